This is an optimization exercise on Yosys and OpenROAD, whose aim is small area and a short achievable clock period, not a production implementation.
The RTL was checked by simulation tests, not by an equivalence proof against the original design.
The runs stand in the order in which they began. Some may have run side by side, so a run need not build on the results above it, and the first need not be the original design.
Some runs may be left out. An edit can pass the tests and still lose a function that they never use.
No activity file was given, so power comes from the tool's default toggle rates.

## design/flow/run.sh

```bash
#!/bin/bash
# synth_recipe.tcl (not shown) runs the flow's synth.tcl, then flattens the netlist and writes it again
# the make line also repeats each setting of config.mk as NAME=value (left out here)
make -C /OpenROAD-flow-scripts/flow DESIGN_CONFIG=/design/flow/config.mk WORK_HOME=/design/flow/orfs CLKGATE_MAP_FILE= SYNTH_SCRIPT=/design/flow/synth_recipe.tcl finish
```

## design/flow/config.mk

```make
export PLATFORM = sky130hd
export DESIGN_NAME = rv_core
export DESIGN_NICKNAME = rv_core
export VERILOG_FILES = /design/flow/design.v
export SDC_FILE = /design/flow/constraint.sdc
export NUM_CORES = 4
export LEC_CHECK = 0
export CAP_MARGIN = 20
export CORE_MARGIN = 2
export CORE_UTILIZATION = 40
export SLEW_MARGIN = 20
```

## design/flow/constraint.sdc

```tcl
create_clock -name core_clock -period 8.5 [get_ports {clk}]
set_input_delay 1.7000 -clock core_clock [delete_from_list [all_inputs] [get_ports {clk}]]
set_output_delay 1.7000 -clock core_clock [all_outputs]
set_load 0.01 [all_outputs]
```

## design/flow/design.v

```verilog
`default_nettype none
package rv_isa_pkg;
    typedef enum logic [6:0] {
        OPC_OP_IMM = 7'b0010011,
        OPC_OP     = 7'b0110011,
        OPC_LUI    = 7'b0110111,
        OPC_AUIPC  = 7'b0010111,
        OPC_BRANCH = 7'b1100011,
        OPC_JAL    = 7'b1101111,
        OPC_JALR   = 7'b1100111
    } opcode_e;
    typedef enum logic [2:0] {
        F3_ADD  = 3'b000,
        F3_SLL  = 3'b001,
        F3_SLT  = 3'b010,
        F3_SLTU = 3'b011,
        F3_XOR  = 3'b100,
        F3_SRL  = 3'b101,
        F3_OR   = 3'b110,
        F3_AND  = 3'b111
    } funct3_e;
    localparam funct3_e F3_BEQ  = F3_ADD;
    localparam funct3_e F3_BNE  = F3_SLL;
    localparam funct3_e F3_BLT  = F3_XOR;
    localparam funct3_e F3_BGE  = F3_SRL;
    localparam funct3_e F3_BLTU = F3_OR;
    localparam funct3_e F3_BGEU = F3_AND;
    typedef enum logic [2:0] {
        FMT_NONE,
        FMT_R,
        FMT_I,
        FMT_U,
        FMT_B,
        FMT_J
    } instr_fmt_e;
endpackage
`default_nettype wire
`default_nettype none
package rv_core_pkg;
    typedef enum logic [3:0] {
        ALU_ADD,
        ALU_SUB,
        ALU_SLL,
        ALU_SLT,
        ALU_SLTU,
        ALU_XOR,
        ALU_SRL,
        ALU_SRA,
        ALU_OR,
        ALU_AND,
        ALU_PASS_B,
        ALU_ADD_PC
    } alu_op_e;
    typedef enum logic [3:0] {
        BR_NONE,
        BR_EQ,
        BR_NE,
        BR_LT,
        BR_GE,
        BR_LTU,
        BR_GEU,
        BR_JAL,
        BR_JALR
    } br_cond_e;
    typedef struct packed {
        logic [5-1:0] rs1;
        logic [5-1:0] rs2;
        logic [5-1:0] rd;
        logic                  reg_write;
        logic                  use_imm;
        alu_op_e               alu_op;
        br_cond_e              br_cond;
        logic [32-1:0]   imm;
    } decoded_t;
    typedef struct packed {
        logic                  we;
        logic [5-1:0] rd;
        logic [32-1:0]   value;
    } wb_t;
endpackage
`default_nettype wire
`timescale 1ns/1ns
`default_nettype none
import rv_isa_pkg::*;
import rv_core_pkg::*;
module rv_decoder (
    input  wire [32-1:0] instr_i,
    output rv_core_pkg::decoded_t dec_o
);
    logic [6:0] opcode;
    logic [2:0] funct3;
    logic       alt;
    logic [2:0] fmt;
    assign opcode = instr_i[6:0];
    assign funct3 = instr_i[14:12];
    assign alt    = instr_i[30];
    always_comb begin
        dec_o.rs1       = instr_i[19:15];
        dec_o.rs2       = instr_i[24:20];
        dec_o.rd        = instr_i[11:7];
        dec_o.reg_write = 1'b0;
        dec_o.use_imm   = 1'b0;
        dec_o.alu_op    = ALU_ADD;
        dec_o.br_cond   = BR_NONE;
        fmt             = FMT_NONE;
        case (opcode)
            OPC_OP_IMM, OPC_OP: begin
                dec_o.reg_write = 1'b1;
                dec_o.use_imm   = (opcode == OPC_OP_IMM);
                fmt             = (opcode == OPC_OP_IMM) ? FMT_I : FMT_R;
                case (funct3)
                    F3_ADD:  dec_o.alu_op = (alt && opcode == OPC_OP) ? ALU_SUB : ALU_ADD;
                    F3_SLL:  dec_o.alu_op = ALU_SLL;
                    F3_SLT:  dec_o.alu_op = ALU_SLT;
                    F3_SLTU: dec_o.alu_op = ALU_SLTU;
                    F3_XOR:  dec_o.alu_op = ALU_XOR;
                    F3_SRL:  dec_o.alu_op = alt ? ALU_SRA : ALU_SRL;
                    F3_OR:   dec_o.alu_op = ALU_OR;
                    default: dec_o.alu_op = ALU_AND;
                endcase
            end
            OPC_LUI: begin
                dec_o.reg_write = 1'b1;
                dec_o.use_imm   = 1'b1;
                dec_o.alu_op    = ALU_PASS_B;
                fmt             = FMT_U;
            end
            OPC_AUIPC: begin
                dec_o.reg_write = 1'b1;
                dec_o.use_imm   = 1'b1;
                dec_o.alu_op    = ALU_ADD_PC;
                fmt             = FMT_U;
            end
            OPC_BRANCH: begin
                fmt = FMT_B;
                case (funct3)
                    F3_BEQ:  dec_o.br_cond = BR_EQ;
                    F3_BNE:  dec_o.br_cond = BR_NE;
                    F3_BLT:  dec_o.br_cond = BR_LT;
                    F3_BGE:  dec_o.br_cond = BR_GE;
                    F3_BLTU: dec_o.br_cond = BR_LTU;
                    F3_BGEU: dec_o.br_cond = BR_GEU;
                    default: dec_o.br_cond = BR_NONE;
                endcase
            end
            OPC_JAL: begin
                dec_o.reg_write = 1'b1;
                dec_o.br_cond   = BR_JAL;
                fmt             = FMT_J;
            end
            OPC_JALR: begin
                dec_o.reg_write = 1'b1;
                dec_o.br_cond   = BR_JALR;
                fmt             = FMT_I;
            end
            default: begin
                dec_o.reg_write = 1'b0;
            end
        endcase
        case (fmt)
            FMT_I:   dec_o.imm = {{20{instr_i[31]}}, instr_i[31:20]};
            FMT_U:   dec_o.imm = {instr_i[31:12], 12'b0};
            FMT_B:   dec_o.imm = {{20{instr_i[31]}}, instr_i[7], instr_i[30:25],
                                  instr_i[11:8], 1'b0};
            FMT_J:   dec_o.imm = {{12{instr_i[31]}}, instr_i[19:12], instr_i[20],
                                  instr_i[30:21], 1'b0};
            default: dec_o.imm = '0;
        endcase
    end
endmodule
`default_nettype wire
`timescale 1ns/1ns
`default_nettype none
module reg_file (
    input  wire                                  clk,
    input  wire                                  reset,
    input  wire [5-1:0]                 rs1_idx_i,
    input  wire [5-1:0]                 rs2_idx_i,
    input  wire rv_core_pkg::wb_t                wb_i,
    output logic [32-1:0]                  rs1_data_o,
    output logic [32-1:0]                  rs2_data_o,
    output logic [32-1:0][32-1:0]   regs_o
);
    logic [32-1:0][32-1:0] regs_q;
    always_ff @(posedge clk) begin
        if (reset) begin
            for (int i = 0; i < 32; i++) begin
                regs_q[i] <= '0;
            end
        end else if (wb_i.we && wb_i.rd != '0) begin
            regs_q[wb_i.rd] <= wb_i.value;
        end
    end
    assign rs1_data_o = regs_q[rs1_idx_i];
    assign rs2_data_o = regs_q[rs2_idx_i];
    assign regs_o = regs_q;
endmodule
`default_nettype wire
`timescale 1ns/1ns
`default_nettype none
import rv_core_pkg::*;
module int_alu (
    input  wire rv_core_pkg::decoded_t dec_i,
    input  wire [32-1:0]         rs1_data_i,
    input  wire [32-1:0]         rs2_data_i,
    input  wire [32-1:0]         pc_i,
    output logic [32-1:0]        result_o
);
    logic [32-1:0]    op_b;
    logic [5-1:0] shamt;
    logic                   lt_s;
    logic                   lt_u;
    assign op_b  = dec_i.use_imm ? dec_i.imm : rs2_data_i;
    assign shamt = op_b[5-1:0];
    assign lt_s  = $signed(rs1_data_i) < $signed(op_b);
    assign lt_u  = rs1_data_i < op_b;
    always_comb begin
        case (dec_i.alu_op)
            ALU_ADD:    result_o = rs1_data_i + op_b;
            ALU_SUB:    result_o = rs1_data_i - op_b;
            ALU_SLL:    result_o = rs1_data_i << shamt;
            ALU_SLT:    result_o = {{(32-1){1'b0}}, lt_s};
            ALU_SLTU:   result_o = {{(32-1){1'b0}}, lt_u};
            ALU_XOR:    result_o = rs1_data_i ^ op_b;
            ALU_SRL:    result_o = rs1_data_i >> shamt;
            ALU_SRA:    result_o = $unsigned($signed(rs1_data_i) >>> shamt);
            ALU_OR:     result_o = rs1_data_i | op_b;
            ALU_AND:    result_o = rs1_data_i & op_b;
            ALU_PASS_B: result_o = op_b;
            ALU_ADD_PC: result_o = pc_i + op_b;
            default:    result_o = op_b;
        endcase
    end
endmodule
`default_nettype wire
`timescale 1ns/1ns
`default_nettype none
import rv_core_pkg::*;
module branch_unit (
    input  wire rv_core_pkg::decoded_t dec_i,
    input  wire [32-1:0]         rs1_data_i,
    input  wire [32-1:0]         rs2_data_i,
    input  wire [32-1:0]         pc_i,
    output logic                       redirect_o,
    output logic [32-1:0]        target_o,
    output logic [32-1:0]        link_o
);
    logic [32-1:0] jalr_sum;
    assign jalr_sum = rs1_data_i + dec_i.imm;
    always_comb begin
        target_o = pc_i + dec_i.imm;
        case (dec_i.br_cond)
            BR_EQ:   redirect_o = (rs1_data_i == rs2_data_i);
            BR_NE:   redirect_o = (rs1_data_i != rs2_data_i);
            BR_LT:   redirect_o = ($signed(rs1_data_i) < $signed(rs2_data_i));
            BR_GE:   redirect_o = ($signed(rs1_data_i) >= $signed(rs2_data_i));
            BR_LTU:  redirect_o = (rs1_data_i < rs2_data_i);
            BR_GEU:  redirect_o = (rs1_data_i >= rs2_data_i);
            BR_JAL:  redirect_o = 1'b1;
            BR_JALR: begin
                redirect_o = 1'b1;
                target_o   = {jalr_sum[32-1:1], 1'b0};
            end
            default: redirect_o = 1'b0;
        endcase
    end
    assign link_o = pc_i + 32'(4);
endmodule
`default_nettype wire
`timescale 1ns/1ns
`default_nettype none
import rv_core_pkg::*;
module commit_unit (
    input  wire                        clk,
    input  wire                        reset,
    input  wire rv_core_pkg::decoded_t dec_i,
    input  wire [32-1:0]         alu_result_i,
    input  wire                        redirect_i,
    input  wire [32-1:0]         target_i,
    input  wire [32-1:0]         link_i,
    output logic [32-1:0]        pc_o,
    output rv_core_pkg::wb_t           wb_o
);
    logic [32-1:0] pc_q;
    logic [32-1:0] pc_next;
    logic                is_jump;
    assign is_jump = (dec_i.br_cond == BR_JAL) || (dec_i.br_cond == BR_JALR);
    assign pc_next = redirect_i ? target_i : link_i;
    always_ff @(posedge clk) begin
        if (reset) begin
            pc_q <= 32'h0000_0000;
        end else begin
            pc_q <= pc_next;
        end
    end
    assign pc_o = pc_q;
    assign wb_o.we    = dec_i.reg_write;
    assign wb_o.rd    = dec_i.rd;
    assign wb_o.value = is_jump ? link_i : alu_result_i;
endmodule
`default_nettype wire
`timescale 1ns/1ns
`default_nettype none
import rv_core_pkg::*;
module rv_core (
    input  wire                                 clk,
    input  wire                                 reset,
    output logic [32-1:0]                 iaddr_o,
    input  wire [32-1:0]                  idata_i,
    output logic [32*32-1:0]       registers_o
);
    rv_core_pkg::decoded_t            dec;
    rv_core_pkg::wb_t                 wb;
    logic [32-1:0] pc;
    logic [32-1:0] rs1_data;
    logic [32-1:0] rs2_data;
    logic [32-1:0] alu_result;
    logic                redirect;
    logic [32-1:0] br_target;
    logic [32-1:0] link;
    logic [32-1:0][32-1:0] regs;
    assign registers_o = regs;
    assign iaddr_o = pc;
    rv_decoder decoder_i (
        .instr_i (idata_i),
        .dec_o   (dec)
    );
    reg_file reg_file_i (
        .clk        (clk),
        .reset      (reset),
        .rs1_idx_i  (dec.rs1),
        .rs2_idx_i  (dec.rs2),
        .wb_i       (wb),
        .rs1_data_o (rs1_data),
        .rs2_data_o (rs2_data),
        .regs_o     (regs)
    );
    int_alu int_alu_i (
        .dec_i      (dec),
        .rs1_data_i (rs1_data),
        .rs2_data_i (rs2_data),
        .pc_i       (pc),
        .result_o   (alu_result)
    );
    branch_unit branch_unit_i (
        .dec_i      (dec),
        .rs1_data_i (rs1_data),
        .rs2_data_i (rs2_data),
        .pc_i       (pc),
        .redirect_o (redirect),
        .target_o   (br_target),
        .link_o     (link)
    );
    commit_unit commit_unit_i (
        .clk          (clk),
        .reset        (reset),
        .dec_i        (dec),
        .alu_result_i (alu_result),
        .redirect_i   (redirect),
        .target_i     (br_target),
        .link_i       (link),
        .pc_o         (pc),
        .wb_o         (wb)
    );
endmodule
`default_nettype wire
```

==> flow_metrics.tcl, run 1 <==
set metrics [dict create \
    status "complete, no violations" \
    netlist_area_sq_mm 0.06957 \
    synth_edf_count 0 \
    ys_types 124 \
    post-route-cell-area_sq_mm 0.08935 \
    cp_data_arrival_time_ns 8.64 \
    synth.most_common_cell "nand2_1" \
    wire_per_inst_microns 39.69 \
    die_w_microns 421.0 \
    grt_pass1_wl_microns 609700 \
    post-route-min-period_ns 8.022 \
    yosysWarnings 5 \
    die-height_microns 421.0 \
    hold_class "reg -> reg" \
    clock_skew_ns 0.08261 \
    ioPinCount 1090 \
    drt_pre_antenna_iters 8 \
    ctsRootBufferMaster "clkbuf_16" \
    period_share_pct 94.38 \
    synth_common_cells "nand2_1 (1259), dfxtp_1 (1056), a21oi_1 (927), nor2_1 (671), mux2i_1 (452)" \
    synth_top_area_share_pct 30.39 \
    synth_top_area_cell "dfxtp_1" \
    h-tree-depth 3 \
    cts_buffer_depth 3 \
    port_buffers 1089 \
    rsz0062_at_grt "no" \
    worst_pin_slew_ns 1.245 \
    worstSetupPathType "in -> reg" \
    yosys_most_used_dff "dfxtp_1" \
    power.leakage_nw 32.54 \
    finalHoldViolCount 0 \
    timing.fmax_mhz 124.7 \
    rows 153 \
    path_max_fanout 24 \
    synthCells 7952 \
    fill_cells 16130 \
    worstSkewPairLatency_ns 0.84 \
    ant_nets 0 \
    whs_ns 0.4882 \
    drive_gt1_share_pct 16.25 \
    finalWeightedCongestion 1.092 \
    slew_violations 0 \
    async_flop_share_pct 0 \
    layout.nets 9242 \
    cts_sinks 1056 \
    initial_utilization_pct 40.15 \
    viasPerCell 6.774 \
    core_sq_mm 0.1732 \
    dpl-instance-area_sq_mm 0.08507 \
    grt-ovfl-total 0 \
    ys_seq_elements 1056 \
    synthTopCellsByArea "dfxtp_1 (30%), mux4_2 (13%), nand2_1 (6.8%), a21oi_1 (6.7%), mux2i_1 (6.5%)" \
    first_global_vias 69640 \
    cts_hold_repair.buffers 0 \
    die-area_sq_mm 0.1773 \
    syn_to_final_growth_pct 28.43 \
    post_cts_buffers 0 \
    routed_wl_microns 455000 \
    dp_cells 11220 \
    yosysSeqAreaShare_pct 30.39 \
    remaining_drc_errors 0 \
    hpwl_microns 352500 \
    vias 77670 \
    path_clk_slew_ns 0.07 \
    antenna_found_initial 39 \
    slew_headroom_pct 16.82 \
    cts_resized 0 \
    worstPathRequired_ns 9.12 \
    drtIter0Drc 12820 \
    start_kind "input port" \
    grt_max_degree 161 \
    cts_tree "done" \
    track_usage_pct 48.93 \
    final_cell_count_no_fill 11470 \
    avgSynthCellArea_sq_um 8.748 \
    power_w 0.01321 \
    finalSetupViolCount 0 \
    cts_buffers 118 \
    drv_cap 0 \
    end_kind "register" \
    peakVddDrop_mv 0.2035 \
    p_per_area_mw_per_mm2 147.9 \
]
[placed cells by master, fill, tap and decap left out, types with 173 or more instances in the layout]
| master | count |
|---|---|
| buf_4 | 518 |
| mux4_2 | 389 |
| nand3_1 | 173 |
| nand2_1 | 1258 |
| a211oi_1 | 301 |
| clkdlybuf4s50_1 | 1078 |
| dfxtp_1 | 1056 |
| a21oi_1 | 922 |
| ha_1 | 191 |
| nor2_1 | 631 |
| o21ai_0 | 325 |
| mux2i_1 | 452 |
[final cells by class]
| type | instances | area, sq um | share of cell area (%) |
|---|---|---|---|
| diodes | 27 | 67.56 | 0.07562 |
| clock buffers | 159 | 3418 | 3.826 |
| clock inverters | 58 | 723.2 | 0.8094 |
| inverters | 110 | 426.7 | 0.4775 |
| multi-input cells | 6047 | 44310 | 49.59 |
| flip-flops and latches | 1056 | 21140 | 23.66 |
| well taps | 2325 | 2909 | 3.256 |
| repair buffers | 1683 | 16350 | 18.30 |
[flip-flops by register name, summed over array words and instances (netlist names)]
register and flops:
reg_file_i.regs_q 1024, commit_unit_i.pc_q 32
[report_power, final]
group          internal [W]  switching (W)
logic              0.000849        0.00181
registers           0.00496      0.0000215
clock network       0.00316        0.00242
total               0.00896        0.00425
[layer usage]
layer	track usage, %	wire, microns	vias to the layer above
met2	70.12	187000	6660
met3	15.33	61600	1406
met1	62.94	167600	38280
met4	32.66	38690	28
li1	-	-	31290
met5	0	167	-
[cells by family after synthesis]
logic type      share of synthesized area [%]
mux                                     21.07
simple gates                            15.43
fa+ha+maj                               3.552
xor+xnor                                1.712
compound gates                          21.15
flops                                   30.39
buf+inv                                 6.700
[stage by stage]
| stage | util, % | TNS (ns) | worst slack (ns) |
|---|---|---|---|
| 6_report | 51.57 | 0 | 0.4778 |
| 2_1_floorplan | - | 0 | 0.009452 |
| 4_1_cts | 51.49 | 0 | 0.7474 |
| 5_1_grt | 51.55 | 0 | 0.3505 |
| 3_3_place_gp | 49.09 | -0.2850 | -0.02617 |
| 3_5_place_dp | 49.10 | -1.131 | -0.06098 |
[worst paths after layout]
path	start	end	slack (ns)	cells past startpoint
worst max-delay path	idata_i[16]	reg_file_i.regs_q[1020]$_SDFFE_PP0P_	0.48	28
worst min-delay path	reg_file_i.regs_q[505]$_SDFFE_PP0P_	reg_file_i.regs_q[505]$_SDFFE_PP0P_	0.49	2
worst max register to register	reg_file_i.regs_q[993]$_SDFFE_PP0P_	reg_file_i.regs_q[1020]$_SDFFE_PP0P_	1.50	25
worst min register to register	reg_file_i.regs_q[505]$_SDFFE_PP0P_	reg_file_i.regs_q[505]$_SDFFE_PP0P_	0.49	2
[critical path: stages]
cell and delay, ns:
buf_8 0.13, buf_12 0.18, and2_2 0.24, buf_12 0.17
a22oi_1 0.49, nand2_1 0.13, o21ai_0 0.73, or2_2 0.25
nor2_1 0.04, nor2_1 0.17, fa_1 0.23, a21oi_1 0.11
o2111ai_1 0.20, nand2_1 0.13, a21oi_1 0.30, a211oi_1 0.21
maj3_1 0.41, o21ai_0 0.33, a211oi_1 0.16, o41ai_2 0.58
buf_4 0.22, a2111oi_0 0.08, a41o_1 0.23, nand3_1 0.09
nand2_2 0.07, nor3_4 0.65, buf_4 0.26, a211oi_2 0.06
==> run 2, diff against run 1 <==
==> design/flow/design.v (replaced) <==
`timescale 1ns/1ns
`default_nettype none
module rv_core (
    input  wire            clk,
    input  wire            reset,
    output logic [31:0]    iaddr_o,
    input  wire  [31:0]    idata_i,
    output logic [1023:0]  registers_o
);
    logic [31:1]       pc_q;
    logic [31:1][31:0] regs_q;
    logic [31:0]       pc;
    assign pc      = {pc_q, 1'b0};
    assign iaddr_o = pc;
    always_comb begin
        registers_o[31:0] = 32'b0;
        for (int i = 1; i < 32; i++) registers_o[32*i +: 32] = regs_q[i];
    end
    logic [31:0] ins;
    logic [6:0]  opc;
    logic [2:0]  f3;
    logic [4:0]  rd, rs1, rs2;
    assign ins = idata_i;
    assign opc = ins[6:0];
    assign f3  = ins[14:12];
    assign rd  = ins[11:7];
    assign rs1 = ins[19:15];
    assign rs2 = ins[24:20];
    logic is_opimm, is_op, is_lui, is_auipc, is_br, is_jal, is_jalr, is_alu, is_link;
    assign is_opimm = (opc == 7'b0010011);
    assign is_op    = (opc == 7'b0110011);
    assign is_lui   = (opc == 7'b0110111);
    assign is_auipc = (opc == 7'b0010111);
    assign is_br    = (opc == 7'b1100011);
    assign is_jal   = (opc == 7'b1101111);
    assign is_jalr  = (opc == 7'b1100111);
    assign is_alu   = is_opimm | is_op;
    assign is_link  = is_jal | is_jalr;
    logic [31:0] imm_i, imm_u, imm_b, imm_j;
    assign imm_i = {{20{ins[31]}}, ins[31:20]};
    assign imm_u = {ins[31:12], 12'b0};
    assign imm_b = {{20{ins[31]}}, ins[7], ins[30:25], ins[11:8], 1'b0};
    assign imm_j = {{12{ins[31]}}, ins[19:12], ins[20], ins[30:21], 1'b0};
    logic [31:0] a, rs2v;
    logic [31:1] sel1, sel2;
    always_comb begin
        for (int i = 1; i < 32; i++) begin
            sel1[i] = (rs1 == 5'(i));
            sel2[i] = (rs2 == 5'(i));
        end
    end
    for (genvar j = 0; j < 32; j++) begin : g_rd
        logic [10:0] t1, t2;
        for (genvar k = 0; k < 10; k++) begin : g_grp
            aoi222 u1 (
                .a1 (sel1[3*k+1]), .a2 (regs_q[3*k+1][j]),
                .b1 (sel1[3*k+2]), .b2 (regs_q[3*k+2][j]),
                .c1 (sel1[3*k+3]), .c2 (regs_q[3*k+3][j]),
                .y  (t1[k])
            );
            aoi222 u2 (
                .a1 (sel2[3*k+1]), .a2 (regs_q[3*k+1][j]),
                .b1 (sel2[3*k+2]), .b2 (regs_q[3*k+2][j]),
                .c1 (sel2[3*k+3]), .c2 (regs_q[3*k+3][j]),
                .y  (t2[k])
            );
        end
        nand2m u1_31 (.a(sel1[31]), .b(regs_q[31][j]), .y(t1[10]));
        nand2m u2_31 (.a(sel2[31]), .b(regs_q[31][j]), .y(t2[10]));
        nand11 u1_or (.t(t1), .y(a[j]));
        nand11 u2_or (.t(t2), .y(rs2v[j]));
    end
    logic        use_rs2, sub;
    logic [31:0] bx, sum, p0, g0;
    logic        cout;
    assign use_rs2 = opc[5] & ~opc[2];
    assign sub = ~opc[2] & (opc[6] | (f3[2:1] == 2'b01) | ((f3 == 3'b000) & opc[5] & ins[30]));
    for (genvar j = 0; j < 32; j++) begin : g_b
        bsel u (.r(rs2v[j]), .i(imm_i[j]), .u(use_rs2), .s(sub), .y(bx[j]));
    end
    add32 adder_i (
        .a    (a),
        .b    (bx),
        .cin  (sub),
        .s    (sum),
        .cout (cout),
        .p    (p0),
        .g    (g0)
    );
    logic lts, eq;
    assign lts = cout ^ p0[31];
    assign eq  = &p0;
    logic        left, fill;
    logic [4:0]  shamt;
    logic [31:0] sh [0:6];
    logic [31:0] sr;
    assign left  = ~f3[2];
    assign shamt = use_rs2 ? rs2v[4:0] : imm_i[4:0];
    assign fill  = ins[30] & a[31] & ~left;
    for (genvar i = 0; i < 32; i++) begin : g_rev
        mux2i_m u (.a(a[i]), .b(a[31-i]), .s(left), .y(sh[0][i]));
    end
    for (genvar k = 0; k < 5; k++) begin : g_sh
        logic fk;
        assign fk = (k % 2 == 0) ? ~fill : fill;
        for (genvar i = 0; i < 32; i++) begin : g_bit
            if (i + (1 << k) < 32) begin : g_in
                mux2i_m u (.a(sh[k][i]), .b(sh[k][i + (1 << k)]), .s(shamt[k]), .y(sh[k+1][i]));
            end else begin : g_fill
                mux2i_m u (.a(sh[k][i]), .b(fk), .s(shamt[k]), .y(sh[k+1][i]));
            end
        end
    end
    assign sr = sh[5];
    logic [31:0] pimm, pcimm, pc4;
    assign pimm  = opc[3] ? imm_j : (opc[2] ? imm_u : imm_b);
    assign pcimm = pc + pimm;
    assign pc4   = pc + 32'd4;
    logic d_alu, d_lui, d_auipc, d_link;
    logic s_add, s_sl, s_slt, s_sltu, s_xor, s_sr, s_or, s_and;
    logic we;
    assign d_alu   = ~reset & opc[4] & ~opc[2];
    assign d_lui   = ~reset & opc[4] &  opc[2] &  opc[5];
    assign d_auipc = ~reset & opc[4] &  opc[2] & ~opc[5];
    assign d_link  = ~reset & ~opc[4];
    assign s_add   = d_alu & (f3 == 3'b000);
    assign s_sl    = d_alu & (f3 == 3'b001);
    assign s_slt   = d_alu & (f3 == 3'b010);
    assign s_sltu  = d_alu & (f3 == 3'b011);
    assign s_xor   = d_alu & (f3 == 3'b100);
    assign s_sr    = d_alu & (f3 == 3'b101);
    assign s_or    = d_alu & (f3 == 3'b110);
    assign s_and   = d_alu & (f3 == 3'b111);
    assign we = is_alu | is_lui | is_auipc | is_link;
    logic [31:0] early_n, wd;
    always_comb begin
        for (int j = 0; j < 32; j++) begin
            early_n[j] = ~((s_xor   & p0[j])
                         | (s_or    & (p0[j] | g0[j]))
                         | (s_and   & g0[j])
                         | (d_lui   & imm_u[j])
                         | (d_auipc & pcimm[j])
                         | (d_link  & pc4[j])
                         | ((j == 0) & ((s_slt & lts) | (s_sltu & ~cout))));
        end
    end
    for (genvar j = 0; j < 32; j++) begin : g_wd
        logic sn, shn;
        nand2m u_s  (.a(sum[j]), .b(s_add), .y(sn));
        aoi22m u_sh (.a1(s_sr), .a2(sr[j]), .b1(s_sl), .b2(sr[31-j]), .y(shn));
        nand3m u_w  (.a(sn), .b(shn), .c(early_n[j]), .y(wd[j]));
    end
    for (genvar i = 1; i < 32; i++) begin : g_reg
        logic wen;
        assign wen = reset | (we & (rd == 5'(i)));
        always_ff @(posedge clk) begin
            if (wen) regs_q[i] <= wd;
        end
    end
    logic n_jal, n_br, n_jalr;
    logic t0, t1, go0, go1;
    logic [31:1] q0, q1, pc_next;
    assign n_jal  = ~reset & is_jal;
    assign n_br   = ~reset & is_br;
    assign n_jalr = ~reset & is_jalr;
    always_comb begin
        case (f3)
            3'b000:  begin t0 = eq;        t1 = eq;        end
            3'b001:  begin t0 = ~eq;       t1 = ~eq;       end
            3'b100:  begin t0 = p0[31];    t1 = ~p0[31];   end
            3'b101:  begin t0 = ~p0[31];   t1 = p0[31];    end
            3'b110:  begin t0 = 1'b1;      t1 = 1'b0;      end
            3'b111:  begin t0 = 1'b0;      t1 = 1'b1;      end
            default: begin t0 = 1'b0;      t1 = 1'b0;      end
        endcase
    end
    assign go0 = n_jal | (n_br & t0);
    assign go1 = n_jal | (n_br & t1);
    assign q0  = go0 ? pcimm[31:1] : ({31{~reset}} & pc4[31:1]);
    assign q1  = go1 ? pcimm[31:1] : ({31{~reset}} & pc4[31:1]);
    for (genvar j = 1; j < 32; j++) begin : g_pcn
        pcsel u (.s(sum[j]), .j(n_jalr), .c(cout), .q1(q1[j]), .q0(q0[j]), .y(pc_next[j]));
    end
    always_ff @(posedge clk) begin
        pc_q <= pc_next;
    end
endmodule
module add32 (
    input  wire  [31:0] a,
    input  wire  [31:0] b,
    input  wire         cin,
    output logic [31:0] s,
    output logic        cout,
    output logic [31:0] p,
    output logic [31:0] g
);
    logic [32:0] gg [0:5];
    logic [32:0] pp [0:5];
    for (genvar i = 0; i < 32; i++) begin : g_pg
        and2m u_g (.a(a[i]), .b(b[i]), .y(gg[0][i+1]));
        xor2m u_p (.a(a[i]), .b(b[i]), .y(pp[0][i+1]));
    end
    assign gg[0][0] = cin;
    assign pp[0][0] = 1'b0;
    for (genvar k = 1; k <= 5; k++) begin : g_lvl
        localparam int D = 1 << (k - 1);
        for (genvar i = 0; i <= 32; i++) begin : g_pos
            if (i < D) begin : g_pass
                assign gg[k][i] = ~gg[k-1][i];
                assign pp[k][i] = 1'b0;
            end else if (k % 2 == 1) begin : g_n
                if (i < 2 * D) begin : g_g
                    pfx_gn u (.gh(gg[k-1][i]), .ph(pp[k-1][i]), .gl(gg[k-1][i-D]), .gn(gg[k][i]));
                    assign pp[k][i] = 1'b0;
                end else begin : g_gp
                    pfx_gpn u (.gh(gg[k-1][i]), .ph(pp[k-1][i]), .gl(gg[k-1][i-D]), .pl(pp[k-1][i-D]),
                               .gn(gg[k][i]), .pn(pp[k][i]));
                end
            end else begin : g_p
                if (i < 2 * D) begin : g_g
                    pfx_gp u (.gnh(gg[k-1][i]), .pnh(pp[k-1][i]), .gnl(gg[k-1][i-D]), .g(gg[k][i]));
                    assign pp[k][i] = 1'b0;
                end else begin : g_gp
                    pfx_gpp u (.gnh(gg[k-1][i]), .pnh(pp[k-1][i]), .gnl(gg[k-1][i-D]), .pnl(pp[k-1][i-D]),
                               .g(gg[k][i]), .p(pp[k][i]));
                end
            end
        end
    end
    assign s = ~(pp[0][32:1] ^ gg[5][31:0]);
    pfx_gp u_cout (.gnh(gg[5][32]), .pnh(pp[5][32]), .gnl(gg[5][0]), .g(cout));
    assign p = pp[0][32:1];
    assign g = gg[0][32:1];
endmodule
module nand2m (
    input  wire  a, b,
    output logic y
);
    assign y = ~(a & b);
endmodule
module nand3m (
    input  wire  a, b, c,
    output logic y
);
    assign y = ~(a & b & c);
endmodule
module aoi22m (
    input  wire  a1, a2, b1, b2,
    output logic y
);
    assign y = ~((a1 & a2) | (b1 & b2));
endmodule
module mux2i_m (
    input  wire  a, b, s,
    output logic y
);
    assign y = ~(s ? b : a);
endmodule
module pcsel (
    input  wire  s, j, c, q1, q0,
    output logic y
);
    assign y = j ? s : (c ? q1 : q0);
endmodule
module nand11 (
    input  wire  [10:0] t,
    output logic        y
);
    assign y = ~&t;
endmodule
module bsel (
    input  wire  r, i, u, s,
    output logic y
);
    assign y = (u ? r : i) ^ s;
endmodule
module and2m (
    input  wire  a, b,
    output logic y
);
    assign y = a & b;
endmodule
module xor2m (
    input  wire  a, b,
    output logic y
);
    assign y = a ^ b;
endmodule
module pfx_gn (
    input  wire  gh, ph, gl,
    output logic gn
);
    assign gn = ~(gh | (ph & gl));
endmodule
module pfx_gpn (
    input  wire  gh, ph, gl, pl,
    output logic gn, pn
);
    assign gn = ~(gh | (ph & gl));
    assign pn = ~(ph & pl);
endmodule
module pfx_gp (
    input  wire  gnh, pnh, gnl,
    output logic g
);
    assign g = ~(gnh & (pnh | gnl));
endmodule
module pfx_gpp (
    input  wire  gnh, pnh, gnl, pnl,
    output logic g, p
);
    assign g = ~(gnh & (pnh | gnl));
    assign p = ~(pnh | pnl);
endmodule
module aoi222 (
    input  wire  a1, a2, b1, b2, c1, c2,
    output logic y
);
    assign y = ~((a1 & a2) | (b1 & b2) | (c1 & c2));
endmodule
`default_nettype wire
==> design/flow/flow/run.sh (new file) <==
#!/bin/bash
# The standard ORFS layout (standard.sh, every step unchanged), except that the
# buffers buffer_ports puts on every input and output port are the smallest buffer
# (buf_1) instead of the clkdlybuf4s50_1 it picks by default.
set -euo pipefail
bash standard.sh "BUFFER_PORTS_ARGS=-buffer_cell sky130_fd_sc_hd__buf_1" finish > standard_flow.log 2>&1
==> design/flow/standard.sh (new file) <==
#!/bin/bash
# synth_recipe.tcl (not shown) runs the flow's synth.tcl, then flattens the netlist and writes it again
# the make line also repeats each setting of config.mk as NAME=value (left out here)
make -C /OpenROAD-flow-scripts/flow DESIGN_CONFIG=/design/flow/config.mk WORK_HOME=/design/flow/orfs CLKGATE_MAP_FILE= SYNTH_SCRIPT=/design/flow/synth_recipe.tcl "${@:-finish}"
--- a/design/flow/config.mk
+++ b/design/flow/config.mk
@@ -7,5 +7,8 @@
 export LEC_CHECK = 0
 export CAP_MARGIN = 20
 export CORE_MARGIN = 2
-export CORE_UTILIZATION = 40
+export CORE_UTILIZATION = 30
+export SETUP_SLACK_MARGIN = 2.5
 export SLEW_MARGIN = 20
+export SYNTH_HIERARCHICAL = 1
+export TNS_END_PERCENT = 10
removed: design/flow/run.sh
==> flow_metrics.tcl, run 2 <==
set metrics [dict create \
    worstSkewPairLatency_ns 0.80 \
    largest_reg_flops 992 \
    hold_class "reg -> reg" \
    rows 150 \
    setup_ws_ns 2.079 \
    die-height_microns 412.9 \
    die-area_sq_mm 0.1705 \
    start_kind "input port" \
    timing.critical_path.cells "buf_1 -> buf_4 -> nand2_2 -> buf_8 -> nor2_4 -> buf_4 -> a222oi_1 -> nand4_1 -> or3_4 -> xor2_2 -> buf_6 -> a21oi_4 -> o21ai_4 -> a21oi_2 -> o21ai_2 -> a21oi_2 -> o21ai_4 -> xor2_1 -> o21ai_1 -> a32oi_2 -> nand3_4 -> clkbuf_16" \
    port_buffers 1056 \
    peakVddDrop_mv 0.2034 \
    grt-ovfl-total 0 \
    slew_headroom_pct 18.06 \
    rsz0062_at_grt "yes" \
    vias 50180 \
    status "complete, no violations" \
    first_global_vias 45580 \
    ys_types 73 \
    core_sq_mm 0.1667 \
    drtIter0Drc 13480 \
    ctsRootBufferMaster "clkbuf_16" \
    cp_data_arrival_time_ns 6.93 \
    end_kind "register" \
    cts_buffer_depth 3 \
    worstSetupPathType "in -> reg" \
    finalHoldViolCount 0 \
    h-tree-depth 3 \
    synth.most_common_cell "edfxtp_1" \
    worst_pin_slew_ns 1.226 \
    hp-start "pc_q[1]$_DFF_P_" \
    syn_to_final_growth_pct 32.17 \
    synth_common_cells "edfxtp_1 (992), a222oi_1 (659), mux2i_1 (264), nand2_1 (231), nor2_1 (149)" \
    hpwl_microns 239400 \
    yosys_most_used_dff "edfxtp_1" \
    avgSynthCellArea_sq_um 13.95 \
    r2r_start "regs_q[867]$_DFFE_PP_" \
    power_w 0.01547 \
    synthTopCellsByArea "edfxtp_1 (59%), a222oi_1 (13%), mux2i_1 (5.3%), nand4_1 (1.8%), nand2_1 (1.7%)" \
    viasPerCell 6.765 \
    routed_wl_microns 326700 \
    remaining_drc_errors 0 \
    antenna_found_initial 23 \
    track_usage_pct 36.25 \
    path_clk_slew_ns 0.07 \
    rr_worst_depth 18 \
    fin_tns_setup_ns 0 \
    cts_tree "done" \
    yosysWarnings 13 \
    synth_top_area_cell "edfxtp_1" \
    dpl-instance-area_sq_mm 0.06054 \
    slew_violations 0 \
    async_flop_share_pct 0 \
    synthCells 3597 \
    finalSetupViolCount 0 \
    post-route-min-period_ns 6.421 \
    period_share_pct 75.54 \
    cts_buffers 109 \
    r2r_end "regs_q[704]$_DFFE_PP_" \
    timing.fmax_mhz 155.7 \
    ant_nets 0 \
    final_common_cell "buf_1" \
    mostFrequentLayoutCells "buf_1 (1044), edfxtp_1 (992), a222oi_1 (659)" \
    finalWeightedCongestion 1.051 \
    path_max_fanout 14 \
    whs_ns 0.8453 \
    layout.nets 5175 \
    top_regs "regs_q: 992 flops, pc_q: 31 flops" \
    p_per_area_mw_per_mm2 233.4 \
    ys_seq_elements 1023 \
    registers.top_by_ff_count "regs_q" \
    initial_utilization_pct 30.10 \
    slowest_delay_ns 0.66 \
    drt_pre_antenna_iters 17 \
    post-route-cell-area_sq_mm 0.06631 \
    grt_pass1_wl_microns 420600 \
    grt_max_degree 66 \
    die_w_microns 412.9 \
    ioPinCount 1090 \
    crit_slowest_cell "nand4_1" \
    drive_gt1_share_pct 20.38 \
    cts_sinks 1023 \
    power.leakage_nw 23.10 \
    drv_cap 0 \
    wire_per_inst_microns 44.04 \
    r2r_slack_ns 3.49 \
    netlist_area_sq_mm 0.05017 \
    synth_edf_count 992 \
    yosysSeqAreaShare_pct 60.61 \
    post-place-ws_ns 0.7158 \
    clock_skew_ns 0.09144 \
    worstPathRequired_ns 9.01 \
    hold_path_end "pc_q[1]$_DFF_P_" \
    hold_path_depth 4 \
    synth_top_area_share_pct 59.38 \
]
==> run 2: changes by cell type after synthesis, moves of 300 or more <==
cell	before	now
a211oi_1	301	1
mux4_2	389	0
edfxtp_1	0	992
nand2_1	1259	231
nor2_1	671	149
dfxtp_1	1056	31
clkbuf_1	403	58
a21oi_1	927	57
a222oi_1	1	659
==> run 2: stage by stage <==
stage	utilization, %	instances
finish	39.79	7418
global route	39.78	7410
CTS	39.25	7345
detailed placement	36.32	7067
global placement	36.31	7066
floorplan	-	3629
==> run 2: power by group <==
group | leakage [nW] | total [W] | internal [W] | switching [W]
sequential | 10.5 | 0.00659 | 0.00613 | 0.000459
combinational | 10.9 | 0.00407 | 0.00121 | 0.00286
clock | 1.72 | 0.00482 | 0.00265 | 0.00217
==> run 2: worst max-delay path by stage <==
stage / start / depth (start not counted) / endpoint
after floorplan: idata_i[22] / 19 / regs_q[0]$_DFFE_PP_
after global placement: idata_i[20] / 15 / regs_q[186]$_DFFE_PP_
after detailed placement: idata_i[20] / 21 / pc_q[20]$_DFF_P_
after CTS: idata_i[22] / 24 / regs_q[317]$_DFFE_PP_
after global routing: idata_i[20] / 23 / regs_q[480]$_DFFE_PP_
final: idata_i[18] / 22 / regs_q[704]$_DFFE_PP_
==> run 2: area by class of cell <==
cell class / instances / area (sq um)
diodes: 13 / 32.53
clock buffers: 133 / 2818
clock inverters: 71 / 738.2
fillers: 15960 / 100300
inverters: 21 / 78.83
multi-input cells: 2493 / 21220
flip-flops and latches: 1023 / 30410
well taps: 2204 / 2758
repair buffers: 1460 / 8262
==> run 2: what timing repair did <==
item / CTS / global route
setup buffers: 66 / 53
pin swaps: 98 / 67
hold buffers: 0 / 0
gates cloned: 8 / 7
endpoints found under the setup margin: 1023 / 1020
resized for setup: 125 / 62
==> run 2: layer usage <==
metal	GRT usage [%]	wire length, microns	part of all wire [%]
met1	44.14	109600	34
met2	52.96	136200	42
met3	12.99	49460	15
met4	26.03	31290	9.6
met5	0	86	0.026
==> run 2: cell families after synthesis <==
group	Yosys count	synth area share, %
multiplexers	323	6.591
flip-flops	1023	60.61
other	1	0.007475
adder cells (fa/ha/maj)	33	0.8380
AND/OR/NAND/NOR	866	8.674
XOR/XNOR	156	2.723
AO/OA/AOI/OAI	1077	19.41
buffers and inverters	118	1.145
==> run 2: modules after synthesis (local to each module, per instance), excerpt <==
module   cells  area (sq um)  times used
add32       40         310.3           1
and2m        1         6.256          32
aoi222       1         10.01         640
nand2m       1         3.754          96
nand3m       1         5.005          32
pcsel        3         18.77          31
pfx_gp       1         5.005          11
pfx_gpp      2         12.51          46
==> run 2: critical path, delay by kind of cell <==
| kind | cells | cell delay, ns |
|---|---|---|
| and+or+nand+nor | 5 | 1.78 |
| xor gates and xnor gates | 2 | 0.41 |
| AOI/OAI and AO/OA | 9 | 1.86 |
| buffers and inverters | 6 | 1.15 |
==> run 3, diff against run 2 <==
==> design/flow/config.mk (replaced) <==
export PLATFORM = sky130hd
export DESIGN_NAME = rv_core
export DESIGN_NICKNAME = rv_core
export VERILOG_FILES = /design/flow/design.v
export SDC_FILE = /design/flow/constraint.sdc
export NUM_CORES = 4
export LEC_CHECK = 0
export CAP_MARGIN = 30
export CELL_PAD_IN_SITES_DETAIL_PLACEMENT = 1
export CORE_MARGIN = 2
export CORE_UTILIZATION = 30
export CTS_CLUSTER_DIAMETER = 100
export CTS_CLUSTER_SIZE = 24
export SETUP_SLACK_MARGIN = 3
export SLEW_MARGIN = 30
export SYNTH_HIERARCHICAL = 1
export TNS_END_PERCENT = 10
==> flow_metrics.tcl, run 3 <==
set metrics [dict create \
    status "complete, no violations" \
    ys_types 73 \
    synthCells 3597 \
    drive_gt1_share_pct 22.27 \
    post-route-cell-area_sq_mm 0.06681 \
    comb_power_share_pct 31.4 \
    path_buf_inv 6 \
    drv_cap 0 \
    crit_path_frequent_cell "buf_12" \
    start_kind "input port" \
    synth-compound-area-share_pct 19.41 \
    cp_data_arrival_time_ns 6.95 \
    synthMuxAreaShare_pct 6.592 \
    worstSkewPairLatency_ns 0.74 \
    clock_skew_ns 0.06416 \
    die-height_microns 412.9 \
    post-place-ws_ns 0.4358 \
    p_sw_share_pct 37.89 \
    rsz0062_at_grt "yes" \
    finalWeightedCongestion 1.101 \
    async_flop_share_pct 0 \
    worstSetupPathType "in -> reg" \
    slowest_delay_ns 0.67 \
    power.leakage_nw 23.06 \
    synth.most_common_cell "edfxtp_1" \
    hpwl_microns 242400 \
    ant_nets 0 \
    synth_top_area_share_pct 59.38 \
    track_usage_pct 38.43 \
    ioPinCount 1090 \
    cts_tree "done" \
    yosys_most_used_dff "edfxtp_1" \
    yosysSeqAreaShare_pct 60.61 \
    netlist_area_sq_mm 0.05017 \
    registers.top_by_ff_count "regs_q" \
    cts_buffers 54 \
    yosys.area_share.simple_pct 8.674 \
    post-route-min-period_ns 6.403 \
    synthAdderAreaFrac_pct 0.8380 \
    grt-ovfl-total 0 \
    drtIter0Drc 12790 \
    layout.nets 5212 \
    timing.critical_path.cells "clkbuf_16 -> buf_12 -> nand3b_1 -> buf_6 -> nor2_4 -> buf_12 -> buf_12 -> a222oi_1 -> nand4_1 -> or3_1 -> mux2i_2 -> xnor2_2 -> xor2_4 -> nand4_1 -> nor4_2 -> nand2_1 -> xnor2_1 -> nand2_1 -> o21ai_4 -> buf_12 -> mux2_4 -> mux2i_1 -> o21ai_1" \
    remaining_drc_errors 0 \
    setup_ws_ns 2.097 \
    period_share_pct 75.33 \
    hold_class "reg -> reg" \
    ctsRootBufferMaster "clkbuf_16" \
    vias 51900 \
    synth_top_area_cell "edfxtp_1" \
    first_global_vias 48960 \
    ys_seq_elements 1023 \
    rows 150 \
    path_max_fanout 8 \
    h-tree-depth 2 \
    power_w 0.01409 \
    internal_power_w 0.008753 \
    avgSynthCellArea_sq_um 13.95 \
    synth_xor_area_share_pct 2.723 \
    grt_pass1_wl_microns 448000 \
    power_switching_w 0.005339 \
    finalHoldViolCount 0 \
    p_per_area_mw_per_mm2 210.9 \
    crit_slowest_cell "nand4_1" \
    die_w_microns 412.9 \
    fin_tns_setup_ns 0 \
    drt_pre_antenna_iters 15 \
    peakVddDrop_mv 0.2000 \
    wire_per_inst_microns 46.91 \
    syn_to_final_growth_pct 33.17 \
    worstPathRequired_ns 9.04 \
    pwr-share-clk_pct 21.7 \
    dpl-instance-area_sq_mm 0.05992 \
    synth_edf_count 992 \
    core_sq_mm 0.1667 \
    viasPerCell 7.033 \
    cts_sinks 1023 \
    timing.fmax_mhz 156.2 \
    initial_utilization_pct 30.10 \
    synthTopCellsByArea "edfxtp_1 (59%), a222oi_1 (13%), mux2i_1 (5.3%), nand4_1 (1.8%), nand2_1 (1.7%)" \
    slew_violations 0 \
    antenna_found_initial 28 \
    yosysWarnings 13 \
    routed_wl_microns 346200 \
    finalSetupViolCount 0 \
    synth_common_cells "edfxtp_1 (992), a222oi_1 (659), mux2i_1 (264), nand2_1 (231), nor2_1 (149)" \
    slew_headroom_pct 27.29 \
    die-area_sq_mm 0.1705 \
    end_kind "register" \
    top_regs "regs_q: 992 flops, pc_q: 31 flops" \
    mostFrequentLayoutCells "buf_1 (1044), edfxtp_1 (992), a222oi_1 (659)" \
    p_seq_share_pct 46.9 \
    largest_reg_flops 992 \
    synth_comb_area_leader "compound AO/OA/AOI/OAI gates" \
    path_clk_slew_ns 0.08 \
    port_buffers 1056 \
    cp_top_family "simple AND/OR/NAND/NOR gates" \
    worst_pin_slew_ns 1.074 \
    final_common_cell "buf_1" \
    cts_buffer_depth 3 \
    grt_max_degree 66 \
]
==> run 3: power by group through the flow <==
stage	logic [W]	registers [W]	clock network (W)
2_1_floorplan	0.00158	0.00673	0
3_3_place_gp	0.00342	0.00665	0
3_5_place_dp	0.00346	0.00668	0
4_1_cts	0.00396	0.00657	0.00304
5_1_grt	0.00446	0.00663	0.00319
6_report	0.00443	0.00660	0.00306
==> run 3: Yosys stat by module (local to each module, per instance), a selection <==
module | flip-flops and latches | cell area, sq um | copies in the design | cells inside
mux2i_m | 0 | 10.01 | 192 | 1
nand2m | 0 | 3.754 | 96 | 1
pfx_gpn | 0 | 12.51 | 57 | 2
add32 | 0 | 310.3 | 1 | 40
aoi22m | 0 | 12.51 | 32 | 1
pfx_gp | 0 | 5.005 | 11 | 1
xor2m | 0 | 8.758 | 32 | 1
and2m | 0 | 6.256 | 32 | 1
rv_core | 1023 | 35900 | 1 | 1850
bsel | 0 | 18.77 | 32 | 2
aoi222 | 0 | 10.01 | 640 | 1
==> run 3: area by class of cell <==
cell class                 instances  area (sq um)
multi-input combinational       2496         22170
fill                           17730         99850
inverter                          21         78.83
sequential                      1023         30410
clock buffer                      61          1399
timing repair buffer            1549          9727
clock inverter                    14         239.0
antenna                           12         30.03
tap                             2204          2758
==> run 3: stage by stage <==
step | hold WS (ns) | std cells | util (%)
3_3_place_gp | 0.7987 | 7011 | 35.91
6_report | 0.8502 | 7380 | 40.09
4_1_cts | 0.8307 | 7309 | 39.27
5_1_grt | 0.9108 | 7369 | 40.07
2_1_floorplan | 0.7160 | 3629 | -
3_5_place_dp | 0.8204 | 7014 | 35.95
==> run 3: worst register-to-register path: cells and delay by family, from the launching register on <==
kind / cells / cell delay [ns]
AND/OR/NAND/NOR: 3 / 1.72
AO/OA/AOI/OAI: 2 / 1.08
buffers and inverters: 1 / 0.26
flip-flops: 1 / 0.47
multiplexers: 6 / 1.23
==> run 3: final timing paths <==
path | endpoint | startpoint | slack (ns) | depth (start not counted)
setup / recovery | pc_q[2]$_DFF_P_ | idata_i[24] | 2.10 | 23
hold / removal | pc_q[1]$_DFF_P_ | pc_q[1]$_DFF_P_ | 0.85 | 4
setup reg to reg | regs_q[552]$_DFFE_PP_ | regs_q[872]$_DFFE_PP_ | 3.47 | 12
hold reg to reg | pc_q[1]$_DFF_P_ | pc_q[1]$_DFF_P_ | 0.85 | 4
==> run 3: layer usage <==
metal / track usage [%] / vias to the layer above / routed length, microns
li1: - / 18980 / -
met3: 14.36 / 1517 / 52060
met4: 31.10 / 24 / 37960
met5: 0 / - / 187
met2: 55.09 / 5536 / 142100
met1: 45.95 / 25850 / 113900
==> run 3: kinds of logic (layout without fill, tap and decap cells) <==
family	after synthesis	after routing
AOI/OAI and AO/OA	1077	1077
xor gates and xnor gates	156	156
adders and majority gates	33	33
buffers and inverters	118	1645
DFF	1023	1023
muxes	323	323
other	1	45
and+or+nand+nor	866	874
==> run 3: repair_timing <==
item                        CTS  global route
setup endpoints to repair  1023          1023
setup buffers               193            50
hold buffers                  0             0
resized for setup           319           129
cloned                       27             8
pin swaps                   226            84
==> run 4, diff against run 3 <==
--- a/design/flow/design.v
+++ b/design/flow/design.v
@@ -89,7 +89,7 @@
     );
     logic lts, eq;
     assign lts = cout ^ p0[31];
-    assign eq  = &p0;
+    assign eq  = ~|(a ^ rs2v);
     logic        left, fill;
     logic [4:0]  shamt;
     logic [31:0] sh [0:6];
==> flow_metrics.tcl, run 4 <==
set metrics [dict create \
    syn_to_final_growth_pct 33.23 \
    port_buffers 1056 \
    synthMuxAreaShare_pct 6.521 \
    post-route-cell-area_sq_mm 0.06725 \
    worstSkewPairLatency_ns 0.71 \
    drv_cap 0 \
    yosys.area_share.simple_pct 8.479 \
    timing.fmax_mhz 155.5 \
    wl_met1_microns 113000 \
    grt-ovfl-total 0 \
    post-route-min-period_ns 6.432 \
    synth_xor_area_share_pct 3.274 \
    slew_headroom_pct 25.01 \
    synth-compound-area-share_pct 19.40 \
    status "complete, no violations" \
    h-tree-depth 2 \
    cts_buffer_depth 3 \
    top_layer_used "met5" \
    fin_tns_setup_ns 0 \
    cts_tree "done" \
    top_regs "regs_q: 992 flops, pc_q: 31 flops" \
    internal_power_w 0.008742 \
    finalHoldViolCount 0 \
    p_seq_share_pct 46.9 \
    layout.nets 5288 \
    async_flop_share_pct 0 \
    start_kind "input port" \
    peakVddDrop_mv 0.2195 \
    grt_max_degree 41 \
    viasPerCell 7.062 \
    registers.top_by_ff_count "regs_q" \
    ioPinCount 1090 \
    routed_wl_microns 351400 \
    die_w_microns 414.2 \
    period_share_pct 75.68 \
    synth_top_area_cell "edfxtp_1" \
    mostFrequentLayoutCells "buf_1 (1044), edfxtp_1 (992), a222oi_1 (659)" \
    fill_cells 17770 \
    cts_sinks 1023 \
    antenna_found_initial 24 \
    core_sq_mm 0.1672 \
    met2_length_microns 143800 \
    finalWeightedCongestion 1.093 \
    drive_gt1_share_pct 23.59 \
    netlist_area_sq_mm 0.05048 \
    cts_buffers 51 \
    wire_per_inst_microns 47.18 \
    cp_data_arrival_time_ns 6.97 \
    synthCells 3620 \
    setup_ws_ns 2.068 \
    yosysSeqAreaShare_pct 60.24 \
    wl_met3_microns 53310 \
    largest_reg_flops 992 \
    synth_edf_count 992 \
    cp_top_family "simple AND/OR/NAND/NOR gates" \
    worstSetupPathType "in -> reg" \
    rows 150 \
    ys_seq_elements 1023 \
    ctsRootBufferMaster "clkbuf_16" \
    dpl-instance-area_sq_mm 0.06050 \
    avgSynthCellArea_sq_um 13.94 \
    timing.critical_path.cells "buf_12 -> buf_4 -> nand2b_4 -> or2_4 -> nor2_4 -> buf_6 -> a222oi_1 -> nand4_1 -> or3_4 -> mux2i_1 -> xnor2_1 -> xor2_2 -> nand2_2 -> o21ai_4 -> a21oi_2 -> buf_4 -> o21ai_2 -> a21oi_2 -> xnor2_1 -> nand2_1 -> nand3_1 -> buf_12" \
    p_sw_share_pct 38.13 \
    comb_power_share_pct 32.9 \
    synth_comb_area_leader "compound AO/OA/AOI/OAI gates" \
    worst_pin_slew_ns 1.124 \
    first_global_vias 48950 \
    drtIter0Drc 13330 \
    synthAdderAreaFrac_pct 0.8328 \
    path_clk_slew_ns 0.10 \
    rsz0062_at_grt "yes" \
    slew_violations 0 \
    synth_common_cells "edfxtp_1 (992), a222oi_1 (659), mux2i_1 (267), nand2_1 (232), nor2_1 (160)" \
    yosysWarnings 13 \
    die-area_sq_mm 0.1716 \
    drt_pre_antenna_iters 14 \
    finalSetupViolCount 0 \
    crit_slowest_cell "or3_4" \
    power_switching_w 0.005388 \
    hold_class "reg -> reg" \
    vias 52590 \
    hpwl_microns 249900 \
    end_kind "register" \
    synthTopCellsByArea "edfxtp_1 (59%), a222oi_1 (13%), mux2i_1 (5.3%), xnor2_1 (2.0%), nand4_1 (1.8%)" \
    yosys_most_used_dff "edfxtp_1" \
    ant_nets 0 \
    synth.most_common_cell "edfxtp_1" \
    pwr-share-clk_pct 20.2 \
    grt_pass1_wl_microns 452900 \
    power.leakage_nw 23.15 \
    worstPathRequired_ns 9.04 \
    slowest_delay_ns 0.60 \
    die-height_microns 414.2 \
    synth_top_area_share_pct 59.01 \
    path_buf_inv 5 \
    remaining_drc_errors 0 \
    p_per_area_mw_per_mm2 210.1 \
    cts_hold_repair.buffers 0 \
    post-place-ws_ns 0.1318 \
    path_max_fanout 31 \
    track_usage_pct 38.26 \
    final_common_cell "buf_1" \
    initial_utilization_pct 30.19 \
    clock_skew_ns 0.04801 \
    ys_types 77 \
]
-- run 4: layer usage --
| layer | GRT usage [%] | vias up |
|---|---|---|
| met4 | 32.02 | 12 |
| met5 | 0 | - |
| met1 | 45.20 | 26050 |
| li1 | - | 19130 |
| met3 | 13.16 | 1620 |
| met2 | 55.97 | 5783 |
-- run 4: worst paths after layout --
path	start	end	slack, ns	cells after the start
worst min-delay path	pc_q[2]$_DFF_P_	pc_q[2]$_DFF_P_	1.05	4
worst max register to register	regs_q[869]$_DFFE_PP_	regs_q[146]$_DFFE_PP_	3.43	16
worst max-delay path	idata_i[20]	regs_q[146]$_DFFE_PP_	2.07	22
worst min register to register	pc_q[2]$_DFF_P_	pc_q[2]$_DFF_P_	1.05	4
-- run 4: what timing repair did --
item / in CTS / in global routing
setup buffers: 191 / 71
setup endpoints to repair: 1023 / 1023
resized for setup: 355 / 120
pin swaps: 170 / 77
gates cloned: 14 / 16
-- run 4: metrics by stage --
step / utilization (%) / power [W] / hold slack [ns] / instances
after floorplan: - / 0.008371 / 0.8561 / 3652
after global placement: 36.14 / 0.01036 / 0.9484 / 7073
after detailed placement: 36.18 / 0.01041 / 1.000 / 7077
after CTS: 39.23 / 0.01364 / 1.021 / 7345
after global routing: 40.20 / 0.01427 / 1.105 / 7437
final: 40.22 / 0.01413 / 1.046 / 7447
-- run 4: logic make-up (layout without fill, tap and decap cells) --
| group | Yosys count | in the layout |
|---|---|---|
| AO/OA/AOI/OAI | 1073 | 1073 |
| multiplexers | 322 | 323 |
| flip-flops | 1023 | 1023 |
| AND/OR/NAND/NOR | 864 | 868 |
| XOR/XNOR | 187 | 187 |
| other | 1 | 45 |
| adder cells (fa/ha/maj) | 33 | 33 |
| buffers and inverters | 117 | 1691 |
-- run 4: final cells by class --
class / instances / area (sq um) / share of cell area, %
diodes: 12 / 30.03 / 0.04465
clock buffers: 53 / 1284 / 1.909
clock inverters: 10 / 143.9 / 0.2139
inverters: 24 / 90.09 / 0.1339
multi-input cells: 2517 / 22460 / 33.40
flip-flops and latches: 1023 / 30410 / 45.22
well taps: 2204 / 2758 / 4.100
repair buffers: 1604 / 10080 / 14.99
-- run 4: per-module statistics from Yosys, one instance, submodules excluded, a selection --
module | copies in the design | cells inside | cell area, sq um | flip-flops and latches
nand2m | 96 | 1 | 3.754 | 0
pfx_gp | 11 | 1 | 5.005 | 0
add32 | 1 | 40 | 310.3 | 0
bsel | 32 | 2 | 18.77 | 0
pcsel | 31 | 3 | 18.77 | 0
pfx_gpp | 46 | 2 | 12.51 | 0
and2m | 32 | 1 | 6.256 | 0
xor2m | 32 | 1 | 8.758 | 0
nand3m | 32 | 1 | 5.005 | 0
aoi22m | 32 | 1 | 12.51 | 0
aoi222 | 640 | 1 | 10.01 | 0
pfx_gn | 21 | 1 | 8.758 | 0
pfx_gpn | 57 | 2 | 12.51 | 0
mux2i_m | 192 | 1 | 10.01 | 0
-- run 4: power groups by stage --
| stage | registers (W) | clock network (W) | logic [W] |
|---|---|---|---|
| after floorplan | 0.00673 | 0 | 0.00164 |
| after global placement | 0.00667 | 0 | 0.00369 |
| after detailed placement | 0.00670 | 0 | 0.00371 |
| after CTS | 0.00658 | 0.00284 | 0.00423 |
| after global routing | 0.00665 | 0.00296 | 0.00466 |
| final | 0.00662 | 0.00286 | 0.00465 |
-- run 4: worst reg2reg max path: cells and delay by family (launching register included) --
| kind | cells | cell delay (ns) |
|---|---|---|
| buf+inv | 2 | 0.40 |
| mux | 1 | 0.25 |
| simple gates | 5 | 1.77 |
| xor+xnor | 3 | 0.97 |
| flops | 1 | 0.45 |
| compound gates | 5 | 1.06 |
==> run 5, diff against run 4 <==
--- a/design/flow/design.v
+++ b/design/flow/design.v
@@ -75,8 +75,11 @@
     logic        cout;
     assign use_rs2 = opc[5] & ~opc[2];
     assign sub = ~opc[2] & (opc[6] | (f3[2:1] == 2'b01) | ((f3 == 3'b000) & opc[5] & ins[30]));
+    logic [31:0] bx1, bx0;
+    assign bx1 = use_rs2 ? {32{~sub}} : (imm_i ^ {32{sub}});
+    assign bx0 = use_rs2 ? {32{sub}}  : (imm_i ^ {32{sub}});
     for (genvar j = 0; j < 32; j++) begin : g_b
-        bsel u (.r(rs2v[j]), .i(imm_i[j]), .u(use_rs2), .s(sub), .y(bx[j]));
+        mux2m u (.a(bx0[j]), .b(bx1[j]), .s(rs2v[j]), .y(bx[j]));
     end
     add32 adder_i (
         .a    (a),
@@ -268,11 +271,11 @@
 );
     assign y = ~&t;
 endmodule
-module bsel (
-    input  wire  r, i, u, s,
+module mux2m (
+    input  wire  a, b, s,
     output logic y
 );
-    assign y = (u ? r : i) ^ s;
+    assign y = s ? b : a;
 endmodule
 module and2m (
     input  wire  a, b,
--- a/design/flow/config.mk
+++ b/design/flow/config.mk
@@ -9,9 +9,7 @@
 export CELL_PAD_IN_SITES_DETAIL_PLACEMENT = 1
 export CORE_MARGIN = 2
 export CORE_UTILIZATION = 30
-export CTS_CLUSTER_DIAMETER = 100
-export CTS_CLUSTER_SIZE = 24
-export SETUP_SLACK_MARGIN = 3
+export SETUP_SLACK_MARGIN = 2.5
 export SLEW_MARGIN = 30
 export SYNTH_HIERARCHICAL = 1
 export TNS_END_PERCENT = 10
==> flow_metrics.tcl, run 5 <==
set metrics [dict create \
    internal_power_w 0.01030 \
    drv_cap 0 \
    mostFrequentLayoutCells "buf_1 (1045), edfxtp_1 (992), a222oi_1 (657)" \
    cts_buffer_depth 3 \
    die-height_microns 414.8 \
    wire_per_inst_microns 47.83 \
    slowest_delay_ns 1.13 \
    worstSkewPairLatency_ns 0.81 \
    cts_sinks 1023 \
    die-area_sq_mm 0.1721 \
    drtIter0Drc 13330 \
    drive_gt1_share_pct 22.77 \
    yosys_most_used_dff "edfxtp_1" \
    grt-ovfl-total 0 \
    port_buffers 1056 \
    viasPerCell 7.082 \
    path_clk_slew_ns 0.06 \
    drt_pre_antenna_iters 17 \
    initial_utilization_pct 30.25 \
    hold_class "reg -> reg" \
    multi_input_area_sq_mm 0.02238 \
    synthTopCellsByArea "edfxtp_1 (59%), a222oi_1 (13%), mux2i_1 (4.6%), nand2_1 (1.7%), nand4_1 (1.7%)" \
    worst_pin_slew_ns 1.184 \
    synth_top_area_share_pct 58.83 \
    start_kind "input port" \
    clock_skew_ns 0.06832 \
    vias 53230 \
    status "complete, no violations" \
    ioPinCount 1090 \
    final_common_cell "buf_1" \
    remaining_drc_errors 0 \
    finalWeightedCongestion 1.141 \
    layout.nets 5284 \
    worstPathRequired_ns 8.99 \
    routed_wl_microns 359500 \
    p_per_area_mw_per_mm2 236.9 \
    netlist_area_sq_mm 0.05064 \
    grt_pass1_wl_microns 457900 \
    setup_ws_ns 1.772 \
    hold_path_depth 4 \
    fin_tns_setup_ns 0 \
    hp-start "pc_q[1]$_DFF_P_" \
    finalHoldViolCount 0 \
    synth_edf_count 992 \
    post-place-ws_ns 0.6164 \
    avgSynthCellArea_sq_um 13.84 \
    r2r_slack_ns 2.52 \
    top_regs "regs_q: 992 flops, pc_q: 31 flops" \
    pwr-share-clk_pct 30.6 \
    post-route-min-period_ns 6.728 \
    core_sq_mm 0.1674 \
    ys_seq_elements 1023 \
    fill_cells 17850 \
    path_buf_inv 2 \
    ant_nets 0 \
    h-tree-depth 3 \
    power.leakage_nw 23.69 \
    grt_max_degree 49 \
    path_max_fanout 19 \
    p_sw_share_pct 36.27 \
    rows 150 \
    cp_data_arrival_time_ns 7.21 \
    cts_tree "done" \
    crit_path_frequent_cell "mux2i_1" \
    regArea_sq_mm 0.03041 \
    hold_path_end "pc_q[1]$_DFF_P_" \
    rsz0062_at_grt "yes" \
    async_flop_share_pct 0 \
    worstSetupPathType "in -> reg" \
    comb_power_share_pct 28.2 \
    timing.fmax_mhz 148.6 \
    syn_to_final_growth_pct 34.68 \
    die_w_microns 414.8 \
    ys_types 71 \
    rr_worst_depth 12 \
    ctsRootBufferMaster "clkbuf_16" \
    hpwl_microns 256200 \
    first_global_vias 49360 \
    yosysWarnings 13 \
    antenna_found_initial 34 \
    peakVddDrop_mv 0.2648 \
    synth_top_area_cell "edfxtp_1" \
    registers.top_by_ff_count "regs_q" \
    synth.most_common_cell "edfxtp_1" \
    end_kind "register" \
    track_usage_pct 38.65 \
    yosysSeqAreaShare_pct 60.05 \
    synth_common_cells "edfxtp_1 (992), a222oi_1 (657), mux2i_1 (235), nand2_1 (235), nor2_1 (150)" \
    r2r_end "regs_q[41]$_DFFE_PP_" \
    crit_slowest_cell "nand4_1" \
    timing.critical_path.cells "buf_16 -> nand3b_1 -> nor2_4 -> a222oi_1 -> nand4_1 -> or3_4 -> mux2i_1 -> mux2i_1 -> mux2i_1 -> mux2i_1 -> mux2i_1 -> mux2i_1 -> a22oi_2 -> nand3_2 -> buf_4" \
    largest_reg_flops 992 \
    finalSetupViolCount 0 \
    slew_violations 0 \
    cp_top_family "simple AND/OR/NAND/NOR gates" \
    power_switching_w 0.005861 \
    p_seq_share_pct 41.2 \
    period_share_pct 79.16 \
    r2r_start "regs_q[868]$_DFFE_PP_" \
    synthCells 3660 \
    slew_headroom_pct 21.04 \
    cts_buffers 105 \
]
==> run 5: changes by cell type after synthesis, moves of 8 or more <==
cell | before | now
o21a_1 | 4 | 15
o21ai_0 | 38 | 72
mux2_4 | 0 | 32
nor2b_1 | 16 | 8
inv_1 | 24 | 35
mux2i_1 | 267 | 235
xnor2_1 | 118 | 91
nor3_1 | 24 | 37
a21oi_1 | 50 | 66
nor2_1 | 160 | 150
clkbuf_1 | 45 | 59
==> run 5: worst max-delay path by stage <==
stage	startpoint	to	cells after the start
2_1_floorplan	idata_i[24]	regs_q[0]$_DFFE_PP_	18
3_3_place_gp	idata_i[16]	pc_q[27]$_DFF_P_	16
3_5_place_dp	idata_i[16]	pc_q[9]$_DFF_P_	16
4_1_cts	idata_i[23]	regs_q[298]$_DFFE_PP_	18
5_1_grt	idata_i[15]	pc_q[4]$_DFF_P_	17
6_report	idata_i[19]	regs_q[41]$_DFFE_PP_	15
==> run 5: kinds of logic after synthesis <==
kind of cell,after synthesis,share of synthesized area (%)
buffers and inverters,133,1.245
muxes,322,6.817
and+or+nand+nor,862,8.426
other,1,0.007405
DFF,1023,60.05
adders and majority gates,33,0.8302
AOI/OAI and AO/OA,1132,19.96
xor gates and xnor gates,154,2.664
==> run 5: cell type report <==
cell class / instances / area share (%)
timing repair buffer: 1511 / 13.11
tap: 2204 / 4.044
inverter: 35 / 0.1981
clock buffer: 127 / 4.036
multi-input combinational: 2541 / 32.81
antenna: 7 / 0.02569
sequential: 1023 / 44.59
clock inverter: 68 / 1.182
==> run 5: metrics by stage <==
stage               power [W]  utilization (%)  instance area [sq um]  hold slack [ns]  cells
floorplan            0.008525                -                  52400           0.8676   3692
global placement      0.01051            36.47                  61060           0.9447   7088
detailed placement    0.01056            36.51                  61130           0.9329   7091
CTS                   0.01554            39.21                  65630           0.9501   7337
global route          0.01632            40.73                  68190            1.041   7512
finish                0.01616            40.74                  68200           0.9630   7516
==> run 5: timing repair <==
| action | 4_1_cts | 5_1_grt |
|---|---|---|
| hold buffers | 0 | 0 |
| cloned | 2 | 22 |
| setup buffers | 49 | 149 |
| gates resized for setup | 103 | 180 |
| pin swaps | 77 | 94 |
| endpoints found under the hold margin | 0 | 0 |
| setup endpoints to repair | 1023 | 1023 |
==> run 5: power by group through the flow <==
| stage | clock (W) | combinational [W] | sequential, W |
|---|---|---|---|
| floorplan | 0 | 0.00180 | 0.00672 |
| global placement | 0 | 0.00383 | 0.00668 |
| detailed placement | 0 | 0.00385 | 0.00671 |
| CTS | 0.00492 | 0.00401 | 0.00661 |
| global route | 0.00509 | 0.00456 | 0.00667 |
| finish | 0.00495 | 0.00455 | 0.00666 |
==> run 5: modules after synthesis, one instance, submodules excluded, a selection <==
module | times used | flops+latches | cells | cell area (sq um)
aoi22m | 32 | 0 | 1 | 12.51
aoi222 | 640 | 0 | 1 | 10.01
xor2m | 32 | 0 | 1 | 8.758
pcsel | 31 | 0 | 3 | 18.77
nand11 | 64 | 0 | 4 | 23.77
pfx_gpp | 46 | 0 | 2 | 12.51
nand3m | 32 | 0 | 1 | 5.005
add32 | 1 | 0 | 40 | 310.3
pfx_gp | 11 | 0 | 1 | 5.005
rv_core | 1 | 1023 | 1945 | 36490
pfx_gn | 21 | 0 | 1 | 8.758
and2m | 32 | 0 | 1 | 6.256
nand2m | 96 | 0 | 1 | 3.754
==> run 5: worst min-delay path, cell delays in order (launching register included) <==
cell	delay (ns)
dfxtp_1	0.41
ha_1	0.20
mux2_2	0.15
mux2i_1	0.06
o21ai_1	0.11
==> run 5: metal layers <==
metal  vias up  routed length [microns]  share of wire (%)  global-route usage, %
met2      5988                   150100                 42                  57.77
li1      19300                        -                  -                      -
met1     26110                   111500                 31                  43.12
met5         -                      343              0.095                 0.5279
met4        24                    43220                 12                  34.18
met3      1811                    54210                 15                  14.41
==> run 6, diff against run 5 <==
--- a/design/flow/design.v
+++ b/design/flow/design.v
@@ -90,8 +90,7 @@
         .p    (p0),
         .g    (g0)
     );
-    logic lts, eq;
-    assign lts = cout ^ p0[31];
+    logic eq;
     assign eq  = ~|(a ^ rs2v);
     logic        left, fill;
     logic [4:0]  shamt;
@@ -143,15 +142,22 @@
                          | (s_and   & g0[j])
                          | (d_lui   & imm_u[j])
                          | (d_auipc & pcimm[j])
-                         | (d_link  & pc4[j])
-                         | ((j == 0) & ((s_slt & lts) | (s_sltu & ~cout))));
+                         | (d_link  & pc4[j]));
         end
     end
+    logic v0, v1, sltn;
+    assign v0 = (s_slt & p0[31]) | s_sltu;
+    assign v1 = s_slt & ~p0[31];
+    mux2i_m u_slt (.a(v0), .b(v1), .s(cout), .y(sltn));
     for (genvar j = 0; j < 32; j++) begin : g_wd
         logic sn, shn;
         nand2m u_s  (.a(sum[j]), .b(s_add), .y(sn));
         aoi22m u_sh (.a1(s_sr), .a2(sr[j]), .b1(s_sl), .b2(sr[31-j]), .y(shn));
-        nand3m u_w  (.a(sn), .b(shn), .c(early_n[j]), .y(wd[j]));
+        if (j == 0) begin : g_slt
+            nand4m u_w (.a(sn), .b(shn), .c(early_n[j]), .d(sltn), .y(wd[j]));
+        end else begin : g_nslt
+            nand3m u_w (.a(sn), .b(shn), .c(early_n[j]), .y(wd[j]));
+        end
     end
     for (genvar i = 1; i < 32; i++) begin : g_reg
         logic wen;
@@ -265,6 +271,12 @@
 );
     assign y = j ? s : (c ? q1 : q0);
 endmodule
+module nand4m (
+    input  wire  a, b, c, d,
+    output logic y
+);
+    assign y = ~(a & b & c & d);
+endmodule
 module nand11 (
     input  wire  [10:0] t,
     output logic        y
==> design/flow/config.mk (replaced) <==
export PLATFORM = sky130hd
export DESIGN_NAME = rv_core
export DESIGN_NICKNAME = rv_core
export VERILOG_FILES = /design/flow/design.v
export SDC_FILE = /design/flow/constraint.sdc
export NUM_CORES = 4
export LEC_CHECK = 0
export CAP_MARGIN = 20
export CORE_MARGIN = 2
export CORE_UTILIZATION = 30
export SETUP_SLACK_MARGIN = 2.5
export SLEW_MARGIN = 20
export SYNTH_HIERARCHICAL = 1
export TNS_END_PERCENT = 10
==> flow_metrics.tcl, run 6 <==
set metrics [dict create \
    status "complete, no violations" \
    track_usage_pct 36.27 \
    crit_path_frequent_cell "buf_12" \
    drtIter0Drc 13980 \
    cts_buffer_depth 3 \
    setup_ws_ns 2.155 \
    cp_top_family "simple AND/OR/NAND/NOR gates" \
    routed_wl_microns 333000 \
    power.leakage_nw 23.23 \
    multi_input_area_sq_mm 0.02222 \
    slowest_delay_ns 0.67 \
    die-area_sq_mm 0.1726 \
    path_clk_slew_ns 0.07 \
    period_share_pct 74.65 \
    synth_top_area_share_pct 58.64 \
    dp_cells 7075 \
    first_global_vias 46120 \
    path_buf_inv 9 \
    timing.critical_path.cells "buf_4 -> buf_12 -> nand2b_4 -> buf_12 -> nor2_4 -> buf_12 -> buf_4 -> a222oi_1 -> nand4_1 -> or3_4 -> buf_4 -> mux2_4 -> and2_1 -> a21oi_4 -> o21ai_4 -> a21oi_2 -> o21ai_2 -> a21oi_2 -> o21ai_4 -> buf_12 -> mux2i_1 -> nand4_1 -> buf_6 -> clkbuf_16" \
    die-height_microns 415.5 \
    dpl-instance-area_sq_mm 0.06083 \
    synthMuxAreaShare_pct 6.835 \
    cts_sinks 1023 \
    ys_types 77 \
    synth.most_common_cell "edfxtp_1" \
    fill_cells 16130 \
    initial_utilization_pct 30.11 \
    post-route-min-period_ns 6.345 \
    wire_per_inst_microns 44.76 \
    synth_comb_area_leader "compound AO/OA/AOI/OAI gates" \
    port_buffers 1056 \
    rsz0062_at_grt "yes" \
    synthTopCellsByArea "edfxtp_1 (59%), a222oi_1 (13%), mux2i_1 (4.6%), xor2_1 (1.8%), nand4_1 (1.7%)" \
    cp_data_arrival_time_ns 6.85 \
    drv_cap 0 \
    registers.top_by_ff_count "regs_q" \
    antenna_found_initial 20 \
    worstSetupPathType "in -> reg" \
    post-place-ws_ns 0.2787 \
    ant_nets 0 \
    crit_slowest_cell "nand4_1" \
    regArea_sq_mm 0.03041 \
    path_max_fanout 8 \
    rows 151 \
    layout.nets 5194 \
    final_cell_count_no_fill 7440 \
    synth_xor_area_share_pct 2.687 \
    end_kind "register" \
    finalWeightedCongestion 1.096 \
    peakVddDrop_mv 0.1686 \
    die_w_microns 415.5 \
    synth_edf_count 992 \
    grt-ovfl-total 0 \
    cts_tree "done" \
    syn_to_final_growth_pct 31.79 \
    post-route-cell-area_sq_mm 0.06694 \
    clock_skew_ns 0.03316 \
    ioPinCount 1090 \
    cts_hold_repair.buffers 0 \
    final_common_cell "buf_1" \
    top_regs "regs_q: 992 flops, pc_q: 31 flops" \
    finalSetupViolCount 0 \
    grt_max_degree 65 \
    drive_gt1_share_pct 21.72 \
    h-tree-depth 3 \
    yosysSeqAreaShare_pct 59.87 \
    hpwl_microns 239900 \
    synth_common_cells "edfxtp_1 (992), a222oi_1 (659), mux2i_1 (234), nand2_1 (223), nor2_1 (156)" \
    p_per_area_mw_per_mm2 232.1 \
    hold_class "reg -> reg" \
    slew_violations 0 \
    power_w 0.01553 \
    synth_top_area_cell "edfxtp_1" \
    finalHoldViolCount 0 \
    start_kind "input port" \
    slew_headroom_pct 12.29 \
    yosys_most_used_dff "edfxtp_1" \
    worstSkewPairLatency_ns 0.77 \
    core_sq_mm 0.1687 \
    worstPathRequired_ns 9.01 \
    cts_buffers 100 \
    remaining_drc_errors 0 \
    largest_reg_flops 992 \
    synthCells 3656 \
    grt_pass1_wl_microns 428200 \
    vias 51120 \
    yosys.area_share.simple_pct 8.363 \
    netlist_area_sq_mm 0.05079 \
    ctsRootBufferMaster "clkbuf_16" \
    viasPerCell 6.870 \
    ys_seq_elements 1023 \
    fin_tns_setup_ns 0 \
    synthAdderAreaFrac_pct 0.8276 \
    timing.fmax_mhz 157.6 \
    drt_pre_antenna_iters 17 \
    worst_pin_slew_ns 1.316 \
    yosysWarnings 13 \
    avgSynthCellArea_sq_um 13.89 \
    mostFrequentLayoutCells "buf_1 (1046), edfxtp_1 (992), a222oi_1 (659)" \
    r2r_slack_ns 3.49 \
    synth-compound-area-share_pct 20.00 \
    async_flop_share_pct 0 \
]
[run 6: tightest hold or removal path, cell delays in order (launching register included)]
cell	delay [ns]
dfxtp_1	0.40
nor2_1	0.17
mux2_2	0.16
mux2i_1	0.06
o21ai_1	0.10
[run 6: modules after synthesis (local to each module, per instance), excerpt]
module | cells | flip-flops and latches | cell area, sq um | times used
pfx_gpn | 2 | 0 | 12.51 | 57
rv_core | 1940 | 1023 | 36630 | 1
xor2m | 1 | 0 | 8.758 | 32
and2m | 1 | 0 | 6.256 | 32
mux2i_m | 1 | 0 | 10.01 | 193
nand2m | 1 | 0 | 3.754 | 96
add32 | 40 | 0 | 310.3 | 1
nand3m | 1 | 0 | 5.005 | 31
pfx_gn | 1 | 0 | 8.758 | 21
nand11 | 4 | 0 | 23.77 | 64
nand4m | 1 | 0 | 6.256 | 1
pfx_gpp | 2 | 0 | 12.51 | 46
aoi222 | 1 | 0 | 10.01 | 640
[run 6: kinds of logic (layout without fill, tap and decap cells)]
family / Yosys count / after routing
AO/OA/AOI/OAI: 1137 / 1137
XOR/XNOR: 155 / 155
adder cells (fa/ha/maj): 33 / 33
buffers and inverters: 136 / 1654
flip-flops: 1023 / 1023
multiplexers: 323 / 324
other: 1 / 44
AND/OR/NAND/NOR: 848 / 852
[run 6: where the power goes]
group	internal, W	leakage, nW	total (W)	switching (W)
clock	0.00263	1.63	0.00477	0.00213
combinational	0.00123	11.1	0.00417	0.00294
sequential	0.00612	10.5	0.00660	0.000473
[run 6: path summary, 6_finish.rpt]
check,start,end,depth (start not counted)
worst max-delay path,idata_i[22],regs_q[960]$_DFFE_PP_,24
worst min-delay path,pc_q[2]$_DFF_P_,pc_q[2]$_DFF_P_,4
worst max register to register,regs_q[198]$_DFFE_PP_,regs_q[960]$_DFFE_PP_,17
worst min register to register,pc_q[2]$_DFF_P_,pc_q[2]$_DFF_P_,4
[run 6: timing repair]
action	4_1_cts	5_1_grt
setup endpoints to repair	1023	1023
pin swaps	85	75
setup buffers	91	63
gates resized for setup	121	155
gates cloned	3	11
hold endpoints to repair	0	0
[run 6: layer usage]
metal / vias to the layer above / track usage [%] / wire length [microns] / part of all wire (%)
met5: - / 0 / 37 / 0.011
met4: 6 / 30.97 / 38820 / 12
met3: 1417 / 11.70 / 47620 / 14
met2: 5485 / 53.14 / 137400 / 41
met1: 25080 / 43.00 / 109200 / 33
li1: 19130 / - / - / -
[run 6: through the flow]
stage | hold slack [ns] | util (%)
after floorplan | 0.8405 | -
after global placement | 0.9282 | 36.05
after detailed placement | 0.9102 | 36.05
after CTS | 0.9236 | 38.84
after global routing | 1.019 | 39.66
final | 0.9278 | 39.68
[run 6: layout make-up]
| type | count | area share [%] |
|---|---|---|
| clock buffer | 113 | 3.875 |
| sequential | 1023 | 45.43 |
| clock inverter | 73 | 1.185 |
| inverter | 28 | 0.1570 |
| timing repair buffer | 1440 | 11.97 |
| multi-input combinational | 2534 | 33.20 |
| tap | 2218 | 4.146 |
| antenna | 11 | 0.04112 |
==> run 7, diff against run 6 <==
--- a/design/flow/design.v
+++ b/design/flow/design.v
@@ -41,16 +41,17 @@
     assign imm_u = {ins[31:12], 12'b0};
     assign imm_b = {{20{ins[31]}}, ins[7], ins[30:25], ins[11:8], 1'b0};
     assign imm_j = {{12{ins[31]}}, ins[19:12], ins[20], ins[30:21], 1'b0};
-    logic [31:0] a, rs2v;
-    logic [31:1] sel1, sel2;
-    always_comb begin
-        for (int i = 1; i < 32; i++) begin
-            sel1[i] = (rs1 == 5'(i));
-            sel2[i] = (rs2 == 5'(i));
-        end
+    logic [31:0] an, r2n;
+    logic [3:0][31:1] sel1l, sel2l;
+    for (genvar l = 0; l < 4; l++) begin : g_dec
+        dec31 u1 (.r(rs1), .sel(sel1l[l]));
+        dec31 u2 (.r(rs2), .sel(sel2l[l]));
     end
     for (genvar j = 0; j < 32; j++) begin : g_rd
         logic [10:0] t1, t2;
+        logic [31:1] sel1, sel2;
+        assign sel1 = sel1l[j / 8];
+        assign sel2 = sel2l[j / 8];
         for (genvar k = 0; k < 10; k++) begin : g_grp
             aoi222 u1 (
                 .a1 (sel1[3*k+1]), .a2 (regs_q[3*k+1][j]),
@@ -67,8 +68,8 @@
         end
         nand2m u1_31 (.a(sel1[31]), .b(regs_q[31][j]), .y(t1[10]));
         nand2m u2_31 (.a(sel2[31]), .b(regs_q[31][j]), .y(t2[10]));
-        nand11 u1_or (.t(t1), .y(a[j]));
-        nand11 u2_or (.t(t2), .y(rs2v[j]));
+        and11 u1_or (.t(t1), .y(an[j]));
+        and11 u2_or (.t(t2), .y(r2n[j]));
     end
     logic        use_rs2, sub;
     logic [31:0] bx, sum, p0, g0;
@@ -79,10 +80,10 @@
     assign bx1 = use_rs2 ? {32{~sub}} : (imm_i ^ {32{sub}});
     assign bx0 = use_rs2 ? {32{sub}}  : (imm_i ^ {32{sub}});
     for (genvar j = 0; j < 32; j++) begin : g_b
-        mux2m u (.a(bx0[j]), .b(bx1[j]), .s(rs2v[j]), .y(bx[j]));
+        mux2m u (.a(bx1[j]), .b(bx0[j]), .s(r2n[j]), .y(bx[j]));
     end
     add32 adder_i (
-        .a    (a),
+        .an   (an),
         .b    (bx),
         .cin  (sub),
         .s    (sum),
@@ -91,16 +92,16 @@
         .g    (g0)
     );
     logic eq;
-    assign eq  = ~|(a ^ rs2v);
+    assign eq  = ~|(an ^ r2n);
     logic        left, fill;
     logic [4:0]  shamt;
     logic [31:0] sh [0:6];
     logic [31:0] sr;
     assign left  = ~f3[2];
-    assign shamt = use_rs2 ? rs2v[4:0] : imm_i[4:0];
-    assign fill  = ins[30] & a[31] & ~left;
+    assign shamt = use_rs2 ? ~r2n[4:0] : imm_i[4:0];
+    assign fill  = ins[30] & ~an[31] & ~left;
     for (genvar i = 0; i < 32; i++) begin : g_rev
-        mux2i_m u (.a(a[i]), .b(a[31-i]), .s(left), .y(sh[0][i]));
+        mux2m u (.a(an[i]), .b(an[31-i]), .s(left), .y(sh[0][i]));
     end
     for (genvar k = 0; k < 5; k++) begin : g_sh
         logic fk;
@@ -195,7 +196,7 @@
     end
 endmodule
 module add32 (
-    input  wire  [31:0] a,
+    input  wire  [31:0] an,
     input  wire  [31:0] b,
     input  wire         cin,
     output logic [31:0] s,
@@ -206,8 +207,8 @@
     logic [32:0] gg [0:5];
     logic [32:0] pp [0:5];
     for (genvar i = 0; i < 32; i++) begin : g_pg
-        and2m u_g (.a(a[i]), .b(b[i]), .y(gg[0][i+1]));
-        xor2m u_p (.a(a[i]), .b(b[i]), .y(pp[0][i+1]));
+        andn2m u_g (.an(an[i]), .b(b[i]), .y(gg[0][i+1]));
+        xnor2m u_p (.a(an[i]), .b(b[i]), .y(pp[0][i+1]));
     end
     assign gg[0][0] = cin;
     assign pp[0][0] = 1'b0;
@@ -271,17 +272,25 @@
 );
     assign y = j ? s : (c ? q1 : q0);
 endmodule
+module dec31 (
+    input  wire  [4:0]  r,
+    output logic [31:1] sel
+);
+    always_comb begin
+        for (int i = 1; i < 32; i++) sel[i] = (r == 5'(i));
+    end
+endmodule
 module nand4m (
     input  wire  a, b, c, d,
     output logic y
 );
     assign y = ~(a & b & c & d);
 endmodule
-module nand11 (
+module and11 (
     input  wire  [10:0] t,
     output logic        y
 );
-    assign y = ~&t;
+    assign y = &t;
 endmodule
 module mux2m (
     input  wire  a, b, s,
@@ -289,17 +298,17 @@
 );
     assign y = s ? b : a;
 endmodule
-module and2m (
-    input  wire  a, b,
+module andn2m (
+    input  wire  an, b,
     output logic y
 );
-    assign y = a & b;
+    assign y = ~an & b;
 endmodule
-module xor2m (
+module xnor2m (
     input  wire  a, b,
     output logic y
 );
-    assign y = a ^ b;
+    assign y = ~(a ^ b);
 endmodule
 module pfx_gn (
     input  wire  gh, ph, gl,
==> flow_metrics.tcl, run 7 <==
set metrics [dict create \
    r2r_end "regs_q[702]$_DFFE_PP_" \
    remaining_drc_errors 0 \
    timing.critical_path.cells "buf_8 -> buf_4 -> nand3b_1 -> nor2_1 -> a222oi_1 -> nand3_1 -> nor3_4 -> mux2_4 -> xnor2_4 -> a222oi_1 -> o21ai_0 -> a21oi_1 -> nand3_1 -> buf_12" \
    die_w_microns 422.2 \
    fill_cells 16930 \
    drtIter0Drc 12680 \
    crit_slowest_cell "a222oi_1" \
    post-route-min-period_ns 6.089 \
    async_flop_share_pct 0 \
    initial_utilization_pct 30.18 \
    first_global_vias 46250 \
    period_share_pct 71.64 \
    finalWeightedCongestion 1.038 \
    multi_input_area_sq_mm 0.02321 \
    p_per_area_mw_per_mm2 237.9 \
    track_usage_pct 33.13 \
    worstSetupPathType "in -> reg" \
    start_kind "input port" \
    hold_class "reg -> reg" \
    netlist_area_sq_mm 0.05246 \
    syn_to_final_growth_pct 26.16 \
    crit_path_start "idata_i[22]" \
    cts_tree "done" \
    synth_edf_count 992 \
    synthTopCellsByArea "edfxtp_1 (57%), a222oi_1 (13%), mux2i_1 (3.7%), nor2_1 (2.6%), mux2_4 (1.9%)" \
    cp_data_arrival_time_ns 6.56 \
    ys_seq_elements 1023 \
    die-area_sq_mm 0.1782 \
    worstPathRequired_ns 8.97 \
    hold_path_depth 4 \
    drv_cap 0 \
    slew_headroom_pct 20.68 \
    cts_buffers 111 \
    cts_sinks 1023 \
    power.leakage_nw 22.40 \
    grt-ovfl-total 0 \
    mostFrequentLayoutCells "buf_1 (1045), edfxtp_1 (992), a222oi_1 (658)" \
    finalSetupViolCount 0 \
    synth_top_area_cell "edfxtp_1" \
    dpl-instance-area_sq_mm 0.06125 \
    ys_types 74 \
    slew_violations 0 \
    whs_ns 0.9396 \
    synth_top_area_share_pct 56.79 \
    vias 50500 \
    die-height_microns 422.2 \
    timing.fmax_mhz 164.2 \
    crit_end "regs_q[702]$_DFFE_PP_" \
    power_w 0.01574 \
    synthCells 3913 \
    r2r_slack_ns 3.76 \
    synth.most_common_cell "edfxtp_1" \
    final_common_cell "buf_1" \
    viasPerCell 6.643 \
    finish.utilization_pct 38.07 \
    clock_skew_ns 0.03541 \
    rr_worst_depth 10 \
    drt_pre_antenna_iters 17 \
    post-place-ws_ns -0.0003606 \
    registers.top_by_ff_count "regs_q" \
    largest_reg_flops 992 \
    h-tree-depth 3 \
    layout.nets 5244 \
    drive_gt1_share_pct 18.68 \
    finalHoldViolCount 0 \
    yosys_most_used_dff "edfxtp_1" \
    path_clk_slew_ns 0.06 \
    rsz0062_at_grt "yes" \
    slowest_delay_ns 0.70 \
    grt_max_degree 66 \
    path_max_fanout 31 \
    regArea_sq_mm 0.03041 \
    cts_buffer_depth 3 \
    top_regs "regs_q: 992 flops, pc_q: 31 flops" \
    yosysSeqAreaShare_pct 57.97 \
    r2r_start "regs_q[318]$_DFFE_PP_" \
    synth_common_cells "edfxtp_1 (992), a222oi_1 (658), nor2_1 (362), nand2_1 (243), mux2i_1 (196)" \
    setup_ws_ns 2.411 \
    peakVddDrop_mv 0.1581 \
    core_sq_mm 0.1738 \
    ant_nets 0 \
    yosysWarnings 14 \
    port_buffers 1056 \
    antenna_found_initial 14 \
    rows 153 \
    avgSynthCellArea_sq_um 13.41 \
    ioPinCount 1090 \
    ctsRootBufferMaster "clkbuf_16" \
    wire_per_inst_microns 41.23 \
    hpwl_microns 238400 \
    post-route-cell-area_sq_mm 0.06618 \
    worst_pin_slew_ns 1.190 \
    grt_pass1_wl_microns 410000 \
    worstSkewPairLatency_ns 0.79 \
    status "complete, no violations" \
    routed_wl_microns 313400 \
    end_kind "register" \
]
run 7: what timing repair did:
action	4_1_cts	5_1_grt
setup buffers	27	9
endpoints found under the setup margin	1023	1023
pin swaps	33	41
hold buffers	0	0
gates resized for setup	93	76
gates cloned	0	5
run 7: worst min-delay path by stage:
stage                     slack (ns)               to            start
after floorplan                 0.85  pc_q[2]$_DFF_P_  pc_q[2]$_DFF_P_
final                           0.94  pc_q[1]$_DFF_P_  pc_q[1]$_DFF_P_
after global routing            1.01  pc_q[1]$_DFF_P_  pc_q[1]$_DFF_P_
after CTS                       0.92  pc_q[1]$_DFF_P_  pc_q[1]$_DFF_P_
after global placement          0.89  pc_q[2]$_DFF_P_  pc_q[2]$_DFF_P_
after detailed placement        0.91  pc_q[1]$_DFF_P_  pc_q[1]$_DFF_P_
run 7: metrics by stage:
| stage | setup TNS [ns] | cells |
|---|---|---|
| 3_3_place_gp | -0.9337 | 7346 |
| 2_1_floorplan | 0 | 3945 |
| 6_report | 0 | 7602 |
| 3_5_place_dp | -0.0003606 | 7347 |
| 4_1_cts | 0 | 7582 |
| 5_1_grt | 0 | 7597 |
run 7: worst max-delay path, delay by kind of cell:
family / cells / cell delay [ns]
buffers and inverters: 3 / 0.73
multiplexers: 1 / 0.37
AND/OR/NAND/NOR: 5 / 1.36
AO/OA/AOI/OAI: 4 / 2.04
XOR/XNOR: 1 / 0.20
run 7: cell families (layout without fill, tap and decap cells):
logic type / after synthesis / after routing / share of synthesized area [%]
buf+inv: 139 / 1466 / 1.238
compound gates: 1134 / 1134 / 19.29
xor+xnor: 155 / 155 / 2.588
fa+ha+maj: 33 / 33 / 0.8014
other cells: 1 / 38 / 0.007149
simple gates: 1110 / 1110 / 11.29
mux: 318 / 318 / 6.824
flops: 1023 / 1023 / 57.97
run 7: layer usage:
| metal | routed length, microns | track usage [%] |
|---|---|---|
| met1 | 116900 | 43.12 |
| met2 | 137200 | 50.28 |
| met3 | 37770 | 8.416 |
| met4 | 21540 | 18.29 |
| met5 | 61 | 0 |
run 7: power by group:
part | internal (W) | switching (W) | leakage (nW)
sequential | 0.00613 | 0.000619 | 10.5
combinational | 0.00120 | 0.00267 | 10.1
clock | 0.00287 | 0.00224 | 1.83
run 7: layout make-up:
type | instances | area share [%]
diodes | 5 | 0.01891
inverters | 30 | 0.1739
well taps | 2325 | 4.396
multi-input cells | 2783 | 35.07
flip-flops and latches | 1023 | 45.95
repair buffers | 1228 | 8.697
clock inverters | 81 | 1.356
clock buffers | 127 | 4.335
run 7: Yosys stat by module (local to each module, per instance), excerpt:
module,cell area (sq um),cells inside
pfx_gp,5.005,1
andn2m,13.76,1
dec31,217.7,46
pcsel,18.77,3
nand2m,3.754,1
aoi222,10.01,1
and11,27.53,4
pfx_gn,8.758,1
mux2m,15.01,1
xnor2m,8.758,1
pfx_gpn,12.51,2
nand3m,5.005,1
mux2i_m,10.01,1
nand4m,6.256,1
==> run 8, diff against run 7 <==
--- a/design/flow/config.mk
+++ b/design/flow/config.mk
@@ -7,7 +7,7 @@
 export LEC_CHECK = 0
 export CAP_MARGIN = 20
 export CORE_MARGIN = 2
-export CORE_UTILIZATION = 30
+export CORE_UTILIZATION = 40
 export SETUP_SLACK_MARGIN = 2.5
 export SLEW_MARGIN = 20
 export SYNTH_HIERARCHICAL = 1
==> flow_metrics.tcl, run 8 <==
set metrics [dict create \
    status "complete, no violations" \
    synth_top_area_cell "edfxtp_1" \
    routed_wl_microns 313800 \
    drive_gt1_share_pct 18.92 \
    multi_input_area_sq_mm 0.02327 \
    gr-usage-met1_pct 60.31 \
    rows 132 \
    busiest_layer "met2" \
    synthCells 3913 \
    async_flop_share_pct 0 \
    post-route-min-period_ns 6.456 \
    netlist_area_sq_mm 0.05246 \
    hold_path_depth 4 \
    dpl-instance-area_sq_mm 0.06042 \
    top_regs "regs_q: 992 flops, pc_q: 31 flops" \
    power_w 0.01577 \
    viasPerCell 7.292 \
    synth_common_cells "edfxtp_1 (992), a222oi_1 (658), nor2_1 (362), nand2_1 (243), mux2i_1 (196)" \
    avgSynthCellArea_sq_um 13.41 \
    crit_end "regs_q[371]$_DFFE_PP_" \
    hold_class "reg -> reg" \
    path_max_fanout 31 \
    largest_reg_flops 992 \
    worst_pin_slew_ns 1.224 \
    yosys_most_used_dff "edfxtp_1" \
    worstSkewPairLatency_ns 0.78 \
    ant_nets 0 \
    regArea_sq_mm 0.03041 \
    setup_ws_ns 2.044 \
    die_w_microns 366.1 \
    power_switching_w 0.005589 \
    initial_utilization_pct 40.41 \
    r2r_end "regs_q[371]$_DFFE_PP_" \
    power.leakage_nw 22.49 \
    synth_edf_count 992 \
    grt_util_met2_pct 63.83 \
    wire_per_inst_microns 44.67 \
    registers.top_by_ff_count "regs_q" \
    r2r_slack_ns 3.36 \
    remaining_drc_errors 0 \
    cts_hold_repair.buffers 0 \
    internal_power_w 0.01018 \
    rsz0062_at_grt "yes" \
    finalHoldViolCount 0 \
    path_clk_slew_ns 0.06 \
    track_usage_pct 44.05 \
    slew_headroom_pct 18.20 \
    finalWeightedCongestion 1.076 \
    slew_violations 0 \
    synthTopCellsByArea "edfxtp_1 (57%), a222oi_1 (13%), mux2i_1 (3.7%), nor2_1 (2.6%), mux2_4 (1.9%)" \
    rr_worst_depth 10 \
    drt_pre_antenna_iters 14 \
    syn_to_final_growth_pct 24.87 \
    clock_skew_ns 0.07323 \
    ioPinCount 1090 \
    p_seq_share_pct 42.9 \
    grt_max_degree 66 \
    vias 51230 \
    ctsRootBufferMaster "clkbuf_16" \
    worstPathRequired_ns 8.98 \
    period_share_pct 75.95 \
    worstSetupPathType "in -> reg" \
    synth_top_area_share_pct 56.79 \
    drv_cap 0 \
    synth.most_common_cell "edfxtp_1" \
    grt_use_met3_pct 13.47 \
    yosysSeqAreaShare_pct 57.97 \
    ys_seq_elements 1023 \
    ys_types 74 \
    start_kind "input port" \
    cts_buffer_depth 3 \
    die-area_sq_mm 0.1341 \
    peakVddDrop_mv 0.1694 \
    first_global_vias 45950 \
    post-route-cell-area_sq_mm 0.06550 \
    final_common_cell "buf_1" \
    timing.fmax_mhz 154.9 \
    cts_tree "done" \
    hp-start "pc_q[1]$_DFF_P_" \
    whs_ns 0.9618 \
    cp_data_arrival_time_ns 6.93 \
    comb_power_share_pct 25.0 \
    grt-ovfl-total 0 \
    r2r_start "regs_q[499]$_DFFE_PP_" \
    fill_cells 11620 \
    port_buffers 1056 \
    p_sw_share_pct 35.44 \
    cts_buffers 110 \
    layout.nets 5253 \
    yosysWarnings 14 \
    die-height_microns 366.1 \
    h-tree-depth 3 \
    p_per_area_mw_per_mm2 240.8 \
    mostFrequentLayoutCells "buf_1 (1042), edfxtp_1 (992), a222oi_1 (658)" \
    pwr-share-clk_pct 32.1 \
    finalSetupViolCount 0 \
    post-place-ws_ns 0.2008 \
    drtIter0Drc 12660 \
    core_sq_mm 0.1298 \
    end_kind "register" \
    antenna_found_initial 10 \
    crit_path_start "idata_i[23]" \
    grt_pass1_wl_microns 409200 \
    hpwl_microns 236000 \
    finish.utilization_pct 50.46 \
    cts_sinks 1023 \
]
==> run 8: cell counts after synthesis <==
No cell type changed its count.
==> run 8: logic make-up after synthesis <==
family	synth area share, %
compound gates	19.29
xor+xnor	2.588
fa+ha+maj	0.8014
buf+inv	1.238
flops	57.97
mux	6.824
other cells	0.007149
simple gates	11.29
==> run 8: what timing repair did <==
action / in CTS / in global routing
setup endpoints to repair: 1023 / 1023
pin swaps: 35 / 64
gates cloned: 0 / 8
setup buffers: 23 / 20
gates resized for setup: 68 / 123
==> run 8: per-module statistics from Yosys (local to each module, per instance), excerpt <==
module / cells inside / flops+latches
nand4m: 1 / 0
nand2m: 1 / 0
pfx_gn: 1 / 0
pfx_gp: 1 / 0
add32: 40 / 0
rv_core: 1829 / 1023
pfx_gpn: 2 / 0
andn2m: 1 / 0
pcsel: 3 / 0
nand3m: 1 / 0
mux2m: 1 / 0
==> run 8: cell type report <==
cell class / instances / share of cell area (%)
well taps: 1742 / 3.328
flip-flops and latches: 1023 / 46.43
clock buffers: 123 / 4.340
clock inverters: 82 / 1.396
multi-input cells: 2786 / 35.53
diodes: 4 / 0.01528
repair buffers: 1235 / 8.793
inverters: 30 / 0.1757
==> run 8: metal layers <==
metal  share of wire, %  up-vias  routed length (microns)
met5              0.023        -                       72
met1                 38    26020                   119100
li1                   -    19470                        -
met2                 42     4945                   132800
met3                 14      787                    43430
met4                5.9        6                    18440
==> run 8: power groups by stage <==
| stage | sequential (W) | clock [W] | combinational [W] |
|---|---|---|---|
| after global routing | 0.00675 | 0.00528 | 0.00401 |
| after CTS | 0.00671 | 0.00508 | 0.00375 |
| after detailed placement | 0.00681 | 0 | 0.00364 |
| after floorplan | 0.00672 | 0 | 0.00190 |
| after global placement | 0.00684 | 0 | 0.00365 |
| final | 0.00676 | 0.00507 | 0.00394 |
==> run 8: worst max-delay path, stage by stage <==
cell and delay [ns]:
buf_8 0.23, nand2b_2 0.39, nor2_1 0.23, a222oi_1 0.67
nand4_1 0.32, nor3_2 0.40, mux2_4 0.38, xnor2_4 0.21
a222oi_1 0.90, o21ai_0 0.20, a21oi_1 0.71, nand3_1 0.26
buf_6 0.27
==> run 8: worst min-delay path by stage <==
stage	end	slack [ns]
3_3_place_gp	pc_q[1]$_DFF_P_	0.89
3_5_place_dp	pc_q[1]$_DFF_P_	0.93
5_1_grt	pc_q[2]$_DFF_P_	1.01
4_1_cts	pc_q[2]$_DFF_P_	0.94
6_report	pc_q[1]$_DFF_P_	0.96
2_1_floorplan	pc_q[2]$_DFF_P_	0.85
==> run 8: through the flow <==
step,TNS [ns],instances
3_3_place_gp,-0.6265,6765
3_5_place_dp,0,6765
6_report,0,7025
2_1_floorplan,0,3945
5_1_grt,0,7024
4_1_cts,0,6993
==> run 9, diff against run 8 <==
--- a/design/flow/config.mk
+++ b/design/flow/config.mk
@@ -7,8 +7,8 @@
 export LEC_CHECK = 0
 export CAP_MARGIN = 20
 export CORE_MARGIN = 2
-export CORE_UTILIZATION = 40
-export SETUP_SLACK_MARGIN = 2.5
+export CORE_UTILIZATION = 30
+export SETUP_SLACK_MARGIN = 3
 export SLEW_MARGIN = 20
 export SYNTH_HIERARCHICAL = 1
 export TNS_END_PERCENT = 10
==> flow_metrics.tcl, run 9 <==
set metrics [dict create \
    final_common_cell "buf_1" \
    die_w_microns 422.2 \
    drv_cap 0 \
    ant_nets 0 \
    clock_skew_ns 0.05438 \
    cts_sinks 1023 \
    antenna_found_initial 20 \
    first_global_vias 47030 \
    drtIter0Drc 13090 \
    rsz0062_at_grt "yes" \
    timing.fmax_mhz 168.7 \
    hp-start "pc_q[2]$_DFF_P_" \
    registers.top_by_ff_count "regs_q" \
    setup_ws_ns 2.573 \
    period_share_pct 69.73 \
    wl_met3_microns 43070 \
    cts_buffer_depth 3 \
    post-place-ws_ns 0.1155 \
    wire_per_inst_microns 42.53 \
    initial_utilization_pct 30.18 \
    yosysSeqAreaShare_pct 57.97 \
    hpwl_microns 242200 \
    synth_top_area_share_pct 56.79 \
    async_flop_share_pct 0 \
    wl_met1_microns 120300 \
    routed_wl_microns 329100 \
    synthCells 3913 \
    synth_common_cells "edfxtp_1 (992), a222oi_1 (658), nor2_1 (362), nand2_1 (243), mux2i_1 (196)" \
    core_sq_mm 0.1738 \
    post-route-min-period_ns 5.927 \
    worst_pin_slew_ns 1.259 \
    power_w 0.01608 \
    p_per_area_mw_per_mm2 234.6 \
    worstSkewPairLatency_ns 0.81 \
    port_buffers 1056 \
    track_usage_pct 34.34 \
    grt_max_degree 66 \
    ys_seq_elements 1023 \
    end_kind "register" \
    synth.most_common_cell "edfxtp_1" \
    cts_buffers 110 \
    rows 153 \
    status "complete, no violations" \
    met2_length_microns 142000 \
    largest_reg_flops 992 \
    start_kind "input port" \
    top_layer_used "met5" \
    vias 52030 \
    synthTopCellsByArea "edfxtp_1 (57%), a222oi_1 (13%), mux2i_1 (3.7%), nor2_1 (2.6%), mux2_4 (1.9%)" \
    cts_tree "done" \
    finalWeightedCongestion 1.041 \
    crit_path_start "idata_i[21]" \
    viasPerCell 6.724 \
    cp_data_arrival_time_ns 6.39 \
    slew_headroom_pct 15.63 \
    syn_to_final_growth_pct 30.64 \
    path_max_fanout 31 \
    worstSetupPathType "in -> reg" \
    ioPinCount 1090 \
    hold_class "reg -> reg" \
    die-height_microns 422.2 \
    slew_violations 0 \
    r2r_start "regs_q[210]$_DFFE_PP_" \
    remaining_drc_errors 0 \
    netlist_area_sq_mm 0.05246 \
    finalSetupViolCount 0 \
    grt-ovfl-total 0 \
    h-tree-depth 3 \
    finalHoldViolCount 0 \
    layout.nets 5377 \
    yosysWarnings 14 \
    top_regs "regs_q: 992 flops, pc_q: 31 flops" \
    path_clk_slew_ns 0.06 \
    synth_edf_count 992 \
    peakVddDrop_mv 0.1864 \
    power.leakage_nw 23.44 \
    cts_hold_repair.buffers 0 \
    worstPathRequired_ns 8.96 \
    ys_types 74 \
    ctsRootBufferMaster "clkbuf_16" \
    fin_tns_setup_ns 0 \
    drive_gt1_share_pct 23.14 \
    drt_pre_antenna_iters 22 \
    die-area_sq_mm 0.1782 \
    grt_pass1_wl_microns 423400 \
    avgSynthCellArea_sq_um 13.41 \
    synth_top_area_cell "edfxtp_1" \
    yosys_most_used_dff "edfxtp_1" \
    whs_ns 0.9608 \
    mostFrequentLayoutCells "buf_1 (1042), edfxtp_1 (992), a222oi_1 (658)" \
]
[run 9: cell counts after synthesis]
Identical to the previous run, type by type.
[run 9: report_power, final]
part | switching [W] | leakage (nW) | internal (W)
Clock | 0.00228 | 1.84 | 0.00283
Sequential | 0.000608 | 10.5 | 0.00613
Combinational | 0.00285 | 11.1 | 0.00138
Total | 0.00573 | 23.4 | 0.0103
[run 9: routing by layer]
layer  vias up  global-route usage (%)
met1     26450                   44.56
met2      4872                   51.54
met3       958                   9.500
met4        12                   19.01
li1      19740                       -
met5         -                  0.9409
[run 9: path summary, 6_finish.rpt]
check	endpoint	slack [ns]	cells after the start
setup reg to reg	regs_q[824]$_DFFE_PP_	3.73	14
hold reg to reg	pc_q[2]$_DFF_P_	0.96	4
setup / recovery	regs_q[896]$_DFFE_PP_	2.57	22
hold / removal	pc_q[2]$_DFF_P_	0.96	4
[run 9: layout make-up]
class	count	area, sq um
Clock inverter	81	938.4
Tap cell	2325	2909
Timing Repair Buffer	1360	7283
Sequential cell	1023	30410
Clock buffer	128	2840
Multi-Input combinational cell	2785	24020
Fill cell	16750	105300
Antenna cell	6	15.01
Inverter	30	120.1
[run 9: kinds of logic after synthesis]
family | synth area share, %
XOR/XNOR | 2.588
multiplexers | 6.824
flip-flops | 57.97
adder cells (fa/ha/maj) | 0.8014
other | 0.007149
buffers and inverters | 1.238
AO/OA/AOI/OAI | 19.29
AND/OR/NAND/NOR | 11.29
[run 9: what timing repair did]
item / CTS / global route
gates cloned: 10 / 16
setup endpoints to repair: 1023 / 1023
gates resized for setup: 271 / 113
setup buffers: 91 / 60
pin swaps: 116 / 98
[run 9: stage by stage]
stage / std cells / instance area (sq um) / util [%]
2_1_floorplan: 3945 / 53770 / -
3_3_place_gp: 7345 / 61300 / 35.26
3_5_place_dp: 7346 / 61320 / 35.28
4_1_cts: 7656 / 67210 / 38.67
5_1_grt: 7732 / 68520 / 39.42
6_report: 7738 / 68530 / 39.43
[run 9: critical path: stages]
cell       delay (ns)
clkbuf_16        0.17
buf_8            0.14
nand3b_1         0.15
buf_4            0.12
buf_4            0.11
nor2_1           0.04
buf_4            0.17
a222oi_1         0.51
nand4_1          0.47
nor3_4           0.30
buf_4            0.19
mux2_4           0.34
xnor2_4          0.35
nand2_2          0.12
nor2_2           0.18
nand2_1          0.12
nor2_2           0.14
nand2_1          0.11
o21ai_4          0.21
mux2i_1          0.23
nand4_1          0.14
buf_4            0.32
[run 9: modules after synthesis, one instance, submodules excluded, a selection]
module	flip-flops and latches	times used	area, sq um
pfx_gp	0	11	5.005
dec31	0	8	217.7
pfx_gn	0	21	8.758
pcsel	0	31	18.77
nand3m	0	31	5.005
add32	0	1	310.3
nand4m	0	1	6.256
pfx_gpn	0	57	12.51
rv_core	1023	1	35910
mux2i_m	0	161	10.01
andn2m	0	32	13.76
and11	0	64	27.53
aoi222	0	640	10.01
mux2m	0	64	15.01
aoi22m	0	32	12.51
nand2m	0	96	3.754
==> run 10, diff against run 9 <==
--- a/design/flow/config.mk
+++ b/design/flow/config.mk
@@ -8,7 +8,7 @@
 export CAP_MARGIN = 20
 export CORE_MARGIN = 2
 export CORE_UTILIZATION = 30
-export SETUP_SLACK_MARGIN = 3
+export SETUP_SLACK_MARGIN = 2.5
 export SLEW_MARGIN = 20
 export SYNTH_HIERARCHICAL = 1
-export TNS_END_PERCENT = 10
+export TNS_END_PERCENT = 100
==> flow_metrics.tcl, run 10 <==
set metrics [dict create \
    status "complete, no violations" \
    drt_pre_antenna_iters 14 \
    wl_met3_microns 38830 \
    grt_pass1_wl_microns 409800 \
    worstSetupPathType "in -> reg" \
    hpwl_microns 238400 \
    crit_slowest_cell "a222oi_1" \
    cts_buffer_depth 3 \
    die-height_microns 422.2 \
    synthCells 3913 \
    initial_utilization_pct 30.18 \
    cp_top_family "simple AND/OR/NAND/NOR gates" \
    core_sq_mm 0.1738 \
    rsz0062_at_grt "no" \
    synth_common_cells "edfxtp_1 (992), a222oi_1 (658), nor2_1 (362), nand2_1 (243), mux2i_1 (196)" \
    drv_cap 0 \
    finish.utilization_pct 38.17 \
    cts_sinks 1023 \
    synth_top_area_share_pct 56.79 \
    synthAdderAreaFrac_pct 0.8014 \
    ant_nets 0 \
    cts_buffers 111 \
    finalSetupViolCount 0 \
    path_clk_slew_ns 0.06 \
    wl_met1_microns 116300 \
    top_layer_used "met5" \
    yosys_most_used_dff "edfxtp_1" \
    top_regs "regs_q: 992 flops, pc_q: 31 flops" \
    grt_max_degree 66 \
    registers.top_by_ff_count "regs_q" \
    finalWeightedCongestion 1.038 \
    clock_skew_ns 0.03217 \
    slowest_delay_ns 0.62 \
    yosys.area_share.simple_pct 11.29 \
    die_w_microns 422.2 \
    ctsRootBufferMaster "clkbuf_16" \
    antenna_found_initial 15 \
    synthMuxAreaShare_pct 6.824 \
    synth_top_area_cell "edfxtp_1" \
    vias 50480 \
    start_kind "input port" \
    viasPerCell 6.634 \
    track_usage_pct 33.13 \
    rows 153 \
    die-area_sq_mm 0.1782 \
    routed_wl_microns 314600 \
    slew_violations 0 \
    remaining_drc_errors 0 \
    slew_headroom_pct 21.74 \
    avgSynthCellArea_sq_um 13.41 \
    port_buffers 1056 \
    r2r_slack_ns 3.65 \
    synth_edf_count 992 \
    worstSkewPairLatency_ns 0.78 \
    wire_per_inst_microns 41.35 \
    post-route-min-period_ns 6.115 \
    hold_class "reg -> reg" \
    cp_data_arrival_time_ns 6.76 \
    yosysWarnings 14 \
    h-tree-depth 3 \
    first_global_vias 46280 \
    yosysSeqAreaShare_pct 57.97 \
    mostFrequentLayoutCells "buf_1 (1044), edfxtp_1 (992), a222oi_1 (658)" \
    layout.nets 5252 \
    synthTopCellsByArea "edfxtp_1 (57%), a222oi_1 (13%), mux2i_1 (3.7%), nor2_1 (2.6%), mux2_4 (1.9%)" \
    path_buf_inv 4 \
    met2_length_microns 137700 \
    ys_seq_elements 1023 \
    netlist_area_sq_mm 0.05246 \
    synth-compound-area-share_pct 19.29 \
    path_max_fanout 18 \
    power.leakage_nw 22.48 \
    finalHoldViolCount 0 \
    syn_to_final_growth_pct 26.48 \
    final_common_cell "buf_1" \
    async_flop_share_pct 0 \
    drive_gt1_share_pct 19.09 \
    worst_pin_slew_ns 1.174 \
    fin_tns_setup_ns 0 \
    cts_tree "done" \
    synth.most_common_cell "edfxtp_1" \
    synth_comb_area_leader "compound AO/OA/AOI/OAI gates" \
    grt-ovfl-total 0 \
    end_kind "register" \
    timing.fmax_mhz 163.5 \
    p_per_area_mw_per_mm2 237.6 \
    drtIter0Drc 12650 \
    ioPinCount 1090 \
    cts_hold_repair.buffers 0 \
    peakVddDrop_mv 0.1593 \
    worstPathRequired_ns 9.14 \
    period_share_pct 71.94 \
    synth_xor_area_share_pct 2.588 \
    timing.critical_path.cells "clkbuf_8 -> nand2_1 -> nor2_1 -> a222oi_1 -> nand4_1 -> nor3_2 -> buf_6 -> xor2_1 -> nor4_4 -> nand4_1 -> nor2_4 -> xnor2_1 -> nor3_2 -> a31oi_1 -> o22ai_4 -> buf_12 -> clkbuf_16 -> mux2_1 -> mux2i_1 -> o21ai_1" \
    largest_reg_flops 992 \
    ys_types 74 \
]
run 10: worst min-delay path, cell delays in order, from the launching register on:
cell,delay (ns)
dfxtp_1,0.39
nor2b_1,0.18
mux2_2,0.16
mux2i_1,0.05
o21ai_1,0.12
run 10: power by group:
| group | internal, W | total (W) | switching, W |
|---|---|---|---|
| Clock | 0.00287 | 0.00512 | 0.00224 |
| Combinational | 0.00122 | 0.00390 | 0.00268 |
| Sequential | 0.00613 | 0.00675 | 0.000622 |
run 10: kinds of logic (layout without fill, tap and decap cells):
group | Yosys count | after routing
fa+ha+maj | 33 | 33
simple gates | 1110 | 1110
compound gates | 1134 | 1134
mux | 318 | 318
xor+xnor | 155 | 155
flops | 1023 | 1023
other cells | 1 | 37
buf+inv | 139 | 1474
run 10: routing by layer:
layer,track usage (%),vias to the layer above
li1,-,19470
met1,42.85,25540
met2,50.21,4613
met3,8.819,853
met4,18.44,8
met5,0,-
run 10: layout make-up:
| type | count | area, sq um |
|---|---|---|
| diodes | 4 | 10.01 |
| clock buffers | 127 | 2869 |
| clock inverters | 81 | 897.1 |
| fillers | 16910 | 107500 |
| inverters | 30 | 115.1 |
| multi-input cells | 2783 | 23250 |
| flip-flops and latches | 1023 | 30410 |
| well taps | 2325 | 2909 |
| repair buffers | 1236 | 5888 |
run 10: what timing repair did:
action | in CTS | in global routing
gates resized for setup | 96 | 96
pin swaps | 34 | 52
setup buffers | 27 | 16
cloned | 0 | 6
endpoints found under the setup margin | 1023 | 1023
run 10: path summary, 6_finish.rpt:
kind                                            start               to  depth (start not counted)
worst max-delay path                      idata_i[18]  pc_q[5]$_DFF_P_                         20
worst min-delay path                  pc_q[1]$_DFF_P_  pc_q[1]$_DFF_P_                          4
worst max register to register  regs_q[125]$_DFFE_PP_  pc_q[5]$_DFF_P_                         17
worst min register to register        pc_q[1]$_DFF_P_  pc_q[1]$_DFF_P_                          4
run 10: per-module statistics from Yosys, one instance, submodules excluded, excerpt:
module | cells inside | copies in the design
rv_core | 1829 | 1
add32 | 40 | 1
dec31 | 46 | 8
and11 | 4 | 64
mux2m | 1 | 64
pfx_gpp | 2 | 46
pfx_gpn | 2 | 57
aoi22m | 1 | 32
aoi222 | 1 | 640
xnor2m | 1 | 32
pfx_gn | 1 | 21
nand4m | 1 | 1
nand3m | 1 | 31
run 10: stage by stage:
stage          hold slack (ns)  setup slack [ns]  area, sq um  instances  power, W
2_1_floorplan           0.8501             2.500        53600       3945  0.008621
3_3_place_gp            0.8918          -0.05420        61210       7346   0.01046
3_5_place_dp            0.9078        -0.0003606        61250       7347   0.01045
4_1_cts                 0.9209             2.488        65690       7582   0.01561
5_1_grt                  1.014             2.490        66340       7605   0.01608
6_report                0.9384             2.385        66350       7609   0.01576
==> run 11, diff against run 10 <==
--- a/design/flow/design.v
+++ b/design/flow/design.v
@@ -72,7 +72,7 @@
         and11 u2_or (.t(t2), .y(r2n[j]));
     end
     logic        use_rs2, sub;
-    logic [31:0] bx, sum, p0, g0;
+    logic [31:0] bxn, sum, p0, g0;
     logic        cout;
     assign use_rs2 = opc[5] & ~opc[2];
     assign sub = ~opc[2] & (opc[6] | (f3[2:1] == 2'b01) | ((f3 == 3'b000) & opc[5] & ins[30]));
@@ -80,11 +80,11 @@
     assign bx1 = use_rs2 ? {32{~sub}} : (imm_i ^ {32{sub}});
     assign bx0 = use_rs2 ? {32{sub}}  : (imm_i ^ {32{sub}});
     for (genvar j = 0; j < 32; j++) begin : g_b
-        mux2m u (.a(bx1[j]), .b(bx0[j]), .s(r2n[j]), .y(bx[j]));
+        mux2i_m u (.a(bx1[j]), .b(bx0[j]), .s(r2n[j]), .y(bxn[j]));
     end
     add32 adder_i (
         .an   (an),
-        .b    (bx),
+        .bn   (bxn),
         .cin  (sub),
         .s    (sum),
         .cout (cout),
@@ -197,7 +197,7 @@
 endmodule
 module add32 (
     input  wire  [31:0] an,
-    input  wire  [31:0] b,
+    input  wire  [31:0] bn,
     input  wire         cin,
     output logic [31:0] s,
     output logic        cout,
@@ -207,8 +207,8 @@
     logic [32:0] gg [0:5];
     logic [32:0] pp [0:5];
     for (genvar i = 0; i < 32; i++) begin : g_pg
-        andn2m u_g (.an(an[i]), .b(b[i]), .y(gg[0][i+1]));
-        xnor2m u_p (.a(an[i]), .b(b[i]), .y(pp[0][i+1]));
+        nor2m u_g (.a(an[i]), .b(bn[i]), .y(gg[0][i+1]));
+        xor2m u_p (.a(an[i]), .b(bn[i]), .y(pp[0][i+1]));
     end
     assign gg[0][0] = cin;
     assign pp[0][0] = 1'b0;
@@ -304,6 +304,18 @@
 );
     assign y = ~an & b;
 endmodule
+module nor2m (
+    input  wire  a, b,
+    output logic y
+);
+    assign y = ~(a | b);
+endmodule
+module xor2m (
+    input  wire  a, b,
+    output logic y
+);
+    assign y = a ^ b;
+endmodule
 module xnor2m (
     input  wire  a, b,
     output logic y
--- a/design/flow/config.mk
+++ b/design/flow/config.mk
@@ -11,4 +11,4 @@
 export SETUP_SLACK_MARGIN = 2.5
 export SLEW_MARGIN = 20
 export SYNTH_HIERARCHICAL = 1
-export TNS_END_PERCENT = 100
+export TNS_END_PERCENT = 10
==> flow_metrics.tcl, run 11 <==
set metrics [dict create \
    status "complete, no violations" \
    ys_seq_elements 1023 \
    comb_power_share_pct 24.2 \
    drive_gt1_share_pct 18.69 \
    layout.nets 5285 \
    setup_ws_ns 2.288 \
    power_switching_w 0.005580 \
    grt_max_degree 66 \
    routed_wl_microns 325100 \
    synthCells 3913 \
    die-area_sq_mm 0.1766 \
    synth_edf_count 992 \
    cts_buffers 110 \
    worstSkewPairLatency_ns 0.81 \
    p_per_area_mw_per_mm2 241.1 \
    fin_tns_setup_ns 0 \
    worst_pin_slew_ns 1.157 \
    finalWeightedCongestion 1.050 \
    finalHoldViolCount 0 \
    synthTopCellsByArea "edfxtp_1 (57%), a222oi_1 (13%), mux2i_1 (4.4%), nor2_1 (2.8%), xor2_1 (1.8%)" \
    clock_skew_ns 0.07195 \
    slowest_delay_ns 0.82 \
    port_buffers 1056 \
    post-route-min-period_ns 6.212 \
    crit_path_frequent_cell "a222oi_1" \
    worstPathRequired_ns 8.98 \
    drt_pre_antenna_iters 14 \
    cp_top_family "compound AO/OA/AOI/OAI gates" \
    period_share_pct 73.08 \
    hpwl_microns 246100 \
    drtIter0Drc 12890 \
    cp_data_arrival_time_ns 6.70 \
    async_flop_share_pct 0 \
    top_regs "regs_q: 992 flops, pc_q: 31 flops" \
    p_sw_share_pct 35.04 \
    hold_class "reg -> reg" \
    ioPinCount 1090 \
    p_seq_share_pct 42.4 \
    grt_pass1_wl_microns 419600 \
    drv_cap 0 \
    finalSetupViolCount 0 \
    cts_hold_repair.buffers 0 \
    synth_common_cells "edfxtp_1 (992), a222oi_1 (658), nor2_1 (394), nand2_1 (243), mux2i_1 (228)" \
    post-place-ws_ns 0.5321 \
    cts_tree "done" \
    largest_reg_flops 992 \
    cts_buffer_depth 3 \
    path_buf_inv 3 \
    slew_violations 0 \
    slew_headroom_pct 22.89 \
    power.leakage_nw 22.31 \
    avgSynthCellArea_sq_um 13.28 \
    die_w_microns 420.2 \
    synth.most_common_cell "edfxtp_1" \
    first_global_vias 46360 \
    rows 152 \
    antenna_found_initial 11 \
    synth_top_area_share_pct 57.31 \
    yosys_most_used_dff "edfxtp_1" \
    cts_sinks 1023 \
    yosysSeqAreaShare_pct 58.50 \
    remaining_drc_errors 0 \
    synth_top_area_cell "edfxtp_1" \
    crit_cells 14 \
    ctsRootBufferMaster "clkbuf_16" \
    die-height_microns 420.2 \
    timing.fmax_mhz 161.0 \
    h-tree-depth 3 \
    initial_utilization_pct 30.23 \
    track_usage_pct 34.83 \
    ant_nets 0 \
    core_sq_mm 0.1719 \
    hold_path_depth 4 \
    rr_worst_depth 16 \
    vias 50980 \
    ys_types 73 \
    end_kind "register" \
    timing.critical_path.cells "clkbuf_4 -> buf_8 -> or3_1 -> nor2_2 -> a222oi_1 -> nand4_1 -> nor3_4 -> mux2i_4 -> xor2_4 -> a222oi_1 -> o21ai_0 -> a21oi_2 -> nand3_1 -> buf_6" \
    start_kind "input port" \
    internal_power_w 0.01034 \
    wire_per_inst_microns 42.60 \
    grt-ovfl-total 0 \
    peakVddDrop_mv 0.1726 \
    crit_slowest_cell "a222oi_1" \
    netlist_area_sq_mm 0.05198 \
    path_max_fanout 31 \
    pwr-share-clk_pct 33.5 \
    registers.top_by_ff_count "regs_q" \
    mostFrequentLayoutCells "buf_1 (1045), edfxtp_1 (992), a222oi_1 (658)" \
    yosysWarnings 14 \
    worstSetupPathType "in -> reg" \
    final_common_cell "buf_1" \
    rsz0062_at_grt "yes" \
    path_clk_slew_ns 0.06 \
    syn_to_final_growth_pct 27.06 \
    viasPerCell 6.681 \
]
==> run 11: power groups by stage <==
| stage | sequential (W) | combinational, W | clock [W] |
|---|---|---|---|
| floorplan | 0.00672 | 0.00167 | 0 |
| global placement | 0.00681 | 0.00348 | 0 |
| detailed placement | 0.00680 | 0.00347 | 0 |
| CTS | 0.00670 | 0.00358 | 0.00535 |
| global route | 0.00674 | 0.00396 | 0.00553 |
| finish | 0.00674 | 0.00385 | 0.00533 |
==> run 11: worst paths after layout <==
| path | start | endpoint | slack, ns |
|---|---|---|---|
| max | idata_i[20] | regs_q[500]$_DFFE_PP_ | 2.29 |
| min | pc_q[2]$_DFF_P_ | pc_q[2]$_DFF_P_ | 0.92 |
| max reg2reg | regs_q[578]$_DFFE_PP_ | regs_q[571]$_DFFE_PP_ | 3.60 |
| min reg2reg | pc_q[2]$_DFF_P_ | pc_q[2]$_DFF_P_ | 0.92 |
==> run 11: repair_timing <==
| item | CTS | global route |
|---|---|---|
| gates resized for setup | 112 | 145 |
| endpoints found under the setup margin | 1023 | 1023 |
| pin swaps | 35 | 84 |
| setup buffers | 18 | 56 |
| endpoints found under the hold margin | 0 | 0 |
| gates cloned | 1 | 1 |
==> run 11: final cells by class <==
type | count | area [sq um]
fill | 16780 | 105900
sequential | 1023 | 30410
multi-input combinational | 2784 | 22650
timing repair buffer | 1269 | 6032
tap | 2310 | 2890
clock buffer | 125 | 2809
clock inverter | 82 | 1111
inverter | 30 | 120.1
antenna | 8 | 20.02
==> run 11: kinds of logic (layout without fill, tap and decap cells) <==
family | after synthesis | after routing | share of synthesized area [%]
flip-flops | 1023 | 1023 | 58.50
other | 1 | 41 | 0.007215
multiplexers | 318 | 318 | 6.579
AO/OA/AOI/OAI | 1134 | 1135 | 19.46
AND/OR/NAND/NOR | 1110 | 1110 | 10.77
buffers and inverters | 139 | 1506 | 1.249
adder cells (fa/ha/maj) | 33 | 33 | 0.8088
XOR/XNOR | 155 | 155 | 2.612
==> run 11: per-stage QoR <==
stage | power (W) | instance area (sq um) | util (%) | hold slack [ns] | cells
after floorplan | 0.008382 | 52540 | - | 0.8391 | 3945
after global placement | 0.01029 | 60270 | 35.05 | 0.8950 | 7340
after detailed placement | 0.01027 | 60270 | 35.05 | 0.8987 | 7340
after CTS | 0.01563 | 64900 | 37.75 | 0.9123 | 7566
after global routing | 0.01623 | 66030 | 38.40 | 1.036 | 7624
final | 0.01592 | 66040 | 38.41 | 0.9166 | 7631
==> run 11: tightest hold or removal path: cells and delay by family, from the launching register on <==
family	cells	cell delay (ns)
DFF	1	0.40
muxes	2	0.22
and+or+nand+nor	1	0.16
AOI/OAI and AO/OA	1	0.10
==> run 11: Yosys stat by module, one instance, submodules excluded, excerpt <==
module / cells / area (sq um)
add32: 40 / 310.3
and11: 4 / 27.53
aoi222: 1 / 10.01
mux2i_m: 1 / 10.01
mux2m: 1 / 15.01
nand3m: 1 / 5.005
nand4m: 1 / 6.256
pfx_gp: 1 / 5.005
xor2m: 1 / 8.758
==> run 11: per-layer routing <==
metal / track usage [%] / share of wire [%]
met5: 0.5557 / 0.065
met4: 17.39 / 6.3
met3: 10.45 / 13
met2: 52.23 / 44
met1: 45.49 / 37
==> run 12, diff against run 11 <==
--- a/design/flow/config.mk
+++ b/design/flow/config.mk
@@ -11,4 +11,4 @@
 export SETUP_SLACK_MARGIN = 2.5
 export SLEW_MARGIN = 20
 export SYNTH_HIERARCHICAL = 1
-export TNS_END_PERCENT = 10
+export TNS_END_PERCENT = 100
==> flow_metrics.tcl, run 12 <==
set metrics [dict create \
    finalSetupViolCount 0 \
    first_global_vias 45790 \
    post-route-min-period_ns 6.057 \
    wire_per_inst_microns 41.81 \
    grt_pass1_wl_microns 411000 \
    synthCells 3913 \
    track_usage_pct 34.07 \
    final_common_cell "buf_1" \
    h-tree-depth 3 \
    hpwl_microns 243200 \
    status "complete, no violations" \
    synth.most_common_cell "edfxtp_1" \
    r2r_end "regs_q[767]$_DFFE_PP_" \
    cts_sinks 1023 \
    path_max_fanout 31 \
    yosysWarnings 14 \
    peakVddDrop_mv 0.1784 \
    drtIter0Drc 13380 \
    drive_gt1_share_pct 18.58 \
    die-area_sq_mm 0.1766 \
    multi_input_area_sq_mm 0.02269 \
    finalWeightedCongestion 1.054 \
    slew_violations 0 \
    worstPathRequired_ns 8.97 \
    synth_top_area_cell "edfxtp_1" \
    regArea_sq_mm 0.03041 \
    avgSynthCellArea_sq_um 13.28 \
    cts_tree "done" \
    path_clk_slew_ns 0.07 \
    grt-ovfl-total 0 \
    fin_tns_setup_ns 0 \
    ioPinCount 1090 \
    synth_top_area_share_pct 57.31 \
    die-height_microns 420.2 \
    rr_worst_depth 14 \
    vias 50930 \
    rows 152 \
    routed_wl_microns 318000 \
    drv_cap 0 \
    power.leakage_nw 22.20 \
    period_share_pct 71.26 \
    hold_class "reg -> reg" \
    start_kind "input port" \
    crit_cells 18 \
    registers.top_by_ff_count "regs_q" \
    finalHoldViolCount 0 \
    port_buffers 1056 \
    worst_pin_slew_ns 1.197 \
    async_flop_share_pct 0 \
    netlist_area_sq_mm 0.05198 \
    synth_edf_count 992 \
    crit_slowest_cell "a222oi_1" \
    layout.nets 5264 \
    yosys_most_used_dff "edfxtp_1" \
    cp_top_family "simple AND/OR/NAND/NOR gates" \
    clock_skew_ns 0.06959 \
    cts_buffer_depth 3 \
    ant_nets 0 \
    r2r_slack_ns 3.60 \
    worstSkewPairLatency_ns 0.81 \
    viasPerCell 6.696 \
    timing.fmax_mhz 165.1 \
    cts_buffers 109 \
    drt_pre_antenna_iters 17 \
    largest_reg_flops 992 \
    slew_headroom_pct 19.97 \
    yosysSeqAreaShare_pct 58.50 \
    ys_seq_elements 1023 \
    synthTopCellsByArea "edfxtp_1 (57%), a222oi_1 (13%), mux2i_1 (4.4%), nor2_1 (2.8%), xor2_1 (1.8%)" \
    syn_to_final_growth_pct 26.65 \
    path_buf_inv 3 \
    ys_types 73 \
    grt_max_degree 66 \
    r2r_start "regs_q[108]$_DFFE_PP_" \
    rsz0062_at_grt "yes" \
    core_sq_mm 0.1719 \
    fill_cells 16720 \
    synth_common_cells "edfxtp_1 (992), a222oi_1 (658), nor2_1 (394), nand2_1 (243), mux2i_1 (228)" \
    remaining_drc_errors 0 \
    ctsRootBufferMaster "clkbuf_16" \
    initial_utilization_pct 30.23 \
    worstSetupPathType "in -> reg" \
    end_kind "register" \
    crit_end "regs_q[320]$_DFFE_PP_" \
    p_per_area_mw_per_mm2 239.2 \
    slowest_delay_ns 0.92 \
    crit_path_start "idata_i[23]" \
    dpl-instance-area_sq_mm 0.06023 \
    antenna_found_initial 19 \
    cp_data_arrival_time_ns 6.53 \
    post-route-cell-area_sq_mm 0.06583 \
    mostFrequentLayoutCells "buf_1 (1043), edfxtp_1 (992), a222oi_1 (658)" \
    timing.critical_path.cells "buf_6 -> buf_6 -> or2_4 -> nor2_1 -> a222oi_1 -> nand4_1 -> nor3_4 -> mux2i_2 -> xor2_2 -> nand2_2 -> nor2_4 -> nand2_1 -> nor2_2 -> nand2_1 -> o21ai_4 -> mux2i_2 -> nand4_1 -> buf_12" \
    top_regs "regs_q: 992 flops, pc_q: 31 flops" \
    die_w_microns 420.2 \
]
[run 12: metal layers]
| metal | up-vias | GRT usage (%) | routed length (microns) |
|---|---|---|---|
| li1 | 19470 | - | - |
| met1 | 25570 | 44.05 | 114900 |
| met2 | 4921 | 50.61 | 136000 |
| met3 | 962 | 10.21 | 43500 |
| met4 | 8 | 19.31 | 23560 |
| met5 | - | 0 | 55 |
[run 12: area by class of cell]
type,count,area share (%)
tap,2310,4.391
antenna,5,0.01901
multi-input combinational,2783,34.46
timing repair buffer,1250,8.952
clock buffer,120,4.206
clock inverter,85,1.591
sequential,1023,46.19
inverter,30,0.1825
[run 12: repair_timing]
item,4_1_cts,5_1_grt
cloned,0,0
setup buffers,19,43
gates resized for setup,111,165
endpoints found under the hold margin,0,0
hold buffers,0,0
setup endpoints to repair,1023,1023
pin swaps,29,75
[run 12: cells by family after synthesis]
logic type | after synthesis | synth area share, %
AOI/OAI and AO/OA | 1134 | 19.46
and+or+nand+nor | 1110 | 10.77
DFF | 1023 | 58.50
muxes | 318 | 6.579
xor gates and xnor gates | 155 | 2.612
buffers and inverters | 139 | 1.249
adders and majority gates | 33 | 0.8088
other | 1 | 0.007215
[run 12: worst min-delay path by stage]
| stage | cells past startpoint | endpoint | from |
|---|---|---|---|
| CTS | 4 | pc_q[2]$_DFF_P_ | pc_q[2]$_DFF_P_ |
| detailed placement | 4 | pc_q[1]$_DFF_P_ | pc_q[1]$_DFF_P_ |
| finish | 4 | pc_q[2]$_DFF_P_ | pc_q[2]$_DFF_P_ |
| global route | 4 | pc_q[1]$_DFF_P_ | pc_q[1]$_DFF_P_ |
| floorplan | 4 | pc_q[2]$_DFF_P_ | pc_q[2]$_DFF_P_ |
| global placement | 4 | pc_q[1]$_DFF_P_ | pc_q[1]$_DFF_P_ |
[run 12: worst min-delay path: stages (launching register included)]
cell	delay (ns)
dfxtp_1	0.44
nor2_1	0.18
mux2_2	0.16
mux2i_1	0.05
o21ai_1	0.11
[run 12: through the flow]
step                hold WS, ns  total power (W)  cells  setup WS, ns  utilization, %
finish                   0.9822          0.01575   7606         2.443           38.29
global placement         0.9104          0.01026   7332        0.2442           35.01
detailed placement       0.9357          0.01024   7333        0.3470           35.03
floorplan                0.8391         0.008382   3945         2.248               -
CTS                      0.9556          0.01547   7557         2.464           37.68
global route              1.012          0.01605   7602         2.459           38.28
[run 12: where the power goes]
part	leakage, nW	switching [W]	internal (W)	total [W]
combinational	9.92	0.00269	0.00114	0.00383
sequential	10.5	0.000617	0.00613	0.00674
clock	1.81	0.00226	0.00291	0.00517
[run 12: modules after synthesis, one instance, submodules excluded, a selection]
module,cells inside,cell area (sq um),flops+latches
mux2i_m,1,10.01,0
pfx_gpn,2,12.51,0
dec31,46,217.7,0
xor2m,1,8.758,0
pfx_gp,1,5.005,0
aoi222,1,10.01,0
pcsel,3,18.77,0
aoi22m,1,12.51,0
nand2m,1,3.754,0
and11,4,27.53,0
rv_core,1829,35910,1023
mux2m,1,15.01,0
==> run 13, diff against run 12 <==
--- a/design/flow/design.v
+++ b/design/flow/design.v
@@ -72,7 +72,7 @@
         and11 u2_or (.t(t2), .y(r2n[j]));
     end
     logic        use_rs2, sub;
-    logic [31:0] bxn, sum, p0, g0;
+    logic [31:0] bx, sum, p0, g0;
     logic        cout;
     assign use_rs2 = opc[5] & ~opc[2];
     assign sub = ~opc[2] & (opc[6] | (f3[2:1] == 2'b01) | ((f3 == 3'b000) & opc[5] & ins[30]));
@@ -80,11 +80,11 @@
     assign bx1 = use_rs2 ? {32{~sub}} : (imm_i ^ {32{sub}});
     assign bx0 = use_rs2 ? {32{sub}}  : (imm_i ^ {32{sub}});
     for (genvar j = 0; j < 32; j++) begin : g_b
-        mux2i_m u (.a(bx1[j]), .b(bx0[j]), .s(r2n[j]), .y(bxn[j]));
+        mux2m u (.a(bx1[j]), .b(bx0[j]), .s(r2n[j]), .y(bx[j]));
     end
     add32 adder_i (
         .an   (an),
-        .bn   (bxn),
+        .b    (bx),
         .cin  (sub),
         .s    (sum),
         .cout (cout),
@@ -197,7 +197,7 @@
 endmodule
 module add32 (
     input  wire  [31:0] an,
-    input  wire  [31:0] bn,
+    input  wire  [31:0] b,
     input  wire         cin,
     output logic [31:0] s,
     output logic        cout,
@@ -207,8 +207,8 @@
     logic [32:0] gg [0:5];
     logic [32:0] pp [0:5];
     for (genvar i = 0; i < 32; i++) begin : g_pg
-        nor2m u_g (.a(an[i]), .b(bn[i]), .y(gg[0][i+1]));
-        xor2m u_p (.a(an[i]), .b(bn[i]), .y(pp[0][i+1]));
+        andn2m u_g (.an(an[i]), .b(b[i]), .y(gg[0][i+1]));
+        xnor2m u_p (.a(an[i]), .b(b[i]), .y(pp[0][i+1]));
     end
     assign gg[0][0] = cin;
     assign pp[0][0] = 1'b0;
@@ -304,18 +304,6 @@
 );
     assign y = ~an & b;
 endmodule
-module nor2m (
-    input  wire  a, b,
-    output logic y
-);
-    assign y = ~(a | b);
-endmodule
-module xor2m (
-    input  wire  a, b,
-    output logic y
-);
-    assign y = a ^ b;
-endmodule
 module xnor2m (
     input  wire  a, b,
     output logic y
--- a/design/flow/config.mk
+++ b/design/flow/config.mk
@@ -8,7 +8,7 @@
 export CAP_MARGIN = 20
 export CORE_MARGIN = 2
 export CORE_UTILIZATION = 30
-export SETUP_SLACK_MARGIN = 2.5
+export SETUP_SLACK_MARGIN = 2.75
 export SLEW_MARGIN = 20
 export SYNTH_HIERARCHICAL = 1
 export TNS_END_PERCENT = 100
==> flow_metrics.tcl, run 13 <==
set metrics [dict create \
    status "complete, no violations" \
    drive_gt1_share_pct 23.29 \
    synthTopCellsByArea "edfxtp_1 (57%), a222oi_1 (13%), mux2i_1 (3.7%), nor2_1 (2.6%), mux2_4 (1.9%)" \
    routed_wl_microns 326200 \
    registers.top_by_ff_count "regs_q" \
    finalWeightedCongestion 1.028 \
    largest_reg_flops 992 \
    syn_to_final_growth_pct 30.40 \
    grt_pass1_wl_microns 422300 \
    hpwl_microns 241600 \
    r2r_end "regs_q[16]$_DFFE_PP_" \
    synth.most_common_cell "edfxtp_1" \
    r2r_slack_ns 3.70 \
    cp_data_arrival_time_ns 6.46 \
    yosys_most_used_dff "edfxtp_1" \
    rows 153 \
    period_share_pct 69.69 \
    core_sq_mm 0.1738 \
    cts_sinks 1023 \
    h-tree-depth 3 \
    yosysSeqAreaShare_pct 57.97 \
    layout.nets 5356 \
    antenna_found_initial 14 \
    hold_path_depth 4 \
    first_global_vias 47030 \
    drv_cap 0 \
    timing.critical_path.cells "clkbuf_8 -> buf_4 -> or3b_4 -> nor2_2 -> a222oi_1 -> nand4_1 -> nor3_4 -> buf_4 -> buf_4 -> nor2b_4 -> a21oi_2 -> o21ai_2 -> a21oi_2 -> o21ai_2 -> a21oi_2 -> xnor2_2 -> nand2_1 -> nand3_1 -> buf_6" \
    ioPinCount 1090 \
    drtIter0Drc 12850 \
    path_clk_slew_ns 0.06 \
    ys_seq_elements 1023 \
    worstSkewPairLatency_ns 0.79 \
    power.leakage_nw 23.33 \
    die_w_microns 422.2 \
    path_buf_inv 5 \
    slew_headroom_pct 19.70 \
    end_kind "register" \
    slew_violations 0 \
    post-route-cell-area_sq_mm 0.06840 \
    cts_buffer_depth 3 \
    cts_buffers 108 \
    crit_slowest_cell "a222oi_1" \
    worst_pin_slew_ns 1.205 \
    path_max_fanout 31 \
    rsz0062_at_grt "yes" \
    r2r_start "regs_q[109]$_DFFE_PP_" \
    fill_cells 16840 \
    initial_utilization_pct 30.18 \
    synth_edf_count 992 \
    wire_per_inst_microns 42.30 \
    finalHoldViolCount 0 \
    mostFrequentLayoutCells "buf_1 (1044), edfxtp_1 (992), a222oi_1 (658)" \
    drt_pre_antenna_iters 14 \
    vias 51740 \
    avgSynthCellArea_sq_um 13.41 \
    grt_max_degree 66 \
    crit_cells 19 \
    worstPathRequired_ns 9.04 \
    netlist_area_sq_mm 0.05246 \
    track_usage_pct 34.23 \
    clock_skew_ns 0.06710 \
    worstSetupPathType "in -> reg" \
    synth_top_area_share_pct 56.79 \
    ys_types 74 \
    async_flop_share_pct 0 \
    hold_path_end "pc_q[1]$_DFF_P_" \
    rr_worst_depth 14 \
    synthCells 3913 \
    timing.fmax_mhz 168.8 \
    fin_tns_setup_ns 0 \
    post-place-ws_ns 0.5160 \
    dpl-instance-area_sq_mm 0.06136 \
    start_kind "input port" \
    power_w 0.01608 \
    hold_class "reg -> reg" \
    ctsRootBufferMaster "clkbuf_16" \
    final_common_cell "buf_1" \
    cp_top_family "compound AO/OA/AOI/OAI gates" \
    cts_tree "done" \
    yosysWarnings 14 \
    synth_common_cells "edfxtp_1 (992), a222oi_1 (658), nor2_1 (362), nand2_1 (243), mux2i_1 (196)" \
    ant_nets 0 \
    finalSetupViolCount 0 \
    synth_top_area_cell "edfxtp_1" \
    hp-start "pc_q[1]$_DFF_P_" \
    port_buffers 1056 \
    peakVddDrop_mv 0.1671 \
    die-area_sq_mm 0.1782 \
    top_regs "regs_q: 992 flops, pc_q: 31 flops" \
    slowest_delay_ns 0.93 \
    viasPerCell 6.709 \
    post-route-min-period_ns 5.923 \
    grt-ovfl-total 0 \
    setup_ws_ns 2.577 \
    p_per_area_mw_per_mm2 235.1 \
    remaining_drc_errors 0 \
    die-height_microns 422.2 \
]
## run 13: worst max path at each step
stage	from	end	slack (ns)
floorplan	idata_i[12]	regs_q[0]$_DFFE_PP_	2.53
global placement	idata_i[16]	pc_q[11]$_DFF_P_	0.49
detailed placement	idata_i[24]	regs_q[825]$_DFFE_PP_	0.52
CTS	idata_i[22]	pc_q[21]$_DFF_P_	2.69
global route	idata_i[21]	regs_q[249]$_DFFE_PP_	2.71
finish	idata_i[15]	regs_q[16]$_DFFE_PP_	2.58
## run 13: layout make-up
type | count | area [sq um] | area share (%)
antenna | 6 | 15.01 | 0.02195
clock buffer | 122 | 2776 | 4.059
clock inverter | 79 | 965.9 | 1.412
inverter | 30 | 120.1 | 0.1756
multi-input combinational | 2784 | 24130 | 35.27
sequential | 1023 | 30410 | 44.46
tap | 2325 | 2909 | 4.253
timing repair buffer | 1342 | 7082 | 10.35
## run 13: what timing repair did
item	4_1_cts	5_1_grt
pin swaps	74	114
hold buffers	0	0
setup buffers	73	63
cloned	4	13
setup endpoints to repair	1023	1023
gates resized for setup	216	214
## run 13: per-module statistics from Yosys, one instance, submodules excluded, excerpt
module   area (sq um)  flip-flops and latches
and11           27.53                       0
mux2i_m         10.01                       0
mux2m           15.01                       0
pfx_gn          8.758                       0
pcsel           18.77                       0
nand3m          5.005                       0
aoi222          10.01                       0
aoi22m          12.51                       0
## run 13: through the flow
step	hold WS, ns	utilization [%]	instances
floorplan	0.8501	-	3945
global placement	0.9111	35.30	7351
detailed placement	0.9660	35.30	7351
CTS	0.9807	38.42	7629
global route	1.039	39.34	7705
finish	0.9938	39.35	7711
## run 13: tightest hold or removal path: stages (launching register included)
cell,delay (ns)
dfxtp_1,0.43
nor2b_1,0.19
mux2_2,0.16
mux2i_1,0.06
o21ai_1,0.11
## run 13: layer usage
layer / global-route usage, % / up-vias / wire, microns
li1: - / 19680 / -
met1: 44.67 / 26250 / 121200
met5: 0 / - / 40
met3: 9.824 / 980 / 42360
met2: 50.59 / 4820 / 139500
met4: 19.70 / 6 / 23010
## run 13: report_power, final
part           internal [W]  leakage, nW  switching (W)  total, W
clock               0.00287         1.79        0.00224   0.00511
sequential          0.00613         10.5       0.000618   0.00675
combinational       0.00139         11.1        0.00283   0.00423
## run 13: cells by family (layout without fill, tap and decap cells)
group,after synthesis,count (layout),share of synthesized area [%]
AO/OA/AOI/OAI,1134,1134,19.29
XOR/XNOR,155,155,2.588
other,1,39,0.007149
multiplexers,318,318,6.824
AND/OR/NAND/NOR,1110,1111,11.29
flip-flops,1023,1023,57.97
buffers and inverters,139,1573,1.238
adder cells (fa/ha/maj),33,33,0.8014

-- separate check: timing with driven ports --
No port has a modelled driver above. Below, the same layouts with a new extraction and two added sets of constraints. Step 1 (the two cells are an assumption about what drives the block):
set clk [get_ports {clk}]
set_driving_cell -lib_cell sky130_fd_sc_hd__clkbuf_16 $clk
set_driving_cell -lib_cell sky130_fd_sc_hd__buf_2 [delete_from_list [all_inputs] $clk]
Step 2 times the ports against the registers' clock, not the clock port: input delays grow and output delays shrink by t, the midpoint of the rising clock arrivals with the driver on. Three values: ideal, step 1, step 2; two values: the first two.
| run | t (ns) | setup WS [ns] | worst slew at a driven data input, ns |
|---|---|---|---|
| run 1 | 0.891 | 0.478 / 0.477 / -0.415 | 0.29 |
| run 2 | 0.844 | 2.079 / 2.066 / 1.222 | 0.17 |
| run 3 | 0.810 | 2.097 / 2.066 / 1.256 | 0.19 |
| run 4 | 0.787 | 2.068 / 2.030 / 1.243 | 0.24 |
| run 5 | 0.867 | 1.772 / 1.635 / 0.768 | 0.27 |
| run 6 | 0.845 | 2.155 / 2.156 / 1.310 | 0.16 |
| run 7 | 0.847 | 2.411 / 2.395 / 1.549 | 0.14 |
| run 8 | 0.828 | 2.044 / 2.079 / 1.252 | 0.12 |
| run 9 | 0.867 | 2.573 / 2.346 / 1.480 | 0.39 |
| run 10 | 0.848 | 2.385 / 2.139 / 1.291 | 0.37 |
| run 11 | 0.856 | 2.288 / 2.325 / 1.469 | 0.14 |
| run 12 | 0.857 | 2.443 / 2.483 / 1.626 | 0.15 |
| run 13 | 0.836 | 2.577 / 2.527 / 1.692 | 0.31 |
With both steps, setup timing fails in run 1, where it was met with ideal ports. The setup slack of run 10, which loses most, moves by -0.246 ns with the drivers and by -1.094 ns with both steps.
